Background: an optimization exercise with open tools, aiming at small area and few clock cycles. Do not read the settings as production practice.
RTL that was checked went through simulation tests only; none was proved equivalent to the original.
Runs are listed by start time; runs that overlapped did not see each other's results, and the first one shown may already differ from the original design.
Not every run is shown, and edits may drop behaviour that the tests do not exercise.
The RTL of runs 4 to 8 and 15 was laid out without a check of its function.
Power is estimated from default activity; no workload was simulated.

`run.sh`:
```
#!/bin/bash
# synth_recipe.tcl (not shown) runs the flow's synth.tcl, then flattens the netlist and writes it again
# the make line also repeats each setting of config.mk as NAME=value (left out here)
make -C /OpenROAD-flow-scripts/flow DESIGN_CONFIG=/design/flow/config.mk WORK_HOME=/design/flow/orfs CLKGATE_MAP_FILE= SYNTH_SCRIPT=/design/flow/synth_recipe.tcl finish
```
`config.mk`:
```
export PLATFORM = sky130hd
export DESIGN_NAME = servo_led_command_parser_top
export DESIGN_NICKNAME = servo_led_command_parser_top
export VERILOG_FILES = /design/flow/design.v
export SDC_FILE = /design/flow/constraint.sdc
export NUM_CORES = 4
export LEC_CHECK = 0
export CAP_MARGIN = 20
export CORE_MARGIN = 2
export CORE_UTILIZATION = 40
export SLEW_MARGIN = 20
```
`constraint.sdc`:
```
create_clock -name core_clock -period 6.0 [get_ports {clk}]
set_input_delay 1.2000 -clock core_clock [delete_from_list [all_inputs] [get_ports {clk}]]
set_output_delay 1.2000 -clock core_clock [all_outputs]
set_load 0.01 [all_outputs]
```
`design.v`:
```
`timescale 1ns / 1ps
package slcp_pkg;
  localparam logic [2:0] SERVO_COUNT = 3'd6;
  localparam logic [2:0] LED_COUNT   = 3'd6;
  localparam logic [15:0] IDLE_TIMEOUT_RST = 16'd100;
  localparam logic [15:0] PULSE_MIN_RST    = 16'd700;
  localparam logic [15:0] PULSE_MAX_RST    = 16'd2300;
  localparam logic [15:0] STOP_PULSE_RST   = 16'd1500;
  localparam logic [1:0] REG_IDLE_TIMEOUT = 2'd0;
  localparam logic [1:0] REG_PULSE_MIN    = 2'd1;
  localparam logic [1:0] REG_PULSE_MAX    = 2'd2;
  localparam logic [1:0] REG_STOP_PULSE   = 2'd3;
  localparam logic [1:0] ACT_PULSE  = 2'd0;
  localparam logic [1:0] ACT_COLOUR = 2'd1;
  localparam logic [1:0] ACT_SHOW   = 2'd2;
  localparam logic [1:0] ACT_STOP   = 2'd3;
  localparam logic KIND_BYTE = 1'b0;
  localparam logic KIND_TICK = 1'b1;
  localparam logic [1:0] QUEUE_DEPTH = 2'd3;
  typedef struct packed {
    logic [15:0] idle_timeout_ms;
    logic [15:0] pulse_min_us;
    logic [15:0] pulse_max_us;
    logic [15:0] stop_pulse_us;
  } cfg_t;
  typedef struct packed {
    logic [1:0]  action;
    logic [2:0]  channel;
    logic [23:0] payload;
    logic        last;
  } out_item_t;
  typedef struct packed {
    logic [1:0] count;
    out_item_t  r0;
    out_item_t  r1;
  } push_t;
endpackage
`timescale 1ns / 1ps
module slcp_cfg_regs (
  input  logic               clk,
  input  logic               rst_n,
  input  logic               cfg_we,
  input  logic [1:0]         cfg_index,
  input  logic [15:0]        cfg_wdata,
  output slcp_pkg::cfg_t     cfg
);
  slcp_pkg::cfg_t cfg_r;
  always_ff @(posedge clk) begin
    if (!rst_n) begin
      cfg_r.idle_timeout_ms <= slcp_pkg::IDLE_TIMEOUT_RST;
      cfg_r.pulse_min_us    <= slcp_pkg::PULSE_MIN_RST;
      cfg_r.pulse_max_us    <= slcp_pkg::PULSE_MAX_RST;
      cfg_r.stop_pulse_us   <= slcp_pkg::STOP_PULSE_RST;
    end else if (cfg_we) begin
      case (cfg_index)
        slcp_pkg::REG_IDLE_TIMEOUT: cfg_r.idle_timeout_ms <= cfg_wdata;
        slcp_pkg::REG_PULSE_MIN:    cfg_r.pulse_min_us    <= cfg_wdata;
        slcp_pkg::REG_PULSE_MAX:    cfg_r.pulse_max_us    <= cfg_wdata;
        slcp_pkg::REG_STOP_PULSE:   cfg_r.stop_pulse_us   <= cfg_wdata;
        default: ;
      endcase
    end
  end
  assign cfg = cfg_r;
endmodule
`timescale 1ns / 1ps
module slcp_parser #(
  parameter logic [2:0] SERVO_COUNT = slcp_pkg::SERVO_COUNT,
  parameter logic [2:0] LED_COUNT   = slcp_pkg::LED_COUNT
) (
  input  logic            clk,
  input  logic            rst_n,
  input  logic            in_valid,
  output logic            in_ready,
  input  logic            in_kind,
  input  logic [7:0]      in_byte,
  input  slcp_pkg::cfg_t  cfg,
  input  logic [1:0]      free_slots,
  output slcp_pkg::push_t push
);
  localparam logic [1:0] MODE_NONE  = 2'd0;
  localparam logic [1:0] MODE_SERVO = 2'd1;
  localparam logic [1:0] MODE_LED   = 2'd2;
  localparam logic [2:0] PH_SPACE  = 3'd0;
  localparam logic [2:0] PH_SIGN   = 3'd1;
  localparam logic [2:0] PH_ZERO   = 3'd2;
  localparam logic [2:0] PH_PREFIX = 3'd3;
  localparam logic [2:0] PH_DIGITS = 3'd4;
  localparam logic [2:0] PH_DONE   = 3'd5;
  localparam logic [7:0] CH_S     = 8'h73;
  localparam logic [7:0] CH_L     = 8'h6C;
  localparam logic [7:0] CH_SEMI  = 8'h3B;
  localparam logic [7:0] CH_LF    = 8'h0A;
  localparam logic [7:0] CH_COMMA = 8'h2C;
  localparam logic [7:0] CH_SPACE = 8'h20;
  localparam logic [7:0] CH_PLUS  = 8'h2B;
  localparam logic [7:0] CH_MINUS = 8'h2D;
  localparam logic [7:0] CH_X_LO  = 8'h78;
  localparam logic [7:0] CH_X_UP  = 8'h58;
  localparam logic [2:0] IDX_MAX = 3'd7;
  logic       s1_v_r, s1_v_nxt;
  logic       kind_r;
  logic [7:0] byte_r;
  logic [1:0]  mode_r, mode_nxt;
  logic [2:0]  idx_r, idx_nxt;
  logic [2:0]  phase_r, phase_nxt;
  logic [31:0] mag_r, mag_nxt;
  logic        neg_r, neg_nxt;
  logic [15:0] idle_r, idle_nxt;
  logic        load, process;
  logic [1:0]  res_count;
  slcp_pkg::out_item_t   res0, res1;
  logic        is_led;
  logic [3:0]  dval;
  logic        dok;
  logic        is_ws;
  logic [35:0] acc_sum;
  logic [31:0] acc_mag;
  logic [31:0] colour;
  logic        servo_ok, led_ok, fin_ok;
  slcp_pkg::out_item_t   fin_res;
  logic [15:0] idle_inc;
  logic        stop_fire;
  assign load          = in_valid && in_ready;
  assign process       = s1_v_r && (res_count <= free_slots);
  assign in_ready   = !s1_v_r || process;
  always_comb begin
    is_led = (mode_r == MODE_LED);
    dval   = 4'd0;
    dok    = 1'b0;
    if (byte_r >= 8'h30 && byte_r <= 8'h39) begin
      dval = 4'(byte_r - 8'h30);
      dok  = 1'b1;
    end else if (byte_r >= 8'h61 && byte_r <= 8'h66) begin
      dval = 4'(byte_r - 8'h57);
      dok  = is_led;
    end else if (byte_r >= 8'h41 && byte_r <= 8'h46) begin
      dval = 4'(byte_r - 8'h37);
      dok  = is_led;
    end
    is_ws = (byte_r == CH_SPACE) || (byte_r >= 8'h09 && byte_r <= 8'h0D);
  end
  always_comb begin
    if (is_led) begin
      acc_sum = {mag_r, 4'b0000} + {32'd0, dval};
    end else begin
      acc_sum = {1'b0, mag_r, 3'b000} + {3'b000, mag_r, 1'b0} + {32'd0, dval};
    end
    acc_mag = (|acc_sum[35:32]) ? 32'hFFFF_FFFF : acc_sum[31:0];
  end
  always_comb begin
    if (neg_r) begin
      colour = (mag_r > 32'h8000_0000) ? 32'h8000_0000 : (32'd0 - mag_r);
    end else begin
      colour = (mag_r > 32'h7FFF_FFFF) ? 32'h7FFF_FFFF : mag_r;
    end
    servo_ok = (mode_r == MODE_SERVO) && (idx_r < SERVO_COUNT) &&
               (!neg_r || (mag_r == 32'd0)) &&
               (mag_r >= {16'd0, cfg.pulse_min_us}) &&
               (mag_r <= {16'd0, cfg.pulse_max_us});
    led_ok   = is_led && (idx_r < LED_COUNT);
    fin_ok   = servo_ok || led_ok;
    fin_res.action  = is_led ? slcp_pkg::ACT_COLOUR : slcp_pkg::ACT_PULSE;
    fin_res.channel = idx_r;
    fin_res.payload = is_led ? colour[23:0] : mag_r[23:0];
    fin_res.last    = 1'b0;
  end
  assign idle_inc  = (idle_r != 16'hFFFF) ? (idle_r + 16'd1) : idle_r;
  assign stop_fire = (idle_inc > cfg.idle_timeout_ms);
  always_comb begin
    mode_nxt  = mode_r;
    idx_nxt   = idx_r;
    phase_nxt = phase_r;
    mag_nxt   = mag_r;
    neg_nxt   = neg_r;
    idle_nxt  = idle_r;
    res0      = '0;
    res1      = '0;
    res_count = 2'd0;
    if (kind_r == slcp_pkg::KIND_TICK) begin
      idle_nxt = idle_inc;
      if (stop_fire) begin
        idle_nxt       = 16'd0;
        res0.action    = slcp_pkg::ACT_STOP;
        res0.payload   = {8'd0, cfg.stop_pulse_us};
        res_count      = 2'd1;
      end
    end else if (mode_r == MODE_NONE) begin
      if (byte_r == CH_S || byte_r == CH_L) begin
        mode_nxt  = (byte_r == CH_S) ? MODE_SERVO : MODE_LED;
        idx_nxt   = 3'd0;
        phase_nxt = PH_SPACE;
        mag_nxt   = 32'd0;
        neg_nxt   = 1'b0;
      end
    end else if (byte_r == CH_SEMI || byte_r == CH_LF || byte_r == CH_COMMA) begin
      phase_nxt = PH_SPACE;
      mag_nxt   = 32'd0;
      neg_nxt   = 1'b0;
      if (servo_ok) begin
        idle_nxt = 16'd0;
      end
      if (fin_ok) begin
        res0      = fin_res;
        res_count = 2'd1;
      end
      if (byte_r == CH_COMMA) begin
        if (idx_r < IDX_MAX) begin
          idx_nxt = idx_r + 3'd1;
        end
      end else begin
        mode_nxt = MODE_NONE;
        idx_nxt  = 3'd0;
        if (is_led) begin
          if (fin_ok) begin
            res1.action = slcp_pkg::ACT_SHOW;
            res_count   = 2'd2;
          end else begin
            res0.action = slcp_pkg::ACT_SHOW;
            res_count   = 2'd1;
          end
        end
      end
    end else begin
      case (phase_r)
        PH_SPACE, PH_SIGN: begin
          if (phase_r == PH_SPACE && is_ws) begin
            phase_nxt = PH_SPACE;
          end else if (phase_r == PH_SPACE && (byte_r == CH_PLUS || byte_r == CH_MINUS)) begin
            neg_nxt   = (byte_r == CH_MINUS);
            phase_nxt = PH_SIGN;
          end else if (!dok) begin
            phase_nxt = PH_DONE;
          end else if (is_led && dval == 4'd0) begin
            phase_nxt = PH_ZERO;
          end else begin
            mag_nxt   = acc_mag;
            phase_nxt = PH_DIGITS;
          end
        end
        PH_ZERO: begin
          if (byte_r == CH_X_LO || byte_r == CH_X_UP) begin
            phase_nxt = PH_PREFIX;
          end else if (!dok) begin
            phase_nxt = PH_DONE;
          end else begin
            mag_nxt   = acc_mag;
            phase_nxt = PH_DIGITS;
          end
        end
        PH_PREFIX, PH_DIGITS: begin
          if (!dok) begin
            phase_nxt = PH_DONE;
          end else begin
            mag_nxt   = acc_mag;
            phase_nxt = PH_DIGITS;
          end
        end
        default: ;
      endcase
    end
    res0.last = (res_count == 2'd1);
    res1.last = 1'b1;
  end
  assign push.count = process ? res_count : 2'd0;
  assign push.r0    = res0;
  assign push.r1    = res1;
  always_comb begin
    s1_v_nxt = s1_v_r;
    if (load) begin
      s1_v_nxt = 1'b1;
    end else if (process) begin
      s1_v_nxt = 1'b0;
    end
  end
  always_ff @(posedge clk) begin
    if (!rst_n) begin
      s1_v_r <= 1'b0;
    end else begin
      s1_v_r <= s1_v_nxt;
    end
  end
  always_ff @(posedge clk) begin
    if (load) begin
      kind_r <= in_kind;
      byte_r <= in_byte;
    end
  end
  always_ff @(posedge clk) begin
    if (!rst_n) begin
      mode_r  <= MODE_NONE;
      idx_r   <= 3'd0;
      phase_r <= PH_SPACE;
      mag_r   <= 32'd0;
      neg_r   <= 1'b0;
      idle_r  <= 16'd0;
    end else if (process) begin
      mode_r  <= mode_nxt;
      idx_r   <= idx_nxt;
      phase_r <= phase_nxt;
      mag_r   <= mag_nxt;
      neg_r   <= neg_nxt;
      idle_r  <= idle_nxt;
    end
  end
endmodule
`timescale 1ns / 1ps
module slcp_res_queue (
  input  logic            clk,
  input  logic            rst_n,
  input  slcp_pkg::push_t push,
  output logic [1:0]      free_slots,
  input  logic            out_ready,
  output logic            out_valid,
  output logic [1:0]      out_action,
  output logic [2:0]      out_channel,
  output logic [23:0]     out_payload,
  output logic            out_last
);
  slcp_pkg::out_item_t  q0_r, q1_r, q2_r;
  slcp_pkg::out_item_t  q0_nxt, q1_nxt, q2_nxt;
  slcp_pkg::out_item_t  sh0, sh1, sh2;
  logic [1:0] cnt_r, cnt_nxt;
  logic [1:0] rem;
  logic       pop;
  always_comb begin
    pop    = (cnt_r != 2'd0) && out_ready;
    rem    = cnt_r - {1'b0, pop};
    sh0    = pop ? q1_r : q0_r;
    sh1    = pop ? q2_r : q1_r;
    sh2    = q2_r;
    q0_nxt = sh0;
    q1_nxt = sh1;
    q2_nxt = sh2;
    if (push.count != 2'd0 && rem == 2'd0) q0_nxt = push.r0;
    if (push.count != 2'd0 && rem == 2'd1) q1_nxt = push.r0;
    if (push.count != 2'd0 && rem == 2'd2) q2_nxt = push.r0;
    if (push.count == 2'd2 && 2'(rem + 2'd1) == 2'd0) q0_nxt = push.r1;
    if (push.count == 2'd2 && 2'(rem + 2'd1) == 2'd1) q1_nxt = push.r1;
    if (push.count == 2'd2 && 2'(rem + 2'd1) == 2'd2) q2_nxt = push.r1;
    cnt_nxt = rem + push.count;
  end
  always_ff @(posedge clk) begin
    if (!rst_n) begin
      cnt_r <= 2'd0;
    end else begin
      cnt_r <= cnt_nxt;
    end
  end
  always_ff @(posedge clk) begin
    q0_r <= q0_nxt;
    q1_r <= q1_nxt;
    q2_r <= q2_nxt;
  end
  assign free_slots     = slcp_pkg::QUEUE_DEPTH - cnt_r;
  assign out_valid   = (cnt_r != 2'd0);
  assign out_action  = q0_r.action;
  assign out_channel = q0_r.channel;
  assign out_payload = q0_r.payload;
  assign out_last    = q0_r.last;
endmodule
`timescale 1ns / 1ps
module servo_led_command_parser_top #(
  parameter logic [2:0] SERVO_COUNT = slcp_pkg::SERVO_COUNT,
  parameter logic [2:0] LED_COUNT   = slcp_pkg::LED_COUNT
) (
  input  logic        clk,
  input  logic        rst_n,
  input  logic        in_valid,
  output logic        in_ready,
  input  logic        in_kind,
  input  logic [7:0]  in_byte,
  output logic        out_valid,
  input  logic        out_ready,
  output logic [1:0]  out_action,
  output logic [2:0]  out_channel,
  output logic [23:0] out_payload,
  output logic        out_last,
  input  logic        cfg_we,
  input  logic [1:0]  cfg_index,
  input  logic [15:0] cfg_wdata
);
  slcp_pkg::cfg_t       cfg;
  slcp_pkg::push_t      push;
  logic [1:0] free_slots;
  slcp_cfg_regs u_cfg (
    .clk       (clk),
    .rst_n     (rst_n),
    .cfg_we    (cfg_we),
    .cfg_index (cfg_index),
    .cfg_wdata (cfg_wdata),
    .cfg       (cfg)
  );
  slcp_parser #(
    .SERVO_COUNT (SERVO_COUNT),
    .LED_COUNT   (LED_COUNT)
  ) u_parser (
    .clk        (clk),
    .rst_n      (rst_n),
    .in_valid   (in_valid),
    .in_ready   (in_ready),
    .in_kind    (in_kind),
    .in_byte    (in_byte),
    .cfg        (cfg),
    .free_slots (free_slots),
    .push       (push)
  );
  slcp_res_queue u_queue (
    .clk        (clk),
    .rst_n      (rst_n),
    .push       (push),
    .free_slots (free_slots),
    .out_ready   (out_ready),
    .out_valid   (out_valid),
    .out_action  (out_action),
    .out_channel (out_channel),
    .out_payload (out_payload),
    .out_last    (out_last)
  );
endmodule
```
==> reports/summary.txt, run 1 <==
Port buffer count = 63
Worst Reg-to-Reg Cells = 20
Max-Cap Viols = 0
Worst setup path end = in_ready
Max FO, Critical Path = 5
Total CTS buffers = 27
Post-route ant nets = 0
Syn Area/Cell = 8.284 um^2
Number of inserted diodes = 0
Clock sinks = 223
Most frequent cells in the layout = nand2_1, dfxtp_1, nor2_1
Unique masters post-synth = 74
Mapped Cells = 1,721
Final min period = 5.692 ns
GRT Residual Overflow = 0
R2R Path End = u_parser.mag_r[31]$_SDFFE_PN0P_
Via count of the first global-routing pass = 12.06k
Run status = timing/DRC/antenna clean
Max-slew headroom = 35.55%
Max VDD drop = 0.0002389 V
Fin. Hold Viols = 0
Worst hold path class = reg -> reg
Worst setup SP type = register
Crit path max-delay family = compound AO/OA/AOI/OAI gates
Crit path cell chain = nand3_1, nor3_2, and3_4, nand4_1, buf_4, buf_4, mux2_2, ha_1, a21o_1, a21o_1, a21oi_2, o311ai_4, o32ai_4, nor2_2, a211o_1, nand2_1, ha_1, nand2_1, o21ai_2, inv_1, nand2_1, clkbuf_2
Core ar. = 35,310 um^2
Reg2reg setup slack = 0.51 ns
Main flop type after synthesis = dfxtp_1
Wire per inst = 17.32 um
Layout area overhead = 17.35%
I/O pin count = 64
First-pass GRT wire length = 63,960 um
GP Congestion = 0.8956
Die area = 37,170 um^2
CTS clk-pin slew, worst paths = 0.06 ns
Max Clk Rate = 175.7 MHz
Clock Tree Buf Depth = 3
Iteration count of the initial detailed-routing pass = 5
TritonCTS clock tree = done
Leak = 7.758 nW
CP startpoint = u_parser.idle_r[9]$_SDFFE_PN0P_
Mapped Nets = 1,879
DIE HEIGHT = 192.8 um
Hold WS = 0.4681 ns
RR Startpoint = u_parser.byte_r[0]$_DFFE_PP_
Max Slew Vio Count = 0
Slowest stage delay, CP = 0.34 ns
Tot Pwr = 4.092 mW
Asr flop ratio synth = 0%
Synthesized area = 14,260 um^2
H-tree levels = 1
PwrDens = 244.6 nW/um^2
CP Buf/Inv Count = 4
Routed via count = 12.71k
Req. time, crit path = 4.80 ns
Initial antenna violation count = 0
Worst Max-Slew Pin Slew = 0.9667 ns
Setup CP Type = reg -> out
Initial Utilization = 40.38%
DR iter-0 viols = 907
Gr usage total = 21.29%
Crit path arrival time = 4.49 ns
Most common cell on crit path = nand2_1
Dpl hpwl = 28,920 um
Via-to-Cell Ratio = 5.596
Die span in x = 192.8 um
EDFF count, synth = 15
Crit path capture type = output port
Most common cell after layout, fill and taps aside = nand2_1
CP Depth = 22
Flops & latches, synth = 223
WL final = 39,340 um
Fin nets = 1,948
DRC errors left = 0
Post-synthesis sequential area ratio = 32.37%
Yosys warnings = 3
Largest net degree at the start of global routing = 96
Clock Skews = 0.02091 ns
Layout cell share with drive strength beyond 1 = 10.27%
CTS Root Cell = clkbuf_16
Critical-path top delay cell = dfxtp_2
Period utilization = 94.87%
Setup violations, final = 0
Worst skew pair latency = 0.57 ns
# rows = 69
-- worst min-delay path by stage --
stage | endpoint | start | depth (start not counted) | slack [ns]
5_1_grt | u_cfg.cfg_r[43]$_SDFFE_PN0P_ | u_cfg.cfg_r[43]$_SDFFE_PN0P_ | 2 | 0.49
6_report | u_cfg.cfg_r[45]$_SDFFE_PN0P_ | u_cfg.cfg_r[45]$_SDFFE_PN0P_ | 2 | 0.47
3_3_place_gp | u_cfg.cfg_r[46]$_SDFFE_PN0P_ | u_cfg.cfg_r[46]$_SDFFE_PN0P_ | 2 | 0.45
3_5_place_dp | u_cfg.cfg_r[8]$_SDFFE_PN1P_ | u_cfg.cfg_r[8]$_SDFFE_PN1P_ | 2 | 0.46
4_1_cts | u_cfg.cfg_r[43]$_SDFFE_PN0P_ | u_cfg.cfg_r[43]$_SDFFE_PN0P_ | 2 | 0.47
2_1_floorplan | u_cfg.cfg_r[2]$_SDFFE_PN1P_ | u_cfg.cfg_r[2]$_SDFFE_PN1P_ | 2 | 0.44
-- registers in the layout, summed over array words and instances, names as in the netlist --
signal            count
u_cfg.cfg_r          64
u_parser.byte_r       8
u_parser.idle_r      16
u_parser.idx_r        3
u_parser.kind_r       1
u_parser.mag_r       32
u_parser.mode_r       2
u_parser.neg_r        1
u_parser.phase_r      3
u_parser.s1_v_r       1
u_queue.cnt_r         2
u_queue.q0_r         30
u_queue.q1_r         30
u_queue.q2_r         30
-- synth_stat cells (9+ instances only) --
cell type  instances  area [um^2]
a211oi_1          58        435.4
a21boi_0          54        405.4
a21o_1            38        285.3
a21oi_1           96        480.5
a221o_1           28        280.3
a31oi_1            9        56.30
and3_1            11        68.82
buf_2             14        70.07
clkbuf_1          81        304.0
dfxtp_1          208         4164
edfxtp_1          15        450.4
ha_1             124         1551
inv_1             78        292.8
mux2i_1           91        910.9
nand2_1          241        904.6
nand3_1           38        190.2
nand4_1           26        162.7
nor2_1           149        559.3
nor2b_1           24        150.1
nor3_1            22        110.1
o211ai_1          21        157.7
o21a_1            14        105.1
o21ai_0           72        360.4
o22ai_1           17        106.4
o31ai_1           10        75.07
xnor2_1           20        175.2
xor2_1            20        175.2
-- worst reg2reg max path, stage by stage, from the launching register on --
cell and delay, ns:
edfxtp_1 0.48, inv_1 0.10, ha_1 0.28, nor3b_1 0.16, or3_1 0.40, a31oi_2 0.28, a32oi_1 0.19, fa_1 0.53
inv_1 0.07, fa_1 0.46, a21o_1 0.21, nand3_1 0.11, a21oi_1 0.08, nor3_1 0.28, o31a_1 0.26, o21ai_0 0.18
a221oi_1 0.37, xnor2_1 0.11, o31a_1 0.34, buf_12 0.18, a311o_1 0.31
-- power by group --
group	total, mW	internal (mW)	leakage, nW	switching, mW
logic	0.661	0.365	5.46	0.296
clock network	1.69	1.02	0.465	0.676
registers	1.74	1.65	1.83	0.0881
total	4.09	3.03	7.76	1.06
-- timing repair --
item	CTS	global route
cloned	0	0
setup endpoints to repair	1	30
hold buffers	0	0
endpoints found under the hold margin	0	0
pin swaps	8	3
setup buffers	9	3
gates resized for setup	18	5
-- stage by stage --
step                instance area, um^2  setup TNS, ns  instances  setup WS (ns)  util, %
finish                            16730              0       2272         0.3076    47.38
global placement                  15620              0       2210         0.2728    44.23
floorplan                         14260              0       1721        0.02354        -
CTS                               16700              0       2269         0.2539    47.28
detailed placement                15620              0       2210         0.1755    44.23
global route                      16730       -0.05311       2272       -0.05311    47.38
-- area by class of cell --
class | instances | area, um^2
Clock buffer | 36 | 790.8
Clock inverter | 14 | 147.6
Fill cell | 3404 | 18580
Inverter | 80 | 300.3
Multi-Input combinational cell | 1318 | 9076
Sequential cell | 223 | 4616
Tap cell | 461 | 576.8
Timing Repair Buffer | 140 | 1224
-- cells by family (layout without fill, tap and decap cells) --
| kind of cell | after synthesis | after routing | share of synthesized area [%] |
|---|---|---|---|
| AOI/OAI and AO/OA | 474 | 474 | 23.52 |
| xor gates and xnor gates | 40 | 40 | 2.457 |
| adders and majority gates | 126 | 126 | 11.16 |
| buffers and inverters | 180 | 270 | 4.967 |
| DFF | 223 | 223 | 32.37 |
| muxes | 96 | 96 | 6.784 |
| and+or+nand+nor | 582 | 582 | 18.75 |
-- routing by layer --
metal	part of all wire [%]	up-vias	GRT usage [%]
li1	-	6375	-
met4	1.7	0	4.433
met1	48	6018	29.59
met2	46	276	35.25
met3	5.0	45	2.637
met5	0	-	0
Testbench counts, summed over its fixed seeds: cycles 86,786.
==> run 2: changes to the inputs <==
==> design.v (replaced) <==
`timescale 1ns / 1ps
package slcp_pkg;
  localparam logic [15:0] IDLE_TIMEOUT_RST = 16'd100;
  localparam logic [15:0] PULSE_MIN_RST    = 16'd700;
  localparam logic [15:0] PULSE_MAX_RST    = 16'd2300;
  localparam logic [15:0] STOP_PULSE_RST   = 16'd1500;
  localparam logic [1:0] ACT_PULSE  = 2'd0;
  localparam logic [1:0] ACT_COLOUR = 2'd1;
  localparam logic [1:0] ACT_SHOW   = 2'd2;
  localparam logic [1:0] ACT_STOP   = 2'd3;
  localparam logic [4:0] C_WS    = 5'h10;
  localparam logic [4:0] C_PLUS  = 5'h11;
  localparam logic [4:0] C_MINUS = 5'h12;
  localparam logic [4:0] C_X     = 5'h13;
  localparam logic [4:0] C_S     = 5'h14;
  localparam logic [4:0] C_L     = 5'h15;
  localparam logic [4:0] C_COMMA = 5'h16;
  localparam logic [4:0] C_CLOSE = 5'h17;
  localparam logic [4:0] C_OTHER = 5'h18;
  localparam logic [4:0] C_TICK  = 5'h19;
  typedef struct packed {
    logic [15:0] idle_timeout_ms;
    logic [15:0] pulse_min_us;
    logic [15:0] pulse_max_us;
    logic [15:0] stop_pulse_us;
  } cfg_t;
endpackage
`timescale 1ns / 1ps
module slcp_cfg_regs (
  input  logic               clk,
  input  logic               rst_n,
  input  logic               cfg_we,
  input  logic [1:0]         cfg_index,
  input  logic [15:0]        cfg_wdata,
  output slcp_pkg::cfg_t     cfg
);
  slcp_pkg::cfg_t cfg_r;
  always_ff @(posedge clk) begin
    if (!rst_n) begin
      cfg_r.idle_timeout_ms <= slcp_pkg::IDLE_TIMEOUT_RST;
      cfg_r.pulse_min_us    <= slcp_pkg::PULSE_MIN_RST;
      cfg_r.pulse_max_us    <= slcp_pkg::PULSE_MAX_RST;
      cfg_r.stop_pulse_us   <= slcp_pkg::STOP_PULSE_RST;
    end else if (cfg_we) begin
      case (cfg_index)
        2'd0: cfg_r.idle_timeout_ms <= cfg_wdata;
        2'd1: cfg_r.pulse_min_us    <= cfg_wdata;
        2'd2: cfg_r.pulse_max_us    <= cfg_wdata;
        default: cfg_r.stop_pulse_us <= cfg_wdata;
      endcase
    end
  end
  assign cfg = cfg_r;
endmodule
`timescale 1ns / 1ps
module slcp_parser (
  input  logic            clk,
  input  logic            rst_n,
  input  logic            in_valid,
  output logic            in_ready,
  input  logic            in_kind,
  input  logic [7:0]      in_byte,
  input  slcp_pkg::cfg_t  cfg,
  input  logic            out_busy,      
  input  logic            out_free,      
  output logic            push,
  output logic [1:0]      push_action,
  output logic [2:0]      push_channel,
  output logic [23:0]     push_payload,
  output logic            push_show      
);
  localparam logic [1:0] MODE_NONE  = 2'd0;
  localparam logic [1:0] MODE_SERVO = 2'd1;
  localparam logic [1:0] MODE_LED   = 2'd2;
  localparam logic [2:0] PH_SPACE  = 3'd0;
  localparam logic [2:0] PH_SIGN   = 3'd1;
  localparam logic [2:0] PH_ZERO   = 3'd2;
  localparam logic [2:0] PH_PREFIX = 3'd3;
  localparam logic [2:0] PH_DIGITS = 3'd4;
  localparam logic [2:0] PH_DONE   = 3'd5;
  logic       s1_v_r;
  logic [4:0] s1_c_r;
  logic [4:0] cls;
  logic [1:0]  mode_r;
  logic [2:0]  phase_r;
  logic [2:0]  idx_r;
  logic        neg_r;
  logic [23:0] lo_r;
  logic [3:0]  up_r;
  logic        tnz_r, t7_r;
  logic [15:0] idle_r;
  logic [1:0]  mode_n;
  logic [2:0]  phase_n;
  logic [2:0]  idx_n;
  logic        neg_n;
  logic [23:0] lo_n;
  logic [3:0]  up_n;
  logic        tnz_n, t7_n;
  logic [15:0] idle_n;
  logic        is_led, is_servo, is_tick, is_dig, dok, is_term, is_close;
  logic [3:0]  dval;
  logic [19:0] s_acc;
  logic [15:0] idle_inc;
  logic        stop_fire, servo_ok, fin_ok, produces, process, process_st;
  logic [23:0] colour;
  logic        clr, acc;
  always_comb begin
    if (in_kind) cls = slcp_pkg::C_TICK;
    else if (in_byte >= 8'h30 && in_byte <= 8'h39) cls = {1'b0, in_byte[3:0]};
    else if ((in_byte >= 8'h61 && in_byte <= 8'h66) || (in_byte >= 8'h41 && in_byte <= 8'h46))
      cls = {1'b0, 4'(in_byte[2:0] + 3'd1) + 4'd8};
    else if (in_byte == 8'h2C) cls = slcp_pkg::C_COMMA;
    else if (in_byte == 8'h3B || in_byte == 8'h0A) cls = slcp_pkg::C_CLOSE;
    else if (in_byte == 8'h20 || (in_byte >= 8'h09 && in_byte <= 8'h0D)) cls = slcp_pkg::C_WS;
    else if (in_byte == 8'h2B) cls = slcp_pkg::C_PLUS;
    else if (in_byte == 8'h2D) cls = slcp_pkg::C_MINUS;
    else if (in_byte == 8'h78 || in_byte == 8'h58) cls = slcp_pkg::C_X;
    else if (in_byte == 8'h73) cls = slcp_pkg::C_S;
    else if (in_byte == 8'h6C) cls = slcp_pkg::C_L;
    else cls = slcp_pkg::C_OTHER;
  end
  assign is_led   = (mode_r == MODE_LED);
  assign is_servo = (mode_r == MODE_SERVO);
  assign is_tick  = (s1_c_r == slcp_pkg::C_TICK);
  assign is_dig   = !s1_c_r[4];
  assign dval     = s1_c_r[3:0];
  assign dok      = is_dig && (is_led || dval <= 4'd9);
  assign is_close = (s1_c_r == slcp_pkg::C_CLOSE);
  assign is_term  = (mode_r != MODE_NONE) && (is_close || s1_c_r == slcp_pkg::C_COMMA);
  assign idle_inc  = (idle_r != 16'hFFFF) ? (idle_r + 16'd1) : idle_r;
  assign stop_fire = (idle_inc > cfg.idle_timeout_ms);
  assign servo_ok = is_servo && (idx_r < 3'd6) && !tnz_r &&
                    (!neg_r || lo_r[15:0] == 16'd0) &&
                    (lo_r[15:0] >= cfg.pulse_min_us) && (lo_r[15:0] <= cfg.pulse_max_us);
  assign fin_ok   = servo_ok || (is_led && idx_r < 3'd6);
  assign colour   = t7_r ? {24{!neg_r}} : (neg_r ? (24'd0 - lo_r) : lo_r);
  assign produces   = is_tick ? stop_fire : (is_term && (fin_ok || (is_led && is_close)));
  assign process_st = s1_v_r && (!produces || !out_busy);
  assign process    = s1_v_r && (!produces || out_free);
  assign in_ready   = !s1_v_r || process_st;
  assign push         = process && produces;
  assign push_action  = is_tick ? slcp_pkg::ACT_STOP :
                        !fin_ok ? slcp_pkg::ACT_SHOW :
                        is_led  ? slcp_pkg::ACT_COLOUR : slcp_pkg::ACT_PULSE;
  assign push_channel = (is_tick || !fin_ok) ? 3'd0 : idx_r;
  assign push_payload = is_tick ? {8'd0, cfg.stop_pulse_us} :
                        !fin_ok ? 24'd0 :
                        is_led  ? colour : {8'd0, lo_r[15:0]};
  assign push_show    = !is_tick && fin_ok && is_led && is_close;
  assign s_acc = {lo_r[15:0], 3'b000} + {2'b00, lo_r[15:0], 1'b0} + {16'd0, dval};
  always_comb begin
    mode_n  = mode_r;
    phase_n = phase_r;
    idx_n   = idx_r;
    neg_n   = neg_r;
    idle_n  = idle_r;
    clr     = 1'b0;
    acc     = 1'b0;
    if (is_tick) begin
      idle_n = stop_fire ? 16'd0 : idle_inc;
    end else if (mode_r == MODE_NONE) begin
      if (s1_c_r == slcp_pkg::C_S || s1_c_r == slcp_pkg::C_L) begin
        mode_n = (s1_c_r == slcp_pkg::C_S) ? MODE_SERVO : MODE_LED;
        idx_n  = 3'd0;
        clr    = 1'b1;
      end
    end else if (is_term) begin
      clr = 1'b1;
      if (servo_ok) idle_n = 16'd0;
      if (is_close) begin
        mode_n = MODE_NONE;
        idx_n  = 3'd0;
      end else if (idx_r != 3'd7) begin
        idx_n = idx_r + 3'd1;
      end
    end else begin
      case (phase_r)
        PH_SPACE, PH_SIGN: begin
          if (phase_r == PH_SPACE && s1_c_r == slcp_pkg::C_WS) begin
            phase_n = PH_SPACE;
          end else if (phase_r == PH_SPACE &&
                       (s1_c_r == slcp_pkg::C_PLUS || s1_c_r == slcp_pkg::C_MINUS)) begin
            neg_n   = (s1_c_r == slcp_pkg::C_MINUS);
            phase_n = PH_SIGN;
          end else if (!dok) begin
            phase_n = PH_DONE;
          end else if (is_led && dval == 4'd0) begin
            phase_n = PH_ZERO;
          end else begin
            acc     = 1'b1;
            phase_n = PH_DIGITS;
          end
        end
        PH_ZERO: begin
          if (s1_c_r == slcp_pkg::C_X) begin
            phase_n = PH_PREFIX;
          end else if (!dok) begin
            phase_n = PH_DONE;
          end else begin
            acc     = 1'b1;
            phase_n = PH_DIGITS;
          end
        end
        PH_PREFIX, PH_DIGITS: begin
          if (!dok) begin
            phase_n = PH_DONE;
          end else begin
            acc     = 1'b1;
            phase_n = PH_DIGITS;
          end
        end
        default: ;
      endcase
    end
  end
  always_comb begin
    lo_n  = lo_r;
    up_n  = up_r;
    tnz_n = tnz_r;
    t7_n  = t7_r;
    if (clr) begin
      lo_n    = 24'd0;
      up_n    = 4'd0;
      tnz_n   = 1'b0;
      t7_n    = 1'b0;
    end else if (acc) begin
      if (is_led) begin
        if (tnz_r) begin
          lo_n = 24'hFFFFFF;
          up_n = 4'hF;
          t7_n = 1'b1;
        end else begin
          lo_n  = {lo_r[19:0], dval};
          up_n  = lo_r[23:20];
          tnz_n = (up_r != 4'd0);
          t7_n  = up_r[3];
        end
      end else if (!tnz_r) begin
        if (s_acc[19:16] != 4'd0) tnz_n = 1'b1;
        else lo_n[15:0] = s_acc[15:0];
      end
    end
  end
  always_ff @(posedge clk) begin
    if (!rst_n) begin
      s1_v_r <= 1'b0;
    end else if (in_ready) begin
      s1_v_r <= in_valid;
    end else if (process) begin
      s1_v_r <= 1'b0;
    end
  end
  always_ff @(posedge clk) begin
    if (in_ready) s1_c_r <= cls;
  end
  always_ff @(posedge clk) begin
    if (!rst_n) begin
      mode_r <= MODE_NONE;
      idle_r <= 16'd0;
    end else if (process) begin
      mode_r <= mode_n;
      idle_r <= idle_n;
    end
  end
  always_ff @(posedge clk) begin
    if (process) begin
      phase_r <= clr ? PH_SPACE : phase_n;
      idx_r   <= idx_n;
      neg_r   <= clr ? 1'b0 : neg_n;
      lo_r    <= lo_n;
      up_r    <= up_n;
      tnz_r   <= tnz_n;
      t7_r    <= t7_n;
    end
  end
endmodule
`timescale 1ns / 1ps
module slcp_res_queue (
  input  logic            clk,
  input  logic            rst_n,
  input  logic            push,
  input  logic [1:0]      push_action,
  input  logic [2:0]      push_channel,
  input  logic [23:0]     push_payload,
  input  logic            push_show,
  output logic            out_busy,
  output logic            out_free,
  input  logic            out_ready,
  output logic            out_valid,
  output logic [1:0]      out_action,
  output logic [2:0]      out_channel,
  output logic [23:0]     out_payload,
  output logic            out_last
);
  logic        v_r, show_r;
  logic [1:0]  act_r;
  logic [2:0]  ch_r;
  logic [23:0] pay_r;
  logic        pop;
  assign pop      = v_r && out_ready;
  assign out_busy = v_r;
  assign out_free = !v_r || (out_ready && !show_r);
  always_ff @(posedge clk) begin
    if (!rst_n) begin
      v_r <= 1'b0;
    end else if (push) begin
      v_r <= 1'b1;
    end else if (pop && !show_r) begin
      v_r <= 1'b0;
    end
  end
  always_ff @(posedge clk) begin
    if (push) begin
      act_r  <= push_action;
      ch_r   <= push_channel;
      pay_r  <= push_payload;
      show_r <= push_show;
    end else if (pop && show_r) begin
      act_r  <= slcp_pkg::ACT_SHOW;
      ch_r   <= 3'd0;
      pay_r  <= 24'd0;
      show_r <= 1'b0;
    end
  end
  assign out_valid   = v_r;
  assign out_action  = act_r;
  assign out_channel = ch_r;
  assign out_payload = pay_r;
  assign out_last    = !show_r;
endmodule
`timescale 1ns / 1ps
module servo_led_command_parser_top (
  input  logic        clk,
  input  logic        rst_n,
  input  logic        in_valid,
  output logic        in_ready,
  input  logic        in_kind,
  input  logic [7:0]  in_byte,
  output logic        out_valid,
  input  logic        out_ready,
  output logic [1:0]  out_action,
  output logic [2:0]  out_channel,
  output logic [23:0] out_payload,
  output logic        out_last,
  input  logic        cfg_we,
  input  logic [1:0]  cfg_index,
  input  logic [15:0] cfg_wdata
);
  slcp_pkg::cfg_t cfg;
  logic        out_busy, out_free, push, push_show;
  logic [1:0]  push_action;
  logic [2:0]  push_channel;
  logic [23:0] push_payload;
  slcp_cfg_regs u_cfg (
    .clk       (clk),
    .rst_n     (rst_n),
    .cfg_we    (cfg_we),
    .cfg_index (cfg_index),
    .cfg_wdata (cfg_wdata),
    .cfg       (cfg)
  );
  slcp_parser u_parser (
    .clk          (clk),
    .rst_n        (rst_n),
    .in_valid     (in_valid),
    .in_ready     (in_ready),
    .in_kind      (in_kind),
    .in_byte      (in_byte),
    .cfg          (cfg),
    .out_busy     (out_busy),
    .out_free     (out_free),
    .push         (push),
    .push_action  (push_action),
    .push_channel (push_channel),
    .push_payload (push_payload),
    .push_show    (push_show)
  );
  slcp_res_queue u_queue (
    .clk          (clk),
    .rst_n        (rst_n),
    .push         (push),
    .push_action  (push_action),
    .push_channel (push_channel),
    .push_payload (push_payload),
    .push_show    (push_show),
    .out_busy     (out_busy),
    .out_free     (out_free),
    .out_ready    (out_ready),
    .out_valid    (out_valid),
    .out_action   (out_action),
    .out_channel  (out_channel),
    .out_payload  (out_payload),
    .out_last     (out_last)
  );
endmodule
==> run 2 against run 1 <==
  * Critical path depth shrank 7
  * Power shrank 41%
  * Sequential power shrank 35%
  * Area after synthesis shrank 31%
  * Clock-buffer cell count shrank 17
  * Via count shrank 35%
  * Global-route usage shrank 1.1 points
  * Critical path type unchanged
==> reports/summary.txt, run 2 <==
Most common cell after layout, fill and taps aside = nand2_1
Final worst slack = 0.5814 ns (+0.2738 ns)
Hold path endpoint = u_cfg.cfg_r[30]$_SDFFE_PN0P_
Fillers = 2,306 (-32%)
Post-synthesis mux area share = 1.237% (-5.5 points)
Dpl hpwl = 18,450 um (-36%)
Top-count cell post-synth = nand2_1
Routed via count = 8,295 (-35%)
Total CTS buffers = 17 (-37%)
Final setup TNS = 0 ns (unchanged)
Most common cell on crit path = nand4_1
Initial Utilization = 40.58% (+0.20 points)
FF/Latch Area = 3846 um^2 (-17%)
Crit path arrival time = 4.22 ns (-0.27 ns)
XOR/XNOR Fraction of Synth Area = 3.392% (+0.94 points)
Hold Crit Start = u_cfg.cfg_r[30]$_SDFFE_PN0P_
Period utilization = 90.31% (-4.6 points)
RSZ-0062 raised after global routing = false
Fin. Hold Viols = 0 (unchanged)
Hold-fix buffers, CTS = 0 (unchanged)
First-pass GRT wire length = 41,370 um (-35%)
Post-synthesis compound-gate area fraction = 18.01% (-5.5 points)
CP Buf/Inv Count = 1 (-3)
Post-route ant nets = 0 (unchanged)
Number of flip-flops in the largest register = 64 (unchanged)
Post-synthesis sequential area ratio = 39.18% (+6.8 points)
Clock sinks = 156 (-30%)
CTS Root Cell = clkbuf_16
Wire per inst = 16.67 um (-3.7%)
PwrDens = 209.6 nW/um^2 (-14%)
Die span in x = 160.6 um (-17%)
CTS clk-pin slew, worst paths = 0.07 ns (about the same)
RR Startpoint = u_parser.idle_r[6]$_SDFFE_PN0P_
Main flop type after synthesis = dfxtp_1
Syn Area/Cell = 8.606 um^2 (+3.9%)
I/O pin count = 64 (unchanged)
Clock Skews = 0.01066 ns (-0.01025 ns)
Worst skew pair latency = 0.44 ns (-0.13 ns)
Core ar. = 24,180 um^2 (-32%)
Max Slew Vio Count = 0 (unchanged)
Setup CP Type = reg -> out
Register bank with the most flops = u_cfg.cfg_r
TritonCTS clock tree = done
Via count of the first global-routing pass = 7,828 (-35%)
Top cell type's share of synthesized area = 22.04% (-7.2 points)
Setup violations, final = 0 (unchanged)
Unique masters post-synth = 76 (+2.7%)
Hold Path Cell Cnt = 2 (unchanged)
Synthesized area = 9811 um^2 (-31%)
Final min period = 5.419 ns (-0.2738 ns)
Leak = 4.347 nW (-44%)
Biggest regs = u_cfg.cfg_r x64, u_parser.lo_r x24, u_queue.pay_r x24
Flops & latches, synth = 156 (-30%)
Asr flop ratio synth = 0% (unchanged)
Tot Pwr = 2.402 mW (-41%)
Crit path max-delay family = simple AND/OR/NAND/NOR gates
Multi-input gate area = 5538 um^2 (-39%)
Worst setup SP type = register
Mapped Nets = 1,261 (-33%)
Commonest cells post-synth = nand2_1, nor2_1, a21oi_1, ha_1, dfxtp_1
Max-slew headroom = 47.08% (+12 points)
Die area = 25,800 um^2 (-31%)
Max-Cap Viols = 0 (unchanged)
Number of inserted diodes = 0 (unchanged)
GRT Residual Overflow = 0 (unchanged)
Simple-Gate Fraction of Synth Area = 21.77% (+3.0 points)
Run status = timing/DRC/antenna clean
Worst Max-Slew Pin Slew = 0.7938 ns (-0.1729 ns)
DP Worst Slack = 0.2885 ns (+0.1131 ns)
H-tree levels = 4 (+3)
Max VDD drop = 0.0001496 V (-37%)
Largest family of logic cells by synthesized area = simple AND/OR/NAND/NOR gates
Yosys warnings = 3 (unchanged)
Clock Tree Buf Depth = 2 (-1)
Cell taking the most area after synthesis = edfxtp_1
EDFF count, synth = 72 (+57)
Synthesized-area fraction occupied by adder cells = 11.50% (+0.34 points)
Via-to-Cell Ratio = 5.436 (-2.9%)
Most frequent cells in the layout = nand2_1, nor2_1, a21oi_1
DIE HEIGHT = 160.6 um (-17%)
DR iter-0 viols = 509 (-44%)
Layout area overhead = 16.81%
Max FO, Critical Path = 8 (+3)
Initial antenna violation count = 0 (unchanged)
DRC errors left = 0 (unchanged)
Main area contributors after synthesis = edfxtp_1, dfxtp_1, ha_1
Max Clk Rate = 184.5 MHz (+5.1%)
Layout cell share with drive strength beyond 1 = 7.404% (-2.9 points)
Mapped Cells = 1,140 (-34%)
# rows = 57 (-17%)
GP Congestion = 0.8496 (-5.1%)
Gr usage total = 20.21% (-1.1 points)
Worst Reg-to-Reg Cells = 16 (-20%)
Fin cells = 1,526 (-33%)
Largest net degree at the start of global routing = 53 (-45%)
Slowest stage delay, CP = 0.53 ns (+0.19 ns)
Critical-path top delay cell = or4_4
Fin nets = 1,310 (-33%)
Req. time, crit path = 4.80 ns (about the same)
# placed instances = 1,490 (-33%)
Port buffer count = 63 (unchanged)
R2R Path End = u_parser.lo_r[5]$_SDFFCE_PP0P_
Worst hold path class = reg -> reg
Crit path capture type = output port
Reg2reg setup slack = 0.88 ns (+0.37 ns)
WL final = 25,430 um (-35%)
Iteration count of the initial detailed-routing pass = 5 (unchanged)
Crit path cell chain = and4_2, nand4_1, nor3_4, nand4_1, nand2b_4, nor3_1, xor2_1, ha_1, nand4_1, or4_4, o221ai_4, nand3_2, a221oi_4, nand2_1, dlymetal6s2s_1
[run 2: cell types whose count changed after synthesis, sizes merged, moves of 37 or more]
cell,before,now
dfxtp,208,84
ha,124,87
nand2,241,160
mux2i,91,11
a21boi,54,2
a211oi,60,8
edfxtp,15,72
o21ai,74,25
[run 2: layer usage]
metal / share of wire (%) / global-route usage [%]
met1: 48 / 27.96
met2: 45 / 31.88
met3: 4.1 / 3.073
met4: 2.4 / 7.944
met5: 0 / 0
[run 2: timing repair]
action                     in CTS  in global routing
setup endpoints to repair       1                  1
setup buffers                   1                  3
gates resized for setup         2                  7
pin swaps                       1                  2
hold endpoints to repair        0                  0
cloned                          0                  0
[run 2: worst max path at each step]
| stage | from | to | slack (ns) | depth (start not counted) |
|---|---|---|---|---|
| 4_1_cts | u_parser.idle_r[6]$_SDFFE_PN0P_ | in_ready | 0.09 | 15 |
| 6_report | u_parser.idle_r[6]$_SDFFE_PN0P_ | in_ready | 0.58 | 15 |
| 3_5_place_dp | u_parser.idle_r[6]$_SDFFE_PN0P_ | in_ready | 0.29 | 15 |
| 2_1_floorplan | u_parser.idle_r[3]$_SDFFE_PN0P_ | u_queue.act_r[0]$_SDFFCE_PN0P_ | 0.31 | 16 |
| 3_3_place_gp | u_parser.idle_r[6]$_SDFFE_PN0P_ | in_ready | 0.33 | 15 |
| 5_1_grt | u_parser.idle_r[6]$_SDFFE_PN0P_ | in_ready | 0.24 | 15 |
[run 2: logic make-up (layout without fill, tap and decap cells)]
group	Yosys count	in the layout
mux	12	12
simple gates	455	455
compound gates	267	267
xor+xnor	38	38
buf+inv	123	185
fa+ha+maj	89	89
flops	156	156
[run 2: cell type report]
class,instances,share of cell area [%]
multi-input combinational,861,48.32
sequential,156,33.56
timing repair buffer,88,7.162
clock buffer,19,4.051
tap,324,3.538
inverter,65,2.129
clock inverter,13,1.234
[run 2: stage by stage]
stage          hold WS (ns)  util, %  instance area (um^2)
4_1_cts              0.4569    47.19                 11410
2_1_floorplan        0.4363        -                  9811
3_5_place_dp         0.4470    44.62                 10790
6_report             0.4574    47.40                 11460
5_1_grt              0.4756    47.40                 11460
3_3_place_gp         0.4426    44.62                 10790
[run 2: report_power, final]
part,internal [mW],switching [mW],total (mW)
Combinational,0.0618,0.0955,0.157
Clock,0.624,0.487,1.11
Sequential,1.12,0.0117,1.13
[run 2: worst min-delay path, delay by kind of cell (launching register included)]
family,cells,cell delay [ns]
flip-flops,1,0.31
AND/OR/NAND/NOR,1,0.05
AO/OA/AOI/OAI,1,0.05
Testbench counts for the RTL of run 2, summed over its fixed seeds: cycles 86,807.
==> run 3: changes to the inputs <==
--- a/design.v
+++ b/design.v
@@ -35,20 +35,22 @@
   output slcp_pkg::cfg_t     cfg
 );
   slcp_pkg::cfg_t cfg_r;
+  logic [15:0] wd_z, wd_o;
+  assign wd_z = cfg_wdata & {16{rst_n}};
+  assign wd_o = cfg_wdata | {16{!rst_n}};
+  function automatic logic [15:0] rst_sel(input logic [15:0] rv, input logic [15:0] z,
+                                          input logic [15:0] o);
+    for (int i = 0; i < 16; i++) rst_sel[i] = rv[i] ? o[i] : z[i];
+  endfunction
   always_ff @(posedge clk) begin
-    if (!rst_n) begin
-      cfg_r.idle_timeout_ms <= slcp_pkg::IDLE_TIMEOUT_RST;
-      cfg_r.pulse_min_us    <= slcp_pkg::PULSE_MIN_RST;
-      cfg_r.pulse_max_us    <= slcp_pkg::PULSE_MAX_RST;
-      cfg_r.stop_pulse_us   <= slcp_pkg::STOP_PULSE_RST;
-    end else if (cfg_we) begin
-      case (cfg_index)
-        2'd0: cfg_r.idle_timeout_ms <= cfg_wdata;
-        2'd1: cfg_r.pulse_min_us    <= cfg_wdata;
-        2'd2: cfg_r.pulse_max_us    <= cfg_wdata;
-        default: cfg_r.stop_pulse_us <= cfg_wdata;
-      endcase
-    end
+    if (!rst_n || (cfg_we && cfg_index == 2'd0))
+      cfg_r.idle_timeout_ms <= rst_sel(slcp_pkg::IDLE_TIMEOUT_RST, wd_z, wd_o);
+    if (!rst_n || (cfg_we && cfg_index == 2'd1))
+      cfg_r.pulse_min_us    <= rst_sel(slcp_pkg::PULSE_MIN_RST, wd_z, wd_o);
+    if (!rst_n || (cfg_we && cfg_index == 2'd2))
+      cfg_r.pulse_max_us    <= rst_sel(slcp_pkg::PULSE_MAX_RST, wd_z, wd_o);
+    if (!rst_n || (cfg_we && cfg_index == 2'd3))
+      cfg_r.stop_pulse_us   <= rst_sel(slcp_pkg::STOP_PULSE_RST, wd_z, wd_o);
   end
   assign cfg = cfg_r;
 endmodule
@@ -86,7 +88,7 @@
   logic [2:0]  idx_r;
   logic        neg_r;
   logic [23:0] lo_r;
-  logic [3:0]  up_r;
+  logic        unz_r, u3_r;
   logic        tnz_r, t7_r;
   logic [15:0] idle_r;
   logic [1:0]  mode_n;
@@ -94,7 +96,7 @@
   logic [2:0]  idx_n;
   logic        neg_n;
   logic [23:0] lo_n;
-  logic [3:0]  up_n;
+  logic        unz_n, u3_n;
   logic        tnz_n, t7_n;
   logic [15:0] idle_n;
   logic        is_led, is_servo, is_tick, is_dig, dok, is_term, is_close;
@@ -127,13 +129,42 @@
   assign dok      = is_dig && (is_led || dval <= 4'd9);
   assign is_close = (s1_c_r == slcp_pkg::C_CLOSE);
   assign is_term  = (mode_r != MODE_NONE) && (is_close || s1_c_r == slcp_pkg::C_COMMA);
-  assign idle_inc  = (idle_r != 16'hFFFF) ? (idle_r + 16'd1) : idle_r;
-  assign stop_fire = (idle_inc > cfg.idle_timeout_ms);
+  logic [16:0] ic;
+  always_comb begin
+    ic[0] = 1'b1;
+    for (int i = 0; i < 16; i++) begin
+      idle_inc[i] = idle_r[i] ^ ic[i];
+      ic[i+1]     = idle_r[i] & ic[i];
+    end
+    idle_inc = idle_inc | {16{ic[16]}};
+  end
+  logic [16:0] g_idle, g_min, g_max;
+  always_comb begin
+    g_idle[0] = 1'b1;
+    g_min[0]  = 1'b1;
+    g_max[0]  = 1'b1;
+    for (int i = 0; i < 16; i++) begin
+      g_idle[i+1] = (idle_r[i] & !cfg.idle_timeout_ms[i]) | (idle_r[i] & g_idle[i]) |
+                    (!cfg.idle_timeout_ms[i] & g_idle[i]);
+      g_min[i+1]  = (lo_r[i] & !cfg.pulse_min_us[i]) | (lo_r[i] & g_min[i]) |
+                    (!cfg.pulse_min_us[i] & g_min[i]);
+      g_max[i+1]  = (cfg.pulse_max_us[i] & !lo_r[i]) | (cfg.pulse_max_us[i] & g_max[i]) |
+                    (!lo_r[i] & g_max[i]);
+    end
+  end
+  assign stop_fire = g_idle[16] && !(&cfg.idle_timeout_ms);
   assign servo_ok = is_servo && (idx_r < 3'd6) && !tnz_r &&
                     (!neg_r || lo_r[15:0] == 16'd0) &&
-                    (lo_r[15:0] >= cfg.pulse_min_us) && (lo_r[15:0] <= cfg.pulse_max_us);
+                    g_min[16] && g_max[16];
   assign fin_ok   = servo_ok || (is_led && idx_r < 3'd6);
-  assign colour   = t7_r ? {24{!neg_r}} : (neg_r ? (24'd0 - lo_r) : lo_r);
+  logic [24:0] nz;
+  always_comb begin
+    nz[0] = 1'b0;
+    for (int i = 0; i < 24; i++) begin
+      colour[i] = t7_r ? !neg_r : (lo_r[i] ^ (neg_r & nz[i]));
+      nz[i+1]   = nz[i] | lo_r[i];
+    end
+  end
   assign produces   = is_tick ? stop_fire : (is_term && (fin_ok || (is_led && is_close)));
   assign process_st = s1_v_r && (!produces || !out_busy);
   assign process    = s1_v_r && (!produces || out_free);
@@ -144,10 +175,19 @@
                         is_led  ? slcp_pkg::ACT_COLOUR : slcp_pkg::ACT_PULSE;
   assign push_channel = (is_tick || !fin_ok) ? 3'd0 : idx_r;
   assign push_payload = is_tick ? {8'd0, cfg.stop_pulse_us} :
-                        !fin_ok ? 24'd0 :
-                        is_led  ? colour : {8'd0, lo_r[15:0]};
+                        !fin_ok ? 24'd0 : colour;
   assign push_show    = !is_tick && fin_ok && is_led && is_close;
-  assign s_acc = {lo_r[15:0], 3'b000} + {2'b00, lo_r[15:0], 1'b0} + {16'd0, dval};
+  logic [19:0] sx, sy;
+  logic [20:0] sc;
+  assign sx = {1'b0, lo_r[15:0], dval[2] | dval[3], dval[1] | dval[3], dval[0]};
+  assign sy = {3'b000, lo_r[15:0], dval[3]};
+  always_comb begin
+    sc[0] = dval[3];
+    for (int i = 0; i < 20; i++) begin
+      s_acc[i] = sx[i] ^ sy[i] ^ sc[i];
+      sc[i+1]  = (sx[i] & sy[i]) | (sx[i] & sc[i]) | (sy[i] & sc[i]);
+    end
+  end
   always_comb begin
     mode_n  = mode_r;
     phase_n = phase_r;
@@ -215,25 +255,29 @@
   end
   always_comb begin
     lo_n  = lo_r;
-    up_n  = up_r;
+    unz_n = unz_r;
+    u3_n  = u3_r;
     tnz_n = tnz_r;
     t7_n  = t7_r;
     if (clr) begin
       lo_n    = 24'd0;
-      up_n    = 4'd0;
+      unz_n   = 1'b0;
+      u3_n    = 1'b0;
       tnz_n   = 1'b0;
       t7_n    = 1'b0;
     end else if (acc) begin
       if (is_led) begin
         if (tnz_r) begin
           lo_n = 24'hFFFFFF;
-          up_n = 4'hF;
+          unz_n = 1'b1;
+          u3_n  = 1'b1;
           t7_n = 1'b1;
         end else begin
           lo_n  = {lo_r[19:0], dval};
-          up_n  = lo_r[23:20];
-          tnz_n = (up_r != 4'd0);
-          t7_n  = up_r[3];
+          unz_n = (lo_r[23:20] != 4'd0);
+          u3_n  = lo_r[23];
+          tnz_n = unz_r;
+          t7_n  = u3_r;
         end
       end else if (!tnz_r) begin
         if (s_acc[19:16] != 4'd0) tnz_n = 1'b1;
@@ -268,7 +312,8 @@
       idx_r   <= idx_n;
       neg_r   <= clr ? 1'b0 : neg_n;
       lo_r    <= lo_n;
-      up_r    <= up_n;
+      unz_r   <= unz_n;
+      u3_r    <= u3_n;
       tnz_r   <= tnz_n;
       t7_r    <= t7_n;
     end
==> run 3 against run 2 <==
  * Now fails the layout checks on setup timing
  * Critical endpoint is now u_parser.lo_r[1]$_SDFFCE_PP0P_
  * Critical path depth increased by 11
  * Register-to-register slack got worse by 2.2 ns
  * Clock-buffer cell count decreased by 1
  * Sequential share of layout area rose by 9.3 points
  * Global-route usage down 0.90 points
  * Core utilization is 1.7 points higher
  * Critical path type is now reg -> reg
  * Wire length down 18%
==> reports/summary.txt, run 3 <==
Mapped Nets = 864 (-31%)
Number of flip-flops in the largest register = 64 (unchanged)
Reg2reg setup slack = -1.28 ns (-2.16 ns)
Dpl hpwl = 15,220 um (-17%)
Worst skew pair latency = 0.43 ns (about the same)
Mapped Cells = 793 (-30%)
Top cell type's share of synthesized area = 47.00% (+25 points)
Main area contributors after synthesis = edfxtp_1, dfxtp_1, nor2_1
Wire per inst = 18.08 um (+8.5%)
Cell taking the most area after synthesis = edfxtp_1
Post-synthesis sequential area ratio = 51.67% (+12 points)
Setup CP Type = reg -> reg
Most common cell after layout, fill and taps aside = edfxtp_1
First-pass GRT wire length = 32,990 um (-20%)
Main flop type after synthesis = edfxtp_1
Register bank with the most flops = u_cfg.cfg_r
# placed instances = 1,118 (-25%)
RSZ-0062 raised after global routing = true
SO Faults = setup timing
EDFF count, synth = 134 (+86%)
GP Congestion = 0.8899 (+4.7%)
Fin cells = 1,151 (-25%)
Final worst slack = -1.276 ns (-1.857 ns)
Max-Cap Viols = 0 (unchanged)
CTS Root Cell = clkbuf_16
Layout cell share with drive strength beyond 1 = 12.90% (+5.5 points)
Via count of the first global-routing pass = 6,118 (-22%)
Largest net degree at the start of global routing = 35 (-34%)
Most frequent cells in the layout = edfxtp_1, nor2_1, clkdlybuf4s50_1
Fin nets = 934 (-29%)
Via-to-Cell Ratio = 5.597 (+3.0%)
GRT Residual Overflow = 0 (unchanged)
PwrDens = 242.6 nW/um^2 (+16%)
Max Clk Rate = 137.4 MHz (-26%)
Layout area overhead = 20.65%
Port buffer count = 63 (unchanged)
Req. time, crit path = 6.19 ns (+1.39 ns)
Number of inserted diodes = 0 (unchanged)
Worst Max-Slew Pin Slew = 0.9732 ns (+0.1794 ns)
Flops & latches, synth = 154 (-1.3%)
Routed via count = 6,442 (-22%)
Worst setup SP type = register
Post-route ant nets = 0 (unchanged)
Fin. Hold Viols = 0 (unchanged)
Asr flop ratio synth = 0% (unchanged)
Max FO, Critical Path = 16 (+8)
Top-count cell post-synth = edfxtp_1
Max-slew headroom = 34.89% (-12 points)
Max Slew Vio Count = 0 (unchanged)
WL final = 20,810 um (-18%)
Period utilization = 121.3% (+31 points)
Commonest cells post-synth = edfxtp_1, nor2_1, inv_1, nor3_1, clkbuf_1
Syn Area/Cell = 10.80 um^2 (+25%)
Setup violations, final = 18 (+18)
Clock Tree Buf Depth = 2 (unchanged)
Hold WS = 0.4921 ns (+0.03475 ns)
Final min period = 7.276 ns (+1.857 ns)
DIE HEIGHT = 150.3 um (-6.4%)
Synthesized area = 8562 um^2 (-13%)
Max VDD drop = 0.0001828 V (+22%)
Initial Utilization = 40.73% (+0.15 points)
Clock Skews = 0.007349 ns (-0.003307 ns)
Total CTS buffers = 17 (unchanged)
Final Core Density = 49.14% (+1.7 points)
Clock sinks = 154 (-1.3%)
TritonCTS clock tree = done
H-tree levels = 4 (unchanged)
I/O pin count = 64 (unchanged)
Core ar. = 21,020 um^2 (-13%)
Die span in x = 150.3 um (-6.4%)
Hold-fix buffers, CTS = 0 (unchanged)
DRC errors left = 0 (unchanged)
# rows = 53 (-7.0%)
Leak = 3.501 nW (-19%)
Biggest regs = u_cfg.cfg_r x64, u_parser.lo_r x24, u_queue.pay_r x24
Crit path capture type = register
Iteration count of the initial detailed-routing pass = 5 (unchanged)
Run status = failed layout checks
Initial antenna violation count = 0 (unchanged)
Unique masters post-synth = 79 (+3.9%)
Crit path arrival time = 7.46 ns (+3.24 ns)
CTS clk-pin slew, worst paths = 0.06 ns (about the same)
Worst hold path class = reg -> reg
Gr usage total = 19.32% (-0.90 points)
Die area = 22,590 um^2 (-12%)
Yosys warnings = 3 (unchanged)
DR iter-0 viols = 608 (+19%)
## run 3: cells by family (layout without fill, tap and decap cells)
kind of cell / Yosys count / in the layout / share of synthesized area, %
DFF: 154 / 154 / 51.67
adders and majority gates: 46 / 46 / 7.921
AOI/OAI and AO/OA: 192 / 192 / 16.67
xor gates and xnor gates: 8 / 8 / 0.8184
muxes: 3 / 3 / 0.3653
buffers and inverters: 90 / 173 / 4.355
and+or+nand+nor: 300 / 300 / 18.19
## run 3: worst max-delay path: stages (launching register included)
cell and delay (ns):
edfxtp_1 0.42, ha_2 0.20, nor2_2 0.10, fa_2 0.22, fa_2 0.20, inv_2 0.04
fa_2 0.36, fa_2 0.37, fa_2 0.37, fa_2 0.36, fa_2 0.39, fa_2 0.37
fa_2 0.34, fa_2 0.35, fa_2 0.36, fa_2 0.35, fa_2 0.34, fa_2 0.34
fa_2 0.34, inv_2 0.07, fa_2 0.19, inv_2 0.04, ha_4 0.26, nor2_4 0.04
nor4bb_4 0.14, o31a_2 0.32, buf_12 0.16
## run 3: path summary, 6_finish.rpt
check | from | cells after the start | to
worst max-delay path | u_parser.s1_c_r[3]$_SDFFCE_PP1P_ | 26 | u_parser.lo_r[1]$_SDFFCE_PP0P_
worst min-delay path | u_parser.idle_r[0]$_SDFFE_PN0P_ | 1 | u_parser.idle_r[0]$_SDFFE_PN0P_
worst max register to register | u_parser.s1_c_r[3]$_SDFFCE_PP1P_ | 26 | u_parser.lo_r[1]$_SDFFCE_PP0P_
worst min register to register | u_parser.idle_r[0]$_SDFFE_PN0P_ | 1 | u_parser.idle_r[0]$_SDFFE_PN0P_
## run 3: per-stage QoR
| stage | worst slack (ns) | area (um^2) | power, mW | TNS, ns |
|---|---|---|---|---|
| 3_5_place_dp | -1.327 | 9647 | 1.406 | -22.62 |
| 4_1_cts | -1.268 | 10300 | 2.523 | -21.62 |
| 3_3_place_gp | -1.262 | 9647 | 1.406 | -21.49 |
| 2_1_floorplan | -1.105 | 8641 | 1.338 | -18.51 |
| 6_report | -1.276 | 10330 | 2.506 | -21.85 |
| 5_1_grt | -1.431 | 10330 | 2.594 | -24.79 |
## run 3: cell type report
cell class                      instances  area [um^2]
Clock buffer                           18        429.2
Clock inverter                         14        186.4
Fill cell                            1874        10690
Inverter                               47        178.9
Multi-Input combinational cell        549         3884
Sequential cell                       154         4424
Tap cell                              275        344.1
Timing Repair Buffer                   94        883.3
## run 3: power by group
| part | switching, mW | internal [mW] | leakage (nW) | total, mW |
|---|---|---|---|---|
| sequential | 0.0297 | 1.21 | 1.42 | 1.24 |
| combinational | 0.0806 | 0.0658 | 1.79 | 0.146 |
| clock | 0.455 | 0.666 | 0.293 | 1.12 |
| total | 0.566 | 1.94 | 3.50 | 2.51 |
## run 3: repair_timing
action	CTS	global route
endpoints found under the setup margin	19	19
setup buffers	0	2
pin swaps	4	2
hold endpoints to repair	0	0
gates resized for setup	10	4
## run 3: routing by layer
| layer | vias to the layer above | track usage [%] | wire length, um |
|---|---|---|---|
| met5 | - | 0 | 0 |
| met3 | 26 | 4.303 | 1195 |
| met4 | 0 | 5.660 | 365 |
| met2 | 205 | 30.43 | 9717 |
| met1 | 3092 | 26.77 | 9531 |
| li1 | 3119 | - | - |
Testbench counts for the RTL of run 3, summed over its fixed seeds: cycles 86,807.
==> run 4: changes to the inputs <==
--- a/design.v
+++ b/design.v
@@ -63,13 +63,17 @@
   input  logic            in_kind,
   input  logic [7:0]      in_byte,
   input  slcp_pkg::cfg_t  cfg,
-  input  logic            out_busy,      
-  input  logic            out_free,      
+  input  logic            out_v,         
+  input  logic            out_mag,       
+  input  logic            out_stop,      
+  input  logic            out_show,      
+  input  logic            out_ready,
   output logic            push,
   output logic [1:0]      push_action,
   output logic [2:0]      push_channel,
-  output logic [23:0]     push_payload,
-  output logic            push_show      
+  output logic            push_show,     
+  output logic            push_zero,     
+  output logic [23:0]     colour         
 );
   localparam logic [1:0] MODE_NONE  = 2'd0;
   localparam logic [1:0] MODE_SERVO = 2'd1;
@@ -80,32 +84,31 @@
   localparam logic [2:0] PH_PREFIX = 3'd3;
   localparam logic [2:0] PH_DIGITS = 3'd4;
   localparam logic [2:0] PH_DONE   = 3'd5;
-  logic       s1_v_r;
-  logic [4:0] s1_c_r;
+  logic       v0_r, v1_r;
+  logic [4:0] e0_r, e1_r;
   logic [4:0] cls;
   logic [1:0]  mode_r;
   logic [2:0]  phase_r;
   logic [2:0]  idx_r;
-  logic        neg_r;
+  logic        neg_r, zf_r;
   logic [23:0] lo_r;
-  logic        unz_r, u3_r;
-  logic        tnz_r, t7_r;
+  logic        unz_r, u3_r, tnz_r, t7_r;
   logic [15:0] idle_r;
   logic [1:0]  mode_n;
   logic [2:0]  phase_n;
   logic [2:0]  idx_n;
-  logic        neg_n;
+  logic        neg_n, zf_n;
   logic [23:0] lo_n;
-  logic        unz_n, u3_n;
-  logic        tnz_n, t7_n;
+  logic        unz_n, u3_n, tnz_n, t7_n;
   logic [15:0] idle_n;
   logic        is_led, is_servo, is_tick, is_dig, dok, is_term, is_close;
   logic [3:0]  dval;
   logic [19:0] s_acc;
-  logic [15:0] idle_inc;
-  logic        stop_fire, servo_ok, fin_ok, produces, process, process_st;
-  logic [23:0] colour;
-  logic        clr, acc;
+  logic [15:0] idle_inc, lo_b;
+  logic        stop_fire, servo_ok, fin_ok, produces, sens;
+  logic        process, process_st, load;
+  logic        acc, wr_neg, wr_mag;
+  logic        slot_free, slot_free_st, mag_free, mag_free_st;
   always_comb begin
     if (in_kind) cls = slcp_pkg::C_TICK;
     else if (in_byte >= 8'h30 && in_byte <= 8'h39) cls = {1'b0, in_byte[3:0]};
@@ -123,12 +126,12 @@
   end
   assign is_led   = (mode_r == MODE_LED);
   assign is_servo = (mode_r == MODE_SERVO);
-  assign is_tick  = (s1_c_r == slcp_pkg::C_TICK);
-  assign is_dig   = !s1_c_r[4];
-  assign dval     = s1_c_r[3:0];
+  assign is_tick  = (e0_r == slcp_pkg::C_TICK);
+  assign is_dig   = !e0_r[4];
+  assign dval     = e0_r[3:0];
   assign dok      = is_dig && (is_led || dval <= 4'd9);
-  assign is_close = (s1_c_r == slcp_pkg::C_CLOSE);
-  assign is_term  = (mode_r != MODE_NONE) && (is_close || s1_c_r == slcp_pkg::C_COMMA);
+  assign is_close = (e0_r == slcp_pkg::C_CLOSE);
+  assign is_term  = (mode_r != MODE_NONE) && (is_close || e0_r == slcp_pkg::C_COMMA);
   logic [16:0] ic;
   always_comb begin
     ic[0] = 1'b1;
@@ -153,9 +156,9 @@
     end
   end
   assign stop_fire = g_idle[16] && !(&cfg.idle_timeout_ms);
-  assign servo_ok = is_servo && (idx_r < 3'd6) && !tnz_r &&
-                    (!neg_r || lo_r[15:0] == 16'd0) &&
-                    g_min[16] && g_max[16];
+  assign servo_ok = is_servo && (idx_r < 3'd6) &&
+                    (zf_r ? (cfg.pulse_min_us == 16'd0) :
+                     (!tnz_r && (!neg_r || lo_r[15:0] == 16'd0) && g_min[16] && g_max[16]));
   assign fin_ok   = servo_ok || (is_led && idx_r < 3'd6);
   logic [24:0] nz;
   always_comb begin
@@ -165,47 +168,32 @@
       nz[i+1]   = nz[i] | lo_r[i];
     end
   end
-  assign produces   = is_tick ? stop_fire : (is_term && (fin_ok || (is_led && is_close)));
-  assign process_st = s1_v_r && (!produces || !out_busy);
-  assign process    = s1_v_r && (!produces || out_free);
-  assign in_ready   = !s1_v_r || process_st;
-  assign push         = process && produces;
-  assign push_action  = is_tick ? slcp_pkg::ACT_STOP :
-                        !fin_ok ? slcp_pkg::ACT_SHOW :
-                        is_led  ? slcp_pkg::ACT_COLOUR : slcp_pkg::ACT_PULSE;
-  assign push_channel = (is_tick || !fin_ok) ? 3'd0 : idx_r;
-  assign push_payload = is_tick ? {8'd0, cfg.stop_pulse_us} :
-                        !fin_ok ? 24'd0 : colour;
-  assign push_show    = !is_tick && fin_ok && is_led && is_close;
-  logic [19:0] sx, sy;
-  logic [20:0] sc;
-  assign sx = {1'b0, lo_r[15:0], dval[2] | dval[3], dval[1] | dval[3], dval[0]};
-  assign sy = {3'b000, lo_r[15:0], dval[3]};
-  always_comb begin
-    sc[0] = dval[3];
-    for (int i = 0; i < 20; i++) begin
-      s_acc[i] = sx[i] ^ sy[i] ^ sc[i];
-      sc[i+1]  = (sx[i] & sy[i]) | (sx[i] & sc[i]) | (sy[i] & sc[i]);
-    end
-  end
+  logic        s_big;
+  assign lo_b  = lo_r[15:0] & {16{!zf_r}};
+  assign s_acc = {2'b00, lo_b, dval[2] | dval[3], dval[1] | dval[3]} +
+                 {4'd0, lo_b} + {19'd0, dval[3]};
+  assign s_big = (lo_b > 16'd6553) || (lo_b == 16'd6553 && dval > 4'd5);
   always_comb begin
     mode_n  = mode_r;
     phase_n = phase_r;
     idx_n   = idx_r;
     neg_n   = neg_r;
+    zf_n    = zf_r;
     idle_n  = idle_r;
-    clr     = 1'b0;
     acc     = 1'b0;
+    wr_neg  = 1'b0;
     if (is_tick) begin
       idle_n = stop_fire ? 16'd0 : idle_inc;
     end else if (mode_r == MODE_NONE) begin
-      if (s1_c_r == slcp_pkg::C_S || s1_c_r == slcp_pkg::C_L) begin
-        mode_n = (s1_c_r == slcp_pkg::C_S) ? MODE_SERVO : MODE_LED;
-        idx_n  = 3'd0;
-        clr    = 1'b1;
+      if (e0_r == slcp_pkg::C_S || e0_r == slcp_pkg::C_L) begin
+        mode_n  = (e0_r == slcp_pkg::C_S) ? MODE_SERVO : MODE_LED;
+        idx_n   = 3'd0;
+        phase_n = PH_SPACE;
+        zf_n    = 1'b1;
       end
     end else if (is_term) begin
-      clr = 1'b1;
+      phase_n = PH_SPACE;
+      zf_n    = 1'b1;
       if (servo_ok) idle_n = 16'd0;
       if (is_close) begin
         mode_n = MODE_NONE;
@@ -216,11 +204,14 @@
     end else begin
       case (phase_r)
         PH_SPACE, PH_SIGN: begin
-          if (phase_r == PH_SPACE && s1_c_r == slcp_pkg::C_WS) begin
+          if (phase_r == PH_SPACE) begin
+            wr_neg = (e0_r != slcp_pkg::C_WS);
+            neg_n  = (e0_r == slcp_pkg::C_MINUS);
+          end
+          if (phase_r == PH_SPACE && e0_r == slcp_pkg::C_WS) begin
             phase_n = PH_SPACE;
           end else if (phase_r == PH_SPACE &&
-                       (s1_c_r == slcp_pkg::C_PLUS || s1_c_r == slcp_pkg::C_MINUS)) begin
-            neg_n   = (s1_c_r == slcp_pkg::C_MINUS);
+                       (e0_r == slcp_pkg::C_PLUS || e0_r == slcp_pkg::C_MINUS)) begin
             phase_n = PH_SIGN;
           end else if (!dok) begin
             phase_n = PH_DONE;
@@ -232,7 +223,7 @@
           end
         end
         PH_ZERO: begin
-          if (s1_c_r == slcp_pkg::C_X) begin
+          if (e0_r == slcp_pkg::C_X) begin
             phase_n = PH_PREFIX;
           end else if (!dok) begin
             phase_n = PH_DONE;
@@ -251,6 +242,7 @@
         end
         default: ;
       endcase
+      if (acc) zf_n = 1'b0;
     end
   end
   always_comb begin
@@ -259,43 +251,59 @@
     u3_n  = u3_r;
     tnz_n = tnz_r;
     t7_n  = t7_r;
-    if (clr) begin
-      lo_n    = 24'd0;
-      unz_n   = 1'b0;
-      u3_n    = 1'b0;
-      tnz_n   = 1'b0;
-      t7_n    = 1'b0;
-    end else if (acc) begin
-      if (is_led) begin
-        if (tnz_r) begin
-          lo_n = 24'hFFFFFF;
-          unz_n = 1'b1;
-          u3_n  = 1'b1;
-          t7_n = 1'b1;
-        end else begin
-          lo_n  = {lo_r[19:0], dval};
-          unz_n = (lo_r[23:20] != 4'd0);
-          u3_n  = lo_r[23];
-          tnz_n = unz_r;
-          t7_n  = u3_r;
-        end
-      end else if (!tnz_r) begin
-        if (s_acc[19:16] != 4'd0) tnz_n = 1'b1;
-        else lo_n[15:0] = s_acc[15:0];
+    if (is_led) begin
+      if (tnz_r && !zf_r) begin
+        lo_n  = 24'hFFFFFF;
+        unz_n = 1'b1;
+        u3_n  = 1'b1;
+        t7_n  = 1'b1;
+      end else begin
+        lo_n  = {lo_r[19:0] & {20{!zf_r}}, dval};
+        unz_n = (lo_r[23:20] != 4'd0) && !zf_r;
+        u3_n  = lo_r[23] && !zf_r;
+        tnz_n = unz_r && !zf_r;
+        t7_n  = u3_r && !zf_r;
+      end
+    end else begin
+      t7_n = 1'b0;
+      if (tnz_r && !zf_r) begin
+        lo_n = lo_r;
+      end else begin
+        tnz_n = s_big;
+        lo_n  = {8'd0, s_acc[14:0], dval[0]};
       end
     end
   end
+  assign produces = is_tick ? stop_fire : (is_term && (fin_ok || (is_led && is_close)));
+  assign sens     = is_tick || (is_term && is_servo);    
+  assign wr_mag   = acc || wr_neg;
+  assign slot_free    = !out_v || (out_ready && !out_show);
+  assign slot_free_st = !out_v;
+  assign mag_free     = !out_mag || out_ready;
+  assign mag_free_st  = !out_mag;
+  assign process    = v0_r && (!produces || slot_free) && (!wr_mag || mag_free);
+  assign process_st = v0_r && (!produces || slot_free_st) && (!wr_mag || mag_free_st);
+  assign in_ready   = !out_stop && (!v0_r || (!v1_r && (process_st || !sens)));
+  assign load       = in_valid && in_ready;
+  assign push         = process && produces;
+  assign push_action  = is_tick ? slcp_pkg::ACT_STOP :
+                        !fin_ok ? slcp_pkg::ACT_SHOW :
+                        is_led  ? slcp_pkg::ACT_COLOUR : slcp_pkg::ACT_PULSE;
+  assign push_channel = (is_tick || !fin_ok) ? 3'd0 : idx_r;
+  assign push_show    = !is_tick && fin_ok && is_led && is_close;
+  assign push_zero    = zf_r;
   always_ff @(posedge clk) begin
     if (!rst_n) begin
-      s1_v_r <= 1'b0;
-    end else if (in_ready) begin
-      s1_v_r <= in_valid;
-    end else if (process) begin
-      s1_v_r <= 1'b0;
+      v0_r <= 1'b0;
+      v1_r <= 1'b0;
+    end else begin
+      v0_r <= (v0_r && !process) || v1_r || load;
+      v1_r <= v0_r && !process && (v1_r || load);
     end
   end
   always_ff @(posedge clk) begin
-    if (in_ready) s1_c_r <= cls;
+    if (load) e1_r <= cls;
+    if (!v0_r || process) e0_r <= v1_r ? e1_r : cls;
   end
   always_ff @(posedge clk) begin
     if (!rst_n) begin
@@ -308,14 +316,17 @@
   end
   always_ff @(posedge clk) begin
     if (process) begin
-      phase_r <= clr ? PH_SPACE : phase_n;
+      phase_r <= phase_n;
       idx_r   <= idx_n;
-      neg_r   <= clr ? 1'b0 : neg_n;
-      lo_r    <= lo_n;
-      unz_r   <= unz_n;
-      u3_r    <= u3_n;
-      tnz_r   <= tnz_n;
-      t7_r    <= t7_n;
+      zf_r    <= zf_n;
+    end
+    if (process && wr_neg) neg_r <= neg_n;
+    if (process && acc) begin
+      lo_r  <= lo_n;
+      unz_r <= unz_n;
+      u3_r  <= u3_n;
+      tnz_r <= tnz_n;
+      t7_r  <= t7_n;
     end
   end
 endmodule
@@ -326,10 +337,13 @@
   input  logic            push,
   input  logic [1:0]      push_action,
   input  logic [2:0]      push_channel,
-  input  logic [23:0]     push_payload,
   input  logic            push_show,
-  output logic            out_busy,
-  output logic            out_free,
+  input  logic            push_zero,
+  input  logic [23:0]     colour,
+  input  logic [15:0]     stop_pulse,
+  output logic            out_mag,
+  output logic            out_stop,
+  output logic            out_show,
   input  logic            out_ready,
   output logic            out_valid,
   output logic [1:0]      out_action,
@@ -337,14 +351,11 @@
   output logic [23:0]     out_payload,
   output logic            out_last
 );
-  logic        v_r, show_r;
+  logic        v_r, show_r, zero_r;
   logic [1:0]  act_r;
   logic [2:0]  ch_r;
-  logic [23:0] pay_r;
   logic        pop;
-  assign pop      = v_r && out_ready;
-  assign out_busy = v_r;
-  assign out_free = !v_r || (out_ready && !show_r);
+  assign pop = v_r && out_ready;
   always_ff @(posedge clk) begin
     if (!rst_n) begin
       v_r <= 1'b0;
@@ -358,19 +369,22 @@
     if (push) begin
       act_r  <= push_action;
       ch_r   <= push_channel;
-      pay_r  <= push_payload;
       show_r <= push_show;
+      zero_r <= push_zero;
     end else if (pop && show_r) begin
       act_r  <= slcp_pkg::ACT_SHOW;
       ch_r   <= 3'd0;
-      pay_r  <= 24'd0;
       show_r <= 1'b0;
     end
   end
+  assign out_mag  = v_r && !act_r[1] && !zero_r;
+  assign out_stop = v_r && (act_r == slcp_pkg::ACT_STOP);
+  assign out_show = show_r;
   assign out_valid   = v_r;
   assign out_action  = act_r;
   assign out_channel = ch_r;
-  assign out_payload = pay_r;
+  assign out_payload = (act_r == slcp_pkg::ACT_STOP) ? {8'd0, stop_pulse} :
+                       (act_r[1] || zero_r) ? 24'd0 : colour;
   assign out_last    = !show_r;
 endmodule
 `timescale 1ns / 1ps
@@ -392,10 +406,10 @@
   input  logic [15:0] cfg_wdata
 );
   slcp_pkg::cfg_t cfg;
-  logic        out_busy, out_free, push, push_show;
+  logic        out_mag, out_stop, out_show, push, push_show, push_zero;
   logic [1:0]  push_action;
   logic [2:0]  push_channel;
-  logic [23:0] push_payload;
+  logic [23:0] colour;
   slcp_cfg_regs u_cfg (
     .clk       (clk),
     .rst_n     (rst_n),
@@ -412,13 +426,17 @@
     .in_kind      (in_kind),
     .in_byte      (in_byte),
     .cfg          (cfg),
-    .out_busy     (out_busy),
-    .out_free     (out_free),
+    .out_v        (out_valid),
+    .out_mag      (out_mag),
+    .out_stop     (out_stop),
+    .out_show     (out_show),
+    .out_ready    (out_ready),
     .push         (push),
     .push_action  (push_action),
     .push_channel (push_channel),
-    .push_payload (push_payload),
-    .push_show    (push_show)
+    .push_show    (push_show),
+    .push_zero    (push_zero),
+    .colour       (colour)
   );
   slcp_res_queue u_queue (
     .clk          (clk),
@@ -426,10 +444,13 @@
     .push         (push),
     .push_action  (push_action),
     .push_channel (push_channel),
-    .push_payload (push_payload),
     .push_show    (push_show),
-    .out_busy     (out_busy),
-    .out_free     (out_free),
+    .push_zero    (push_zero),
+    .colour       (colour),
+    .stop_pulse   (cfg.stop_pulse_us),
+    .out_mag      (out_mag),
+    .out_stop     (out_stop),
+    .out_show     (out_show),
     .out_ready    (out_ready),
     .out_valid    (out_valid),
     .out_action   (out_action),
==> run 4 against run 3 <==
  * The run now finishes clean
  * Synthesized cell count increased by 13%
  * Maximum frequency increased by 43%
  * Wire length increased by 9.4%
  * Non-clock buffer count decreased by 18
  * Critical path type is now reg -> out
  * Register-to-register slack improved by 3.4 ns
  * Via count increased by 8.4%
  * Sequential cell count decreased by 16
  * Critical path depth decreased by 17
==> reports/summary.txt, run 4 <==
Final min period = 5.104 ns (-2.171 ns)
Total CTS buffers = 17 (unchanged)
Crit path arrival time = 3.90 ns (-3.56 ns)
Max Clk Rate = 195.9 MHz (+43%)
I/O pin count = 64 (unchanged)
Max-Cap Viols = 0 (unchanged)
Max Slew Vio Count = 0 (unchanged)
Sw Ratio = 24.69% (+2.1 points)
Routed via count = 6,983 (+8.4%)
Setup violations, final = 0 (-18)
Clock sinks = 138 (-10%)
Main flop type after synthesis = edfxtp_1
Fin. Hold Viols = 0 (unchanged)
DP Worst Slack = 1.378 ns (+2.705 ns)
H-tree levels = 4 (unchanged)
Yosys warnings = 3 (unchanged)
Final worst slack = 0.8957 ns (+2.171 ns)
Worst hold path class = reg -> reg
Biggest regs = u_cfg.cfg_r x64, u_parser.lo_r x24, u_parser.idle_r x16
FF/Latch Area = 3934 um^2 (-11%)
Fillers = 1,967 (+5.0%)
DR iter-0 viols = 456 (-25%)
Mapped Nets = 967 (+12%)
GRT Residual Overflow = 0 (unchanged)
GP Congestion = 0.8799 (-1.1%)
Worst Max-Slew Pin Slew = 0.9374 ns (-0.03580 ns)
Layout cell share with drive strength beyond 1 = 7.796% (-5.1 points)
Via-to-Cell Ratio = 5.645 (+0.86%)
Final setup TNS = 0 ns (+21.85 ns)
Mapped Cells = 899 (+13%)
Run status = timing/DRC/antenna clean
Post-route cell area = 10,170 um^2 (-1.5%)
Max VDD drop = 0.0001591 V (-13%)
Top cell type's share of synthesized area = 40.50% (-6.5 points)
Gr usage total = 20.53% (+1.2 points)
Synthesized area = 8676 um^2 (+1.3%)
Setup bufs post-CTS = 0 (unchanged)
Fin nets = 1,017 (+8.9%)
PwrDens = 234.3 nW/um^2 (-3.4%)
Top-count cell post-synth = edfxtp_1
Worst skew pair latency = 0.43 ns (about the same)
Switching power = 0.5885 mW (+4.0%)
# rows = 53 (unchanged)
CTS clk-pin slew, worst paths = 0.07 ns (about the same)
Wire per inst = 18.40 um (+1.8%)
Clock Tree Buf Depth = 2 (unchanged)
Number of inserted diodes = 0 (unchanged)
Multi-input gate area = 4353 um^2 (+12%)
Initial antenna violation count = 0 (unchanged)
Die area = 22,880 um^2 (+1.3%)
Cell taking the most area after synthesis = edfxtp_1
DRC errors left = 0 (unchanged)
Logic pwr share = 7.1% (+1.3 points)
Worst setup SP type = register
CP startpoint = u_parser.lo_r[1]$_DFFE_PP_
Via count of the first global-routing pass = 6,685 (+9.3%)
Commonest cells post-synth = edfxtp_1, nor2_1, nand2_1, inv_1, a21oi_1
Crit path capture type = output port
Leak = 3.665 nW (+4.7%)
TritonCTS clock tree = done
Dpl hpwl = 16,910 um (+11%)
WL final = 22,760 um (+9.4%)
Flops & latches, synth = 138 (-10%)
Max FO, Critical Path = 9 (-7)
Unique masters post-synth = 89 (+13%)
DIE HEIGHT = 151.3 um (+0.65%)
Initial Utilization = 41.01% (+0.28 points)
RSZ-0062 raised after global routing = false
Asr flop ratio synth = 0% (unchanged)
P_int = 1.795 mW (-7.5%)
Clock Skews = 0.01379 ns (+0.006439 ns)
Layout area overhead = 17.23%
Syn Area/Cell = 9.651 um^2 (-11%)
Register bank with the most flops = u_cfg.cfg_r
Largest net degree at the start of global routing = 44 (+26%)
Placed Area = 9569 um^2 (-0.80%)
Req. time, crit path = 4.80 ns (-1.39 ns)
Post-route ant nets = 0 (unchanged)
Post-CTS sizing = 0 (-10)
Die span in x = 151.3 um (+0.65%)
Max-slew headroom = 37.13% (+2.2 points)
RR Startpoint = u_parser.lo_r[14]$_DFFE_PP_
Clk pwr share = 45.4% (+0.6 points)
Port buffer count = 63 (unchanged)
Sequential share of power = 47.6% (-1.8 points)
Post-synthesis sequential area ratio = 45.34% (-6.3 points)
Number of flip-flops in the largest register = 64 (unchanged)
Main area contributors after synthesis = edfxtp_1, ha_1, dfxtp_1
EDFF count, synth = 117 (-13%)
Period utilization = 85.07% (-36 points)
CTS Root Cell = clkbuf_16
Core ar. = 21,150 um^2 (+0.63%)
Tot Pwr = 2.383 mW (-4.9%)
Setup CP Type = reg -> out
Hold-fix buffers, CTS = 0 (unchanged)
Most frequent cells in the layout = edfxtp_1, nor2_1, clkdlybuf4s50_1
First-pass GRT wire length = 36,000 um (+9.1%)
Most common cell after layout, fill and taps aside = edfxtp_1
Iteration count of the initial detailed-routing pass = 6 (+1)
Hold Crit Start = u_parser.idle_r[2]$_SDFFE_PN0P_
run 4: cell count changes after synthesis, moves of 15 or more:
cell and delta:
o2bb2ai_1 -30, nand2_1 +27, a21oi_1 +21, nor2b_1 +21, edfxtp_1 -17, nand2b_1 +15
run 4: layout make-up:
type | instances | share of cell area, %
Clock buffer | 17 | 4.183
Sequential cell | 138 | 38.68
Multi-Input combinational cell | 660 | 42.80
Timing Repair Buffer | 76 | 7.160
Tap cell | 275 | 3.383
Inverter | 56 | 2.067
Clock inverter | 15 | 1.735
run 4: kinds of logic after synthesis:
family	Yosys count	share of synthesized area, %
multiplexers	12	1.442
AND/OR/NAND/NOR	355	21.76
buffers and inverters	101	4.528
XOR/XNOR	17	1.716
adder cells (fa/ha/maj)	40	5.826
AO/OA/AOI/OAI	236	19.38
flip-flops	138	45.34
run 4: power by group through the flow:
stage / combinational [mW] / clock (mW) / sequential, mW
6_report: 0.168 / 1.08 / 1.13
5_1_grt: 0.185 / 1.13 / 1.14
4_1_cts: 0.168 / 1.09 / 1.13
3_5_place_dp: 0.167 / 0 / 1.15
3_3_place_gp: 0.168 / 0 / 1.15
2_1_floorplan: 0.112 / 0 / 1.13
run 4: layer usage:
layer / part of all wire, % / GRT usage, % / vias to the layer above
li1: - / - / 3440
met2: 46 / 33.80 / 211
met4: 2.6 / 7.103 / 0
met5: 0 / 0 / -
met3: 4.8 / 3.373 / 44
met1: 46 / 27.44 / 3288
run 4: worst max-delay path, cell delays in order (launching register included):
cell,delay [ns]
edfxtp_1,0.55
nor4_4,0.47
nand3b_4,0.18
o41a_1,0.45
a2111oi_2,0.49
o2111ai_1,0.30
nand2_1,0.17
nor3_1,0.09
o31a_1,0.30
clkdlybuf4s50_1,0.49
run 4: final timing paths:
path,to,slack (ns),cells past startpoint
worst min-delay path,u_parser.idle_r[2]$_SDFFE_PN0P_,0.49,2
worst min register to register,u_parser.idle_r[2]$_SDFFE_PN0P_,0.49,2
worst max-delay path,in_ready,0.90,9
worst max register to register,u_parser.lo_r[23]$_SDFFCE_PN0P_,2.08,10
run 4: stage by stage:
stage          util (%)  hold slack [ns]  instances
2_1_floorplan         -           0.4521        899
3_3_place_gp      45.24           0.4733       1205
3_5_place_dp      45.24           0.4775       1205
4_1_cts           48.08           0.4908       1237
5_1_grt           48.08           0.5283       1237
6_report          48.08           0.4860       1237
==> run 5: changes to the inputs <==
--- a/design.v
+++ b/design.v
@@ -170,8 +170,29 @@
   end
   logic        s_big;
   assign lo_b  = lo_r[15:0] & {16{!zf_r}};
-  assign s_acc = {2'b00, lo_b, dval[2] | dval[3], dval[1] | dval[3]} +
-                 {4'd0, lo_b} + {19'd0, dval[3]};
+  logic [14:0] sa, sb;
+  logic [8:0]  cl;
+  logic [7:0]  c0, c1;
+  logic [6:0]  h0, h1;
+  assign sa = {lo_b[12:0], dval[2] | dval[3], dval[1] | dval[3]};
+  assign sb = lo_b[14:0];
+  always_comb begin
+    cl[0] = dval[3];
+    for (int i = 0; i < 8; i++) begin
+      s_acc[i] = sa[i] ^ sb[i] ^ cl[i];
+      cl[i+1]  = (sa[i] & sb[i]) | (sa[i] & cl[i]) | (sb[i] & cl[i]);
+    end
+    c0[0] = 1'b0;
+    c1[0] = 1'b1;
+    for (int i = 0; i < 7; i++) begin
+      h0[i]   = sa[i+8] ^ sb[i+8] ^ c0[i];
+      c0[i+1] = (sa[i+8] & sb[i+8]) | (sa[i+8] & c0[i]) | (sb[i+8] & c0[i]);
+      h1[i]   = sa[i+8] ^ sb[i+8] ^ c1[i];
+      c1[i+1] = (sa[i+8] & sb[i+8]) | (sa[i+8] & c1[i]) | (sb[i+8] & c1[i]);
+    end
+    s_acc[14:8] = cl[8] ? h1 : h0;
+    s_acc[19:15] = 5'd0;
+  end
   assign s_big = (lo_b > 16'd6553) || (lo_b == 16'd6553 && dval > 4'd5);
   always_comb begin
     mode_n  = mode_r;
==> run 5 against run 4 <==
  * Maximum frequency is 7.7% lower
  * Area after synthesis is 1.6% lower
  * Setup slack worse by 0.43 ns
  * Global-route usage is 0.25 points lower
  * Wire length is 2.9% lower
  * Power is 1.4% lower
==> reports/summary.txt, run 5 <==
Run status = timing/DRC/antenna clean
DRC errors left = 0 (unchanged)
RR Startpoint = u_parser.e0_r[1]$_DFFE_PN_
Crit path capture type = register
Dpl hpwl = 16,390 um (-3.1%)
Yosys warnings = 3 (unchanged)
TritonCTS clock tree = done
GP Congestion = 0.8558 (-2.7%)
Slowest stage delay, CP = 0.43 ns (-0.12 ns)
GRT Residual Overflow = 0 (unchanged)
First-pass GRT wire length = 35,140 um (-2.4%)
Req. time, crit path = 6.18 ns (+1.38 ns)
# rows = 53 (unchanged)
Clk pwr share = 45.4% (about the same)
WL final = 22,100 um (-2.9%)
Worst Reg-to-Reg Cells = 20 (+10)
Clock Skews = 0.01206 ns (-0.001729 ns)
P_int = 1.782 mW (-0.69%)
RSZ-0062 raised after global routing = false
Wire per inst = 18.05 um (-1.9%)
Reg2reg setup slack = 0.47 ns (-1.61 ns)
Die span in x = 150.1 um (-0.78%)
Leak = 3.638 nW (-0.72%)
Main flop type after synthesis = edfxtp_1
CTS Root Cell = clkbuf_16
CP Buf/Inv Count = 2 (+1)
Clock Tree Buf Depth = 2 (unchanged)
Setup violations, final = 0 (unchanged)
Number of flip-flops in the largest register = 64 (unchanged)
DR iter-0 viols = 599 (+31%)
Period utilization = 92.20% (+7.1 points)
Sw Ratio = 24.12% (-0.58 points)
Die area = 22,530 um^2 (-1.6%)
Hold Path Cell Cnt = 2 (unchanged)
Max-slew headroom = 28.18% (-8.9 points)
Crit path arrival time = 5.71 ns (+1.81 ns)
Top-count cell post-synth = edfxtp_1
Largest net degree at the start of global routing = 44 (unchanged)
Max-Cap Viols = 0 (unchanged)
Max VDD drop = 0.0002011 V (+26%)
Max Slew Vio Count = 0 (unchanged)
Hold Crit Start = u_parser.idle_r[1]$_SDFFE_PN0P_
Mapped Cells = 883 (-1.8%)
Layout cell share with drive strength beyond 1 = 8.325% (+0.53 points)
Crit path cell chain = or2_2, fa_1, inv_1, fa_1, inv_1, fa_1, fa_1, fa_1, fa_1, fa_1, fa_1, and2_1, o31ai_4, a21oi_1, o21bai_1, a21oi_1, a21oi_1, mux2i_1, a211o_1, nand2_1
Post-route ant nets = 0 (unchanged)
Final min period = 5.532 ns (+0.4277 ns)
Switching power = 0.5665 mW (-3.7%)
Layout area overhead = 18.01%
Main area contributors after synthesis = edfxtp_1, dfxtp_1, nor2_1
Clock sinks = 138 (unchanged)
CTS clk-pin slew, worst paths = 0.06 ns (about the same)
Initial Utilization = 40.74% (-0.27 points)
Critical-path top delay cell = fa_1
Fillers = 1,977 (+0.51%)
Initial antenna violation count = 1 (+1)
Number of inserted diodes = 0 (unchanged)
Via-to-Cell Ratio = 5.619 (-0.46%)
Port buffer count = 63 (unchanged)
H-tree levels = 4 (unchanged)
Routed via count = 6,878 (-1.5%)
EDFF count, synth = 117 (unchanged)
Worst skew pair latency = 0.43 ns (about the same)
Most common cell on crit path = fa_1
Logic pwr share = 6.9% (-0.2 points)
Fin nets = 1,004 (-1.3%)
Hold path endpoint = u_parser.idle_r[1]$_SDFFE_PN0P_
Final Core Density = 48.08% (about the same)
Iteration count of the initial detailed-routing pass = 5 (-1)
Gr usage total = 20.29% (-0.25 points)
Asr flop ratio synth = 0% (unchanged)
Unique masters post-synth = 79 (-11%)
Total CTS buffers = 17 (unchanged)
Mapped Nets = 951 (-1.7%)
DIE HEIGHT = 150.1 um (-0.78%)
Most common cell after layout, fill and taps aside = edfxtp_1
Flops & latches, synth = 138 (unchanged)
Sequential share of power = 47.8% (+0.2 points)
Final setup TNS = 0 ns (unchanged)
Worst hold path class = reg -> reg
Post-synthesis sequential area ratio = 46.08% (+0.74 points)
Worst Max-Slew Pin Slew = 1.064 ns (+0.1264 ns)
Syn Area/Cell = 9.668 um^2 (+0.18%)
Biggest regs = u_cfg.cfg_r x64, u_parser.lo_r x24, u_parser.idle_r x16
Max FO, Critical Path = 3 (-6)
Fin. Hold Viols = 0 (unchanged)
Commonest cells post-synth = edfxtp_1, nor2_1, nand2_1, inv_1, o21ai_0
I/O pin count = 64 (unchanged)
Via count of the first global-routing pass = 6,534 (-2.3%)
Setup CP Type = reg -> reg
Top cell type's share of synthesized area = 41.15% (+0.66 points)
Max Clk Rate = 180.8 MHz (-7.7%)
R2R Path End = u_parser.lo_r[15]$_DFFE_PP_
Cell taking the most area after synthesis = edfxtp_1
Synthesized area = 8537 um^2 (-1.6%)
Register bank with the most flops = u_cfg.cfg_r
Hold-fix buffers, CTS = 0 (unchanged)
Core ar. = 20,960 um^2 (-0.94%)
Worst setup SP type = register
Most frequent cells in the layout = edfxtp_1, nor2_1, nand2_1
PwrDens = 233.1 nW/um^2 (-0.51%)
Crit path max-delay family = adder cells
run 5: cell type report:
class	count	area (um^2)	share of cell area (%)
clock buffers	18	429.2	4.260
well taps	275	344.1	3.415
inverters	55	206.4	2.049
flip-flops and latches	138	3934	39.05
multi-input cells	641	4219	41.88
repair buffers	83	780.7	7.750
clock inverters	14	161.4	1.602
run 5: repair_timing:
item | 4_1_cts | 5_1_grt
setup buffers | 0 | 0
gates resized for setup | 0 | 2
setup endpoints to repair | 0 | 1
run 5: cell families (layout without fill, tap and decap cells):
kind of cell	after synthesis	after routing	share of synthesized area, %
AO/OA/AOI/OAI	232	232	18.88
flip-flops	138	138	46.08
AND/OR/NAND/NOR	345	345	21.02
buffers and inverters	104	170	4.793
XOR/XNOR	7	7	0.7182
multiplexers	14	14	1.700
adder cells (fa/ha/maj)	43	43	6.815
run 5: how the worst max path moves through the flow:
stage                                      from                     endpoint  cells after the start
floorplan           u_parser.zf_r$_SDFFCE_PP1P_  u_parser.lo_r[15]$_DFFE_PP_                     22
global placement     u_parser.e0_r[1]$_DFFE_PN_  u_parser.lo_r[15]$_DFFE_PP_                     20
finish               u_parser.e0_r[1]$_DFFE_PN_  u_parser.lo_r[15]$_DFFE_PP_                     20
global route         u_parser.e0_r[1]$_DFFE_PN_  u_parser.lo_r[15]$_DFFE_PP_                     20
detailed placement   u_parser.e0_r[1]$_DFFE_PN_  u_parser.lo_r[15]$_DFFE_PP_                     20
CTS                  u_parser.e0_r[1]$_DFFE_PN_  u_parser.lo_r[15]$_DFFE_PP_                     20
run 5: worst register-to-register path: cells and delay by family (launching register included):
family	cells	cell delay [ns]
AO/OA/AOI/OAI	6	1.07
adder cells (fa/ha/maj)	8	2.93
buffers and inverters	2	0.13
flip-flops	1	0.37
multiplexers	1	0.21
AND/OR/NAND/NOR	3	0.58
run 5: power groups by stage:
stage / registers [mW] / logic, mW / clock network (mW)
CTS: 1.12 / 0.163 / 1.08
global route: 1.13 / 0.179 / 1.12
detailed placement: 1.14 / 0.162 / 0
floorplan: 1.13 / 0.101 / 0
global placement: 1.14 / 0.162 / 0
finish: 1.12 / 0.162 / 1.07
run 5: per-stage QoR:
stage | instance area [um^2] | setup WS [ns] | power, mW | cells | hold slack [ns]
after global routing | 10070 | 0.06380 | 2.430 | 1224 | 0.5257
after CTS | 10060 | 0.3745 | 2.364 | 1224 | 0.4952
after floorplan | 8538 | 0.2469 | 1.230 | 883 | 0.4521
final | 10070 | 0.4680 | 2.349 | 1224 | 0.4959
after global placement | 9470 | 0.4673 | 1.303 | 1192 | 0.4758
after detailed placement | 9470 | 0.4116 | 1.303 | 1192 | 0.4863
run 5: routing by layer:
layer / up-vias / GRT usage (%) / part of all wire [%]
li1: 3354 / - / -
met3: 24 / 4.333 / 5.3
met4: 0 / 5.991 / 1.5
met1: 3312 / 27.95 / 47
met2: 188 / 32.24 / 46
met5: - / 0 / 0
==> run 6: changes to the inputs <==
==> flow/run.sh (new file) <==
#!/bin/bash
# The standard layout (standard.sh, the standard flow's own ORFS flow, synthesis unchanged),
# with plain buf_1 cells as the input and output port buffers.
set -euo pipefail
cd "$(dirname "$0")/.."
bash standard.sh 'BUFFER_PORTS_ARGS=-buffer_cell sky130_fd_sc_hd__buf_1' finish > orfs_make.log 2>&1
==> standard.sh (new file) <==
#!/bin/bash
# synth_recipe.tcl (not shown) runs the flow's synth.tcl, then flattens the netlist and writes it again
# the make line also repeats each setting of config.mk as NAME=value (left out here)
make -C /OpenROAD-flow-scripts/flow DESIGN_CONFIG=/design/flow/config.mk WORK_HOME=/design/flow/orfs CLKGATE_MAP_FILE= SYNTH_SCRIPT=/design/flow/synth_recipe.tcl "${@:-finish}"
--- a/config.mk
+++ b/config.mk
@@ -8,4 +8,5 @@
 export CAP_MARGIN = 20
 export CORE_MARGIN = 2
 export CORE_UTILIZATION = 40
+export CTS_BUF_LIST = sky130_fd_sc_hd__clkbuf_8
 export SLEW_MARGIN = 20
removed: run.sh
==> run 6 against run 5 <==
  * Still clean
  * Sequential share of layout area rose by 2.5 points
  * Hold slack got worse by 0.0064 ns
  * Clock skew up 0.0086 ns
  * Final cell count down 0.16%
  * Critical endpoint unchanged
  * Largest power group unchanged
==> reports/summary.txt, run 6 <==
Mapped Nets = 951 (unchanged)
Flops & latches, synth = 138 (unchanged)
Req. time, crit path = 6.23 ns (+0.05 ns)
Clk pwr share = 38.8% (-6.6 points)
Via count of the first global-routing pass = 6,386 (-2.3%)
Clock Tree Buf Depth = 2 (unchanged)
Sw Ratio = 24.86% (+0.74 points)
Hold Path Cell Cnt = 2 (unchanged)
Max Slew Vio Count = 0 (unchanged)
CP startpoint = u_parser.e0_r[3]$_DFFE_PN_
Mapped Cells = 883 (unchanged)
# rows = 53 (unchanged)
Register bank with the most flops = u_cfg.cfg_r
Post-synthesis sequential area ratio = 46.08% (unchanged)
Final min period = 5.711 ns (+0.1789 ns)
Core ar. = 20,960 um^2 (unchanged)
Hold Crit Start = u_parser.idle_r[3]$_SDFFE_PN0P_
Layout cell share with drive strength beyond 1 = 7.920% (-0.40 points)
Post-route cell area = 9468 um^2 (-6.0%)
Top cell type's share of synthesized area = 41.15% (unchanged)
Post-route ant nets = 0 (unchanged)
Port buffer count = 63 (unchanged)
Biggest regs = u_cfg.cfg_r x64, u_parser.lo_r x24, u_parser.idle_r x16
Yosys warnings = 3 (unchanged)
Sequential share of power = 54.0% (+6.2 points)
RSZ-0062 raised after global routing = false
Clock sinks = 138 (unchanged)
GRT Residual Overflow = 0 (unchanged)
Setup violations, final = 0 (unchanged)
Synthesized area = 8537 um^2 (unchanged)
TritonCTS clock tree = done
H-tree levels = 4 (unchanged)
Final setup TNS = 0 ns (unchanged)
CTS Root Cell = clkbuf_8
Max FO, Critical Path = 7 (+4)
DR iter-0 viols = 528 (-12%)
Iteration count of the initial detailed-routing pass = 5 (unchanged)
Die area = 22,530 um^2 (unchanged)
Max Clk Rate = 175.1 MHz (-3.1%)
Largest net degree at the start of global routing = 44 (unchanged)
Switching power = 0.5157 mW (-9.0%)
Main flop type after synthesis = edfxtp_1
Fin nets = 1,002 (-0.20%)
R2R Path End = u_parser.lo_r[15]$_DFFE_PP_
Initial Utilization = 40.74% (unchanged)
Period utilization = 95.18% (+3.0 points)
GP Congestion = 0.9032 (+5.5%)
Commonest cells post-synth = edfxtp_1, nor2_1, nand2_1, inv_1, o21ai_0
P_int = 1.559 mW (-13%)
Worst hold path class = reg -> reg
Number of inserted diodes = 0 (unchanged)
Unique masters post-synth = 79 (unchanged)
Syn Area/Cell = 9.668 um^2 (unchanged)
Clock Skews = 0.02061 ns (+0.008555 ns)
PwrDens = 219.1 nW/um^2 (-6.0%)
I/O pin count = 64 (unchanged)
Total CTS buffers = 17 (unchanged)
Cell taking the most area after synthesis = edfxtp_1
EDFF count, synth = 117 (unchanged)
Fillers = 2,080 (+5.2%)
Main area contributors after synthesis = edfxtp_1, dfxtp_1, nor2_1
Worst skew pair latency = 0.47 ns (+0.04 ns)
Layout area overhead = 10.90%
Setup CP Type = reg -> reg
Number of flip-flops in the largest register = 64 (unchanged)
First-pass GRT wire length = 34,580 um (-1.6%)
DRC errors left = 0 (unchanged)
Hold WS = 0.4895 ns (-0.006377 ns)
DP Worst Slack = 0.2660 ns (-0.1455 ns)
Hold-fix buffers, CTS = 0 (unchanged)
Run status = timing/DRC/antenna clean
Most common cell after layout, fill and taps aside = edfxtp_1
WL final = 22,050 um (-0.23%)
Reg2reg setup slack = 0.29 ns (-0.18 ns)
Fin. Hold Viols = 0 (unchanged)
Dpl hpwl = 16,180 um (-1.3%)
Logic pwr share = 7.2% (+0.3 points)
Die span in x = 150.1 um (unchanged)
Worst setup SP type = register
Most frequent cells in the layout = edfxtp_1, nor2_1, nand2_1
DIE HEIGHT = 150.1 um (unchanged)
Leak = 3.384 nW (-7.0%)
Final worst slack = 0.2891 ns (-0.1789 ns)
Via-to-Cell Ratio = 5.577 (-0.75%)
Placed Area = 9056 um^2 (-4.4%)
CTS clk-pin slew, worst paths = 0.09 ns (+0.03 ns)
RR Startpoint = u_parser.e0_r[3]$_DFFE_PN_
Crit path capture type = register
Initial antenna violation count = 0 (-1)
Wire per inst = 18.04 um (about the same)
Worst Max-Slew Pin Slew = 1.089 ns (+0.02563 ns)
Max-Cap Viols = 0 (unchanged)
Asr flop ratio synth = 0% (unchanged)
Crit path arrival time = 5.94 ns (+0.23 ns)
Max-slew headroom = 26.45% (-1.7 points)
Worst Reg-to-Reg Cells = 20 (unchanged)
Routed via count = 6,815 (-0.92%)
Top-count cell post-synth = edfxtp_1
Max VDD drop = 0.0001410 V (-30%)
Hold path endpoint = u_parser.idle_r[3]$_SDFFE_PN0P_
Gr usage total = 20.06% (-0.23 points)
-- run 6: changes by cell type in the layout (fill, tap and decap cells not counted), moves of 2 or more --
cell             delta
clkdlybuf4s50_1    -63
buf_1              +63
inv_4               +4
inv_1               +2
buf_4               -2
clkbuf_16          -17
clkinv_4            -3
clkbuf_8           +17
inv_6               -3
-- run 6: cell families after synthesis --
kind of cell,share of synthesized area (%)
and+or+nand+nor,21.02
xor gates and xnor gates,0.7182
AOI/OAI and AO/OA,18.88
muxes,1.700
adders and majority gates,6.815
buffers and inverters,4.793
DFF,46.08
-- run 6: area by class of cell --
| cell class | instances | area [um^2] | area share (%) |
|---|---|---|---|
| inverters | 55 | 206.4 | 2.181 |
| multi-input cells | 641 | 4207 | 44.43 |
| repair buffers | 81 | 371.6 | 3.925 |
| clock buffers | 17 | 234.0 | 2.471 |
| clock inverters | 15 | 171.4 | 1.810 |
| well taps | 275 | 344.1 | 3.634 |
| flip-flops and latches | 138 | 3934 | 41.55 |
-- run 6: through the flow --
step	utilization, %	instances	power [mW]
final	45.18	1222	2.074
after global routing	45.18	1222	2.142
after detailed placement	43.22	1190	1.289
after CTS	45.15	1222	2.084
after floorplan	-	883	1.230
after global placement	43.22	1190	1.288
-- run 6: power by group through the flow --
stage          logic (mW)  registers (mW)  clock network (mW)
5_1_grt             0.164            1.13               0.852
3_3_place_gp        0.147            1.14                   0
2_1_floorplan       0.101            1.13                   0
6_report            0.149            1.12               0.805
4_1_cts             0.149            1.12               0.815
3_5_place_dp        0.148            1.14                   0
-- run 6: how the worst max path moves through the flow --
stage	to	slack (ns)	depth (start not counted)
2_1_floorplan	u_parser.lo_r[15]$_DFFE_PP_	0.25	22
3_3_place_gp	u_parser.lo_r[15]$_DFFE_PP_	0.33	20
3_5_place_dp	u_parser.lo_r[15]$_DFFE_PP_	0.27	20
4_1_cts	u_parser.lo_r[15]$_DFFE_PP_	0.23	20
5_1_grt	u_parser.lo_r[15]$_DFFE_PP_	0.03	20
6_report	u_parser.lo_r[15]$_DFFE_PP_	0.29	20
-- run 6: per-layer routing --
layer  global-route usage (%)  wire [um]  share of wire, %
met5                        0          0                 0
met4                    5.519        322               1.5
met3                    3.939       1216               5.5
met2                    31.46       9941                45
met1                    28.38      10570                48
-- run 6: repair_timing --
action                                  in CTS  in global routing
setup buffers                                0                  0
endpoints found under the setup margin       0                  1
gates resized for setup                      0                  1
-- run 6: critical path: stages, from the launching register on --
cell and delay (ns):
edfxtp_1 0.50, or2_2 0.35, fa_1 0.37, inv_1 0.08
fa_1 0.16, inv_1 0.05, fa_1 0.39, fa_1 0.39
fa_1 0.40, fa_1 0.39, fa_1 0.42, fa_1 0.43
and2_1 0.20, o31ai_2 0.27, a21oi_1 0.15, o21bai_1 0.23
a21oi_1 0.13, a21oi_1 0.17, mux2i_1 0.21, a211o_1 0.13
nand2_1 0.05
==> run 7: changes to the inputs <==
--- a/design.v
+++ b/design.v
@@ -92,14 +92,14 @@
   logic [2:0]  idx_r;
   logic        neg_r, zf_r;
   logic [23:0] lo_r;
-  logic        unz_r, u3_r, tnz_r, t7_r;
+  logic        unz_r, u3_r, tnz_r;
   logic [15:0] idle_r;
   logic [1:0]  mode_n;
   logic [2:0]  phase_n;
   logic [2:0]  idx_n;
   logic        neg_n, zf_n;
   logic [23:0] lo_n;
-  logic        unz_n, u3_n, tnz_n, t7_n;
+  logic        unz_n, u3_n, tnz_n;
   logic [15:0] idle_n;
   logic        is_led, is_servo, is_tick, is_dig, dok, is_term, is_close;
   logic [3:0]  dval;
@@ -164,7 +164,7 @@
   always_comb begin
     nz[0] = 1'b0;
     for (int i = 0; i < 24; i++) begin
-      colour[i] = t7_r ? !neg_r : (lo_r[i] ^ (neg_r & nz[i]));
+      colour[i] = lo_r[i] ^ (neg_r & nz[i]);
       nz[i+1]   = nz[i] | lo_r[i];
     end
   end
@@ -271,22 +271,17 @@
     unz_n = unz_r;
     u3_n  = u3_r;
     tnz_n = tnz_r;
-    t7_n  = t7_r;
     if (is_led) begin
-      if (tnz_r && !zf_r) begin
-        lo_n  = 24'hFFFFFF;
-        unz_n = 1'b1;
-        u3_n  = 1'b1;
-        t7_n  = 1'b1;
+      if ((tnz_r || u3_r) && !zf_r) begin
+        lo_n  = {24{!neg_r}};
+        tnz_n = 1'b1;
       end else begin
         lo_n  = {lo_r[19:0] & {20{!zf_r}}, dval};
         unz_n = (lo_r[23:20] != 4'd0) && !zf_r;
         u3_n  = lo_r[23] && !zf_r;
         tnz_n = unz_r && !zf_r;
-        t7_n  = u3_r && !zf_r;
       end
     end else begin
-      t7_n = 1'b0;
       if (tnz_r && !zf_r) begin
         lo_n = lo_r;
       end else begin
@@ -347,7 +342,6 @@
       unz_r <= unz_n;
       u3_r  <= u3_n;
       tnz_r <= tnz_n;
-      t7_r  <= t7_n;
     end
   end
 endmodule
==> flow/run.sh (replaced) <==
#!/bin/bash
# The standard layout (standard.sh, the standard flow's own ORFS flow, synthesis unchanged),
# with plain buf_1 cells as the input and output port buffers, and clock tree
# synthesis with larger sink clusters and no dummy loads.
set -euo pipefail
cd "$(dirname "$0")/.."
bash standard.sh 'BUFFER_PORTS_ARGS=-buffer_cell sky130_fd_sc_hd__buf_1' \
  'CTS_ARGS=-sink_clustering_enable -repair_clock_nets -buf_list sky130_fd_sc_hd__clkbuf_8 -sink_clustering_size 30 -sink_clustering_max_diameter 100 -dont_use_dummy_load' \
  finish > orfs_make.log 2>&1
--- a/config.mk
+++ b/config.mk
@@ -5,6 +5,7 @@
 export SDC_FILE = /design/flow/constraint.sdc
 export NUM_CORES = 4
 export LEC_CHECK = 0
+export ABC_AREA = 1
 export CAP_MARGIN = 20
 export CORE_MARGIN = 2
 export CORE_UTILIZATION = 40
==> run 7 against run 6 <==
  * Still clean on timing, DRC and antenna
  * Wire length fell by 9.5%
  * Clock skew grew 0.0056 ns
  * Hold slack improved by 0.0088 ns
  * First-iteration DRC count decreased by 8.7%
  * Global-route usage fell by 0.90 points
  * Register-to-register slack better by 0.15 ns
  * Combinational power rose by 32%
  * Area after synthesis shrank 4.1%
  * Final area is 4.8% lower
  * Critical path type unchanged
  * Critical endpoint unchanged
==> reports/summary.txt, run 7 <==
Run status = timing/DRC/antenna clean
Mapped Cells = 966 (+9.4%)
Post-route ant nets = 0 (unchanged)
First-pass GRT wire length = 32,510 um (-6.0%)
Max Clk Rate = 179.7 MHz (+2.6%)
DIE HEIGHT = 147.1 um (-2.0%)
Clock Skews = 0.02617 ns (+0.005552 ns)
Wire per inst = 15.29 um (-15%)
Post-synthesis sequential area ratio = 47.66% (+1.6 points)
Syn Area/Cell = 8.479 um^2 (-12%)
EDFF count, synth = 116 (-0.85%)
Main area contributors after synthesis = edfxtp_1, nand2_1, inv_1
Max FO, Critical Path = 6 (-1)
I/O pin count = 64 (unchanged)
Post-route cell area = 9011 um^2 (-4.8%)
Number of inserted diodes = 0 (unchanged)
Reg2reg setup slack = 0.44 ns (+0.15 ns)
Worst setup path end = u_parser.lo_r[15]$_DFFE_PP_
Leak = 3.831 nW (+13%)
Setup CP Type = reg -> reg
CTS Root Cell = clkbuf_8
Top cell type's share of synthesized area = 42.53% (+1.4 points)
Layout area overhead = 10.02%
Biggest regs = u_cfg.cfg_r x64, u_parser.lo_r x24, u_parser.idle_r x16
PwrDens = 208.3 nW/um^2 (-4.9%)
Max-Cap Viols = 0 (unchanged)
Dpl hpwl = 15,100 um (-6.7%)
Main flop type after synthesis = edfxtp_1
Yosys warnings = 3 (unchanged)
Via count of the first global-routing pass = 6,408 (+0.34%)
Hold Crit Start = u_parser.idle_r[1]$_SDFFE_PN0P_
Final setup TNS = 0 ns (unchanged)
Max-slew headroom = 44.06% (+18 points)
Number of flip-flops in the largest register = 64 (unchanged)
Gr usage total = 19.16% (-0.90 points)
GP Congestion = 0.8903 (-1.4%)
DR iter-0 viols = 482 (-8.7%)
Worst Max-Slew Pin Slew = 0.8370 ns (-0.2524 ns)
Largest net degree at the start of global routing = 39 (-11%)
H-tree levels = 4 (unchanged)
Worst skew pair latency = 0.46 ns (about the same)
CP startpoint = u_parser.e0_r[3]$_DFFE_PN_
Top-count cell post-synth = nand2_1
# rows = 52 (-1.9%)
Hold-fix buffers, CTS = 0 (unchanged)
Setup violations, final = 0 (unchanged)
Port buffer count = 63 (unchanged)
Tot Pwr = 1.877 mW (-9.5%)
Max VDD drop = 0.0001459 V (+3.5%)
TritonCTS clock tree = done
Core ar. = 20,170 um^2 (-3.7%)
CTS clk-pin slew, worst paths = 0.07 ns (-0.02 ns)
WL final = 19,950 um (-9.5%)
Clock sinks = 137 (-0.72%)
Synthesized area = 8190 um^2 (-4.1%)
Crit path capture type = register
Clock Tree Buf Depth = 2 (unchanged)
Unique masters post-synth = 51 (-35%)
Mapped Nets = 1,034 (+8.7%)
Iteration count of the initial detailed-routing pass = 6 (+1)
Fin nets = 1,105 (+10%)
Slowest stage delay, CP = 0.47 ns (-0.03 ns)
R2R Path End = u_parser.lo_r[15]$_DFFE_PP_
Req. time, crit path = 6.14 ns (-0.09 ns)
DRC errors left = 0 (unchanged)
Most frequent cells in the layout = nand2_1, inv_1, edfxtp_1
Layout cell share with drive strength beyond 1 = 6.860% (-1.1 points)
Post-CTS sizing = 0 (unchanged)
Initial Utilization = 40.61% (-0.13 points)
Flops & latches, synth = 137 (-0.72%)
Worst hold path class = reg -> reg
Crit path arrival time = 5.71 ns (-0.23 ns)
Total CTS buffers = 17 (unchanged)
Asr flop ratio synth = 0% (unchanged)
Critical-path top delay cell = edfxtp_1
Routed via count = 6,680 (-2.0%)
Placed Area = 8755 um^2 (-3.3%)
Worst setup SP type = register
Final min period = 5.565 ns (-0.1462 ns)
Commonest cells post-synth = nand2_1, inv_1, edfxtp_1, nor2_1, o21ai_0
Worst Reg-to-Reg Cells = 27 (+35%)
Die span in x = 147.1 um (-2.0%)
RSZ-0062 raised after global routing = false
Most common cell after layout, fill and taps aside = nand2_1
Cell taking the most area after synthesis = edfxtp_1
GRT Residual Overflow = 0 (unchanged)
Fin. Hold Viols = 0 (unchanged)
Register bank with the most flops = u_cfg.cfg_r
Initial antenna violation count = 0 (unchanged)
RR Startpoint = u_parser.e0_r[3]$_DFFE_PN_
Die area = 21,640 um^2 (-4.0%)
Final Core Density = 44.68% (-0.50 points)
Max Slew Vio Count = 0 (unchanged)
Via-to-Cell Ratio = 5.119 (-8.2%)
Period utilization = 92.75% (-2.4 points)
Setup bufs post-CTS = 0 (unchanged)
Hold Path Cell Cnt = 2 (unchanged)
## run 7: logic make-up (layout without fill, tap and decap cells)
logic type / Yosys count / count (layout) / synth area share [%]
and+or+nand+nor: 366 / 366 / 19.69
xor gates and xnor gates: 9 / 9 / 0.9625
buffers and inverters: 203 / 272 / 9.548
DFF: 137 / 137 / 47.66
AOI/OAI and AO/OA: 215 / 215 / 15.90
adders and majority gates: 36 / 36 / 6.233
## run 7: area by class of cell
class | count | area [um^2]
fill | 2054 | 11160
sequential | 137 | 3904
multi-input combinational | 626 | 3521
inverter | 178 | 673.1
timing repair buffer | 77 | 341.6
tap | 270 | 337.8
clock buffer | 17 | 234.0
## run 7: worst min path at each step
stage | to | slack (ns)
floorplan | u_queue.zero_r$_DFFE_PP_ | 0.42
global placement | u_parser.mode_r[1]$_SDFFE_PN0P_ | 0.49
detailed placement | u_parser.mode_r[1]$_SDFFE_PN0P_ | 0.49
CTS | u_parser.mode_r[1]$_SDFFE_PN0P_ | 0.50
global route | u_parser.e0_r[2]$_DFFE_PN_ | 0.53
finish | u_parser.idle_r[1]$_SDFFE_PN0P_ | 0.50
## run 7: layer usage
layer | GRT usage [%] | up-vias | wire, um
met3 | 3.509 | 25 | 958
met4 | 6.250 | 0 | 344
met2 | 31.43 | 168 | 9384
met5 | 0 | - | 0
met1 | 25.80 | 3092 | 9260
li1 | - | 3395 | -
## run 7: stage by stage
stage	instances	setup slack, ns	hold slack, ns
after floorplan	966	0.7211	0.4244
after global placement	1285	0.5250	0.4905
after detailed placement	1285	0.5028	0.4927
after CTS	1302	0.4506	0.5016
after global routing	1305	0.01025	0.5288
final	1305	0.4353	0.4983
## run 7: worst max-delay path, delay by kind of cell (launching register included)
| family | cells | cell delay, ns |
|---|---|---|
| adders and majority gates | 8 | 2.92 |
| AOI/OAI and AO/OA | 3 | 0.37 |
| DFF | 1 | 0.47 |
| xor gates and xnor gates | 1 | 0.13 |
| buffers and inverters | 6 | 0.53 |
| and+or+nand+nor | 9 | 0.84 |
## run 7: report_power, final
part           total (mW)  switching [mW]  internal, mW
Combinational       0.197           0.130        0.0670
Sequential           1.13          0.0367          1.09
Clock               0.549           0.300         0.249
==> run 8: changes to the inputs <==
==> flow/run.sh (replaced) <==
#!/bin/bash
# The standard layout (standard.sh, the standard flow's own ORFS flow, synthesis unchanged),
# with plain buf_1 cells as the input and output port buffers.
set -euo pipefail
cd "$(dirname "$0")/.."
bash standard.sh 'BUFFER_PORTS_ARGS=-buffer_cell sky130_fd_sc_hd__buf_1' finish > orfs_make.log 2>&1
==> run 8 against run 7 <==
  * Still clean
  * Combinational power barely moved
  * Clock power rose by 41%
  * First-iteration DRC count fell by 7.7%
  * Clock skew fell by 0.017 ns
  * Global-route usage rose by 0.11 points
  * Maximum frequency rose by 0.13%
==> reports/summary.txt, run 8 <==
Post-synthesis sequential area ratio = 47.66% (unchanged)
H-tree levels = 4 (unchanged)
Clock sinks = 137 (unchanged)
Wire per inst = 15.17 um (-0.75%)
Cell taking the most area after synthesis = edfxtp_1
PwrDens = 228.6 nW/um^2 (+9.8%)
Final setup TNS = 0 ns (unchanged)
I/O pin count = 64 (unchanged)
GP Congestion = 0.8903 (unchanged)
Worst hold path class = reg -> reg
Core ar. = 20,170 um^2 (unchanged)
RR Startpoint = u_parser.e0_r[3]$_DFFE_PN_
Worst Reg-to-Reg Cells = 27 (unchanged)
Hold Path Cell Cnt = 2 (unchanged)
Max Clk Rate = 179.9 MHz (+0.13%)
Final min period = 5.558 ns (-0.007049 ns)
Via count of the first global-routing pass = 6,430 (+0.34%)
DR iter-0 viols = 445 (-7.7%)
GRT Residual Overflow = 0 (unchanged)
Mapped Nets = 1,034 (unchanged)
Setup bufs post-CTS = 0 (unchanged)
Leak = 3.898 nW (+1.8%)
Worst setup SP type = register
Post-CTS sizing = 0 (unchanged)
Hold-fix buffers, CTS = 0 (unchanged)
Fin cells = 1,320 (+1.1%)
Register bank with the most flops = u_cfg.cfg_r
Yosys warnings = 3 (unchanged)
Synthesized area = 8190 um^2 (unchanged)
Max Slew Vio Count = 0 (unchanged)
Clk pwr share = 36.8% (+7.5 points)
DRC errors left = 0 (unchanged)
Post-route cell area = 9178 um^2 (+1.8%)
Sequential share of power = 53.8% (-6.4 points)
P_int = 1.537 mW (+9.0%)
Number of flip-flops in the largest register = 64 (unchanged)
Crit path arrival time = 5.72 ns (about the same)
Clock Tree Buf Depth = 2 (unchanged)
RSZ-0062 raised after global routing = false
Logic pwr share = 9.4% (-1.1 points)
Iteration count of the initial detailed-routing pass = 7 (+1)
Flops & latches, synth = 137 (unchanged)
Dpl hpwl = 15,100 um (unchanged)
First-pass GRT wire length = 32,820 um (+0.98%)
R2R Path End = u_parser.lo_r[15]$_DFFE_PP_
Initial antenna violation count = 0 (unchanged)
Syn Area/Cell = 8.479 um^2 (unchanged)
Switching power = 0.5613 mW (+20%)
Final Core Density = 45.50% (+0.83 points)
Worst Max-Slew Pin Slew = 0.8547 ns (+0.01764 ns)
Setup violations, final = 0 (unchanged)
Period utilization = 92.63% (-0.12 points)
Max VDD drop = 0.0001456 V (-0.20%)
Asr flop ratio synth = 0% (unchanged)
Main area contributors after synthesis = edfxtp_1, nand2_1, inv_1
Fin. Hold Viols = 0 (unchanged)
Unique masters post-synth = 51 (unchanged)
Top cell type's share of synthesized area = 42.53% (unchanged)
Req. time, crit path = 6.16 ns (+0.02 ns)
Max FO, Critical Path = 6 (unchanged)
Crit path capture type = register
Largest net degree at the start of global routing = 39 (unchanged)
Layout area overhead = 12.05%
Port buffer count = 63 (unchanged)
DP Worst Slack = 0.5028 ns (unchanged)
Mapped Cells = 966 (unchanged)
DIE HEIGHT = 147.1 um (unchanged)
# rows = 52 (unchanged)
Setup CP Type = reg -> reg
Most common cell after layout, fill and taps aside = nand2_1
Sw Ratio = 26.76% (+1.9 points)
Commonest cells post-synth = nand2_1, inv_1, edfxtp_1, nor2_1, o21ai_0
Tot Pwr = 2.098 mW (+12%)
Post-route ant nets = 0 (unchanged)
# placed instances = 1,285 (unchanged)
Total CTS buffers = 17 (unchanged)
Initial Utilization = 40.61% (unchanged)
Top-count cell post-synth = nand2_1
Final worst slack = 0.4423 ns (+0.007049 ns)
Max-Cap Viols = 0 (unchanged)
Hold Crit Start = u_parser.idle_r[1]$_SDFFE_PN0P_
Max-slew headroom = 42.88% (-1.2 points)
Die span in x = 147.1 um (unchanged)
EDFF count, synth = 116 (unchanged)
Reg2reg setup slack = 0.44 ns (about the same)
Worst skew pair latency = 0.46 ns (about the same)
CTS clk-pin slew, worst paths = 0.09 ns (+0.02 ns)
TritonCTS clock tree = done
Hold path endpoint = u_parser.idle_r[1]$_SDFFE_PN0P_
Most frequent cells in the layout = nand2_1, inv_1, edfxtp_1
WL final = 20,020 um (+0.39%)
Die area = 21,640 um^2 (unchanged)
Placed Area = 8755 um^2 (unchanged)
Routed via count = 6,725 (+0.67%)
Run status = timing/DRC/antenna clean
Gr usage total = 19.27% (+0.11 points)
Layout cell share with drive strength beyond 1 = 8.095% (+1.2 points)
Biggest regs = u_cfg.cfg_r x64, u_parser.lo_r x24, u_parser.idle_r x16
Clock Skews = 0.009587 ns (-0.01658 ns)
Hold WS = 0.5010 ns (+0.002693 ns)
CTS Root Cell = clkbuf_8
Main flop type after synthesis = edfxtp_1
Via-to-Cell Ratio = 5.095 (-0.47%)
Fin nets = 1,105 (unchanged)
Number of inserted diodes = 0 (unchanged)
[run 8: changes by cell type in the layout (fill, tap and decap cells not counted)]
cell and delta:
bufinv_16 +2, clkinvlp_4 +4, clkinv_4 +2, clkinv_1 +1, inv_6 +5, inv_8 +1
[run 8: cells by family (layout without fill, tap and decap cells)]
logic type      Yosys count  in the layout  share of synthesized area (%)
flops                   137            137                          47.66
xor+xnor                  9              9                         0.9625
buf+inv                 203            287                          9.548
compound gates          215            215                          15.90
simple gates            366            366                          19.69
fa+ha+maj                36             36                          6.233
[run 8: power groups by stage]
stage / registers (mW) / clock network (mW) / logic [mW]
after floorplan: 1.14 / 0 / 0.141
after global placement: 1.15 / 0 / 0.193
after detailed placement: 1.15 / 0 / 0.196
after CTS: 1.13 / 0.796 / 0.197
after global routing: 1.14 / 0.824 / 0.227
final: 1.13 / 0.772 / 0.197
[run 8: cell type report]
cell class              instances  area [um^2]
well taps                     270        337.8
repair buffers                 77        341.6
inverters                     178        673.1
flip-flops and latches        137         3904
clock buffers                  17        234.0
multi-input cells             626         3521
fillers                      2037        10990
clock inverters                15        166.4
[run 8: worst max path at each step]
stage / startpoint / end / depth (start not counted)
2_1_floorplan: u_parser.zf_r$_SDFFCE_PP1P_ / u_parser.lo_r[15]$_DFFE_PP_ / 27
3_3_place_gp: u_parser.e0_r[3]$_DFFE_PN_ / u_parser.lo_r[15]$_DFFE_PP_ / 27
3_5_place_dp: u_parser.e0_r[3]$_DFFE_PN_ / u_parser.lo_r[15]$_DFFE_PP_ / 27
4_1_cts: u_parser.e0_r[3]$_DFFE_PN_ / u_parser.lo_r[15]$_DFFE_PP_ / 27
5_1_grt: u_parser.lo_r[0]$_DFFE_PP_ / u_parser.lo_r[15]$_DFFE_PP_ / 27
6_report: u_parser.e0_r[3]$_DFFE_PN_ / u_parser.lo_r[15]$_DFFE_PP_ / 27
[run 8: critical path, stage by stage (launching register included)]
cell      delay (ns)
edfxtp_1        0.47
inv_1           0.17
nand2_1         0.11
fa_1            0.37
inv_1           0.08
fa_1            0.15
inv_1           0.05
fa_1            0.38
fa_1            0.40
fa_1            0.40
fa_1            0.40
fa_1            0.40
fa_1            0.41
inv_1           0.08
o21ai_0         0.11
inv_1           0.08
nor2_1          0.04
nor2_1          0.14
nor2_1          0.06
nor2_1          0.14
nor2_1          0.06
nor2_1          0.14
nor2_1          0.06
nor2_1          0.08
inv_1           0.07
a21oi_1         0.15
xnor2_1         0.13
o221ai_1        0.11
[run 8: metal layers]
| layer | track usage, % | vias to the layer above | part of all wire (%) |
|---|---|---|---|
| met1 | 25.88 | 3112 | 47 |
| li1 | - | 3415 | - |
| met2 | 31.59 | 171 | 47 |
| met5 | 0 | - | 0 |
| met4 | 6.683 | 0 | 2.0 |
| met3 | 3.416 | 27 | 4.5 |
==> run 9: changes to the inputs <==
--- a/design.v
+++ b/design.v
@@ -299,7 +299,8 @@
   assign mag_free_st  = !out_mag;
   assign process    = v0_r && (!produces || slot_free) && (!wr_mag || mag_free);
   assign process_st = v0_r && (!produces || slot_free_st) && (!wr_mag || mag_free_st);
-  assign in_ready   = !out_stop && (!v0_r || (!v1_r && (process_st || !sens)));
+  assign in_ready   = !out_stop && !(v0_r && is_tick && stop_fire) &&
+                      (!v0_r || (!v1_r && (process_st || !sens)));
   assign load       = in_valid && in_ready;
   assign push         = process && produces;
   assign push_action  = is_tick ? slcp_pkg::ACT_STOP :
==> flow/run.sh (replaced) <==
#!/bin/bash
# The standard layout (standard.sh, the standard flow's own ORFS flow, synthesis unchanged),
# with plain buf_1 cells as the input and output port buffers, and clock tree
# synthesis with larger sink clusters and no dummy loads.
set -euo pipefail
cd "$(dirname "$0")/.."
bash standard.sh 'BUFFER_PORTS_ARGS=-buffer_cell sky130_fd_sc_hd__buf_1' \
  'CTS_ARGS=-sink_clustering_enable -repair_clock_nets -buf_list sky130_fd_sc_hd__clkbuf_8 -sink_clustering_size 30 -sink_clustering_max_diameter 100 -dont_use_dummy_load' \
  finish > orfs_make.log 2>&1
==> run 9 against run 8 <==
  * Sequential power hardly changed
  * Combinational power is 4% higher
  * Non-clock buffer count is 1 lower
  * Power is 9.7% lower
  * Global-route usage is 0.064 points higher
  * First-iteration DRC count is 10% higher
  * Maximum frequency is 0.77% lower
  * Largest power group unchanged
==> reports/summary.txt, run 9 <==
Hold-fix buffers, CTS = 0 (unchanged)
Layout cell share with drive strength beyond 1 = 7.212% (-0.88 points)
Core ar. = 20,230 um^2 (+0.32%)
Clock Skews = 0.02746 ns (+0.01787 ns)
Worst hold path class = reg -> reg
Max Clk Rate = 178.5 MHz (-0.77%)
Final Core Density = 44.69% (-0.81 points)
Mapped Nets = 1,042 (+0.77%)
Simple-Gate Fraction of Synth Area = 19.85% (+0.16 points)
Post-synthesis mux area share = 0% (unchanged)
Total CTS buffers = 17 (unchanged)
Crit path capture type = register
Worst setup SP type = register
H-tree levels = 4 (unchanged)
DIE HEIGHT = 147.5 um (+0.29%)
Post-synthesis sequential area ratio = 47.38% (-0.28 points)
Worst skew pair latency = 0.45 ns (about the same)
Most common cell after layout, fill and taps aside = nand2_1
CTS Root Cell = clkbuf_8
Synthesized area = 8239 um^2 (+0.60%)
RSZ-0062 raised after global routing = false
Fin nets = 1,110 (+0.45%)
Syn Area/Cell = 8.459 um^2 (-0.23%)
Post-synthesis compound-gate area fraction = 15.28% (-0.63 points)
First-pass GRT wire length = 32,940 um (+0.36%)
GRT Residual Overflow = 0 (unchanged)
XOR/XNOR Fraction of Synth Area = 1.276% (+0.31 points)
Synthesized-area fraction occupied by adder cells = 6.196% (-0.037 points)
Setup violations, final = 0 (unchanged)
DR iter-0 viols = 491 (+10%)
Cell taking the most area after synthesis = edfxtp_1
Biggest regs = u_cfg.cfg_r x64, u_parser.lo_r x24, u_parser.idle_r x16
Unique masters post-synth = 47 (-7.8%)
Max FO, Critical Path = 6 (unchanged)
Reg2reg setup slack = 0.40 ns (-0.04 ns)
Top cell type's share of synthesized area = 42.28% (-0.25 points)
Run status = timing/DRC/antenna clean
Gr usage total = 19.33% (+0.064 points)
Wire per inst = 15.59 um (+2.8%)
TritonCTS clock tree = done
Largest family of logic cells by synthesized area = simple AND/OR/NAND/NOR gates
Mapped Cells = 974 (+0.83%)
Layout area overhead = 9.749%
Period utilization = 93.35% (+0.72 points)
Main flop type after synthesis = edfxtp_1
Initial Utilization = 40.72% (+0.11 points)
Most frequent cells in the layout = nand2_1, inv_1, edfxtp_1
Max Slew Vio Count = 0 (unchanged)
# rows = 52 (unchanged)
Flops & latches, synth = 137 (unchanged)
Commonest cells post-synth = nand2_1, inv_1, edfxtp_1, nor2_1, o21ai_0
EDFF count, synth = 116 (unchanged)
PwrDens = 209.5 nW/um^2 (-8.3%)
Final setup TNS = 0 ns (unchanged)
Req. time, crit path = 6.12 ns (-0.04 ns)
Routed via count = 6,795 (+1.0%)
Post-route ant nets = 0 (unchanged)
Max-slew headroom = 39.04% (-3.8 points)
GP Congestion = 0.8723 (-2.0%)
Max-Cap Viols = 0 (unchanged)
CTS clk-pin slew, worst paths = 0.06 ns (-0.03 ns)
Die span in x = 147.5 um (+0.29%)
Fin. Hold Viols = 0 (unchanged)
DRC errors left = 0 (unchanged)
I/O pin count = 64 (unchanged)
Number of inserted diodes = 0 (unchanged)
Via-to-Cell Ratio = 5.187 (+1.8%)
Dpl hpwl = 15,130 um (+0.22%)
Final min period = 5.601 ns (+0.04333 ns)
Leak = 3.887 nW (-0.29%)
Worst Max-Slew Pin Slew = 0.9144 ns (+0.05978 ns)
Via count of the first global-routing pass = 6,508 (+1.2%)
Crit path arrival time = 5.72 ns (about the same)
WL final = 20,420 um (+2.0%)
Clock Tree Buf Depth = 2 (unchanged)
Clock sinks = 137 (unchanged)
Initial antenna violation count = 0 (unchanged)
Yosys warnings = 3 (unchanged)
Hold WS = 0.5020 ns (+0.001017 ns)
Largest net degree at the start of global routing = 39 (unchanged)
Fillers = 1,995 (-2.1%)
Port buffer count = 63 (unchanged)
Main area contributors after synthesis = edfxtp_1, nand2_1, inv_1
Die area = 21,760 um^2 (+0.58%)
Top-count cell post-synth = nand2_1
Number of flip-flops in the largest register = 64 (unchanged)
Register bank with the most flops = u_cfg.cfg_r
Tot Pwr = 1.895 mW (-9.7%)
Setup CP Type = reg -> reg
Iteration count of the initial detailed-routing pass = 5 (-2)
Asr flop ratio synth = 0% (unchanged)
Max VDD drop = 0.0001250 V (-14%)
run 9: cell count changes after synthesis, moves of 3 or more:
cell	delta
nor3_1	+4
o22ai_1	+4
xor2_1	+3
nand2_1	+5
o21ai_0	-18
o21ai_2	+5
inv_1	+8
a22o_1	+3
a21oi_1	-6
run 9: layout make-up:
type / instances / area (um^2) / area share, %
tap: 270 / 337.8 / 3.736
inverter: 186 / 700.7 / 7.749
sequential: 137 / 3904 / 43.17
multi-input combinational: 624 / 3531 / 39.05
clock buffer: 17 / 234.0 / 2.588
timing repair buffer: 76 / 335.3 / 3.708
run 9: cell families after synthesis:
group | after synthesis
flip-flops | 137
AND/OR/NAND/NOR | 376
AO/OA/AOI/OAI | 200
XOR/XNOR | 12
adder cells (fa/ha/maj) | 36
buffers and inverters | 213
run 9: worst max-delay path, stage by stage (launching register included):
cell,delay [ns]
edfxtp_1,0.50
inv_2,0.12
nand2_1,0.08
fa_1,0.38
inv_1,0.08
fa_1,0.16
inv_1,0.05
fa_1,0.37
fa_1,0.42
fa_1,0.43
fa_1,0.40
fa_1,0.40
fa_1,0.42
inv_1,0.08
o21ai_0,0.12
inv_1,0.08
nor2_1,0.04
nor2_1,0.14
nor2_1,0.06
nor2_1,0.14
nor2_1,0.06
nor2_1,0.14
nor2_1,0.06
nor2_1,0.08
inv_1,0.07
a21oi_1,0.16
xnor2_1,0.14
o221ai_1,0.12
run 9: per-stage QoR:
| stage | area [um^2] | std cells | setup WS (ns) |
|---|---|---|---|
| 2_1_floorplan | 8239 | 974 | 0.7067 |
| 3_3_place_gp | 8793 | 1291 | 0.5479 |
| 3_5_place_dp | 8793 | 1291 | 0.4558 |
| 4_1_cts | 9027 | 1308 | 0.3963 |
| 5_1_grt | 9042 | 1310 | 0.009064 |
| 6_report | 9042 | 1310 | 0.3990 |
run 9: power by group:
group          total, mW  internal (mW)  leakage, nW  switching, mW
Clock              0.556          0.249        0.122          0.307
Sequential          1.13           1.09         1.28         0.0405
Combinational      0.204         0.0702         2.48          0.134
run 9: what timing repair did:
action                                  in CTS  in global routing
setup buffers                                0                  2
gates resized for setup                      0                  1
endpoints found under the setup margin       0                  1
run 9: final timing paths:
| kind | endpoint | cells past startpoint | from |
|---|---|---|---|
| max | u_parser.lo_r[15]$_DFFE_PP_ | 27 | u_parser.e0_r[3]$_DFFE_PN_ |
| min | u_parser.mode_r[1]$_SDFFE_PN0P_ | 2 | u_parser.mode_r[1]$_SDFFE_PN0P_ |
| max reg2reg | u_parser.lo_r[15]$_DFFE_PP_ | 27 | u_parser.e0_r[3]$_DFFE_PN_ |
| min reg2reg | u_parser.mode_r[1]$_SDFFE_PN0P_ | 2 | u_parser.mode_r[1]$_SDFFE_PN0P_ |
run 9: metal layers:
metal | wire, um | global-route usage, %
met3 | 912 | 2.963
met5 | 0 | 0
met4 | 400 | 6.731
met1 | 9508 | 26.27
met2 | 9601 | 31.63
Testbench counts for the RTL of run 9, summed over its fixed seeds: cycles 87,109.
==> run 10: changes to the inputs <==
--- a/design.v
+++ b/design.v
@@ -83,24 +83,25 @@
   localparam logic [2:0] PH_ZERO   = 3'd2;
   localparam logic [2:0] PH_PREFIX = 3'd3;
   localparam logic [2:0] PH_DIGITS = 3'd4;
-  localparam logic [2:0] PH_DONE   = 3'd5;
+  localparam logic [2:0] PH_DONE_V = 3'd5;    
+  localparam logic [2:0] PH_DONE_Z = 3'd6;    
   logic       v0_r, v1_r;
   logic [4:0] e0_r, e1_r;
   logic [4:0] cls;
   logic [1:0]  mode_r;
   logic [2:0]  phase_r;
   logic [2:0]  idx_r;
-  logic        neg_r, zf_r;
+  logic        neg_r, zf;
+  assign zf = !(phase_r == PH_DIGITS || phase_r == PH_DONE_V);
   logic [23:0] lo_r;
   logic        unz_r, u3_r, tnz_r;
   logic [15:0] idle_r;
   logic [1:0]  mode_n;
   logic [2:0]  phase_n;
   logic [2:0]  idx_n;
-  logic        neg_n, zf_n;
+  logic        neg_n;
   logic [23:0] lo_n;
   logic        unz_n, u3_n, tnz_n;
-  logic [15:0] idle_n;
   logic        is_led, is_servo, is_tick, is_dig, dok, is_term, is_close;
   logic [3:0]  dval;
   logic [19:0] s_acc;
@@ -139,7 +140,6 @@
       idle_inc[i] = idle_r[i] ^ ic[i];
       ic[i+1]     = idle_r[i] & ic[i];
     end
-    idle_inc = idle_inc | {16{ic[16]}};
   end
   logic [16:0] g_idle, g_min, g_max;
   always_comb begin
@@ -157,7 +157,7 @@
   end
   assign stop_fire = g_idle[16] && !(&cfg.idle_timeout_ms);
   assign servo_ok = is_servo && (idx_r < 3'd6) &&
-                    (zf_r ? (cfg.pulse_min_us == 16'd0) :
+                    (zf ? (cfg.pulse_min_us == 16'd0) :
                      (!tnz_r && (!neg_r || lo_r[15:0] == 16'd0) && g_min[16] && g_max[16]));
   assign fin_ok   = servo_ok || (is_led && idx_r < 3'd6);
   logic [24:0] nz;
@@ -169,7 +169,7 @@
     end
   end
   logic        s_big;
-  assign lo_b  = lo_r[15:0] & {16{!zf_r}};
+  assign lo_b  = lo_r[15:0] & {16{!zf}};
   logic [14:0] sa, sb;
   logic [8:0]  cl;
   logic [7:0]  c0, c1;
@@ -199,23 +199,17 @@
     phase_n = phase_r;
     idx_n   = idx_r;
     neg_n   = neg_r;
-    zf_n    = zf_r;
-    idle_n  = idle_r;
     acc     = 1'b0;
     wr_neg  = 1'b0;
     if (is_tick) begin
-      idle_n = stop_fire ? 16'd0 : idle_inc;
     end else if (mode_r == MODE_NONE) begin
       if (e0_r == slcp_pkg::C_S || e0_r == slcp_pkg::C_L) begin
         mode_n  = (e0_r == slcp_pkg::C_S) ? MODE_SERVO : MODE_LED;
         idx_n   = 3'd0;
         phase_n = PH_SPACE;
-        zf_n    = 1'b1;
       end
     end else if (is_term) begin
       phase_n = PH_SPACE;
-      zf_n    = 1'b1;
-      if (servo_ok) idle_n = 16'd0;
       if (is_close) begin
         mode_n = MODE_NONE;
         idx_n  = 3'd0;
@@ -235,7 +229,7 @@
                        (e0_r == slcp_pkg::C_PLUS || e0_r == slcp_pkg::C_MINUS)) begin
             phase_n = PH_SIGN;
           end else if (!dok) begin
-            phase_n = PH_DONE;
+            phase_n = PH_DONE_Z;
           end else if (is_led && dval == 4'd0) begin
             phase_n = PH_ZERO;
           end else begin
@@ -247,7 +241,7 @@
           if (e0_r == slcp_pkg::C_X) begin
             phase_n = PH_PREFIX;
           end else if (!dok) begin
-            phase_n = PH_DONE;
+            phase_n = PH_DONE_Z;
           end else begin
             acc     = 1'b1;
             phase_n = PH_DIGITS;
@@ -255,7 +249,7 @@
         end
         PH_PREFIX, PH_DIGITS: begin
           if (!dok) begin
-            phase_n = PH_DONE;
+            phase_n = (phase_r == PH_DIGITS) ? PH_DONE_V : PH_DONE_Z;
           end else begin
             acc     = 1'b1;
             phase_n = PH_DIGITS;
@@ -263,7 +257,6 @@
         end
         default: ;
       endcase
-      if (acc) zf_n = 1'b0;
     end
   end
   always_comb begin
@@ -272,17 +265,17 @@
     u3_n  = u3_r;
     tnz_n = tnz_r;
     if (is_led) begin
-      if ((tnz_r || u3_r) && !zf_r) begin
+      if ((tnz_r || u3_r) && !zf) begin
         lo_n  = {24{!neg_r}};
         tnz_n = 1'b1;
       end else begin
-        lo_n  = {lo_r[19:0] & {20{!zf_r}}, dval};
-        unz_n = (lo_r[23:20] != 4'd0) && !zf_r;
-        u3_n  = lo_r[23] && !zf_r;
-        tnz_n = unz_r && !zf_r;
+        lo_n  = {lo_r[19:0] & {20{!zf}}, dval};
+        unz_n = (lo_r[23:20] != 4'd0) && !zf;
+        u3_n  = lo_r[23] && !zf;
+        tnz_n = unz_r && !zf;
       end
     end else begin
-      if (tnz_r && !zf_r) begin
+      if (tnz_r && !zf) begin
         lo_n = lo_r;
       end else begin
         tnz_n = s_big;
@@ -308,7 +301,7 @@
                         is_led  ? slcp_pkg::ACT_COLOUR : slcp_pkg::ACT_PULSE;
   assign push_channel = (is_tick || !fin_ok) ? 3'd0 : idx_r;
   assign push_show    = !is_tick && fin_ok && is_led && is_close;
-  assign push_zero    = zf_r;
+  assign push_zero    = zf;
   always_ff @(posedge clk) begin
     if (!rst_n) begin
       v0_r <= 1'b0;
@@ -325,17 +318,24 @@
   always_ff @(posedge clk) begin
     if (!rst_n) begin
       mode_r <= MODE_NONE;
-      idle_r <= 16'd0;
     end else if (process) begin
       mode_r <= mode_n;
-      idle_r <= idle_n;
+    end
+  end
+  logic idle_clr, idle_adv;
+  assign idle_clr = process && (is_tick ? stop_fire : (is_term && servo_ok));
+  assign idle_adv = process && is_tick && !ic[16];
+  always_ff @(posedge clk) begin
+    if (!rst_n || idle_clr) begin
+      idle_r <= 16'd0;
+    end else if (idle_adv) begin
+      idle_r <= idle_inc;
     end
   end
   always_ff @(posedge clk) begin
     if (process) begin
       phase_r <= phase_n;
       idx_r   <= idx_n;
-      zf_r    <= zf_n;
     end
     if (process && wr_neg) neg_r <= neg_n;
     if (process && acc) begin
--- a/config.mk
+++ b/config.mk
@@ -8,6 +8,6 @@
 export ABC_AREA = 1
 export CAP_MARGIN = 20
 export CORE_MARGIN = 2
-export CORE_UTILIZATION = 40
+export CORE_UTILIZATION = 70
 export CTS_BUF_LIST = sky130_fd_sc_hd__clkbuf_8
 export SLEW_MARGIN = 20
==> run 10 against run 9 <==
  * Sequential power about the same
  * Area after synthesis decreased by 1.6%
  * Setup slack got worse by 0.16 ns
  * Non-clock buffer count decreased by 1
  * Clock-buffer cell count unchanged
  * Critical path type unchanged
==> reports/summary.txt, run 10 <==
Tot Pwr = 1.862 mW (-1.7%)
Top cell type's share of synthesized area = 42.59% (+0.31 points)
Fin. Hold Viols = 0 (unchanged)
Setup CP Type = reg -> reg
Most common cell on crit path = fa_1
Run status = timing/DRC/antenna clean
Die span in x = 111.6 um (-24%)
Mapped Nets = 1,026 (-1.5%)
Biggest regs = u_cfg.cfg_r x64, u_parser.lo_r x24, u_parser.idle_r x16
Routed via count = 7,198 (+5.9%)
Max Clk Rate = 173.7 MHz (-2.7%)
First-pass GRT wire length = 34,180 um (+3.8%)
GP Congestion = 0.9288 (+6.5%)
Max-Cap Viols = 0 (unchanged)
Most frequent cells in the layout = nand2_1, inv_1, edfxtp_1
Setup violations, final = 0 (unchanged)
Max VDD drop = 0.0001906 V (+53%)
Wire per inst = 17.83 um (+14%)
Clock sinks = 136 (-0.73%)
CTS clk-pin slew, worst paths = 0.07 ns (about the same)
Core ar. = 11,370 um^2 (-44%)
Number of inserted diodes = 0 (unchanged)
Via-to-Cell Ratio = 6.136 (+18%)
Post-synthesis sequential area ratio = 47.77% (+0.39 points)
Worst setup SP type = register
Main flop type after synthesis = edfxtp_1
Commonest cells post-synth = nand2_1, inv_1, edfxtp_1, nor2_1, o21ai_0
Worst skew pair latency = 0.47 ns (+0.02 ns)
Total CTS buffers = 17 (unchanged)
Cell taking the most area after synthesis = edfxtp_1
Fin cells = 1,173 (-10%)
Max Slew Vio Count = 0 (unchanged)
Gr usage total = 34.85% (+16 points)
Reg2reg setup slack = 0.24 ns (-0.16 ns)
Largest net degree at the start of global routing = 29 (-26%)
WL final = 20,920 um (+2.4%)
Iteration count of the initial detailed-routing pass = 7 (+2)
TritonCTS clock tree = done
DR iter-0 viols = 797 (+62%)
# placed instances = 1,154 (-11%)
Worst Max-Slew Pin Slew = 0.9286 ns (+0.01412 ns)
Hold-fix buffers, CTS = 0 (unchanged)
Synthesized area = 8109 um^2 (-1.6%)
Period utilization = 95.98% (+2.6 points)
CP Buf/Inv Count = 7 (+1)
Mapped Cells = 957 (-1.7%)
Leak = 3.932 nW (+1.2%)
Unique masters post-synth = 52 (+11%)
Post-route ant nets = 0 (unchanged)
Slowest stage delay, CP = 0.42 ns (-0.08 ns)
Initial antenna violation count = 0 (unchanged)
Fin nets = 1,101 (-0.81%)
Req. time, crit path = 6.30 ns (+0.18 ns)
Layout area overhead = 8.317%
GRT Residual Overflow = 0 (unchanged)
Top-count cell post-synth = nand2_1
Die area = 12,460 um^2 (-43%)
Dpl hpwl = 15,420 um (+1.9%)
Via count of the first global-routing pass = 6,988 (+7.4%)
DIE HEIGHT = 111.6 um (-24%)
Yosys warnings = 3 (unchanged)
Layout cell share with drive strength beyond 1 = 7.379% (+0.17 points)
Max-slew headroom = 37.87% (-1.2 points)
Register bank with the most flops = u_cfg.cfg_r
Flops & latches, synth = 136 (-0.73%)
Worst hold path class = reg -> reg
I/O pin count = 64 (unchanged)
Crit path capture type = register
Most common cell after layout, fill and taps aside = nand2_1
Main area contributors after synthesis = edfxtp_1, nand2_1, inv_1
CTS Root Cell = clkbuf_8
EDFF count, synth = 115 (-0.86%)
# rows = 39 (-25%)
Clock Skews = 0.03170 ns (+0.004236 ns)
Asr flop ratio synth = 0% (unchanged)
Critical-path top delay cell = edfxtp_1
Final min period = 5.759 ns (+0.1575 ns)
Crit path max-delay family = adder cells
Syn Area/Cell = 8.473 um^2 (+0.17%)
H-tree levels = 4 (unchanged)
Crit path arrival time = 6.06 ns (+0.34 ns)
Max FO, Critical Path = 4 (-2)
Initial Utilization = 71.32% (+31 points)
Clock Tree Buf Depth = 2 (unchanged)
Port buffer count = 63 (unchanged)
PwrDens = 212.0 nW/um^2 (+1.2%)
DRC errors left = 0 (unchanged)
Number of flip-flops in the largest register = 64 (unchanged)
==> run 10: cell count changes after synthesis, sizes merged, moves of 8 or more <==
cell | previous run | this run
nor2 | 100 | 114
o21ai | 68 | 51
o211ai | 23 | 4
nand3 | 34 | 26
a211oi | 2 | 11
clkbuf | 22 | 14
==> run 10: layer usage <==
metal | vias to the layer above | global-route usage (%) | wire length [um]
li1 | 3342 | - | -
met1 | 3347 | 45.59 | 8046
met2 | 456 | 58.30 | 10390
met3 | 53 | 6.532 | 1930
met4 | 0 | 13.25 | 548
met5 | - | 0 | 0
==> run 10: layout make-up <==
class / instances / area, um^2
clock buffers: 17 / 234.0
fillers: 789 / 2586
inverters: 188 / 705.7
multi-input cells: 614 / 3465
flip-flops and latches: 136 / 3874
well taps: 143 / 178.9
repair buffers: 75 / 326.6
==> run 10: worst paths after layout <==
check / start / end / depth (start not counted)
worst max-delay path: u_parser.phase_r[2]$_SDFFCE_PN0P_ / u_parser.lo_r[15]$_DFFE_PP_ / 26
worst max register to register: u_parser.phase_r[2]$_SDFFCE_PN0P_ / u_parser.lo_r[15]$_DFFE_PP_ / 26
worst min-delay path: u_parser.mode_r[1]$_SDFFE_PN0P_ / u_parser.mode_r[1]$_SDFFE_PN0P_ / 2
worst min register to register: u_parser.mode_r[1]$_SDFFE_PN0P_ / u_parser.mode_r[1]$_SDFFE_PN0P_ / 2
==> run 10: cell families after synthesis <==
| group | count (synthesis) | synth area share [%] |
|---|---|---|
| flip-flops | 136 | 47.77 |
| AND/OR/NAND/NOR | 380 | 20.27 |
| buffers and inverters | 207 | 9.844 |
| AO/OA/AOI/OAI | 191 | 15.01 |
| XOR/XNOR | 6 | 0.6480 |
| adder cells (fa/ha/maj) | 37 | 6.450 |
==> run 10: where the power goes <==
| part | internal, mW | leakage [nW] | total, mW | switching [mW] |
|---|---|---|---|---|
| registers | 1.08 | 1.28 | 1.12 | 0.0355 |
| clock network | 0.248 | 0.122 | 0.552 | 0.303 |
| logic | 0.0635 | 2.53 | 0.192 | 0.128 |
| total | 1.39 | 3.93 | 1.86 | 0.467 |
==> run 10: worst reg2reg max path: stages (launching register included) <==
cell      delay (ns)
edfxtp_1        0.42
inv_1           0.11
nor2_1          0.06
inv_1           0.07
nor2_1          0.09
fa_1            0.41
inv_1           0.08
fa_1            0.16
inv_1           0.06
fa_1            0.38
fa_1            0.41
fa_1            0.40
fa_1            0.40
fa_1            0.40
fa_1            0.42
nor2_1          0.10
a21oi_1         0.07
a21oi_2         0.19
inv_1           0.06
a21oi_1         0.19
inv_1           0.08
a21oi_2         0.20
inv_1           0.09
a21oi_2         0.18
a21oi_1         0.07
or3_1           0.31
a32oi_1         0.18
==> run 10: per-stage QoR <==
| stage | hold slack, ns | setup TNS, ns | area, um^2 | util [%] | setup slack, ns |
|---|---|---|---|---|---|
| after CTS | 0.4917 | 0 | 8757 | 77.02 | 0.1489 |
| after detailed placement | 0.4824 | 0 | 8523 | 74.96 | 0.1990 |
| after floorplan | 0.4584 | 0 | 8110 | - | 0.006203 |
| after global placement | 0.4748 | 0 | 8523 | 74.96 | 0.3849 |
| final | 0.4952 | 0 | 8783 | 77.25 | 0.2415 |
| after global routing | 0.5236 | -0.002312 | 8783 | 77.25 | -0.002312 |
==> run 10: timing repair <==
action	4_1_cts	5_1_grt
gates resized for setup	0	3
setup buffers	0	2
setup endpoints to repair	0	2
hold endpoints to repair	0	0
Testbench counts for the RTL of run 10, summed over its fixed seeds: cycles 87,109.
==> run 11: changes to the inputs <==
--- a/config.mk
+++ b/config.mk
@@ -8,6 +8,6 @@
 export ABC_AREA = 1
 export CAP_MARGIN = 20
 export CORE_MARGIN = 2
-export CORE_UTILIZATION = 70
+export CORE_UTILIZATION = 40
 export CTS_BUF_LIST = sky130_fd_sc_hd__clkbuf_8
 export SLEW_MARGIN = 20
==> run 11 against run 10 <==
  * Combinational power down 4%
  * Power down 0.84%
  * Clock power shrank 1%
  * Synthesized cell count unchanged
  * Area after synthesis stayed put
  * Maximum frequency grew 3.8%
  * Setup slack better by 0.21 ns
  * Sequential share of layout area fell by 0.89 points
  * Hold slack improved by 0.0072 ns
  * Clock-buffer cell count stayed put
  * Sequential power hardly changed
  * Largest cell class unchanged
==> reports/summary.txt, run 11 <==
Met2 usage = 30.47% (-28 points)
TritonCTS clock tree = done
DIE HEIGHT = 146.4 um (+31%)
Final min period = 5.548 ns (-0.2110 ns)
Main area contributors after synthesis = edfxtp_1, nand2_1, inv_1
Most frequent cells in the layout = nand2_1, inv_1, edfxtp_1
DRC errors left = 0 (unchanged)
Worst hold path class = reg -> reg
Fin nets = 1,103 (+0.18%)
Commonest cells post-synth = nand2_1, inv_1, edfxtp_1, nor2_1, o21ai_0
Unique masters post-synth = 52 (unchanged)
DR iter-0 viols = 377 (-53%)
Hold Crit Start = u_parser.idle_r[15]$_SDFFE_PP0P_
Max-Cap Viols = 0 (unchanged)
Setup CP Type = reg -> reg
Mapped Cells = 957 (unchanged)
Clock Tree Buf Depth = 2 (unchanged)
Placed Area = 8697 um^2 (+2.0%)
Critical-path top delay cell = edfxtp_1
R2R Path End = u_parser.lo_r[15]$_DFFE_PP_
Synthesized area = 8109 um^2 (unchanged)
Layout cell share with drive strength beyond 1 = 7.752% (+0.37 points)
Most common cell after layout, fill and taps aside = nand2_1
PwrDens = 206.0 nW/um^2 (-2.8%)
Biggest regs = u_cfg.cfg_r x64, u_parser.lo_r x24, u_parser.idle_r x16
Max Clk Rate = 180.3 MHz (+3.8%)
Number of flip-flops in the largest register = 64 (unchanged)
Layout area overhead = 10.54%
Main flop type after synthesis = edfxtp_1
EDFF count, synth = 115 (unchanged)
Post-synthesis sequential area ratio = 47.77% (unchanged)
RSZ-0062 raised after global routing = false
Top-count cell post-synth = nand2_1
Total CTS buffers = 17 (unchanged)
Gr usage total = 18.96% (-16 points)
CP Buf/Inv Count = 7 (unchanged)
Asr flop ratio synth = 0% (unchanged)
Worst setup path end = u_parser.lo_r[15]$_DFFE_PP_
CP Depth = 26 (unchanged)
Hold WS = 0.5025 ns (+0.007234 ns)
Run status = timing/DRC/antenna clean
Flops & latches, synth = 136 (unchanged)
Via-to-Cell Ratio = 5.065 (-17%)
Crit path capture type = register
Reg2reg setup slack = 0.45 ns (+0.21 ns)
Slowest stage delay, CP = 0.41 ns (about the same)
Register bank with the most flops = u_cfg.cfg_r
Number of inserted diodes = 0 (unchanged)
Max Slew Vio Count = 0 (unchanged)
Port buffer count = 63 (unchanged)
Max VDD drop = 0.0001341 V (-30%)
# rows = 52 (+33%)
Period utilization = 92.46% (-3.5 points)
Clock Skews = 0.02885 ns (-0.002848 ns)
GP Congestion = 0.8935 (-3.8%)
Crit path max-delay family = adder cells
Final setup TNS = 0 ns (unchanged)
Initial Utilization = 40.47% (-31 points)
GRT Residual Overflow = 0 (unchanged)
Multi-input gate area = 3471 um^2 (+0.18%)
Via count of the first global-routing pass = 6,278 (-10%)
Cell taking the most area after synthesis = edfxtp_1
Top cell type's share of synthesized area = 42.59% (unchanged)
Clock sinks = 136 (unchanged)
Max FO, Critical Path = 4 (unchanged)
H-tree levels = 4 (unchanged)
Met3 usage = 3.438% (-3.1 points)
FF/Latch Area = 3874 um^2 (unchanged)
Largest net degree at the start of global routing = 29 (unchanged)
First-pass GRT wire length = 32,050 um (-6.2%)
Max-slew headroom = 35.99% (-1.9 points)
CP startpoint = u_parser.phase_r[2]$_SDFFCE_PN0P_
Die area = 21,430 um^2 (+72%)
Req. time, crit path = 6.27 ns (-0.03 ns)
Worst Reg-to-Reg Cells = 26 (unchanged)
Post-route ant nets = 0 (unchanged)
Crit path arrival time = 5.82 ns (-0.24 ns)
Worst Max-Slew Pin Slew = 0.9602 ns (+0.03161 ns)
Iteration count of the initial detailed-routing pass = 5 (-2)
Worst setup SP type = register
Initial antenna violation count = 0 (unchanged)
Leak = 3.941 nW (+0.23%)
Met1 Usage GRT = 26.67% (-19 points)
Yosys warnings = 3 (unchanged)
I/O pin count = 64 (unchanged)
Fillers = 2,026 (+160%)
Hold-fix buffers, CTS = 0 (unchanged)
Routed via count = 6,595 (-8.4%)
CTS Root Cell = clkbuf_8
CTS clk-pin slew, worst paths = 0.07 ns (about the same)
RR Startpoint = u_parser.phase_r[2]$_SDFFCE_PN0P_
Tot Pwr = 1.846 mW (-0.84%)
Core ar. = 20,040 um^2 (+76%)
Setup violations, final = 0 (unchanged)
Wire per inst = 15.25 um (-14%)
Die span in x = 146.4 um (+31%)
Post-route cell area = 8964 um^2 (+2.1%)
Syn Area/Cell = 8.473 um^2 (unchanged)
WL final = 19,850 um (-5.1%)
Dpl hpwl = 15,180 um (-1.5%)
Worst skew pair latency = 0.44 ns (-0.03 ns)
Final Core Density = 44.73% (-33 points)
Most used routing layer = met2
Mapped Nets = 1,026 (unchanged)
Fin. Hold Viols = 0 (unchanged)
[run 11: cell counts after synthesis]
Identical to the previous run, type by type.
[run 11: worst min-delay path by stage]
stage,endpoint,slack [ns],depth (start not counted)
2_1_floorplan,u_parser.mode_r[1]$_SDFFE_PN0P_,0.46,2
3_3_place_gp,u_parser.mode_r[1]$_SDFFE_PN0P_,0.48,2
3_5_place_dp,u_parser.mode_r[1]$_SDFFE_PN0P_,0.49,2
4_1_cts,u_parser.mode_r[1]$_SDFFE_PN0P_,0.50,2
5_1_grt,u_parser.idle_r[15]$_SDFFE_PP0P_,0.52,2
6_report,u_parser.idle_r[15]$_SDFFE_PP0P_,0.50,2
[run 11: timing repair]
item / CTS / global route
endpoints found under the setup margin: 0 / 2
gates resized for setup: 0 / 5
setup buffers: 0 / 2
[run 11: through the flow]
stage	setup slack, ns	cells
CTS	0.2314	1300
finish	0.4525	1302
global placement	0.3674	1283
floorplan	0.006203	957
global route	0.03437	1302
detailed placement	0.2805	1283
[run 11: report_power, final]
group          total [mW]  internal [mW]  switching [mW]
registers            1.12           1.08          0.0335
logic               0.184         0.0631           0.121
clock network       0.546          0.249           0.297
total                1.85           1.40           0.451
[run 11: per-layer routing]
layer	share of wire (%)	vias up
met4	1.3	0
met2	46	157
li1	-	3348
met3	3.8	21
met5	0	-
met1	49	3069
[run 11: final cells by class]
type | count | share of cell area (%)
sequential | 136 | 43.22
clock buffer | 17 | 2.610
inverter | 188 | 7.873
timing repair buffer | 77 | 3.811
multi-input combinational | 614 | 38.72
tap | 270 | 3.769
[run 11: cells by family (layout without fill, tap and decap cells)]
logic type	after synthesis	after routing	share of synthesized area, %
AOI/OAI and AO/OA	191	191	15.01
xor gates and xnor gates	6	6	0.6480
adders and majority gates	37	37	6.450
buffers and inverters	207	282	9.844
DFF	136	136	47.77
and+or+nand+nor	380	380	20.27
[run 11: worst min-delay path: stages, from the launching register on]
cell,delay (ns)
dfxtp_1,0.33
nand2_1,0.07
a21oi_1,0.05
==> run 12: changes to the inputs <==
==> flow/run.sh (replaced) <==
#!/bin/bash
# The standard layout (standard.sh, the standard flow's own ORFS flow, synthesis unchanged),
# with plain buf_1 cells as the input and output port buffers, and clock tree
# synthesis with a clkbuf_8 root, clkbuf_4 leaves and no dummy loads.
set -euo pipefail
cd "$(dirname "$0")/.."
bash standard.sh 'BUFFER_PORTS_ARGS=-buffer_cell sky130_fd_sc_hd__buf_1' \
  'CTS_ARGS=-sink_clustering_enable -repair_clock_nets -root_buf sky130_fd_sc_hd__clkbuf_8 -buf_list sky130_fd_sc_hd__clkbuf_4 -dont_use_dummy_load' \
  finish > orfs_make.log 2>&1
==> run 12 against run 11 <==
  * First-iteration DRC count increased by 1.3%
  * Sequential cell count stayed put
  * Final cell count is the same
  * Maximum frequency down 0.42%
  * Wire length down 0.17%
  * Final area is 1.1% lower
  * Core utilization shrank 0.50 points
  * Combinational power about the same
  * Critical path type unchanged
  * Synthesized cell count stayed put
==> reports/summary.txt, run 12 <==
Run status = timing/DRC/antenna clean
Max Slew Vio Count = 0 (unchanged)
Initial antenna violation count = 0 (unchanged)
CTS Root Cell = clkbuf_8
Via-to-Cell Ratio = 5.061 (about the same)
R2R Path End = u_parser.lo_r[15]$_DFFE_PP_
Main area contributors after synthesis = edfxtp_1, nand2_1, inv_1
Register bank with the most flops = u_cfg.cfg_r
Critical-path top delay cell = edfxtp_1
Layout cell share with drive strength beyond 1 = 7.752% (unchanged)
Clock Tree Buf Depth = 2 (unchanged)
Largest net degree at the start of global routing = 29 (unchanged)
Max VDD drop = 0.0001085 V (-19%)
Port buffer count = 63 (unchanged)
Max Clk Rate = 179.5 MHz (-0.42%)
Flops & latches, synth = 136 (unchanged)
Number of inserted diodes = 0 (unchanged)
Biggest regs = u_cfg.cfg_r x64, u_parser.lo_r x24, u_parser.idle_r x16
Unique masters post-synth = 52 (unchanged)
Setup violations, final = 0 (unchanged)
Setup CP Type = reg -> reg
Mapped Cells = 957 (unchanged)
Most common cell after layout, fill and taps aside = nand2_1
Max-Cap Viols = 0 (unchanged)
Core ar. = 20,040 um^2 (unchanged)
Reg2reg setup slack = 0.43 ns (-0.02 ns)
Met3 usage = 3.625% (+0.19 points)
Worst setup SP type = register
H-tree levels = 4 (unchanged)
Cell taking the most area after synthesis = edfxtp_1
Yosys warnings = 3 (unchanged)
Synthesized area = 8109 um^2 (unchanged)
DIE HEIGHT = 146.4 um (unchanged)
Total CTS buffers = 17 (unchanged)
Final Core Density = 44.23% (-0.50 points)
I/O pin count = 64 (unchanged)
RSZ-0062 raised after global routing = false
Final min period = 5.571 ns (+0.02338 ns)
Top-count cell post-synth = nand2_1
Routed via count = 6,590 (-0.076%)
Period utilization = 92.85% (+0.39 points)
DRC errors left = 0 (unchanged)
Hold Path Cell Cnt = 2 (unchanged)
Worst Reg-to-Reg Cells = 26 (unchanged)
Post-synthesis sequential area ratio = 47.77% (unchanged)
Gr usage total = 18.94% (about the same)
Mapped Nets = 1,026 (unchanged)
Die span in x = 146.4 um (unchanged)
Via count of the first global-routing pass = 6,278 (unchanged)
Wire per inst = 15.22 um (-0.17%)
Max-slew headroom = 35.89% (-0.098 points)
Die area = 21,430 um^2 (unchanged)
First-pass GRT wire length = 32,060 um (about the same)
RR Startpoint = u_parser.phase_r[2]$_SDFFCE_PN0P_
Layout area overhead = 9.304%
Syn Area/Cell = 8.473 um^2 (unchanged)
GP Congestion = 0.8935 (unchanged)
Fin. Hold Viols = 0 (unchanged)
Clock Skews = 0.04558 ns (+0.01673 ns)
Post-route ant nets = 0 (unchanged)
Final setup TNS = 0 ns (unchanged)
Met2 usage = 30.47% (unchanged)
Dpl hpwl = 15,180 um (unchanged)
Top cell type's share of synthesized area = 42.59% (unchanged)
Hold Crit Start = u_parser.idle_r[15]$_SDFFE_PP0P_
Fin nets = 1,103 (unchanged)
Hold path endpoint = u_parser.idle_r[15]$_SDFFE_PP0P_
Slowest stage delay, CP = 0.42 ns (about the same)
Most frequent cells in the layout = nand2_1, inv_1, edfxtp_1
Worst skew pair latency = 0.42 ns (-0.02 ns)
EDFF count, synth = 115 (unchanged)
WL final = 19,820 um (-0.17%)
PwrDens = 193.7 nW/um^2 (-5.9%)
Crit path arrival time = 5.82 ns (about the same)
Clock sinks = 136 (unchanged)
Leak = 3.900 nW (-1.1%)
Max FO, Critical Path = 4 (unchanged)
Met1 Usage GRT = 26.69% (about the same)
Crit path capture type = register
Worst hold path class = reg -> reg
# rows = 52 (unchanged)
CTS clk-pin slew, worst paths = 0.11 ns (+0.04 ns)
Most used routing layer = met2
Fillers = 2,040 (+0.69%)
TritonCTS clock tree = done
DR iter-0 viols = 382 (+1.3%)
Number of flip-flops in the largest register = 64 (unchanged)
Initial Utilization = 40.47% (unchanged)
Iteration count of the initial detailed-routing pass = 6 (+1)
Main flop type after synthesis = edfxtp_1
Req. time, crit path = 6.25 ns (-0.02 ns)
Worst Max-Slew Pin Slew = 0.9581 ns (-0.002072 ns)
Asr flop ratio synth = 0% (unchanged)
GRT Residual Overflow = 0 (unchanged)
Commonest cells post-synth = nand2_1, inv_1, edfxtp_1, nor2_1, o21ai_0
-- run 12: kinds of logic after synthesis --
logic type	share of synthesized area, %
fa+ha+maj	6.450
compound gates	15.01
buf+inv	9.844
simple gates	20.27
xor+xnor	0.6480
flops	47.77
-- run 12: how the worst max path moves through the flow --
stage	cells after the start	end	slack, ns	start
final	26	u_parser.lo_r[15]$_DFFE_PP_	0.43	u_parser.phase_r[2]$_SDFFCE_PN0P_
after global routing	26	u_parser.lo_r[15]$_DFFE_PP_	0.03	u_parser.phase_r[2]$_SDFFCE_PN0P_
after CTS	26	u_parser.lo_r[15]$_DFFE_PP_	0.22	u_parser.phase_r[2]$_SDFFCE_PN0P_
after detailed placement	26	u_parser.lo_r[15]$_DFFE_PP_	0.28	u_parser.phase_r[2]$_SDFFCE_PN0P_
after global placement	26	u_parser.lo_r[15]$_DFFE_PP_	0.37	u_parser.phase_r[2]$_SDFFCE_PN0P_
after floorplan	28	u_parser.lo_r[15]$_DFFE_PP_	0.006	u_parser.phase_r[2]$_SDFFCE_PN0P_
-- run 12: final cells by class --
| class | count | area [um^2] | area share [%] |
|---|---|---|---|
| tap | 270 | 337.8 | 3.811 |
| multi-input combinational | 614 | 3471 | 39.16 |
| inverter | 188 | 705.7 | 7.962 |
| timing repair buffer | 77 | 341.6 | 3.854 |
| sequential | 136 | 3874 | 43.70 |
| clock buffer | 17 | 133.9 | 1.510 |
-- run 12: per-layer routing --
metal  routed length, um  up-vias  share of wire (%)
met1                9644     3078                 49
met2                9215      139                 46
met3                 718       22                3.6
li1                    -     3351                  -
met4                 242        0                1.2
met5                   0        -                  0
-- run 12: critical path, delay by kind of cell, from the launching register on --
| family | cells | cell delay (ns) |
|---|---|---|
| buf+inv | 7 | 0.54 |
| compound gates | 7 | 1.00 |
| flops | 1 | 0.42 |
| simple gates | 4 | 0.54 |
| fa+ha+maj | 8 | 2.91 |
-- run 12: power by group --
| part | leakage, nW | internal [mW] | switching (mW) |
|---|---|---|---|
| registers | 1.28 | 1.08 | 0.0334 |
| logic | 2.54 | 0.0631 | 0.120 |
| clock network | 0.0808 | 0.139 | 0.280 |
| total | 3.90 | 1.28 | 0.433 |
-- run 12: what timing repair did --
action | in CTS | in global routing
setup buffers | 0 | 2
resized for setup | 0 | 5
hold buffers | 0 | 0
setup endpoints to repair | 0 | 2
-- run 12: stage by stage --
stage / cells / total power, mW / setup WS (ns) / area (um^2) / hold WS (ns)
2_1_floorplan: 957 / 1.253 / 0.006203 / 8110 / 0.4584
3_3_place_gp: 1283 / 1.318 / 0.3674 / 8697 / 0.4774
3_5_place_dp: 1283 / 1.318 / 0.2805 / 8697 / 0.4873
4_1_cts: 1300 / 1.732 / 0.2246 / 8831 / 0.5032
5_1_grt: 1302 / 1.801 / 0.03303 / 8864 / 0.5255
6_report: 1302 / 1.717 / 0.4291 / 8864 / 0.5043
==> run 13: changes to the inputs <==
--- a/config.mk
+++ b/config.mk
@@ -6,8 +6,9 @@
 export NUM_CORES = 4
 export LEC_CHECK = 0
 export ABC_AREA = 1
-export CAP_MARGIN = 20
+export CAP_MARGIN = 5
 export CORE_MARGIN = 2
 export CORE_UTILIZATION = 40
 export CTS_BUF_LIST = sky130_fd_sc_hd__clkbuf_8
-export SLEW_MARGIN = 20
+export GPL_TIMING_DRIVEN = 0
+export SLEW_MARGIN = 5
==> run 13 against run 12 <==
  * Clock power barely moved
  * Clock skew fell by 0.0078 ns
  * Hold slack improved by 0.0012 ns
  * Area after synthesis did not move
  * Global-route usage rose by 0.49 points
  * Sequential power barely moved
  * Synthesized cell count did not move
  * Setup slack got worse by 0.097 ns
  * Largest cell class unchanged
  * Largest power group unchanged
==> reports/summary.txt, run 13 <==
Run status = timing/DRC/antenna clean
Unique masters post-synth = 52 (unchanged)
Max FO, Critical Path = 9 (+5)
Clock sinks = 136 (unchanged)
Most common cell after layout, fill and taps aside = nand2_1
Final worst slack = 0.3319 ns (-0.09720 ns)
Max-Cap Viols = 0 (unchanged)
Max Clk Rate = 176.4 MHz (-1.7%)
Asr flop ratio synth = 0% (unchanged)
Wire per inst = 15.47 um (+1.6%)
GRT Residual Overflow = 0 (unchanged)
Largest net degree at the start of global routing = 26 (-10%)
Gr usage total = 19.43% (+0.49 points)
Leak = 3.909 nW (+0.24%)
Biggest regs = u_cfg.cfg_r x64, u_parser.lo_r x24, u_parser.idle_r x16
Reg2reg setup slack = 0.33 ns (-0.10 ns)
CTS Root Cell = clkbuf_8
EDFF count, synth = 115 (unchanged)
H-tree levels = 4 (unchanged)
Crit path arrival time = 5.91 ns (+0.09 ns)
Most frequent cells in the layout = nand2_1, inv_1, edfxtp_1
Crit path capture type = register
Dpl hpwl = 15,700 um (+3.4%)
Hold Crit Start = u_parser.mode_r[1]$_SDFFE_PN0P_
I/O pin count = 64 (unchanged)
Mapped Nets = 1,026 (unchanged)
DR iter-0 viols = 452 (+18%)
Max VDD drop = 0.0001072 V (-1.2%)
Setup CP Type = reg -> reg
Hold path endpoint = u_parser.mode_r[1]$_SDFFE_PN0P_
Worst hold path class = reg -> reg
Initial antenna violation count = 0 (unchanged)
Syn Area/Cell = 8.473 um^2 (unchanged)
Hold WS = 0.5055 ns (+0.001197 ns)
Hold Path Cell Cnt = 2 (unchanged)
DRC errors left = 0 (unchanged)
Port buffer count = 63 (unchanged)
Register bank with the most flops = u_cfg.cfg_r
Mapped Cells = 957 (unchanged)
Max Slew Vio Count = 0 (unchanged)
First-pass GRT wire length = 32,950 um (+2.8%)
Via count of the first global-routing pass = 6,256 (-0.35%)
Period utilization = 94.47% (+1.6 points)
CTS clk-pin slew, worst paths = 0.10 ns (about the same)
Final Core Density = 44.76% (+0.52 points)
Fillers = 2,065 (+1.2%)
Commonest cells post-synth = nand2_1, inv_1, edfxtp_1, nor2_1, o21ai_0
DP Worst Slack = -0.8171 ns (-1.098 ns)
Flops & latches, synth = 136 (unchanged)
Setup violations, final = 0 (unchanged)
Fin. Hold Viols = 0 (unchanged)
Yosys warnings = 3 (unchanged)
DIE HEIGHT = 146.4 um (unchanged)
GP Congestion = 0.8862 (-0.82%)
Number of inserted diodes = 0 (unchanged)
Final min period = 5.668 ns (+0.09720 ns)
Clock Tree Buf Depth = 2 (unchanged)
Post-route cell area = 8969 um^2 (+1.2%)
WL final = 20,290 um (+2.4%)
Worst setup SP type = register
Placed Area = 8761 um^2 (+0.73%)
Hold-fix buffers, CTS = 0 (unchanged)
Via-to-Cell Ratio = 5.132 (+1.4%)
Die span in x = 146.4 um (unchanged)
Layout area overhead = 10.60%
Total CTS buffers = 17 (unchanged)
Layout cell share with drive strength beyond 1 = 8.253% (+0.50 points)
Clock Skews = 0.03773 ns (-0.007844 ns)
Main area contributors after synthesis = edfxtp_1, nand2_1, inv_1
Worst Reg-to-Reg Cells = 26 (unchanged)
Initial Utilization = 40.47% (unchanged)
RR Startpoint = u_parser.phase_r[2]$_SDFFCE_PN0P_
Main flop type after synthesis = edfxtp_1
Routed via count = 6,733 (+2.2%)
Worst Max-Slew Pin Slew = 0.9245 ns (-0.03359 ns)
Synthesized area = 8109 um^2 (unchanged)
R2R Path End = u_parser.lo_r[15]$_DFFE_PP_
TritonCTS clock tree = done
Post-synthesis sequential area ratio = 47.77% (unchanged)
Number of flip-flops in the largest register = 64 (unchanged)
Req. time, crit path = 6.24 ns (about the same)
Post-route ant nets = 0 (unchanged)
PwrDens = 192.0 nW/um^2 (-0.87%)
Cell taking the most area after synthesis = edfxtp_1
Core ar. = 20,040 um^2 (unchanged)
Top-count cell post-synth = nand2_1
Max-slew headroom = 38.36% (+2.5 points)
Fin nets = 1,113 (+0.91%)
Iteration count of the initial detailed-routing pass = 8 (+2)
Worst skew pair latency = 0.43 ns (about the same)
Top cell type's share of synthesized area = 42.59% (unchanged)
# rows = 52 (unchanged)
Die area = 21,430 um^2 (unchanged)
run 13: what timing repair did:
action	CTS	global route
resized for setup	6	8
pin swaps	0	4
setup buffers	1	3
cloned	1	0
setup endpoints to repair	4	2
run 13: cells by family (layout without fill, tap and decap cells):
kind of cell / Yosys count / after routing / share of synthesized area (%)
AO/OA/AOI/OAI: 191 / 191 / 15.01
XOR/XNOR: 6 / 6 / 0.6480
adder cells (fa/ha/maj): 37 / 37 / 6.450
buffers and inverters: 207 / 292 / 9.844
flip-flops: 136 / 136 / 47.77
AND/OR/NAND/NOR: 380 / 380 / 20.27
run 13: worst max-delay path, cell delays in order (launching register included):
cell      delay [ns]
edfxtp_1        0.41
inv_2           0.11
nor2_4          0.08
bufinv_8        0.23
nor2_1          0.09
fa_1            0.39
inv_1           0.07
fa_1            0.16
inv_1           0.05
fa_1            0.39
fa_2            0.36
fa_2            0.35
fa_1            0.40
fa_2            0.37
fa_2            0.42
nor2_1          0.10
a21oi_1         0.08
a21oi_2         0.15
inv_1           0.06
a21oi_2         0.17
inv_1           0.07
a21oi_2         0.17
inv_1           0.07
a21oi_2         0.16
a21oi_1         0.07
or3_1           0.31
a32oi_1         0.19
run 13: power breakdown:
part | total (mW) | internal (mW) | switching, mW | leakage, nW
registers | 1.11 | 1.08 | 0.0324 | 1.28
clock network | 0.420 | 0.139 | 0.281 | 0.0808
logic | 0.189 | 0.0657 | 0.123 | 2.55
run 13: per-stage QoR:
| stage | cells | power (mW) | setup TNS [ns] |
|---|---|---|---|
| 6_report | 1312 | 1.722 | 0 |
| 5_1_grt | 1312 | 1.799 | -0.007514 |
| 4_1_cts | 1309 | 1.734 | 0 |
| 3_5_place_dp | 1292 | 1.324 | -1.765 |
| 3_3_place_gp | 1290 | 1.318 | -1.692 |
| 2_1_floorplan | 957 | 1.253 | 0 |
run 13: routing by layer:
layer / track usage (%) / vias to the layer above / share of wire [%]
li1: - / 3372 / -
met1: 27.33 / 3153 / 47
met2: 31.53 / 194 / 46
met3: 3.750 / 14 / 6.0
met4: 3.932 / 0 / 0.80
met5: 0 / - / 0
run 13: layout make-up:
class                      instances  area, um^2  area share (%)
inverter                         188       719.4           8.022
multi-input combinational        614        3520           39.24
timing repair buffer              69       292.8           3.265
sequential                       136        3874           43.19
buffer                            17       85.08          0.9487
timing repair inverter             1       6.256         0.06975
tap                              270       337.8           3.767
clock buffer                      17       133.9           1.493
run 13: worst max-delay path by stage:
stage	to	slack [ns]	startpoint	cells past startpoint
6_report	u_parser.lo_r[15]$_DFFE_PP_	0.33	u_parser.phase_r[2]$_SDFFCE_PN0P_	26
5_1_grt	u_parser.lo_r[15]$_DFFE_PP_	-0.008	u_parser.phase_r[2]$_SDFFCE_PN0P_	26
4_1_cts	u_parser.lo_r[15]$_DFFE_PP_	0.01	u_parser.phase_r[2]$_SDFFCE_PN0P_	26
3_5_place_dp	u_parser.lo_r[15]$_DFFE_PP_	-0.82	u_parser.phase_r[2]$_SDFFCE_PN0P_	28
3_3_place_gp	u_parser.lo_r[15]$_DFFE_PP_	-0.79	u_parser.phase_r[2]$_SDFFCE_PN0P_	28
2_1_floorplan	u_parser.lo_r[15]$_DFFE_PP_	0.006	u_parser.phase_r[2]$_SDFFCE_PN0P_	28
==> run 14: changes to the inputs <==
--- a/config.mk
+++ b/config.mk
@@ -5,10 +5,9 @@
 export SDC_FILE = /design/flow/constraint.sdc
 export NUM_CORES = 4
 export LEC_CHECK = 0
-export ABC_AREA = 1
-export CAP_MARGIN = 5
+export ABC_AREA = 0
+export CAP_MARGIN = 20
 export CORE_MARGIN = 2
 export CORE_UTILIZATION = 40
 export CTS_BUF_LIST = sky130_fd_sc_hd__clkbuf_8
-export GPL_TIMING_DRIVEN = 0
-export SLEW_MARGIN = 5
+export SLEW_MARGIN = 20
==> run 14 against run 13 <==
  * Clock skew grew 0.0041 ns
  * Power shrank 3.1%
  * Non-clock buffer count shrank 7
  * First-iteration DRC count shrank 5.8%
  * Final cell count shrank 14%
  * Setup slack gained 0.14 ns
==> reports/summary.txt, run 14 <==
Run status = timing/DRC/antenna clean
Setup bufs post-CTS = 0 (-1)
Core ar. = 20,100 um^2 (+0.32%)
Critical-path top delay cell = edfxtp_1
Unique masters post-synth = 75 (+44%)
Final min period = 5.532 ns (-0.1365 ns)
Setup violations, final = 0 (unchanged)
Most common cell on crit path = fa_1
Max-slew headroom = 32.49% (-5.9 points)
Post-route cell area = 8810 um^2 (-1.8%)
Max Clk Rate = 180.8 MHz (+2.5%)
XOR/XNOR Fraction of Synth Area = 3.449% (+2.8 points)
Clock Tree Buf Depth = 2 (unchanged)
Mapped Nets = 869 (-15%)
Initial antenna violation count = 0 (unchanged)
Largest family of logic cells by synthesized area = simple AND/OR/NAND/NOR gates
Post-route ant nets = 0 (unchanged)
RSZ-0062 raised after global routing = false
Crit path cell chain = or2_2, fa_1, inv_1, fa_1, inv_1, fa_1, fa_1, fa_1, fa_1, fa_1, fa_1, nor2_1, a21oi_1, a21o_1, a21oi_1, o21bai_1, a21oi_1, nor3_1, nor3_1, a21oi_1
Max FO, Critical Path = 9 (unchanged)
Initial Utilization = 40.42% (-0.050 points)
Crit path capture type = register
GP Congestion = 0.8861 (about the same)
Post-synthesis compound-gate area fraction = 17.59% (+2.6 points)
EDFF count, synth = 115 (unchanged)
Top-count cell post-synth = edfxtp_1
CTS clk-pin slew, worst paths = 0.11 ns (about the same)
Max VDD drop = 0.0001043 V (-2.7%)
DR iter-0 viols = 426 (-5.8%)
Final setup TNS = 0 ns (unchanged)
TritonCTS clock tree = done
Main area contributors after synthesis = edfxtp_1, dfxtp_1, ha_1
GRT Residual Overflow = 0 (unchanged)
Number of flip-flops in the largest register = 64 (unchanged)
Iteration count of the initial detailed-routing pass = 7 (-1)
Post-CTS sizing = 0 (-6)
First-pass GRT wire length = 31,870 um (-3.3%)
Max Slew Vio Count = 0 (unchanged)
Asr flop ratio synth = 0% (unchanged)
Tot Pwr = 1.670 mW (-3.1%)
Gr usage total = 18.72% (-0.71 points)
Fin. Hold Viols = 0 (unchanged)
Simple-Gate Fraction of Synth Area = 18.97% (-1.3 points)
Max-Cap Viols = 0 (unchanged)
Clock Skews = 0.04186 ns (+0.004128 ns)
Biggest regs = u_cfg.cfg_r x64, u_parser.lo_r x24, u_parser.idle_r x16
Layout area overhead = 8.423%
Most common cell after layout, fill and taps aside = edfxtp_1
Crit path max-delay family = adder cells
CP Buf/Inv Count = 2 (-5)
Worst skew pair latency = 0.42 ns (about the same)
Mapped Cells = 800 (-16%)
Flops & latches, synth = 136 (unchanged)
DRC errors left = 0 (unchanged)
Commonest cells post-synth = edfxtp_1, o21ai_0, nand2_1, nor2_1, inv_1
Fin nets = 932 (-16%)
Crit path arrival time = 5.69 ns (-0.22 ns)
H-tree levels = 4 (unchanged)
# rows = 52 (unchanged)
Worst Max-Slew Pin Slew = 1.005 ns (+0.08037 ns)
Via-to-Cell Ratio = 5.477 (+6.7%)
Wire per inst = 17.23 um (+11%)
Cell taking the most area after synthesis = edfxtp_1
CTS Root Cell = clkbuf_8
Req. time, crit path = 6.16 ns (-0.08 ns)
Via count of the first global-routing pass = 5,927 (-5.3%)
PwrDens = 189.5 nW/um^2 (-1.3%)
Hold WS = 0.5252 ns (+0.01969 ns)
Placed Area = 8676 um^2 (-0.97%)
Post-synthesis sequential area ratio = 47.67% (-0.096 points)
Number of inserted diodes = 0 (unchanged)
Post-synthesis mux area share = 0.8161% (+0.82 points)
FF/Latch Area = 3874 um^2 (unchanged)
Worst setup SP type = register
Die area = 21,470 um^2 (+0.20%)
Worst hold path class = reg -> reg
Synthesized-area fraction occupied by adder cells = 7.299% (+0.85 points)
Main flop type after synthesis = edfxtp_1
Total CTS buffers = 17 (unchanged)
Most frequent cells in the layout = edfxtp_1, buf_1, o21ai_0
Fillers = 1,953 (-5.4%)
Slowest stage delay, CP = 0.53 ns (+0.11 ns)
Leak = 3.211 nW (-18%)
Period utilization = 92.19% (-2.3 points)
Top cell type's share of synthesized area = 42.50% (-0.085 points)
Setup CP Type = reg -> reg
DIE HEIGHT = 146.5 um (about the same)
Synthesized area = 8125 um^2 (+0.20%)
Hold-fix buffers, CTS = 0 (unchanged)
Register bank with the most flops = u_cfg.cfg_r
Yosys warnings = 3 (unchanged)
Dpl hpwl = 14,460 um (-7.9%)
Clock sinks = 136 (unchanged)
I/O pin count = 64 (unchanged)
Syn Area/Cell = 10.16 um^2 (+20%)
WL final = 19,490 um (-4.0%)
Largest net degree at the start of global routing = 37 (+42%)
Multi-input gate area = 3928 um^2 (+12%)
Final Core Density = 43.82% (-0.94 points)
Layout cell share with drive strength beyond 1 = 7.666% (-0.59 points)
Routed via count = 6,195 (-8.0%)
Port buffer count = 63 (unchanged)
Die span in x = 146.5 um (about the same)
## run 14: routing by layer
metal	global-route usage, %	up-vias	share of wire, %
li1	-	3050	-
met1	26.78	2942	48
met2	29.48	192	46
met3	4.000	11	5.7
met4	3.883	0	0.90
met5	0	-	0
## run 14: layout make-up
type / count / area share, %
multi-input cells: 581 / 44.58
clock buffers: 17 / 1.520
inverters: 48 / 2.045
repair buffers: 79 / 4.048
well taps: 270 / 3.835
flip-flops and latches: 136 / 43.97
## run 14: per-stage QoR
stage	cells	setup slack, ns
final	1131	0.4684
after global routing	1131	0.05779
after floorplan	800	0.6048
after detailed placement	1114	0.5643
after CTS	1131	0.4757
after global placement	1114	0.6108
## run 14: power by group
group	switching (mW)	internal (mW)
Sequential	0.0324	1.07
Combinational	0.0876	0.0560
Clock	0.280	0.139
Total	0.400	1.27
## run 14: logic make-up (layout without fill, tap and decap cells)
family,Yosys count,count (layout)
AND/OR/NAND/NOR,287,287
AO/OA/AOI/OAI,212,212
flip-flops,136,136
buffers and inverters,83,144
adder cells (fa/ha/maj),44,44
XOR/XNOR,32,32
multiplexers,6,6
## run 14: path summary, 6_finish.rpt
| kind | from | endpoint | slack [ns] | cells after the start |
|---|---|---|---|---|
| worst max-delay path | u_parser.e0_r[3]$_DFFE_PN_ | u_parser.lo_r[15]$_DFFE_PP_ | 0.47 | 20 |
| worst min-delay path | u_parser.idle_r[10]$_SDFFE_PP0P_ | u_parser.idle_r[10]$_SDFFE_PP0P_ | 0.53 | 1 |
| worst max register to register | u_parser.e0_r[3]$_DFFE_PN_ | u_parser.lo_r[15]$_DFFE_PP_ | 0.47 | 20 |
| worst min register to register | u_parser.idle_r[10]$_SDFFE_PP0P_ | u_parser.idle_r[10]$_SDFFE_PP0P_ | 0.53 | 1 |
==> run 15: changes to the inputs <==
--- a/design.v
+++ b/design.v
@@ -275,12 +275,8 @@
         tnz_n = unz_r && !zf;
       end
     end else begin
-      if (tnz_r && !zf) begin
-        lo_n = lo_r;
-      end else begin
-        tnz_n = s_big;
-        lo_n  = {8'd0, s_acc[14:0], dval[0]};
-      end
+      tnz_n = (tnz_r && !zf) || s_big;
+      lo_n  = {8'd0, s_acc[14:0], dval[0]};
     end
   end
   assign produces = is_tick ? stop_fire : (is_term && (fin_ok || (is_led && is_close)));
--- a/config.mk
+++ b/config.mk
@@ -5,7 +5,7 @@
 export SDC_FILE = /design/flow/constraint.sdc
 export NUM_CORES = 4
 export LEC_CHECK = 0
-export ABC_AREA = 0
+export ABC_AREA = 1
 export CAP_MARGIN = 20
 export CORE_MARGIN = 2
 export CORE_UTILIZATION = 40
==> run 15 against run 14 <==
  * Still clean
  * Register-to-register slack got worse by 0.11 ns
  * Sequential cell count unchanged
  * Critical path depth is 9 higher
  * Power up 4.9%
  * Global-route usage is 0.95 points higher
  * Setup slack worse by 0.11 ns
  * Final area increased by 0.21%
  * Clock-buffer cell count unchanged
  * Clock skew is 0.010 ns higher
  * Maximum frequency shrank 1.9%
  * First-iteration DRC count rose by 40%
  * Largest cell class is now flip-flops and latches
  * Largest power group unchanged
==> reports/summary.txt, run 15 <==
Most common cell after layout, fill and taps aside = inv_1
Setup violations, final = 0 (unchanged)
Max-slew headroom = 33.39% (+0.90 points)
GRT Residual Overflow = 0 (unchanged)
Top cell type's share of synthesized area = 42.66% (+0.16 points)
Fin nets = 1,096 (+18%)
Syn Area/Cell = 8.512 um^2 (-16%)
Routed via count = 6,681 (+7.8%)
Setup CP Type = reg -> reg
Die area = 21,390 um^2 (-0.36%)
Clock Tree Buf Depth = 2 (unchanged)
Commonest cells post-synth = inv_1, nand2_1, edfxtp_1, nor2_1, o21ai_0
Yosys warnings = 3 (unchanged)
I/O pin count = 64 (unchanged)
Via count of the first global-routing pass = 6,348 (+7.1%)
Main flop type after synthesis = edfxtp_1
Unique masters post-synth = 51 (-32%)
Run status = timing/DRC/antenna clean
Hold-fix buffers, CTS = 0 (unchanged)
Max FO, Critical Path = 7 (-2)
Final setup TNS = 0 ns (unchanged)
Switching power = 0.4585 mW (+15%)
Mapped Cells = 951 (+19%)
DP Worst Slack = 0.2883 ns (-0.2759 ns)
Max Slew Vio Count = 0 (unchanged)
Post-route cell area = 8828 um^2 (+0.21%)
Post-route ant nets = 0 (unchanged)
Largest net degree at the start of global routing = 26 (-30%)
Crit path capture type = register
Sequential share of power = 64.0% (-2.3 points)
RSZ-0062 raised after global routing = false
Period utilization = 93.96% (+1.8 points)
Via-to-Cell Ratio = 5.159 (-5.8%)
Logic pwr share = 11.8% (+3.2 points)
DIE HEIGHT = 146.3 um (-0.18%)
Hold WS = 0.5028 ns (-0.02242 ns)
Synthesized area = 8095 um^2 (-0.37%)
Clk pwr share = 24.2% (-0.9 points)
Clock sinks = 136 (unchanged)
PwrDens = 198.3 nW/um^2 (+4.6%)
Hold Crit Start = u_parser.idle_r[15]$_SDFFE_PP0P_
Most common cell on crit path = nor2_1
Initial Utilization = 40.40% (about the same)
P_int = 1.292 mW (+1.8%)
RR Startpoint = u_parser.phase_r[2]$_SDFFCE_PN0P_
Clock Skews = 0.05224 ns (+0.01038 ns)
R2R Path End = u_parser.lo_r[15]$_DFFE_PN_
Main area contributors after synthesis = edfxtp_1, inv_1, nand2_1
# rows = 52 (unchanged)
Critical-path top delay cell = fa_1
Worst Max-Slew Pin Slew = 0.9908 ns (-0.01403 ns)
Layout cell share with drive strength beyond 1 = 7.902% (+0.24 points)
Most frequent cells in the layout = inv_1, nand2_1, edfxtp_1
Layout area overhead = 9.057%
Dpl hpwl = 15,320 um (+5.9%)
Max-Cap Viols = 0 (unchanged)
Placed Area = 8677 um^2 (about the same)
Sw Ratio = 26.19% (+2.2 points)
Top-count cell post-synth = inv_1
Req. time, crit path = 6.14 ns (-0.02 ns)
Hold Path Cell Cnt = 2 (+1)
Wire per inst = 15.67 um (-9.0%)
GP Congestion = 0.9363 (+5.7%)
Fin. Hold Viols = 0 (unchanged)
CTS clk-pin slew, worst paths = 0.12 ns (about the same)
Final min period = 5.638 ns (+0.1061 ns)
CTS Root Cell = clkbuf_8
Initial antenna violation count = 0 (unchanged)
Max VDD drop = 0.0001269 V (+22%)
EDFF count, synth = 115 (unchanged)
TritonCTS clock tree = done
Flops & latches, synth = 136 (unchanged)
Worst skew pair latency = 0.43 ns (about the same)
Hold path endpoint = u_parser.idle_r[15]$_SDFFE_PP0P_
Slowest stage delay, CP = 0.41 ns (-0.12 ns)
Crit path arrival time = 5.78 ns (+0.09 ns)
Die span in x = 146.3 um (-0.18%)
Leak = 3.855 nW (+20%)
Core ar. = 20,040 um^2 (-0.32%)
WL final = 20,300 um (+4.1%)
Total CTS buffers = 17 (unchanged)
Number of inserted diodes = 0 (unchanged)
Biggest regs = u_cfg.cfg_r x64, u_parser.lo_r x24, u_parser.idle_r x16
Port buffer count = 63 (unchanged)
Worst Reg-to-Reg Cells = 29 (+45%)
Cell taking the most area after synthesis = edfxtp_1
First-pass GRT wire length = 33,400 um (+4.8%)
Post-synthesis sequential area ratio = 47.85% (+0.18 points)
DRC errors left = 0 (unchanged)
Asr flop ratio synth = 0% (unchanged)
Worst hold path class = reg -> reg
Gr usage total = 19.66% (+0.95 points)
Reg2reg setup slack = 0.36 ns (-0.11 ns)
Mapped Nets = 1,020 (+17%)
Max Clk Rate = 177.4 MHz (-1.9%)
Iteration count of the initial detailed-routing pass = 6 (-1)
Number of flip-flops in the largest register = 64 (unchanged)
Worst setup SP type = register
H-tree levels = 4 (unchanged)
Final worst slack = 0.3622 ns (-0.1061 ns)
Register bank with the most flops = u_cfg.cfg_r
DR iter-0 viols = 598 (+40%)
==> run 15: changes by cell type after synthesis, moves of 11 or more <==
cell	delta
a21o_1	-11
and2_1	-26
inv_1	+142
nand2_1	+119
nand2b_1	-44
nand3_1	+14
nor2_1	+34
nor2b_1	-24
o22ai_1	+27
xnor2_1	-16
==> run 15: power by group through the flow <==
stage	registers (mW)	clock network [mW]	logic [mW]
2_1_floorplan	1.13	0	0.144
3_3_place_gp	1.14	0	0.205
3_5_place_dp	1.14	0	0.205
4_1_cts	1.12	0.437	0.206
5_1_grt	1.13	0.475	0.236
6_report	1.12	0.424	0.206
==> run 15: worst max-delay path by stage <==
| stage | from | to | slack [ns] |
|---|---|---|---|
| global placement | u_parser.phase_r[2]$_SDFFCE_PN0P_ | u_parser.lo_r[15]$_DFFE_PN_ | 0.35 |
| detailed placement | u_parser.phase_r[2]$_SDFFCE_PN0P_ | u_parser.lo_r[15]$_DFFE_PN_ | 0.29 |
| floorplan | u_parser.phase_r[2]$_SDFFCE_PN0P_ | u_parser.lo_r[15]$_DFFE_PN_ | 0.33 |
| CTS | u_parser.phase_r[2]$_SDFFCE_PN0P_ | u_parser.lo_r[15]$_DFFE_PN_ | 0.26 |
| finish | u_parser.phase_r[2]$_SDFFCE_PN0P_ | u_parser.lo_r[15]$_DFFE_PN_ | 0.36 |
| global route | u_parser.phase_r[2]$_SDFFCE_PN0P_ | u_parser.lo_r[15]$_DFFE_PN_ | 0.009 |
==> run 15: critical path: cells and delay by family (launching register included) <==
kind / cells / cell delay [ns]
AOI/OAI and AO/OA: 3 / 0.36
xor gates and xnor gates: 1 / 0.16
adders and majority gates: 8 / 2.96
buffers and inverters: 7 / 0.53
DFF: 1 / 0.40
and+or+nand+nor: 10 / 0.96
==> run 15: kinds of logic (layout without fill, tap and decap cells) <==
kind of cell	after synthesis	count (layout)	share of synthesized area (%)
compound gates	192	192	14.70
simple gates	361	361	19.74
xor+xnor	10	10	1.082
buf+inv	215	289	10.17
fa+ha+maj	37	37	6.461
flops	136	136	47.85
==> run 15: layer usage <==
layer / up-vias / part of all wire [%] / GRT usage, %
met5: - / 0 / 0
met3: 18 / 6.1 / 3.938
met1: 3127 / 48 / 28.62
met2: 216 / 45 / 30.92
li1: 3320 / - / -
met4: 0 / 0.78 / 3.495
==> run 15: metrics by stage <==
stage / instances / utilization, % / power (mW)
after global placement: 1276 / 43.30 / 1.346
after CTS: 1293 / 43.97 / 1.763
final: 1295 / 44.06 / 1.751
after global routing: 1295 / 44.06 / 1.838
after floorplan: 951 / - / 1.272
after detailed placement: 1276 / 43.30 / 1.346
==> run 15: layout make-up <==
class	instances	area, um^2
fill	2097	11210
tap	270	337.8
multi-input combinational	600	3413
inverter	197	743.2
clock buffer	17	133.9
timing repair buffer	75	326.6
sequential	136	3874
==> run 15: what timing repair did <==
action                                  in CTS  in global routing
setup buffers                                0                  2
gates resized for setup                      0                  2
endpoints found under the setup margin       0                  1
==> run 16: changes to the inputs <==
--- a/design.v
+++ b/design.v
@@ -8,16 +8,16 @@
   localparam logic [1:0] ACT_COLOUR = 2'd1;
   localparam logic [1:0] ACT_SHOW   = 2'd2;
   localparam logic [1:0] ACT_STOP   = 2'd3;
-  localparam logic [4:0] C_WS    = 5'h10;
-  localparam logic [4:0] C_PLUS  = 5'h11;
-  localparam logic [4:0] C_MINUS = 5'h12;
-  localparam logic [4:0] C_X     = 5'h13;
-  localparam logic [4:0] C_S     = 5'h14;
-  localparam logic [4:0] C_L     = 5'h15;
-  localparam logic [4:0] C_COMMA = 5'h16;
-  localparam logic [4:0] C_CLOSE = 5'h17;
-  localparam logic [4:0] C_OTHER = 5'h18;
-  localparam logic [4:0] C_TICK  = 5'h19;
+  localparam logic [4:0] C_OTHER = 5'h10;
+  localparam logic [4:0] C_WS    = 5'h11;
+  localparam logic [4:0] C_PLUS  = 5'h12;
+  localparam logic [4:0] C_MINUS = 5'h13;
+  localparam logic [4:0] C_X     = 5'h14;
+  localparam logic [4:0] C_S     = 5'h15;
+  localparam logic [4:0] C_L     = 5'h16;
+  localparam logic [4:0] C_COMMA = 5'h17;
+  localparam logic [4:0] C_TICK  = 5'h18;
+  localparam logic [4:0] C_CLOSE = 5'h19;
   typedef struct packed {
     logic [15:0] idle_timeout_ms;
     logic [15:0] pulse_min_us;
@@ -106,31 +106,50 @@
   logic [3:0]  dval;
   logic [19:0] s_acc;
   logic [15:0] idle_inc, lo_b;
-  logic        stop_fire, servo_ok, fin_ok, produces, sens;
+  logic        stop_fire, idx_ok, servo_ok, fin_ok, produces, sens;
   logic        process, process_st, load;
   logic        acc, wr_neg, wr_mag;
   logic        slot_free, slot_free_st, mag_free, mag_free_st;
+  logic [3:0] bh, bl;
+  logic       bh_0, bh_2, bh_3, bh_4, bh_5, bh_6, bh_7;
+  logic       c_dec, c_hex, c_ws, c_plus, c_minus, c_comma, c_close, c_x, c_s, c_l;
+  logic [3:0] c_nd;
+  assign bh = in_byte[7:4];
+  assign bl = in_byte[3:0];
+  assign bh_0 = (bh == 4'h0);
+  assign bh_2 = (bh == 4'h2);
+  assign bh_3 = (bh == 4'h3);
+  assign bh_4 = (bh == 4'h4);
+  assign bh_5 = (bh == 4'h5);
+  assign bh_6 = (bh == 4'h6);
+  assign bh_7 = (bh == 4'h7);
+  assign c_dec   = bh_3 && (!bl[3] || !(bl[2] || bl[1]));                   
+  assign c_hex   = (bh_4 || bh_6) && !bl[3] && (bl[2:0] != 3'd0) && (bl[2:0] != 3'd7);
+  assign c_ws    = (bh_2 && bl == 4'h0) ||
+                   (bh_0 && (bl == 4'h9 || bl == 4'hB || bl == 4'hC || bl == 4'hD));
+  assign c_plus  = bh_2 && bl == 4'hB;
+  assign c_minus = bh_2 && bl == 4'hD;
+  assign c_comma = bh_2 && bl == 4'hC;
+  assign c_close = (bh_3 && bl == 4'hB) || (bh_0 && bl == 4'hA);                
+  assign c_x     = (bh_5 || bh_7) && bl == 4'h8;
+  assign c_s     = bh_7 && bl == 4'h3;
+  assign c_l     = bh_6 && bl == 4'hC;
+  assign c_nd[0] = c_ws | c_minus | c_s | c_comma | c_close;
+  assign c_nd[1] = c_plus | c_minus | c_l | c_comma;
+  assign c_nd[2] = c_x | c_s | c_l | c_comma;
+  assign c_nd[3] = c_close;
   always_comb begin
-    if (in_kind) cls = slcp_pkg::C_TICK;
-    else if (in_byte >= 8'h30 && in_byte <= 8'h39) cls = {1'b0, in_byte[3:0]};
-    else if ((in_byte >= 8'h61 && in_byte <= 8'h66) || (in_byte >= 8'h41 && in_byte <= 8'h46))
-      cls = {1'b0, 4'(in_byte[2:0] + 3'd1) + 4'd8};
-    else if (in_byte == 8'h2C) cls = slcp_pkg::C_COMMA;
-    else if (in_byte == 8'h3B || in_byte == 8'h0A) cls = slcp_pkg::C_CLOSE;
-    else if (in_byte == 8'h20 || (in_byte >= 8'h09 && in_byte <= 8'h0D)) cls = slcp_pkg::C_WS;
-    else if (in_byte == 8'h2B) cls = slcp_pkg::C_PLUS;
-    else if (in_byte == 8'h2D) cls = slcp_pkg::C_MINUS;
-    else if (in_byte == 8'h78 || in_byte == 8'h58) cls = slcp_pkg::C_X;
-    else if (in_byte == 8'h73) cls = slcp_pkg::C_S;
-    else if (in_byte == 8'h6C) cls = slcp_pkg::C_L;
-    else cls = slcp_pkg::C_OTHER;
+    if (in_kind)    cls = slcp_pkg::C_TICK;
+    else if (c_dec) cls = {1'b0, bl};
+    else if (c_hex) cls = {2'b01, bl[2] ^ (bl[1] & bl[0]), bl[1] ^ bl[0], !bl[0]};
+    else            cls = {1'b1, c_nd};
   end
   assign is_led   = (mode_r == MODE_LED);
   assign is_servo = (mode_r == MODE_SERVO);
   assign is_tick  = (e0_r == slcp_pkg::C_TICK);
   assign is_dig   = !e0_r[4];
   assign dval     = e0_r[3:0];
-  assign dok      = is_dig && (is_led || dval <= 4'd9);
+  assign dok      = is_dig && (is_led || !dval[3] || !(dval[2] || dval[1]));
   assign is_close = (e0_r == slcp_pkg::C_CLOSE);
   assign is_term  = (mode_r != MODE_NONE) && (is_close || e0_r == slcp_pkg::C_COMMA);
   logic [16:0] ic;
@@ -156,10 +175,11 @@
     end
   end
   assign stop_fire = g_idle[16] && !(&cfg.idle_timeout_ms);
-  assign servo_ok = is_servo && (idx_r < 3'd6) &&
+  assign idx_ok   = !(idx_r[2] && idx_r[1]);                            
+  assign servo_ok = is_servo && idx_ok &&
                     (zf ? (cfg.pulse_min_us == 16'd0) :
                      (!tnz_r && (!neg_r || lo_r[15:0] == 16'd0) && g_min[16] && g_max[16]));
-  assign fin_ok   = servo_ok || (is_led && idx_r < 3'd6);
+  assign fin_ok   = servo_ok || (is_led && idx_ok);
   logic [24:0] nz;
   always_comb begin
     nz[0] = 1'b0;
@@ -193,7 +213,15 @@
     s_acc[14:8] = cl[8] ? h1 : h0;
     s_acc[19:15] = 5'd0;
   end
-  assign s_big = (lo_b > 16'd6553) || (lo_b == 16'd6553 && dval > 4'd5);
+  localparam logic [16:0] BIG_AT = {16'd6553, 1'b0};
+  logic [16:0] bx;
+  logic [17:0] bg;
+  assign bx = {lo_b, dval[3] | (dval[2] & dval[1])};
+  always_comb begin
+    bg[0] = 1'b0;
+    for (int i = 0; i < 17; i++) bg[i+1] = BIG_AT[i] ? (bx[i] & bg[i]) : (bx[i] | bg[i]);
+  end
+  assign s_big = bg[17];
   always_comb begin
     mode_n  = mode_r;
     phase_n = phase_r;
@@ -214,7 +242,7 @@
         mode_n = MODE_NONE;
         idx_n  = 3'd0;
       end else if (idx_r != 3'd7) begin
-        idx_n = idx_r + 3'd1;
+        idx_n = {idx_r[2] ^ (idx_r[1] & idx_r[0]), idx_r[1] ^ idx_r[0], !idx_r[0]};
       end
     end else begin
       case (phase_r)
@@ -275,8 +303,12 @@
         tnz_n = unz_r && !zf;
       end
     end else begin
-      tnz_n = (tnz_r && !zf) || s_big;
-      lo_n  = {8'd0, s_acc[14:0], dval[0]};
+      if (tnz_r && !zf) begin
+        lo_n = lo_r;
+      end else begin
+        tnz_n = s_big;
+        lo_n  = {8'd0, s_acc[14:0], dval[0]};
+      end
     end
   end
   assign produces = is_tick ? stop_fire : (is_term && (fin_ok || (is_led && is_close)));
==> run 16 against run 15 <==
  * Die area is 0.45% lower
  * Setup slack better by 0.024 ns
  * Final area fell by 0.54%
  * Via count fell by 1.6%
  * Clock-buffer cell count stayed put
  * Final cell count fell by 0.85%
  * Clock power is 1% higher
  * Clock skew down 0.011 ns
  * First-iteration DRC count shrank 5.2%
  * Highest routed layer unchanged
==> reports/summary.txt, run 16 <==
Dpl hpwl = 15,150 um (-1.1%)
Post-route cell area = 8781 um^2 (-0.54%)
Post-synthesis sequential area ratio = 48.07% (+0.22 points)
Via count of the first global-routing pass = 6,289 (-0.93%)
Final setup TNS = 0 ns (unchanged)
Final min period = 5.614 ns (-0.02358 ns)
Core ar. = 19,590 um^2 (-2.2%)
Largest net degree at the start of global routing = 26 (unchanged)
Die span in x = 145.9 um (-0.23%)
Main area contributors after synthesis = edfxtp_1, inv_1, nand2_1
Period utilization = 93.57% (-0.39 points)
Crit path capture type = register
Max VDD drop = 0.0001267 V (-0.15%)
Gr usage total = 19.45% (-0.21 points)
Final Core Density = 44.82% (+0.77 points)
GP Congestion = 0.8794 (-6.1%)
Run status = timing/DRC/antenna clean
Max Clk Rate = 178.1 MHz (+0.42%)
Wire per inst = 15.86 um (+1.2%)
Most common cell after layout, fill and taps aside = inv_1
Max-slew headroom = 45.01% (+12 points)
Fin nets = 1,090 (-0.55%)
EDFF count, synth = 115 (unchanged)
Worst skew pair latency = 0.44 ns (about the same)
Asr flop ratio synth = 0% (unchanged)
Cell taking the most area after synthesis = edfxtp_1
First-pass GRT wire length = 32,620 um (-2.4%)
Unique masters post-synth = 48 (-5.9%)
Port buffer count = 63 (unchanged)
DIE HEIGHT = 145.9 um (-0.23%)
H-tree levels = 4 (unchanged)
Mapped Nets = 1,016 (-0.39%)
Initial Utilization = 41.13% (+0.73 points)
Clock Tree Buf Depth = 2 (unchanged)
# placed instances = 1,266 (-0.78%)
Top-count cell post-synth = inv_1
Main flop type after synthesis = edfxtp_1
# rows = 51 (-1.9%)
Biggest regs = u_cfg.cfg_r x64, u_parser.lo_r x24, u_parser.idle_r x16
Layout area overhead = 8.975% (about the same)
Register bank with the most flops = u_cfg.cfg_r
Clock sinks = 136 (unchanged)
Tot Pwr = 1.769 mW (+1.1%)
Worst Max-Slew Pin Slew = 0.8229 ns (-0.1680 ns)
Max FO, Critical Path = 6 (-1)
Clock Skews = 0.04115 ns (-0.01109 ns)
DRC errors left = 0 (unchanged)
Fin. Hold Viols = 0 (unchanged)
Final worst slack = 0.3858 ns (+0.02358 ns)
Total CTS buffers = 17 (unchanged)
Syn Area/Cell = 8.509 um^2 (about the same)
Number of flip-flops in the largest register = 64 (unchanged)
Setup CP Type = reg -> reg
Worst hold path class = reg -> reg
Mapped Cells = 947 (-0.42%)
Setup violations, final = 0 (unchanged)
Hold WS = 0.4995 ns (-0.003317 ns)
Initial antenna violation count = 0 (unchanged)
Layout cell share with drive strength beyond 1 = 8.047% (+0.14 points)
CTS clk-pin slew, worst paths = 0.10 ns (-0.02 ns)
Req. time, crit path = 6.14 ns (about the same)
Synthesized area = 8058 um^2 (-0.46%)
Via-to-Cell Ratio = 5.121 (-0.73%)
Iteration count of the initial detailed-routing pass = 5 (-1)
Fin cells = 1,284 (-0.85%)
DR iter-0 viols = 567 (-5.2%)
I/O pin count = 64 (unchanged)
Number of inserted diodes = 0 (unchanged)
Yosys warnings = 3 (unchanged)
Leak = 3.874 nW (+0.49%)
CTS Root Cell = clkbuf_8
Worst setup SP type = register
Flops & latches, synth = 136 (unchanged)
Most frequent cells in the layout = inv_1, nand2_1, edfxtp_1
TritonCTS clock tree = done
Max-Cap Viols = 0 (unchanged)
Crit path arrival time = 5.75 ns (-0.03 ns)
Placed Area = 8627 um^2 (-0.58%)
Commonest cells post-synth = inv_1, nand2_1, edfxtp_1, nor2_1, o21ai_0
WL final = 20,370 um (+0.36%)
GRT Residual Overflow = 0 (unchanged)
Routed via count = 6,576 (-1.6%)
Top cell type's share of synthesized area = 42.86% (+0.20 points)
Post-route ant nets = 0 (unchanged)
DP Worst Slack = 0.3223 ns (+0.03397 ns)
PwrDens = 201.5 nW/um^2 (+1.6%)
Max Slew Vio Count = 0 (unchanged)
Die area = 21,300 um^2 (-0.45%)
==> run 16: changes by cell type in the layout (fill, tap and decap cells not counted), sizes merged, moves of 4 or more <==
cell | before | now
a21oi | 46 | 51
a31oi | 6 | 10
nand2 | 189 | 180
nor2 | 94 | 101
nor4 | 13 | 8
==> run 16: final timing paths <==
kind	from	to	slack (ns)	depth (start not counted)
max reg2reg	u_parser.e0_r[1]$_DFFE_PN_	u_parser.lo_r[15]$_DFFE_PP_	0.39	27
min reg2reg	u_parser.idle_r[1]$_SDFFE_PP0P_	u_parser.idle_r[1]$_SDFFE_PP0P_	0.50	2
max	u_parser.e0_r[1]$_DFFE_PN_	u_parser.lo_r[15]$_DFFE_PP_	0.39	27
min	u_parser.idle_r[1]$_SDFFE_PP0P_	u_parser.idle_r[1]$_SDFFE_PP0P_	0.50	2
==> run 16: repair_timing <==
action / in CTS / in global routing
setup endpoints to repair: 0 / 1
setup buffers: 0 / 1
endpoints found under the hold margin: 0 / 0
resized for setup: 0 / 6
hold buffers: 0 / 0
==> run 16: where the power goes <==
part	switching [mW]	total [mW]	leakage (nW)	internal, mW
Clock	0.290	0.429	0.0808	0.139
Combinational	0.143	0.217	2.52	0.0741
Sequential	0.0362	1.12	1.28	1.09
==> run 16: worst max-delay path, cell delays in order, from the launching register on <==
cell and delay, ns:
edfxtp_1 0.46, or2_2 0.33, fa_1 0.39, inv_1 0.08, fa_1 0.17, inv_1 0.05, fa_1 0.38, fa_1 0.39
fa_1 0.41, fa_1 0.40, fa_1 0.42, fa_2 0.38, inv_1 0.08, nand2_1 0.05, o21ai_1 0.12, inv_1 0.06
nor2_1 0.13, nor2_2 0.06, a21oi_1 0.15, nor2_2 0.07, a21oi_1 0.11, nor2_1 0.07, a21oi_1 0.11, nor2_1 0.05
inv_1 0.08, a21oi_1 0.08, xnor2_1 0.13, o221ai_1 0.11
==> run 16: layer usage <==
| layer | track usage [%] | routed length, um | vias up |
|---|---|---|---|
| li1 | - | - | 3304 |
| met1 | 26.40 | 9513 | 3097 |
| met2 | 32.52 | 9721 | 157 |
| met3 | 3.354 | 923 | 18 |
| met4 | 4.657 | 211 | 0 |
| met5 | 0 | 0 | - |
==> run 16: final cells by class <==
class | count | area, um^2
tap | 265 | 331.6
timing repair buffer | 74 | 322.8
sequential | 136 | 3874
clock buffer | 17 | 133.9
multi-input combinational | 598 | 3387
fill | 1997 | 10810
inverter | 194 | 732.0
==> run 16: cells by family after synthesis <==
kind of cell               synth area share, %
and+or+nand+nor                          18.96
buffers and inverters                    10.20
AOI/OAI and AO/OA                        15.40
DFF                                      48.07
adders and majority gates                6.491
xor gates and xnor gates                0.8696
Testbench counts for the RTL of run 16, summed over its fixed seeds: cycles 87,109.

-- re-timing with driven ports --
How much do the figures lean on ideal ports? The routed layouts below were timed once more, with nothing changed but the port constraints. Step 1: set_driving_cell puts a clkbuf_16 on clk and a buf_2 on each other input, an assumption about the parent block. Step 2 also shifts input and output timing later by t, the mid clock arrival at the registers, as if the neighbouring blocks saw the same clock. Slacks: no drivers / after step 1 / after step 2; pairs: no drivers / after step 1.
run	t, ns	slack for setup (ns)	hold WS [ns]	worst setup path after step 2	cell pins on the clock port's net
run 1	0.605	0.308 / 0.257 / 0.506	0.468 / 0.468 / 0.468	register to register	1
run 2	0.475	0.581 / 0.538 / 0.882	0.457 / 0.457 / 0.457	register to register	1
run 3	0.469	-1.276 / -1.276 / -1.276	0.492 / 0.492 / 0.492	register to register	1
run 4	0.469	0.896 / 0.848 / 1.316	0.486 / 0.486 / 0.486	register to output	1
run 5	0.474	0.468 / 0.468 / 0.468	0.496 / 0.496 / 0.496	register to register	1
run 6	0.500	0.289 / 0.289 / 0.289	0.490 / 0.490 / 0.490	register to register	1
run 7	0.481	0.435 / 0.435 / 0.435	0.498 / 0.498 / 0.498	register to register	1
run 8	0.490	0.442 / 0.442 / 0.442	0.501 / 0.501 / 0.501	register to register	1
run 9	0.471	0.399 / 0.399 / 0.399	0.502 / 0.502 / 0.502	register to register	1
run 10	0.487	0.241 / 0.241 / 0.241	0.495 / 0.495 / 0.495	register to register	1
run 11	0.465	0.452 / 0.452 / 0.452	0.502 / 0.502 / 0.502	register to register	1
run 12	0.432	0.429 / 0.429 / 0.429	0.504 / 0.504 / 0.504	register to register	1
run 13	0.451	0.332 / 0.332 / 0.332	0.506 / 0.506 / 0.506	register to register	1
run 14	0.435	0.468 / 0.468 / 0.468	0.525 / 0.525 / 0.525	register to register	1
run 15	0.438	0.362 / 0.362 / 0.362	0.503 / 0.503 / 0.503	register to register	1
run 16	0.461	0.386 / 0.386 / 0.386	0.499 / 0.499 / 0.499	register to register	1
